What follows belongs to an exercise in optimizing a design on an open flow for small area; a production flow would make more cautious choices. At most, simulation tests tie the RTL to the original design; equivalence was not proved. The runs stand in the order in which they began. Some may have run side by side, so a run need not build on the results above it, and the first need not be the original design. Not every run is shown, and edits may drop behaviour that the tests do not exercise. Only the layout flow was run in runs 3 and 4; the RTL was not checked for function there. Power and IR drop assume default switching activity.

===== design/flow/run.sh =====
#!/bin/bash
# synth_recipe.tcl (not shown) runs the flow's synth.tcl, then flattens the netlist and writes it again
# the make line also repeats each setting of config.mk as NAME=value (left out here)
make -C /OpenROAD-flow-scripts/flow DESIGN_CONFIG=/design/flow/config.mk WORK_HOME=/design/flow/orfs CLKGATE_MAP_FILE= SYNTH_SCRIPT=/design/flow/synth_recipe.tcl finish

===== design/flow/config.mk =====
export PLATFORM = sky130hd
export DESIGN_NAME = snow_overlay_top
export DESIGN_NICKNAME = snow_overlay_top
export VERILOG_FILES = /design/flow/design.v
export SDC_FILE = /design/flow/constraint.sdc
export NUM_CORES = 4
export LEC_CHECK = 0
export CAP_MARGIN = 20
export CORE_MARGIN = 2
export CORE_UTILIZATION = 40
export SLEW_MARGIN = 20

===== design/flow/design.v =====
`timescale 1ns/1ps
`default_nettype none
module raster_position (
    input  logic        clk_i,
    input  logic        rst_i,
    input  logic        cen_i,           
    input  logic [1:0]  blank_i,         
    output logic [10:0] pos_x_o,
    output logic [10:0] pos_y_o,
    output logic        frame_start_o    
);
    logic        hblank_q;    
    logic        vblank_q;    
    logic [10:0] x_q;
    logic [10:0] y_q;
    logic        h_fall;      
    logic        h_rise;      
    logic        v_fall;      
    assign h_fall = hblank_q & ~blank_i[0];
    assign h_rise = ~hblank_q & blank_i[0];
    assign v_fall = vblank_q & ~blank_i[1];
    always_ff @(posedge clk_i) begin
        if (rst_i) begin
            hblank_q <= 1'b0;
            vblank_q <= 1'b0;
            x_q      <= '0;
            y_q      <= '0;
        end else if (cen_i) begin
            hblank_q <= blank_i[0];
            vblank_q <= blank_i[1];
            if (h_fall) begin
                x_q <= '0;                   
            end else if (!blank_i[0]) begin
                x_q <= x_q + 11'd1;
            end
            if (v_fall) begin
                y_q <= '0;
            end else if (h_rise) begin
                y_q <= y_q + 11'd1;
            end
        end
    end
    assign pos_x_o       = x_q;
    assign pos_y_o       = y_q;
    assign frame_start_o = v_fall;   
endmodule
`default_nettype wire
`timescale 1ns/1ps
`default_nettype none
module snowflake_field (
    input  logic        clk_i,
    input  logic        rst_i,
    input  logic        cen_i,
    input  logic        frame_start_i,
    input  logic [10:0] pos_x_i,
    input  logic [10:0] pos_y_i,
    output logic        hit_o,
    output logic [23:0] rgb_o
);
    logic [12-1:0][10:0] fx;        
    logic [12-1:0][10:0] fy;
    logic [12-1:0][3:0]  fspeed;    
    logic [12-1:0][10:0] fx_nx;     
    logic [12-1:0][10:0] fy_nx;
    logic [12-1:0]       hit;       
    function automatic logic flake_hit(input logic [10:0] px, input logic [10:0] py,
                                       input logic [10:0] cx, input logic [10:0] cy);
        logic [10:0] dx;
        logic [10:0] dy;
        dx = (px >= cx) ? px - cx : cx - px;
        dy = (py >= cy) ? py - cy : cy - py;
        flake_hit = (dx <= 8) && (dy <= 8) &&
                    ((dx < 2 && dy < 2) ||                      
                     (dy < 2 && dx < 8) ||            
                     (dx < 2 && dy < 8) ||            
                     (dx == dy && dx < 8));           
    endfunction
    always_comb begin
        logic [11:0] y_sum;
        logic [11:0] x_sum;
        for (int j = 0; j < 12; j++) begin
            y_sum    = {1'b0, fy[j]} + {8'd0, fspeed[j]};
            x_sum    = {1'b0, fx[j]} + 12'(137);
            fx_nx[j] = fx[j];
            if (y_sum >= 12'(1080)) begin
                fy_nx[j] = '0;
                fx_nx[j] = (x_sum >= 12'(1920)) ?
                           11'(x_sum - 12'(1920)) : 11'(x_sum);
            end else begin
                fy_nx[j] = 11'(y_sum);
            end
        end
    end
    always_ff @(posedge clk_i) begin
        if (rst_i) begin
            for (int j = 0; j < 12; j++) begin   
                fx[j]     <= 11'((j * 160) % 1920);
                fy[j]     <= 11'((j * 90) % 1080);
                fspeed[j] <= 4'((j % 8) + 1);
            end
        end else if (cen_i && frame_start_i) begin
            fx <= fx_nx;                                  
            fy <= fy_nx;
        end
    end
    for (genvar j = 0; j < 12; j++) begin : g_draw
        assign hit[j] = flake_hit(pos_x_i, pos_y_i, fx[j], fy[j]);
    end
    assign hit_o = |hit;
    assign rgb_o = hit_o ? 24'(24'hFF_FF_FF) : 24'(24'h00_00_00);
endmodule
`default_nettype wire
`timescale 1ns/1ps
`default_nettype none
module character_sprites (
    input  logic [10:0] pos_x_i,
    input  logic [10:0] pos_y_i,
    output logic        hit_o,
    output logic [23:0] rgb_o
);
    logic [5-1:0]       ghost_hit;    
    logic [5-1:0][23:0] ghost_rgb;
    logic                         pac_hit;
    logic                         g_hit;        
    logic [23:0]                  g_rgb;
    function automatic logic pacman_hit(input logic [10:0] px, input logic [10:0] py);
        logic signed [12:0] rx;
        logic signed [12:0] ry;
        logic signed [12:0] ay;
        logic signed [26:0] d2;
        rx = 13'(px) - 13'(960);
        ry = 13'(py) - 13'(250);
        ay = (ry < 0) ? -ry : ry;
        d2 = rx * rx + ry * ry;
        pacman_hit = (d2 < 900) &&
                     !((rx > 0) && (ay * 64 < rx * 45));   
    endfunction
    function automatic logic [24:0] ghost_px(input logic [10:0] px, input logic [10:0] py,
                                             input int gx, input logic [23:0] col);
        logic signed [12:0] rx;
        logic signed [12:0] ry;
        logic signed [12:0] ax;
        logic signed [12:0] ay;
        logic signed [26:0] d2;
        logic               hit;
        logic [23:0]        rgb;
        rx = 13'(px) - 13'(gx);
        ry = 13'(py) - 13'(150);
        ax = (rx < 0) ? -rx : rx;
        ay = (ry < 0) ? -ry : ry;
        d2 = ax * ax + (ry + 13'sd5) * (ry + 13'sd5);
        hit = 1'b0;
        rgb = '0;
        if (ax <= 20 && ay <= 25) begin
            if (ry < -5) begin
                hit = (d2 < 400);               
            end else if (ry < 20) begin
                hit = 1'b1;                           
            end else begin                            
                hit = (rx >= -20 && rx < -12 && ry < 22) ||
                      (rx >= -12 && rx <  -4 && ry < 24) ||
                      (rx >=  -4 && rx <   4 && ry < 25) ||
                      (rx >=   4 && rx <  12 && ry < 24) ||
                      (rx >=  12 && rx <  20 && ry < 22);
            end
            rgb = col;
            if (ax >= 6 && ax <= 12 && ry >= -10 && ry <= -4) begin
                rgb = 24'hFF_FF_FF;
            end
            if (ax >= 8 && ax <= 10 && ry >= -8 && ry <= -6) begin
                rgb = 24'h00_00_00;                     
            end
        end
        ghost_px = {hit, rgb};
    endfunction
    for (genvar g = 0; g < 5; g++) begin : g_ghost
        localparam int GX = (g == 0) ? 150 : (g == 1) ? 550 :
                            (g == 2) ? 960 : (g == 3) ? 1180 : 1650;
        localparam logic [23:0] GCOL = (g == 0) ? 24'hFF_B0_FF : (g == 1) ? 24'hFF_00_00 :
                                       (g == 2) ? 24'h00_80_FF : (g == 3) ? 24'h00_FF_00 :
                                       24'h80_00_FF;
        assign {ghost_hit[g], ghost_rgb[g]} = ghost_px(pos_x_i, pos_y_i, GX, GCOL);
    end
    assign pac_hit = pacman_hit(pos_x_i, pos_y_i);
    always_comb begin
        g_hit = 1'b0;
        g_rgb = '0;
        for (int g = 0; g < 5; g++) begin
            if (ghost_hit[g]) begin                   
                g_hit = 1'b1;
                g_rgb = ghost_rgb[g];
            end
        end
        if (pac_hit) begin
            hit_o = 1'b1;
            rgb_o = 24'hFF_FF_00;
        end else if (g_hit) begin
            hit_o = 1'b1;
            rgb_o = g_rgb;
        end else begin
            hit_o = 1'b0;
            rgb_o = '0;
        end
    end
endmodule
`default_nettype wire
`timescale 1ns/1ps
`default_nettype none
module layer_compositor (
    input  logic        clk_i,
    input  logic        rst_i,
    input  logic        cen_i,
    input  logic [2:0]  sync_i,
    input  logic        char_hit_i,
    input  logic [23:0] char_rgb_i,
    input  logic        flake_hit_i,
    input  logic [23:0] flake_rgb_i,
    output logic [23:0] rgb_o,
    output logic [2:0]  sync_o
);
    logic [23:0] rgb_d;
    logic [23:0] rgb_q;
    logic [2:0]  sync_q;
    always_comb begin
        if (flake_hit_i) begin
            rgb_d = flake_rgb_i;          
        end else if (char_hit_i) begin
            rgb_d = char_rgb_i;           
        end else begin
            rgb_d = 24'h00_00_00;
        end
    end
    always_ff @(posedge clk_i) begin
        if (rst_i) begin
            rgb_q  <= '0;
            sync_q <= '0;
        end else if (cen_i) begin
            rgb_q  <= rgb_d;
            sync_q <= sync_i;             
        end
    end
    assign rgb_o  = rgb_q;
    assign sync_o = sync_q;
endmodule
`default_nettype wire
`timescale 1ns/1ps
`default_nettype none
module snow_overlay_top (
    input  logic        clk_i,
    input  logic        rst_i,
    input  logic        cen_i,      
    input  logic [1:0]  blank_i,    
    input  logic [2:0]  sync_i,     
    output logic [23:0] rgb_o,      
    output logic [2:0]  sync_o      
);
    logic [10:0] pos_x;
    logic [10:0] pos_y;
    logic        frame_start;
    logic        flake_hit;
    logic [23:0] flake_rgb;
    logic        char_hit;
    logic [23:0] char_rgb;
    raster_position u_raster (
        .clk_i         (clk_i),
        .rst_i         (rst_i),
        .cen_i         (cen_i),
        .blank_i       (blank_i),
        .pos_x_o       (pos_x),
        .pos_y_o       (pos_y),
        .frame_start_o (frame_start)
    );
    snowflake_field u_snow (
        .clk_i         (clk_i),
        .rst_i         (rst_i),
        .cen_i         (cen_i),
        .frame_start_i (frame_start),
        .pos_x_i       (pos_x),
        .pos_y_i       (pos_y),
        .hit_o         (flake_hit),
        .rgb_o         (flake_rgb)
    );
    character_sprites u_chars (
        .pos_x_i (pos_x),
        .pos_y_i (pos_y),
        .hit_o   (char_hit),
        .rgb_o   (char_rgb)
    );
    layer_compositor u_comp (
        .clk_i       (clk_i),
        .rst_i       (rst_i),
        .cen_i       (cen_i),
        .sync_i      (sync_i),
        .char_hit_i  (char_hit),
        .char_rgb_i  (char_rgb),
        .flake_hit_i (flake_hit),
        .flake_rgb_i (flake_rgb),
        .rgb_o       (rgb_o),
        .sync_o      (sync_o)
    );
endmodule
`default_nettype wire

===== design/flow/constraint.sdc =====
create_clock -name core_clock -period 12.5 [get_ports {clk_i}]
set_input_delay 2.5000 -clock core_clock [delete_from_list [all_inputs] [get_ports {clk_i}]]
set_output_delay 2.5000 -clock core_clock [all_outputs]
set_load 0.01 [all_outputs]

==> flow_summary.toml, run 1 <==
[status]
outcome = "finished clean"

[yosys]
synth-seq-cells = 290
ys_types = 101
ys_top_cells_by_area = "fa_1 (25%), ha_1 (17%), inv_1 (6.9%)"
synth_most_common_cell = "inv_1"
yosys_warnings = 4
synth_top_area_share_pct = 25.32
yosys.area_share.simple_pct = 15.20
synth_seq_area_share_pct = 6.053
synth-xor-area-share_pct = 7.916
synth_comb_area_leader = "adder cells"
synthTopCellsByCount = "inv_1 (1759), ha_1 (1279), fa_1 (1213)"
synth_area_um2 = 95920
synth_adder_area_share_pct = 42.04
synthMuxAreaShare_pct = 2.426
async_flop_share_pct = 0
avgSynthCellArea_um2 = 8.151
synth_top_cell_by_area = "fa_1"
ys.flop_type = "dfxtp_1"
synth_compound_area_share_pct = 17.86
synth-edff-count = 0
synth_cells = 11770

[clock_tree]
clockBufferDepth = 3
ctsHoldBuffers = 0
cts.sink_count = 290
cts-htree-levels = 2
clockRootBuffer = "clkbuf_16"
cts.reportedPaths.clkPinSlew_ns = 0.06
cts_tree = "built"
cts_inserted_buffers = 39
clk_latency_ns = 0.61

[worst_setup_path]
slowest_stage = "fa_1"
slowest_delay_ns = 0.55
worst-path-max-fanout = 9
reg2reg_from = "u_raster.y_q[2]"
r2r_cells = 45
worstSetupPathType = "flip-flop to flip-flop"
reg2reg_slack_ns = 0.60
setup.worst_path.start = "u_raster.y_q[2]"
endpoint_kind = "flip-flop"
crit_arrival_ns = 12.45
rr_endpoint = "u_comp.rgb_q[7]"
cp-start-kind = "flip-flop"
cp_common_cell = "fa_1"
crit_end = "u_comp.rgb_q[7]"
crit_required_ns = 13.05

[detailed_routing]
ant_nets = 0
drt_wl_total_mm = 308.4
drtIter0Drc = 6904
routedWlPerCell_um = 20.29
post-route-drc-count = 0
vias = 85390
vias_per_cell = 5.618
drt_pass1_iterations = 7

[timing]
period_share_pct = 95.16
max_clock_freq_mhz = 84.07
clock_skew_ns = 0.02480
setup_tns_ns = 0
setup_violations = 0
worst_slew_pin_slew_ns = 1.415
period_needed_ns = 11.90
drv_slew = 0
hold_viol = 0
slew_headroom_pct = 5.057

[floorplan]
core_um2 = 238100
pin_count = 35
dieHeight_um = 493.7
dieArea_um2 = 243700
fp.dieW_um = 493.7
num_rows = 179
start_util_pct = 40.29

[layout]
layout.nets = 14500
final_cells = 15200
syn_to_final_growth_pct = 7.756
drive_above_1_share_pct = 4.306
nFillCells = 23780
design_area_um2 = 103400
final_util_pct = 43.41

[place]
place_hpwl_mm = 250.3
port_buffers = 34
gp_congestion = 0.9656
place_inst = 15120
place_area_um2 = 101600

[global_routing]
antenna_found_initial = 6
track_usage_pct = 24.80
grt_max_degree = 45
grt_pass1_vias = 84070
overflow = 0
grt_pass1_wl_mm = 481.6

[run]
drv_cap = 0

[hold_path]
hold_path_class = "flip-flop to flip-flop"
hp-start = "u_raster.vblank_q"
==> cell type report <==
class                           count  area (um^2)  share of cell area, %
Timing Repair Buffer              266         2127                  2.058
Tap cell                         3167         3963                  3.834
Sequential cell                   290         5847                  5.657
Clock inverter                     23        285.3                 0.2760
Inverter                         1788         6726                  6.508
Clock buffer                       49         1075                  1.040
Multi-Input combinational cell   9615        83330                  80.62
Antenna cell                        1        2.502               0.002421
==> state kept, by name, indices dropped and copies added, names as in the netlist <==
name	cells
u_comp.rgb_q	6
u_comp.sync_q	3
u_raster.hblank_q	1
u_raster.vblank_q	1
u_raster.x_q	11
u_raster.y_q	11
u_snow.fx	132
u_snow.fy	125
==> critical path: cells and delay by family (launching register included) <==
family | cells | cell delay [ns]
xor gates and xnor gates | 2 | 0.28
DFF | 1 | 0.38
muxes | 1 | 0.28
buffers and inverters | 5 | 0.55
and+or+nand+nor | 13 | 2.74
adders and majority gates | 11 | 4.86
AOI/OAI and AO/OA | 13 | 2.77
==> cells in the final DEF (no fill, tap or decap), types with 112 or more instances in the layout <==
cell type	instances
a21o_1	230
ha_1	1278
dfxtp_1	269
nand3_1	263
buf_4	225
a31oi_1	119
mux2i_1	195
o21a_1	112
conb_1	276
inv_1	1746
fa_1	1212
a21oi_1	762
nor3_1	262
xnor2_1	611
nand2_1	851
nor2_1	923
xor2_1	208
o21ai_0	552
==> worst min path at each step <==
stage,end,slack [ns],depth (start not counted)
floorplan,u_snow.fy[69],0.44,2
global placement,u_raster.vblank_q,0.47,2
detailed placement,u_raster.vblank_q,0.48,2
CTS,u_snow.fy[69],0.49,2
global route,u_snow.fy[70],0.52,2
finish,u_raster.vblank_q,0.49,2
==> per-stage QoR <==
| stage | hold WS, ns | setup WS (ns) |
|---|---|---|
| after floorplan | 0.4434 | 0.1937 |
| after global placement | 0.4670 | 0.01440 |
| after detailed placement | 0.4824 | -0.08554 |
| after CTS | 0.4928 | 0.01889 |
| after global routing | 0.5171 | -0.04723 |
| final | 0.4893 | 0.6046 |
==> per-layer routing <==
metal / wire length (um) / part of all wire (%) / track usage (%) / vias up
met5: 27 / 0.0088 / 0 / -
met3: 19630 / 6.4 / 2.794 / 475
met4: 10830 / 3.5 / 7.428 / 4
li1: - / - / - / 40070
met1: 137600 / 45 / 34.53 / 42070
met2: 140300 / 46 / 40.27 / 2767
==> what timing repair did <==
action | 4_1_cts | 5_1_grt
resized for setup | 2 | 61
hold endpoints to repair | 0 | 0
setup buffers | 0 | 8
endpoints found under the setup margin | 6 | 6
pin swaps | 0 | 5
==> kinds of logic after synthesis <==
family                   after synthesis
adder cells (fa/ha/maj)             2496
AO/OA/AOI/OAI                       2669
AND/OR/NAND/NOR                     3096
multiplexers                         227
buffers and inverters               2137
flip-flops                           290
XOR/XNOR                             851
other                                  2
Power of run 1 is left out: the tool's default activity adds up to more than one toggle a clock period on the data nets, which glitch-free logic cannot reach.
==> run 2, diff against run 1 <==
==> design/flow/design.v (replaced) <==
`timescale 1ns/1ps
`default_nettype none
module raster_position (
    input  logic        clk_i,
    input  logic        rst_i,
    input  logic        cen_i,           
    input  logic [1:0]  blank_i,         
    output logic [10:0] pos_x_o,
    output logic [10:0] pos_y_o,
    output logic        frame_start_o    
);
    logic        hblank_q;    
    logic        vblank_q;    
    logic [10:0] x_q;
    logic [10:0] y_q;
    logic        h_fall;      
    logic        h_rise;      
    logic        v_fall;      
    assign h_fall = hblank_q & ~blank_i[0];
    assign h_rise = ~hblank_q & blank_i[0];
    assign v_fall = vblank_q & ~blank_i[1];
    function automatic logic [10:0] inc(input logic [10:0] a);
        logic c;
        c = 1'b1;
        for (int i = 0; i < 11; i++) begin
            inc[i] = a[i] ^ c;
            c      = a[i] & c;
        end
    endfunction
    always_ff @(posedge clk_i) begin
        if (rst_i) begin
            hblank_q <= 1'b0;
            vblank_q <= 1'b0;
            x_q      <= '0;
            y_q      <= '0;
        end else if (cen_i) begin
            hblank_q <= blank_i[0];
            vblank_q <= blank_i[1];
            if (h_fall) begin
                x_q <= '0;                   
            end else if (!blank_i[0]) begin
                x_q <= inc(x_q);
            end
            if (v_fall) begin
                y_q <= '0;
            end else if (h_rise) begin
                y_q <= inc(y_q);
            end
        end
    end
    assign pos_x_o       = x_q;
    assign pos_y_o       = y_q;
    assign frame_start_o = v_fall;   
endmodule
`default_nettype wire
`timescale 1ns/1ps
`default_nettype none
module snowflake_field (
    input  logic        clk_i,
    input  logic        rst_i,
    input  logic        cen_i,
    input  logic        frame_start_i,
    input  logic [10:0] pos_x_i,
    input  logic [10:0] pos_y_i,
    output logic        hit_o,
    output logic [23:0] rgb_o
);
    localparam int NS = 8;                    
    logic [NS-1:0][10:0] fx;                  
    logic [NS-1:0][10:0] fy;
    logic [NS-1:0][10:0] fx_nx;               
    logic [NS-1:0][10:0] fy_nx;
    logic [12-1:0] hit;              
    function automatic logic [12:0] rsub(input logic [11:0] a, input logic [11:0] b);
        logic       c;
        logic [11:0] d;
        c = 1'b1;
        for (int i = 0; i < 12; i++) begin
            d[i] = a[i] ^ ~b[i] ^ c;
            c    = (a[i] & ~b[i]) | (c & (a[i] ^ ~b[i]));
        end
        rsub = {c, d};
    endfunction
    function automatic logic ge(input logic [11:0] a, input logic [11:0] b);
        logic [12:0] t;
        t  = rsub(a, b);
        ge = t[12];
    endfunction
    function automatic logic [12:0] radd(input logic [11:0] a, input logic [11:0] b);
        logic       c;
        logic [11:0] d;
        c = 1'b0;
        for (int i = 0; i < 12; i++) begin
            d[i] = a[i] ^ b[i] ^ c;
            c    = (a[i] & b[i]) | (c & (a[i] ^ b[i]));
        end
        radd = {c, d};
    endfunction
    function automatic logic [2:0] mag(input logic [3:0] d);
        logic [2:0] n;
        n   = ~d[2:0];                          
        mag = d[3] ? {n[2] ^ (n[1] & n[0]), n[1] ^ n[0], ~n[0]} : d[2:0];
    endfunction
    function automatic logic star(input logic [3:0] dx, input logic [3:0] dy);
        logic [2:0] ax;
        logic [2:0] ay;
        ax   = mag(dx);
        ay   = mag(dy);
        star = (dx != 4'b1000) && (dy != 4'b1000) &&
               (ax[2:1] == 2'b00 || ay[2:1] == 2'b00 || ax == ay);
    endfunction
    function automatic logic [4:0] win(input logic [11:0] d, input int c);
        logic [11:0] lo;
        logic [11:0] hi;
        logic [12:0] t;
        lo  = 12'(c - 8) ^ 12'h800;             
        hi  = 12'(c + 7) ^ 12'h800;
        t   = rsub({8'd0, d[3:0]}, 12'(c & 15));
        win = {ge(d ^ 12'h800, lo) && ge(hi, d ^ 12'h800), t[3:0]};
    endfunction
    always_comb begin
        logic [11:0] y_sum;
        logic [11:0] x_sum;
        logic [12:0] x_wrap;
        for (int j = 0; j < NS; j++) begin
            y_sum    = 12'(radd({1'b0, fy[j]}, 12'(j + 1)));
            x_sum    = 12'(radd({1'b0, fx[j]}, 12'(137)));
            x_wrap   = rsub(x_sum, 12'(1920));
            fx_nx[j] = fx[j];
            if (ge(y_sum, 12'(1080))) begin
                fy_nx[j] = '0;
                fx_nx[j] = x_wrap[12] ? x_wrap[10:0] : x_sum[10:0];
            end else begin
                fy_nx[j] = 11'(y_sum);
            end
        end
    end
    always_ff @(posedge clk_i) begin
        if (rst_i) begin
            for (int j = 0; j < NS; j++) begin   
                fx[j] <= 11'((j * 160) % 1920);
                fy[j] <= 11'((j * 90) % 1080);
            end
        end else if (cen_i && frame_start_i) begin
            fx <= fx_nx;                         
            fy <= fy_nx;
        end
    end
    for (genvar j = 0; j < NS; j++) begin : g_draw
        logic [11:0] ddx;                       
        logic [11:0] ddy;                       
        logic [4:0]  wx;
        logic [4:0]  wy;
        assign ddx    = 12'(rsub({1'b0, pos_x_i}, {1'b0, fx[j]}));
        assign ddy    = 12'(rsub({1'b0, pos_y_i}, {1'b0, fy[j]}));
        assign wx     = win(ddx, 0);
        assign wy     = win(ddy, 0);
        assign hit[j] = wx[4] && wy[4] && star(wx[3:0], wy[3:0]);
        if (j < 4) begin : g_twin               
            logic       lo;                     
            logic       xw;                     
            logic       odd;                    
            logic [4:0] vx;
            logic [4:0] vy;
            assign lo  = ~ge({1'b0, fy[j]}, 12'd360);
            assign xw  = lo ? ge({1'b0, fx[j]}, 12'd640) : ge({1'b0, fx[j]}, 12'd503);
            assign odd = (j == 3) && fy[j][1];
            assign vx  = lo ? (xw ? win(ddx, -640) : win(ddx, 1280)) :
                              (xw ? win(ddx, -503) : win(ddx, 1417));
            assign vy  = lo ? win(ddy, 720) : odd ? win(ddy, -362) : win(ddy, -360);
            assign hit[j+8] = vx[4] && vy[4] && star(vx[3:0], vy[3:0]);
        end
    end
    assign hit_o = |hit;
    assign rgb_o = hit_o ? 24'(24'hFF_FF_FF) : 24'(24'h00_00_00);
endmodule
`default_nettype wire
`timescale 1ns/1ps
`default_nettype none
module character_sprites (
    input  logic [10:0] pos_x_i,
    input  logic [10:0] pos_y_i,
    output logic        hit_o,
    output logic [23:0] rgb_o
);
    function automatic logic ge(input logic [10:0] a, input logic [10:0] b);
        logic c;
        c = 1'b1;
        for (int i = 0; i < 11; i++) begin
            c = (a[i] & ~b[i]) | (c & ~(a[i] ^ b[i]));
        end
        ge = c;
    endfunction
    function automatic logic between(input logic [5:0] a, input logic [5:0] b,
                                     input logic [5:0] c);
        between = ge({5'd0, ~b[5], b[4:0]}, {5'd0, ~a[5], a[4:0]}) &&
                  ge({5'd0, ~c[5], c[4:0]}, {5'd0, ~b[5], b[4:0]});
    endfunction
    function automatic logic [5:0] sub6(input logic [5:0] a, input logic [5:0] b);
        logic c;
        c = 1'b1;
        for (int i = 0; i < 6; i++) begin
            sub6[i] = a[i] ^ ~b[i] ^ c;
            c       = (a[i] & ~b[i]) | (c & ~(a[i] ^ b[i]));
        end
    endfunction
    function automatic logic [12:0] ghost_row(input logic [5:0] ry);
        case (ry)
            6'd40: ghost_row = {1'b1, 6'd58, 6'd6};   
            6'd41: ghost_row = {1'b1, 6'd56, 6'd8};   
            6'd42: ghost_row = {1'b1, 6'd54, 6'd10};   
            6'd43: ghost_row = {1'b1, 6'd53, 6'd11};   
            6'd44: ghost_row = {1'b1, 6'd51, 6'd13};   
            6'd45: ghost_row = {1'b1, 6'd50, 6'd14};   
            6'd46: ghost_row = {1'b1, 6'd49, 6'd15};   
            6'd47: ghost_row = {1'b1, 6'd49, 6'd15};   
            6'd48: ghost_row = {1'b1, 6'd48, 6'd16};   
            6'd49: ghost_row = {1'b1, 6'd47, 6'd17};   
            6'd50: ghost_row = {1'b1, 6'd47, 6'd17};   
            6'd51: ghost_row = {1'b1, 6'd46, 6'd18};   
            6'd52: ghost_row = {1'b1, 6'd46, 6'd18};   
            6'd53: ghost_row = {1'b1, 6'd45, 6'd19};   
            6'd54: ghost_row = {1'b1, 6'd45, 6'd19};   
            6'd55: ghost_row = {1'b1, 6'd45, 6'd19};   
            6'd56: ghost_row = {1'b1, 6'd45, 6'd19};   
            6'd57: ghost_row = {1'b1, 6'd45, 6'd19};   
            6'd58: ghost_row = {1'b1, 6'd45, 6'd19};   
            6'd59: ghost_row = {1'b1, 6'd44, 6'd20};   
            6'd60: ghost_row = {1'b1, 6'd44, 6'd20};   
            6'd61: ghost_row = {1'b1, 6'd44, 6'd20};   
            6'd62: ghost_row = {1'b1, 6'd44, 6'd20};   
            6'd63: ghost_row = {1'b1, 6'd44, 6'd20};   
            6'd0: ghost_row = {1'b1, 6'd44, 6'd20};   
            6'd1: ghost_row = {1'b1, 6'd44, 6'd20};   
            6'd2: ghost_row = {1'b1, 6'd44, 6'd20};   
            6'd3: ghost_row = {1'b1, 6'd44, 6'd20};   
            6'd4: ghost_row = {1'b1, 6'd44, 6'd20};   
            6'd5: ghost_row = {1'b1, 6'd44, 6'd20};   
            6'd6: ghost_row = {1'b1, 6'd44, 6'd20};   
            6'd7: ghost_row = {1'b1, 6'd44, 6'd20};   
            6'd8: ghost_row = {1'b1, 6'd44, 6'd20};   
            6'd9: ghost_row = {1'b1, 6'd44, 6'd20};   
            6'd10: ghost_row = {1'b1, 6'd44, 6'd20};   
            6'd11: ghost_row = {1'b1, 6'd44, 6'd20};   
            6'd12: ghost_row = {1'b1, 6'd44, 6'd20};   
            6'd13: ghost_row = {1'b1, 6'd44, 6'd20};   
            6'd14: ghost_row = {1'b1, 6'd44, 6'd20};   
            6'd15: ghost_row = {1'b1, 6'd44, 6'd20};   
            6'd16: ghost_row = {1'b1, 6'd44, 6'd20};   
            6'd17: ghost_row = {1'b1, 6'd44, 6'd20};   
            6'd18: ghost_row = {1'b1, 6'd44, 6'd20};   
            6'd19: ghost_row = {1'b1, 6'd44, 6'd20};   
            6'd20: ghost_row = {1'b1, 6'd44, 6'd19};   
            6'd21: ghost_row = {1'b1, 6'd44, 6'd19};   
            6'd22: ghost_row = {1'b1, 6'd52, 6'd11};   
            6'd23: ghost_row = {1'b1, 6'd52, 6'd11};   
            6'd24: ghost_row = {1'b1, 6'd60, 6'd3};   
            default: ghost_row = '0;
        endcase
    endfunction
    function automatic logic [12:0] pac_row(input logic [5:0] ry);
        case (ry)
            6'd35: pac_row = {1'b1, 6'd57, 6'd7};   
            6'd36: pac_row = {1'b1, 6'd54, 6'd10};   
            6'd37: pac_row = {1'b1, 6'd51, 6'd13};   
            6'd38: pac_row = {1'b1, 6'd50, 6'd14};   
            6'd39: pac_row = {1'b1, 6'd48, 6'd16};   
            6'd40: pac_row = {1'b1, 6'd47, 6'd17};   
            6'd41: pac_row = {1'b1, 6'd45, 6'd19};   
            6'd42: pac_row = {1'b1, 6'd44, 6'd20};   
            6'd43: pac_row = {1'b1, 6'd43, 6'd21};   
            6'd44: pac_row = {1'b1, 6'd42, 6'd22};   
            6'd45: pac_row = {1'b1, 6'd41, 6'd23};   
            6'd46: pac_row = {1'b1, 6'd41, 6'd23};   
            6'd47: pac_row = {1'b1, 6'd40, 6'd24};   
            6'd48: pac_row = {1'b1, 6'd39, 6'd22};   
            6'd49: pac_row = {1'b1, 6'd39, 6'd21};   
            6'd50: pac_row = {1'b1, 6'd38, 6'd19};   
            6'd51: pac_row = {1'b1, 6'd37, 6'd18};   
            6'd52: pac_row = {1'b1, 6'd37, 6'd17};   
            6'd53: pac_row = {1'b1, 6'd37, 6'd15};   
            6'd54: pac_row = {1'b1, 6'd36, 6'd14};   
            6'd55: pac_row = {1'b1, 6'd36, 6'd12};   
            6'd56: pac_row = {1'b1, 6'd36, 6'd11};   
            6'd57: pac_row = {1'b1, 6'd35, 6'd9};   
            6'd58: pac_row = {1'b1, 6'd35, 6'd8};   
            6'd59: pac_row = {1'b1, 6'd35, 6'd7};   
            6'd60: pac_row = {1'b1, 6'd35, 6'd5};   
            6'd61: pac_row = {1'b1, 6'd35, 6'd4};   
            6'd62: pac_row = {1'b1, 6'd35, 6'd2};   
            6'd63: pac_row = {1'b1, 6'd35, 6'd1};   
            6'd0: pac_row = {1'b1, 6'd35, 6'd0};   
            6'd1: pac_row = {1'b1, 6'd35, 6'd1};   
            6'd2: pac_row = {1'b1, 6'd35, 6'd2};   
            6'd3: pac_row = {1'b1, 6'd35, 6'd4};   
            6'd4: pac_row = {1'b1, 6'd35, 6'd5};   
            6'd5: pac_row = {1'b1, 6'd35, 6'd7};   
            6'd6: pac_row = {1'b1, 6'd35, 6'd8};   
            6'd7: pac_row = {1'b1, 6'd35, 6'd9};   
            6'd8: pac_row = {1'b1, 6'd36, 6'd11};   
            6'd9: pac_row = {1'b1, 6'd36, 6'd12};   
            6'd10: pac_row = {1'b1, 6'd36, 6'd14};   
            6'd11: pac_row = {1'b1, 6'd37, 6'd15};   
            6'd12: pac_row = {1'b1, 6'd37, 6'd17};   
            6'd13: pac_row = {1'b1, 6'd37, 6'd18};   
            6'd14: pac_row = {1'b1, 6'd38, 6'd19};   
            6'd15: pac_row = {1'b1, 6'd39, 6'd21};   
            6'd16: pac_row = {1'b1, 6'd39, 6'd22};   
            6'd17: pac_row = {1'b1, 6'd40, 6'd24};   
            6'd18: pac_row = {1'b1, 6'd41, 6'd23};   
            6'd19: pac_row = {1'b1, 6'd41, 6'd23};   
            6'd20: pac_row = {1'b1, 6'd42, 6'd22};   
            6'd21: pac_row = {1'b1, 6'd43, 6'd21};   
            6'd22: pac_row = {1'b1, 6'd44, 6'd20};   
            6'd23: pac_row = {1'b1, 6'd45, 6'd19};   
            6'd24: pac_row = {1'b1, 6'd47, 6'd17};   
            6'd25: pac_row = {1'b1, 6'd48, 6'd16};   
            6'd26: pac_row = {1'b1, 6'd50, 6'd14};   
            6'd27: pac_row = {1'b1, 6'd51, 6'd13};   
            6'd28: pac_row = {1'b1, 6'd54, 6'd10};   
            6'd29: pac_row = {1'b1, 6'd57, 6'd7};   
            default: pac_row = '0;
        endcase
    endfunction
    logic [5-1:0] g_in;       
    logic [5:0]             g_rx;       
    logic [5:0]             g_ry;
    logic                   g_yin;
    logic [12:0]            g_row;
    logic                   g_hit;
    logic                   g_eye;
    logic                   g_pupil;
    logic [23:0]            g_col;
    logic [5:0]             p_rx;
    logic [5:0]             p_ry;
    logic                   p_in;
    logic [12:0]            p_row;
    logic                   pac_hit;
    always_comb begin
        g_rx  = '0;
        g_col = '0;
        g_in[0] = ge(pos_x_i, 11'(150 - 20)) &&
                  ge(11'(150 + 20), pos_x_i);
        g_in[1] = ge(pos_x_i, 11'(550 - 20)) &&
                  ge(11'(550 + 20), pos_x_i);
        g_in[2] = ge(pos_x_i, 11'(960 - 20)) &&
                  ge(11'(960 + 20), pos_x_i);
        g_in[3] = ge(pos_x_i, 11'(1180 - 20)) &&
                  ge(11'(1180 + 20), pos_x_i);
        g_in[4] = ge(pos_x_i, 11'(1650 - 20)) &&
                  ge(11'(1650 + 20), pos_x_i);
        if (g_in[0]) begin g_rx = sub6(pos_x_i[5:0], 6'(150)); g_col = 24'hFF_B0_FF; end
        if (g_in[1]) begin g_rx = sub6(pos_x_i[5:0], 6'(550)); g_col = 24'hFF_00_00; end
        if (g_in[2]) begin g_rx = sub6(pos_x_i[5:0], 6'(960)); g_col = 24'h00_80_FF; end
        if (g_in[3]) begin g_rx = sub6(pos_x_i[5:0], 6'(1180)); g_col = 24'h00_FF_00; end
        if (g_in[4]) begin g_rx = sub6(pos_x_i[5:0], 6'(1650)); g_col = 24'h80_00_FF; end
        g_ry  = sub6(pos_y_i[5:0], 6'(150));
        g_yin = ge(pos_y_i, 11'(150 - 25)) &&
                  ge(11'(150 + 25), pos_y_i);
        g_row = ghost_row(g_ry);
        g_hit = (|g_in) && g_yin && g_row[12] &&
                between(g_row[11:6], g_rx, g_row[5:0]);
        g_eye   = (between(6'd6, g_rx, 6'd12) || between(-6'sd12, g_rx, -6'sd6)) &&
                  between(-6'sd10, g_ry, -6'sd4);
        g_pupil = (between(6'd8, g_rx, 6'd10) || between(-6'sd10, g_rx, -6'sd8)) &&
                  between(-6'sd8, g_ry, -6'sd6);
        p_in  = ge(pos_x_i, 11'(960 - 32)) && ge(11'(960 + 31), pos_x_i) &&
                ge(pos_y_i, 11'(250 - 32)) && ge(11'(250 + 31), pos_y_i);
        p_rx  = sub6(pos_x_i[5:0], 6'(960));
        p_ry  = sub6(pos_y_i[5:0], 6'(250));
        p_row = pac_row(p_ry);
        pac_hit = p_in && p_row[12] &&
                  between(p_row[11:6], p_rx, p_row[5:0]);
        if (pac_hit) begin
            hit_o = 1'b1;
            rgb_o = 24'hFF_FF_00;
        end else if (g_hit) begin
            hit_o = 1'b1;
            rgb_o = g_pupil ? 24'h00_00_00 : g_eye ? 24'hFF_FF_FF : g_col;
        end else begin
            hit_o = 1'b0;
            rgb_o = '0;
        end
    end
endmodule
`default_nettype wire
`timescale 1ns/1ps
`default_nettype none
module layer_compositor (
    input  logic        clk_i,
    input  logic        rst_i,
    input  logic        cen_i,
    input  logic [2:0]  sync_i,
    input  logic        char_hit_i,
    input  logic [23:0] char_rgb_i,
    input  logic        flake_hit_i,
    input  logic [23:0] flake_rgb_i,
    output logic [23:0] rgb_o,
    output logic [2:0]  sync_o
);
    logic [23:0] rgb_d;
    logic [23:0] rgb_q;
    logic [2:0]  sync_q;
    always_comb begin
        if (flake_hit_i) begin
            rgb_d = flake_rgb_i;          
        end else if (char_hit_i) begin
            rgb_d = char_rgb_i;           
        end else begin
            rgb_d = 24'h00_00_00;
        end
    end
    always_ff @(posedge clk_i) begin
        if (rst_i) begin
            rgb_q  <= '0;
            sync_q <= '0;
        end else if (cen_i) begin
            rgb_q  <= rgb_d;
            sync_q <= sync_i;             
        end
    end
    assign rgb_o  = rgb_q;
    assign sync_o = sync_q;
endmodule
`default_nettype wire
`timescale 1ns/1ps
`default_nettype none
module snow_overlay_top (
    input  logic        clk_i,
    input  logic        rst_i,
    input  logic        cen_i,      
    input  logic [1:0]  blank_i,    
    input  logic [2:0]  sync_i,     
    output logic [23:0] rgb_o,      
    output logic [2:0]  sync_o      
);
    logic [10:0] pos_x;
    logic [10:0] pos_y;
    logic        frame_start;
    logic        flake_hit;
    logic [23:0] flake_rgb;
    logic        char_hit;
    logic [23:0] char_rgb;
    raster_position u_raster (
        .clk_i         (clk_i),
        .rst_i         (rst_i),
        .cen_i         (cen_i),
        .blank_i       (blank_i),
        .pos_x_o       (pos_x),
        .pos_y_o       (pos_y),
        .frame_start_o (frame_start)
    );
    snowflake_field u_snow (
        .clk_i         (clk_i),
        .rst_i         (rst_i),
        .cen_i         (cen_i),
        .frame_start_i (frame_start),
        .pos_x_i       (pos_x),
        .pos_y_i       (pos_y),
        .hit_o         (flake_hit),
        .rgb_o         (flake_rgb)
    );
    character_sprites u_chars (
        .pos_x_i (pos_x),
        .pos_y_i (pos_y),
        .hit_o   (char_hit),
        .rgb_o   (char_rgb)
    );
    layer_compositor u_comp (
        .clk_i       (clk_i),
        .rst_i       (rst_i),
        .cen_i       (cen_i),
        .sync_i      (sync_i),
        .char_hit_i  (char_hit),
        .char_rgb_i  (char_rgb),
        .flake_hit_i (flake_hit),
        .flake_rgb_i (flake_rgb),
        .rgb_o       (rgb_o),
        .sync_o      (sync_o)
    );
endmodule
`default_nettype wire
--- a/design/flow/config.mk
+++ b/design/flow/config.mk
@@ -5,6 +5,7 @@
 export SDC_FILE = /design/flow/constraint.sdc
 export NUM_CORES = 4
 export LEC_CHECK = 0
+export ABC_AREA = 1
 export CAP_MARGIN = 20
 export CORE_MARGIN = 2
 export CORE_UTILIZATION = 40
==> flow_summary.toml, run 2 <==
[hold_path]
hold_path_class = "flip-flop to flip-flop"

[timing]
slew_headroom_pct = 39.99
hold_viol = 0
drv_slew = 0
setup_violations = 0
worst_slew_pin_slew_ns = 0.8968
rsz0062_at_grt = "false"
period_share_pct = 58.96
setup_tns_ns = 0
period_needed_ns = 7.370
max_clock_freq_mhz = 135.7
clock_skew_ns = 0.01082

[place]
port_buffers = 34
gp_congestion = 0.9219
place_hpwl_mm = 42.50
place_inst = 3453

[pwr]
max-vdd-ir-drop_v = 0.00009336
powerDensity_nw_per_um2 = 84.43
p_leak_nw = 11.03
total_power_mw = 1.949

[worst_setup_path]
crit_arrival_ns = 7.82
cp-start-kind = "flip-flop"
worstSetupPathType = "flip-flop to flip-flop"
slowest_delay_ns = 0.61
endpoint_kind = "flip-flop"
crit_required_ns = 12.95
slowest_stage = "inv_1"
worst-path-max-fanout = 11
cp_common_cell = "fa_1"

[layout]
drive_above_1_share_pct = 4.692
syn_to_final_growth_pct = 9.067
regMostFlops = "u_snow.fx"
nFillCells = 5169
largest_reg_flops = 88
layout_commonest_cell = "inv_1"
layout.nets = 3262
final_cells = 3501
reg.largest.list = "u_snow.fx x88, u_snow.fy x83"
final_cell_mix = "inv_1 (520), nand2_1 (438), ha_1 (296)"
diodes = 0

[floorplan]
fp.dieW_um = 234.0
dieArea_um2 = 54770
start_util_pct = 40.36
core_um2 = 52450
num_rows = 84
pin_count = 35
dieHeight_um = 234.0

[clock_tree]
cts_setup_buffers = 0
cts-htree-levels = 1
ctsResizeCount = 0
clk_latency_ns = 0.56
cts.reportedPaths.clkPinSlew_ns = 0.06
clockRootBuffer = "clkbuf_16"
cts_tree = "built"
cts_inserted_buffers = 27
clockBufferDepth = 3
cts.sink_count = 204
ctsHoldBuffers = 0

[yosys]
synth_area_um2 = 21170
ys.flop_type = "dfxtp_1"
avgSynthCellArea_um2 = 7.560
async_flop_share_pct = 0
synth-edff-count = 0
synth_top_area_share_pct = 19.29
ys_types = 59
synthTopCellsByCount = "inv_1 (522), nand2_1 (438), ha_1 (296)"
synth_top_cell_by_area = "dfxtp_1"
ys_top_cells_by_area = "dfxtp_1 (19%), ha_1 (17%), fa_1 (16%)"
synth-seq-cells = 204
yosys_warnings = 4
synth_seq_area_share_pct = 19.29
synth_most_common_cell = "inv_1"
synth_cells = 2800

[global_routing]
grt_pass1_wl_mm = 92.77
grt_max_degree = 70
overflow = 0
grt_pass1_vias = 17950
track_usage_pct = 21.14
antenna_found_initial = 0

[status]
outcome = "finished clean"

[run]
drv_cap = 0

[detailed_routing]
drtIter0Drc = 1308
ant_nets = 0
vias = 18490
post-route-drc-count = 0
drt_pass1_iterations = 7
drt_wl_total_mm = 56.70
routedWlPerCell_um = 16.20
vias_per_cell = 5.281
[run 2: cell types whose count changed after synthesis, moves of 237 or more]
cell | before | now
o21ai_0 | 554 | 189
ha_1 | 1279 | 296
xnor2_1 | 631 | 18
nand2_1 | 853 | 438
clkbuf_1 | 288 | 51
fa_1 | 1213 | 164
a21oi_1 | 767 | 160
nor2_1 | 927 | 211
inv_1 | 1759 | 522
[run 2: cell families (layout without fill, tap and decap cells)]
logic type / after synthesis / in the layout / synth area share, %
simple gates: 921 / 921 / 18.85
buf+inv: 632 / 645 / 11.61
compound gates: 533 / 533 / 15.12
fa+ha+maj: 460 / 460 / 33.01
flops: 204 / 204 / 19.29
xor+xnor: 42 / 42 / 1.738
mux: 8 / 8 / 0.3783
[run 2: final timing paths]
| check | startpoint | to | slack [ns] | depth (start not counted) |
|---|---|---|---|---|
| worst min register to register | u_raster.vblank_q | u_raster.vblank_q | 0.46 | 2 |
| worst min-delay path | u_raster.vblank_q | u_raster.vblank_q | 0.46 | 2 |
| worst max register to register | u_raster.x_q[0] | u_comp.rgb_q[13] | 5.13 | 31 |
| worst max-delay path | u_raster.x_q[0] | u_comp.rgb_q[13] | 5.13 | 31 |
[run 2: metal layers]
metal / global-route usage (%) / vias up / wire, um
li1: - / 9155 / -
met4: 5.815 / 0 / 1721
met1: 28.51 / 8795 / 26380
met5: 0 / - / 0
met3: 2.274 / 104 / 2367
met2: 35.80 / 434 / 26230
[run 2: power breakdown]
| part | internal [mW] | switching [mW] | leakage [nW] | total, mW |
|---|---|---|---|---|
| clock | 0.523 | 0.323 | 0.466 | 0.846 |
| sequential | 0.665 | 0.0176 | 1.65 | 0.683 |
| combinational | 0.155 | 0.265 | 8.91 | 0.420 |
[run 2: layout make-up]
cell class	count	area, um^2	area share (%)
clock buffer	38	797.0	3.452
clock inverter	10	158.9	0.6883
inverter	536	2014	8.725
multi-input combinational	1964	14630	63.38
sequential	204	4085	17.69
tap	688	860.8	3.729
timing repair buffer	61	538.0	2.330
[run 2: through the flow]
step | area, um^2 | hold slack [ns] | setup WS, ns | util [%]
2_1_floorplan | 21170 | 0.4346 | 6.115 | -
6_report | 23090 | 0.4598 | 5.130 | 44.02
4_1_cts | 23090 | 0.4622 | 5.070 | 44.02
5_1_grt | 23090 | 0.4946 | 4.654 | 44.02
3_5_place_dp | 22130 | 0.4525 | 5.123 | 42.20
3_3_place_gp | 22130 | 0.4428 | 5.167 | 42.20
[run 2: critical path, delay by kind of cell (launching register included)]
family | cells | cell delay (ns)
AOI/OAI and AO/OA | 1 | 0.08
adders and majority gates | 11 | 4.27
and+or+nand+nor | 12 | 1.42
buffers and inverters | 7 | 1.11
DFF | 1 | 0.37
==> run 3, diff against run 2 <==
--- a/design/flow/design.v
+++ b/design/flow/design.v
@@ -19,34 +19,32 @@
     assign h_fall = hblank_q & ~blank_i[0];
     assign h_rise = ~hblank_q & blank_i[0];
     assign v_fall = vblank_q & ~blank_i[1];
-    function automatic logic [10:0] inc(input logic [10:0] a);
+    function automatic logic [10:0] inc(input logic [10:0] a, input logic ci);
         logic c;
-        c = 1'b1;
+        c = ci;
         for (int i = 0; i < 11; i++) begin
             inc[i] = a[i] ^ c;
             c      = a[i] & c;
         end
     endfunction
+    logic x_inc;
+    logic x_clr;
+    logic y_inc;
+    logic y_clr;
+    assign x_inc = cen_i && !blank_i[0];
+    assign x_clr = rst_i || (cen_i && h_fall);
+    assign y_inc = cen_i && h_rise;
+    assign y_clr = rst_i || (cen_i && v_fall);    
     always_ff @(posedge clk_i) begin
         if (rst_i) begin
             hblank_q <= 1'b0;
             vblank_q <= 1'b0;
-            x_q      <= '0;
-            y_q      <= '0;
         end else if (cen_i) begin
             hblank_q <= blank_i[0];
             vblank_q <= blank_i[1];
-            if (h_fall) begin
-                x_q <= '0;                   
-            end else if (!blank_i[0]) begin
-                x_q <= inc(x_q);
-            end
-            if (v_fall) begin
-                y_q <= '0;
-            end else if (h_rise) begin
-                y_q <= inc(y_q);
-            end
         end
+        x_q <= x_clr ? 11'd0 : inc(x_q, x_inc);
+        y_q <= y_clr ? 11'd0 : inc(y_q, y_inc);
     end
     assign pos_x_o       = x_q;
     assign pos_y_o       = y_q;
@@ -68,8 +66,6 @@
     localparam int NS = 8;                    
     logic [NS-1:0][10:0] fx;                  
     logic [NS-1:0][10:0] fy;
-    logic [NS-1:0][10:0] fx_nx;               
-    logic [NS-1:0][10:0] fy_nx;
     logic [12-1:0] hit;              
     function automatic logic [12:0] rsub(input logic [11:0] a, input logic [11:0] b);
         logic       c;
@@ -118,33 +114,61 @@
         t   = rsub({8'd0, d[3:0]}, 12'(c & 15));
         win = {ge(d ^ 12'h800, lo) && ge(hi, d ^ 12'h800), t[3:0]};
     endfunction
-    always_comb begin
-        logic [11:0] y_sum;
-        logic [11:0] x_sum;
-        logic [12:0] x_wrap;
-        for (int j = 0; j < NS; j++) begin
-            y_sum    = 12'(radd({1'b0, fy[j]}, 12'(j + 1)));
-            x_sum    = 12'(radd({1'b0, fx[j]}, 12'(137)));
-            x_wrap   = rsub(x_sum, 12'(1920));
-            fx_nx[j] = fx[j];
-            if (ge(y_sum, 12'(1080))) begin
-                fy_nx[j] = '0;
-                fx_nx[j] = x_wrap[12] ? x_wrap[10:0] : x_sum[10:0];
-            end else begin
-                fy_nx[j] = 11'(y_sum);
+    logic adv;                                  
+    assign adv = cen_i && frame_start_i;
+    for (genvar j = 0; j < NS; j++) begin : g_flake
+        localparam int S  = j + 1;              
+        localparam int X0 = (j * 160) % 1920;
+        localparam int Y0 = (j * 90) % 1080;
+        logic        wrap;                      
+        logic        xw;                        
+        logic [11:0] y_add;
+        logic [11:0] x_add;
+        logic [12:0] y_sum;
+        logic [12:0] x_sum;
+        logic [10:0] y_nx;
+        assign wrap  = adv && ge({1'b0, fy[j]}, 12'(1080 - S));
+        assign xw    = ge({1'b0, fx[j]}, 12'(1920 - 137));
+        assign y_add = adv ? 12'(S) : 12'd0;
+        assign x_add = wrap ? (xw ? 12'(137 + 2048 - 1920) :
+                                    12'(137)) : 12'd0;
+        assign y_sum = radd({1'b0, fy[j]}, y_add);
+        assign x_sum = radd({1'b0, fx[j]}, x_add);
+        assign y_nx  = wrap ? 11'd0 : y_sum[10:0];
+        if (j == 7) begin : g_y8
+            logic [10:3] yh;
+            logic        odd;
+            always_ff @(posedge clk_i) begin
+                if (rst_i) begin
+                    yh  <= 8'(Y0 >> 3);
+                    odd <= 1'b1;
+                end else begin
+                    yh  <= y_nx[10:3];
+                    odd <= y_nx[1];
+                end
             end
-        end
-    end
-    always_ff @(posedge clk_i) begin
-        if (rst_i) begin
-            for (int j = 0; j < NS; j++) begin   
-                fx[j] <= 11'((j * 160) % 1920);
-                fy[j] <= 11'((j * 90) % 1080);
+            assign fy[j] = {yh, odd, odd, 1'b0};
+        end else if (S % 2 == 0) begin : g_yeven
+            logic [10:1] yh;
+            always_ff @(posedge clk_i) begin
+                if (rst_i) yh <= 10'(Y0 >> 1);
+                else       yh <= y_nx[10:1];
             end
-        end else if (cen_i && frame_start_i) begin
-            fx <= fx_nx;                         
-            fy <= fy_nx;
+            assign fy[j] = {yh, 1'b0};
+        end else begin : g_y
+            logic [10:0] yh;
+            always_ff @(posedge clk_i) begin
+                if (rst_i) yh <= 11'(Y0);
+                else       yh <= y_nx;
+            end
+            assign fy[j] = yh;
+        end
+        logic [10:0] xq;
+        always_ff @(posedge clk_i) begin
+            if (rst_i) xq <= 11'(X0);
+            else       xq <= x_sum[10:0];
         end
+        assign fx[j] = xq;
     end
     for (genvar j = 0; j < NS; j++) begin : g_draw
         logic [11:0] ddx;                       
--- a/design/flow/config.mk
+++ b/design/flow/config.mk
@@ -9,4 +9,6 @@
 export CAP_MARGIN = 20
 export CORE_MARGIN = 2
 export CORE_UTILIZATION = 40
+export CTS_BUF_LIST = sky130_fd_sc_hd__clkbuf_2
+export CTS_CLUSTER_SIZE = 20
 export SLEW_MARGIN = 20
==> flow_summary.toml, run 3 <==
[worst_setup_path]
crit_required_ns = 13.40
slowest_delay_ns = 0.61
cp-start-kind = "flip-flop"
cp_common_cell = "fa_1"
crit_arrival_ns = 8.01
worst-path-max-fanout = 9
setup.worst_path.start = "u_raster.x_q[0]"
slowest_stage = "inv_1"
worstSetupPathType = "flip-flop to flip-flop"
reg2reg_from = "u_raster.x_q[0]"
endpoint_kind = "flip-flop"

[detailed_routing]
drt_wl_total_mm = 50.66
vias = 16470
vias_per_cell = 4.901
drt_pass1_iterations = 6
ant_nets = 0
drtIter0Drc = 1039
post-route-drc-count = 0
routedWlPerCell_um = 15.07

[floorplan]
dieHeight_um = 226.7
dieArea_um2 = 51370
pin_count = 35
start_util_pct = 40.51
num_rows = 81
fp.dieW_um = 226.7
core_um2 = 48950

[yosys]
synth_top_cell_by_area = "dfxtp_1"
synth_top_area_share_pct = 20.60
synthMuxAreaShare_pct = 0
ys_top_cells_by_area = "dfxtp_1 (21%), fa_1 (19%), ha_1 (16%)"
synthTopCellsByCount = "inv_1 (558), nand2_1 (435), nor2_1 (287)"
ys_types = 58
synth_seq_area_share_pct = 20.60
synth_compound_area_share_pct = 7.566
synth-edff-count = 0
synth-xor-area-share_pct = 2.694
synth_comb_area_leader = "adder cells"
yosys.area_share.simple_pct = 22.57
synth_cells = 2602
synth_adder_area_share_pct = 34.20
avgSynthCellArea_um2 = 7.621
async_flop_share_pct = 0
synth-seq-cells = 204
synth_most_common_cell = "inv_1"
ys.flop_type = "dfxtp_1"
synth_area_um2 = 19830
yosys_warnings = 4

[hold_path]
hold_path_class = "flip-flop to flip-flop"
hp-start = "u_raster.vblank_q"

[clock_tree]
clockBufferDepth = 3
cts_inserted_buffers = 55
cts-htree-levels = 2
ctsResizeCount = 0
cts_tree = "built"
clockRootBuffer = "clkbuf_2"
clk_latency_ns = 1.02
ctsHoldBuffers = 0
cts_setup_buffers = 0
cts.sink_count = 204
cts.reportedPaths.clkPinSlew_ns = 0.10

[layout]
largest_reg_flops = 88
syn_to_final_growth_pct = 7.616
layout_commonest_cell = "inv_1"
layout.nets = 3096
regMostFlops = "u_snow.g_flake.xq"
final_cell_mix = "inv_1 (558), nand2_1 (435), nor2_1 (287)"
reg.largest.list = "u_snow.g_flake.xq x88, u_snow.g_flake.genblk1.g_y.yh x44, u_snow.g_flake.genblk1.g_yeven.yh x30"
drive_above_1_share_pct = 6.788

[place]
port_buffers = 34
place_hpwl_mm = 38.95
gp_congestion = 0.9115

[global_routing]
antenna_found_initial = 1
overflow = 0
grt_max_degree = 56
grt_pass1_wl_mm = 82.52
grt_pass1_vias = 16400
track_usage_pct = 20.46

[timing]
rsz0062_at_grt = "false"
max_clock_freq_mhz = 140.6
slew_headroom_pct = 25.30
drv_slew = 0
clock_skew_ns = 0.09406
period_share_pct = 56.89
setup_violations = 0
worst_slew_pin_slew_ns = 1.119
period_needed_ns = 7.111
hold_viol = 0
setup_tns_ns = 0

[run]
drv_cap = 0

[pwr]
powerDensity_nw_per_um2 = 63.30
total_power_mw = 1.351
max-vdd-ir-drop_v = 0.00004217
p_leak_nw = 10.35

[status]
outcome = "finished clean"
run 3: kinds of logic (layout without fill, tap and decap cells):
family	count (synthesis)	after routing
simple gates	1029	1029
fa+ha+maj	431	431
flops	204	204
other cells	0	1
buf+inv	627	721
xor+xnor	61	61
compound gates	250	250
run 3: layout make-up:
class	instances	area, um^2
antenna	1	2.502
clock buffer	77	385.4
clock inverter	19	108.9
fill	4956	27610
inverter	572	2147
multi-input combinational	1771	13290
sequential	204	4088
tap	664	830.8
timing repair buffer	53	485.5
run 3: critical path, delay by kind of cell, from the launching register on:
family                   cells  cell delay (ns)
AND/OR/NAND/NOR              7             0.55
flip-flops                   1             0.46
AO/OA/AOI/OAI                4             0.71
buffers and inverters        6             0.95
adder cells (fa/ha/maj)     11             4.33
run 3: through the flow:
step | hold WS, ns | std cells | util (%) | area, um^2 | worst slack, ns
4_1_cts | 0.5227 | 3359 | 43.55 | 21320 | 5.325
3_3_place_gp | 0.4969 | 3263 | 42.55 | 20830 | 5.045
3_5_place_dp | 0.5025 | 3263 | 42.55 | 20830 | 4.878
2_1_floorplan | 0.4631 | 2602 | - | 19830 | 6.101
6_report | 0.5254 | 3361 | 43.59 | 21340 | 5.389
5_1_grt | 0.5482 | 3361 | 43.59 | 21340 | 5.074
run 3: routing by layer:
layer / share of wire, % / vias to the layer above / global-route usage, %
li1: - / 8263 / -
met1: 44 / 7740 / 25.43
met2: 48 / 368 / 35.81
met3: 4.8 / 102 / 3.019
met4: 2.9 / 0 / 7.534
met5: 0 / - / 0
run 3: path summary, 6_finish.rpt:
| kind | depth (start not counted) | slack [ns] | endpoint |
|---|---|---|---|
| worst max register to register | 28 | 5.39 | u_comp.rgb_q[15] |
| worst max-delay path | 28 | 5.39 | u_comp.rgb_q[15] |
| worst min register to register | 2 | 0.53 | u_raster.vblank_q |
| worst min-delay path | 2 | 0.53 | u_raster.vblank_q |
run 3: where the power goes:
part           internal [mW]  switching (mW)  total (mW)
logic                 0.0783           0.119       0.198
registers              0.657         0.00934       0.666
clock network          0.189           0.298       0.487
==> run 4, diff against run 3 <==
--- a/design/flow/config.mk
+++ b/design/flow/config.mk
@@ -9,6 +9,5 @@
 export CAP_MARGIN = 20
 export CORE_MARGIN = 2
 export CORE_UTILIZATION = 40
-export CTS_BUF_LIST = sky130_fd_sc_hd__clkbuf_2
-export CTS_CLUSTER_SIZE = 20
+export CTS_BUF_LIST = sky130_fd_sc_hd__clkbuf_4
 export SLEW_MARGIN = 20
==> flow_summary.toml, run 4 <==
[status]
outcome = "finished clean"

[layout]
final_cells = 3363
reg.largest.list = "u_snow.g_flake.xq x88, u_snow.g_flake.genblk1.g_y.yh x44, u_snow.g_flake.genblk1.g_yeven.yh x30"
final_cell_mix = "inv_1 (558), nand2_1 (435), nor2_1 (287)"
drive_above_1_share_pct = 6.894
largest_reg_flops = 88
layout_commonest_cell = "inv_1"
syn_to_final_growth_pct = 8.764
layout.nets = 3097
regMostFlops = "u_snow.g_flake.xq"
nFillCells = 4939

[detailed_routing]
vias_per_cell = 4.906
post-route-drc-count = 0
routedWlPerCell_um = 15.09
drt_pass1_iterations = 5
drtIter0Drc = 909
drt_wl_total_mm = 50.76
ant_nets = 0
vias = 16500

[floorplan]
core_um2 = 48950
num_rows = 81
dieArea_um2 = 51370
fp.dieW_um = 226.7
dieHeight_um = 226.7
pin_count = 35
start_util_pct = 40.51

[worst_setup_path]
slowest_stage = "inv_1"
cp-start-kind = "flip-flop"
crit_required_ns = 13.19
worstSetupPathType = "flip-flop to flip-flop"
crit_buf_inv = 6
endpoint_kind = "flip-flop"
worst-path-max-fanout = 9
slowest_delay_ns = 0.62
cp_common_cell = "fa_1"
crit_arrival_ns = 7.78
crit_family = "adder cells"

[yosys]
synth_top_area_share_pct = 20.60
synth_most_common_cell = "inv_1"
synth_top_cell_by_area = "dfxtp_1"
synth_cells = 2602
synth-seq-cells = 204
yosys_warnings = 4
avgSynthCellArea_um2 = 7.621
ys_types = 58
synthTopCellsByCount = "inv_1 (558), nand2_1 (435), nor2_1 (287)"
async_flop_share_pct = 0
synth-edff-count = 0
ys_top_cells_by_area = "dfxtp_1 (21%), fa_1 (19%), ha_1 (16%)"
synth_area_um2 = 19830
ys.flop_type = "dfxtp_1"
synth_seq_area_share_pct = 20.60

[clock_tree]
ctsHoldBuffers = 0
ctsResizeCount = 0
cts-htree-levels = 2
clockRootBuffer = "clkbuf_4"
cts.reportedPaths.clkPinSlew_ns = 0.06
cts_tree = "built"
cts_inserted_buffers = 57
clockBufferDepth = 3
cts_setup_buffers = 0
clk_latency_ns = 0.81
cts.sink_count = 204

[global_routing]
track_usage_pct = 20.52
grt_pass1_wl_mm = 82.74
antenna_found_initial = 1
overflow = 0
grt_max_degree = 56
grt_pass1_vias = 16470

[place]
pre_cts_ws_ns = 4.878
port_buffers = 34
place_hpwl_mm = 38.95
gp_congestion = 0.9115
place_inst = 3263

[pwr]
total_power_mw = 1.502
max-vdd-ir-drop_v = 0.00006177
powerDensity_nw_per_um2 = 69.63
p_leak_nw = 10.40

[timing]
max_clock_freq_mhz = 141.1
slew_headroom_pct = 27.23
worst_slew_pin_slew_ns = 1.090
setup_violations = 0
clock_skew_ns = 0.06526
hold_viol = 0
setup_tns_ns = 0
rsz0062_at_grt = "false"
period_needed_ns = 7.089
drv_slew = 0
fin_ws_ns = 5.411
period_share_pct = 56.71

[run]
drv_cap = 0

[hold_path]
hold_path_class = "flip-flop to flip-flop"
-- run 4: cell counts after synthesis --
Identical to the previous run, type by type.
-- run 4: layer usage --
metal | wire, um | track usage [%] | part of all wire (%)
met5 | 0 | 0 | 0
met4 | 1576 | 7.831 | 3.1
met3 | 2536 | 3.136 | 5.0
met2 | 24600 | 35.82 | 48
met1 | 22040 | 25.40 | 43
-- run 4: final cells by class --
class | instances | area, um^2 | area share (%)
multi-input combinational | 1771 | 13290 | 61.63
sequential | 204 | 4089 | 18.96
inverter | 572 | 2147 | 9.955
tap | 664 | 830.8 | 3.852
antenna | 1 | 2.502 | 0.01160
clock buffer | 82 | 615.6 | 2.854
timing repair buffer | 52 | 470.5 | 2.181
clock inverter | 17 | 120.1 | 0.5569
-- run 4: through the flow --
stage / instance area [um^2] / util [%] / hold slack, ns
after floorplan: 19830 / - / 0.4631
after global placement: 20830 / 42.55 / 0.4969
after detailed placement: 20830 / 42.55 / 0.5025
after CTS: 21560 / 44.05 / 0.5152
after global routing: 21570 / 44.06 / 0.5418
final: 21570 / 44.06 / 0.5159
-- run 4: worst paths after layout --
| kind | start | end | slack [ns] | cells past startpoint |
|---|---|---|---|---|
| max | u_raster.x_q[0] | u_comp.rgb_q[15] | 5.41 | 28 |
| min | u_snow.g_flake[7].g_y8.odd | u_snow.g_flake[7].g_y8.odd | 0.52 | 2 |
| max reg2reg | u_raster.x_q[0] | u_comp.rgb_q[15] | 5.41 | 28 |
| min reg2reg | u_snow.g_flake[7].g_y8.odd | u_snow.g_flake[7].g_y8.odd | 0.52 | 2 |
-- run 4: cells by family after synthesis --
group           Yosys count  share of synthesized area (%)
compound gates          250                          7.566
flops                   204                          20.60
fa+ha+maj               431                          34.20
buf+inv                 627                          12.37
simple gates           1029                          22.57
xor+xnor                 61                          2.694
-- run 4: report_power, final --
part           leakage [nW]  switching, mW  internal [mW]
logic                  8.31          0.120         0.0784
registers              1.65        0.00939          0.657
clock network         0.439          0.298          0.339
-- run 4: tightest hold or removal path: stages (launching register included) --
cell and delay, ns:
dfxtp_1 0.35, nand2_1 0.08, nand2_1 0.04
==> run 5, diff against run 4 <==
==> design/flow/design.v (replaced) <==
`timescale 1ns/1ps
`default_nettype none
module raster_position (
    input  logic        clk_i,
    input  logic        rst_i,
    input  logic        cen_i,           
    input  logic [1:0]  blank_i,         
    output logic [10:0] pos_x_o,
    output logic [10:0] pos_y_o,
    output logic        frame_start_o    
);
    logic        hblank_q;    
    logic        vblank_q;    
    logic [10:0] x_q;
    logic [10:0] y_q;
    logic        h_fall;      
    logic        h_rise;      
    logic        v_fall;      
    assign h_fall = hblank_q & ~blank_i[0];
    assign h_rise = ~hblank_q & blank_i[0];
    assign v_fall = vblank_q & ~blank_i[1];
    function automatic logic [10:0] inc(input logic [10:0] a, input logic ci);
        logic c;
        c = ci;
        for (int i = 0; i < 11; i++) begin
            inc[i] = a[i] ^ c;
            c      = a[i] & c;
        end
    endfunction
    logic x_inc;
    logic x_clr;
    logic y_inc;
    logic y_clr;
    assign x_inc = cen_i && !blank_i[0];
    assign x_clr = rst_i || (cen_i && h_fall);
    assign y_inc = cen_i && h_rise;
    assign y_clr = rst_i || (cen_i && v_fall);    
    always_ff @(posedge clk_i) begin
        if (rst_i) begin
            hblank_q <= 1'b0;
            vblank_q <= 1'b0;
        end else if (cen_i) begin
            hblank_q <= blank_i[0];
            vblank_q <= blank_i[1];
        end
        x_q <= x_clr ? 11'd0 : inc(x_q, x_inc);
        y_q <= y_clr ? 11'd0 : inc(y_q, y_inc);
    end
    assign pos_x_o       = x_q;
    assign pos_y_o       = y_q;
    assign frame_start_o = v_fall;   
endmodule
`default_nettype wire
`timescale 1ns/1ps
`default_nettype none
module snowflake_field (
    input  logic        clk_i,
    input  logic        rst_i,
    input  logic        cen_i,
    input  logic        frame_start_i,
    input  logic [10:0] pos_x_i,
    input  logic [10:0] pos_y_i,
    output logic        hit_o,
    output logic [23:0] rgb_o
);
    localparam int NS = 8;                    
    logic [NS-1:0][10:0] fx;                  
    logic [NS-1:0][10:0] fy;
    logic [12-1:0] hit;              
    function automatic logic [14:0] rsub(input logic [13:0] a, input logic [13:0] b);
        logic        c;
        logic [13:0] d;
        c = 1'b1;
        for (int i = 0; i < 14; i++) begin
            d[i] = a[i] ^ ~b[i] ^ c;
            c    = (a[i] & ~b[i]) | (c & (a[i] ^ ~b[i]));
        end
        rsub = {c, d};
    endfunction
    function automatic logic ge(input logic [13:0] a, input logic [13:0] b);
        logic [14:0] t;
        t  = rsub(a, b);
        ge = t[14];
    endfunction
    function automatic logic [14:0] radd(input logic [13:0] a, input logic [13:0] b);
        logic        c;
        logic [13:0] d;
        c = 1'b0;
        for (int i = 0; i < 14; i++) begin
            d[i] = a[i] ^ b[i] ^ c;
            c    = (a[i] & b[i]) | (c & (a[i] ^ b[i]));
        end
        radd = {c, d};
    endfunction
    function automatic logic [2:0] mag(input logic [3:0] d);
        logic [2:0] n;
        n   = ~d[2:0];                          
        mag = d[3] ? {n[2] ^ (n[1] & n[0]), n[1] ^ n[0], ~n[0]} : d[2:0];
    endfunction
    function automatic logic star(input logic [3:0] dx, input logic [3:0] dy);
        logic [2:0] ax;
        logic [2:0] ay;
        ax   = mag(dx);
        ay   = mag(dy);
        star = (dx != 4'b1000) && (dy != 4'b1000) &&
               (ax[2:1] == 2'b00 || ay[2:1] == 2'b00 || ax == ay);
    endfunction
    function automatic logic [4:0] win(input logic [11:0] d, input int c);
        logic [11:0] lo;
        logic [11:0] hi;
        logic [14:0] t;
        lo  = 12'(c - 8) ^ 12'h800;             
        hi  = 12'(c + 7) ^ 12'h800;
        t   = rsub({10'd0, d[3:0]}, 14'(c & 15));
        win = {ge({2'b0, d ^ 12'h800}, {2'b0, lo}) && ge({2'b0, hi}, {2'b0, d ^ 12'h800}), t[3:0]};
    endfunction
    logic adv;                                  
    logic p3;                                   
    assign adv = cen_i && frame_start_i;
    for (genvar j = 0; j < NS; j++) begin : g_flake
        localparam int S  = j + 1;              
        localparam int X0 = (j * 160) % 1920;
        localparam int Y0 = (j * 90) % 1080;
        if (j == 0 || j == 2 || j == 4 || j == 6 || j == 7) begin : g_st
            logic        wrap;                  
            logic        xw;                    
            logic [13:0] y_add;
            logic [13:0] x_add;
            logic [14:0] y_sum;
            logic [14:0] x_sum;
            logic [10:0] y_nx;
            logic [10:0] xq;
            assign wrap  = adv && ge({3'b0, fy[j]}, 14'(1080 - S));
            assign xw    = ge({3'b0, fx[j]}, 14'(1920 - 137));
            assign y_add = adv ? 14'(S) : 14'd0;
            assign x_add = wrap ? (xw ? 14'(137 + 2048 - 1920) :
                                        14'(137)) : 14'd0;
            assign y_sum = radd({3'b0, fy[j]}, y_add);
            assign x_sum = radd({3'b0, fx[j]}, x_add);
            assign y_nx  = wrap ? 11'd0 : y_sum[10:0];
            if (j == 7) begin : g_y8
                logic [10:3] yh;
                logic        odd;
                always_ff @(posedge clk_i) begin
                    if (rst_i) begin
                        yh  <= 8'(Y0 >> 3);
                        odd <= 1'b1;
                    end else begin
                        yh  <= y_nx[10:3];
                        odd <= y_nx[1];
                    end
                end
                assign fy[j] = {yh, odd, odd, 1'b0};
            end else begin : g_y
                logic [10:0] yh;
                always_ff @(posedge clk_i) begin
                    if (rst_i) yh <= 11'(Y0);
                    else       yh <= y_nx;
                end
                assign fy[j] = yh;
            end
            always_ff @(posedge clk_i) begin
                if (rst_i) xq <= 11'(X0);
                else       xq <= x_sum[10:0];
            end
            assign fx[j] = xq;
        end else begin : g_der
            localparam int P  = (j == 5) ? 2 : 0;           
            localparam int M  = (j == 3) ? 4 : 2;           
            localparam int SH = (j == 3) ? 2 : 1;           
            localparam int K  = (j == 3) ? 268 : 90;
            localparam int C  = (j == 3) ? 480 : 160;
            logic [3:0]  th;                    
            logic [13:0] ky;                    
            logic [13:0] cx;                    
            logic [14:0] y_sum;
            logic [14:0] x_sum;
            logic [4:0]  hs;                    
            logic [3:0]  hm;
            for (genvar k = 1; k <= 4; k++) begin : g_q
                if ((M * 1079 + K) >= 1080 * k) begin : g_t
                    assign th[k-1] = ge({3'b0, fy[P]}, 14'((1080 * k - K + M - 1) / M));
                end else begin : g_n
                    assign th[k-1] = 1'b0;
                end
            end
            always_comb begin
                if      (th[3]) begin ky = 14'(K - 4320); cx = 14'(C + 548); end
                else if (th[2]) begin ky = 14'(K - 3240); cx = 14'(C + 411); end
                else if (th[1]) begin ky = 14'(K - 2160); cx = 14'(C + 274); end
                else if (th[0]) begin ky = 14'(K - 1080); cx = 14'(C + 137); end
                else            begin ky = 14'(K);        cx = 14'(C);       end
                if (j == 3) ky[1] = p3;         
            end
            assign y_sum = radd(14'(fy[P]) << SH, ky);
            assign x_sum = radd(14'(fx[P]) << SH, cx);
            logic [14:0] hsum;
            logic [14:0] hinc;
            assign hsum  = radd(14'(x_sum[13:11]), 14'(x_sum[10:7]));
            assign hs    = hsum[4:0];
            assign hinc  = radd(14'(hs), 14'd1);   
            assign hm    = ge(14'(hs), 14'd15) ? hinc[3:0] : hs[3:0];
            assign fy[j] = y_sum[10:0];
            assign fx[j] = {hm, x_sum[6:0]};
        end
    end
    always_ff @(posedge clk_i) begin
        if (rst_i)                                    p3 <= 1'b1;
        else if (adv && fy[0] == 11'd202) p3 <= 1'b0;
    end
    for (genvar j = 0; j < NS; j++) begin : g_draw
        logic [11:0] ddx;                       
        logic [11:0] ddy;                       
        logic [4:0]  wx;
        logic [4:0]  wy;
        assign ddx    = 12'(rsub({3'b0, pos_x_i}, {3'b0, fx[j]}));
        assign ddy    = 12'(rsub({3'b0, pos_y_i}, {3'b0, fy[j]}));
        assign wx     = win(ddx, 0);
        assign wy     = win(ddy, 0);
        assign hit[j] = wx[4] && wy[4] && star(wx[3:0], wy[3:0]);
        if (j < 4) begin : g_twin               
            logic       lo;                     
            logic       xw;                     
            logic       odd;                    
            logic [4:0] vx;
            logic [4:0] vy;
            assign lo  = ~ge({3'b0, fy[j]}, 14'd360);
            assign xw  = lo ? ge({3'b0, fx[j]}, 14'd640) : ge({3'b0, fx[j]}, 14'd503);
            assign odd = (j == 3) && p3;
            assign vx  = lo ? (xw ? win(ddx, -640) : win(ddx, 1280)) :
                              (xw ? win(ddx, -503) : win(ddx, 1417));
            assign vy  = lo ? win(ddy, 720) : odd ? win(ddy, -362) : win(ddy, -360);
            assign hit[j+8] = vx[4] && vy[4] && star(vx[3:0], vy[3:0]);
        end
    end
    assign hit_o = |hit;
    assign rgb_o = hit_o ? 24'(24'hFF_FF_FF) : 24'(24'h00_00_00);
endmodule
`default_nettype wire
`timescale 1ns/1ps
`default_nettype none
module character_sprites (
    input  logic [10:0] pos_x_i,
    input  logic [10:0] pos_y_i,
    output logic        hit_o,
    output logic [23:0] rgb_o
);
    function automatic logic ge(input logic [10:0] a, input logic [10:0] b);
        logic c;
        c = 1'b1;
        for (int i = 0; i < 11; i++) begin
            c = (a[i] & ~b[i]) | (c & ~(a[i] ^ b[i]));
        end
        ge = c;
    endfunction
    function automatic logic [5:0] sub6(input logic [5:0] a, input logic [5:0] b);
        logic c;
        c = 1'b1;
        for (int i = 0; i < 6; i++) begin
            sub6[i] = a[i] ^ ~b[i] ^ c;
            c       = (a[i] & ~b[i]) | (c & ~(a[i] ^ b[i]));
        end
    endfunction
    function automatic logic run_hit(input logic [10:0] row, input logic [5:0] rx);
        logic [4:0] m;                        
        logic [4:0] t;
        m       = rx[4:0] ^ {5{rx[5]}};
        t       = rx[5] ? row[4:0] : row[9:5];
        run_hit = row[10] && ge({6'd0, t}, {6'd0, m});
    endfunction
    function automatic logic [10:0] ghost_row(input logic [5:0] ry);
        case (ry)
            6'd40: ghost_row = {1'b1, 5'd6, 5'd5};   
            6'd41: ghost_row = {1'b1, 5'd8, 5'd7};   
            6'd42: ghost_row = {1'b1, 5'd10, 5'd9};   
            6'd43: ghost_row = {1'b1, 5'd11, 5'd10};   
            6'd44: ghost_row = {1'b1, 5'd13, 5'd12};   
            6'd45: ghost_row = {1'b1, 5'd14, 5'd13};   
            6'd46: ghost_row = {1'b1, 5'd15, 5'd14};   
            6'd47: ghost_row = {1'b1, 5'd15, 5'd14};   
            6'd48: ghost_row = {1'b1, 5'd16, 5'd15};   
            6'd49: ghost_row = {1'b1, 5'd17, 5'd16};   
            6'd50: ghost_row = {1'b1, 5'd17, 5'd16};   
            6'd51: ghost_row = {1'b1, 5'd18, 5'd17};   
            6'd52: ghost_row = {1'b1, 5'd18, 5'd17};   
            6'd53: ghost_row = {1'b1, 5'd19, 5'd18};   
            6'd54: ghost_row = {1'b1, 5'd19, 5'd18};   
            6'd55: ghost_row = {1'b1, 5'd19, 5'd18};   
            6'd56: ghost_row = {1'b1, 5'd19, 5'd18};   
            6'd57: ghost_row = {1'b1, 5'd19, 5'd18};   
            6'd58: ghost_row = {1'b1, 5'd19, 5'd18};   
            6'd59: ghost_row = {1'b1, 5'd20, 5'd19};   
            6'd60: ghost_row = {1'b1, 5'd20, 5'd19};   
            6'd61: ghost_row = {1'b1, 5'd20, 5'd19};   
            6'd62: ghost_row = {1'b1, 5'd20, 5'd19};   
            6'd63: ghost_row = {1'b1, 5'd20, 5'd19};   
            6'd0: ghost_row = {1'b1, 5'd20, 5'd19};   
            6'd1: ghost_row = {1'b1, 5'd20, 5'd19};   
            6'd2: ghost_row = {1'b1, 5'd20, 5'd19};   
            6'd3: ghost_row = {1'b1, 5'd20, 5'd19};   
            6'd4: ghost_row = {1'b1, 5'd20, 5'd19};   
            6'd5: ghost_row = {1'b1, 5'd20, 5'd19};   
            6'd6: ghost_row = {1'b1, 5'd20, 5'd19};   
            6'd7: ghost_row = {1'b1, 5'd20, 5'd19};   
            6'd8: ghost_row = {1'b1, 5'd20, 5'd19};   
            6'd9: ghost_row = {1'b1, 5'd20, 5'd19};   
            6'd10: ghost_row = {1'b1, 5'd20, 5'd19};   
            6'd11: ghost_row = {1'b1, 5'd20, 5'd19};   
            6'd12: ghost_row = {1'b1, 5'd20, 5'd19};   
            6'd13: ghost_row = {1'b1, 5'd20, 5'd19};   
            6'd14: ghost_row = {1'b1, 5'd20, 5'd19};   
            6'd15: ghost_row = {1'b1, 5'd20, 5'd19};   
            6'd16: ghost_row = {1'b1, 5'd20, 5'd19};   
            6'd17: ghost_row = {1'b1, 5'd20, 5'd19};   
            6'd18: ghost_row = {1'b1, 5'd20, 5'd19};   
            6'd19: ghost_row = {1'b1, 5'd20, 5'd19};   
            6'd20: ghost_row = {1'b1, 5'd19, 5'd19};   
            6'd21: ghost_row = {1'b1, 5'd19, 5'd19};   
            6'd22: ghost_row = {1'b1, 5'd11, 5'd11};   
            6'd23: ghost_row = {1'b1, 5'd11, 5'd11};   
            6'd24: ghost_row = {1'b1, 5'd3, 5'd3};   
            default: ghost_row = '0;
        endcase
    endfunction
    function automatic logic [10:0] pac_row(input logic [5:0] ry);
        case (ry)
            6'd35: pac_row = {1'b1, 5'd7, 5'd6};   
            6'd36: pac_row = {1'b1, 5'd10, 5'd9};   
            6'd37: pac_row = {1'b1, 5'd13, 5'd12};   
            6'd38: pac_row = {1'b1, 5'd14, 5'd13};   
            6'd39: pac_row = {1'b1, 5'd16, 5'd15};   
            6'd40: pac_row = {1'b1, 5'd17, 5'd16};   
            6'd41: pac_row = {1'b1, 5'd19, 5'd18};   
            6'd42: pac_row = {1'b1, 5'd20, 5'd19};   
            6'd43: pac_row = {1'b1, 5'd21, 5'd20};   
            6'd44: pac_row = {1'b1, 5'd22, 5'd21};   
            6'd45: pac_row = {1'b1, 5'd23, 5'd22};   
            6'd46: pac_row = {1'b1, 5'd23, 5'd22};   
            6'd47: pac_row = {1'b1, 5'd24, 5'd23};   
            6'd48: pac_row = {1'b1, 5'd22, 5'd24};   
            6'd49: pac_row = {1'b1, 5'd21, 5'd24};   
            6'd50: pac_row = {1'b1, 5'd19, 5'd25};   
            6'd51: pac_row = {1'b1, 5'd18, 5'd26};   
            6'd52: pac_row = {1'b1, 5'd17, 5'd26};   
            6'd53: pac_row = {1'b1, 5'd15, 5'd26};   
            6'd54: pac_row = {1'b1, 5'd14, 5'd27};   
            6'd55: pac_row = {1'b1, 5'd12, 5'd27};   
            6'd56: pac_row = {1'b1, 5'd11, 5'd27};   
            6'd57: pac_row = {1'b1, 5'd9, 5'd28};   
            6'd58: pac_row = {1'b1, 5'd8, 5'd28};   
            6'd59: pac_row = {1'b1, 5'd7, 5'd28};   
            6'd60: pac_row = {1'b1, 5'd5, 5'd28};   
            6'd61: pac_row = {1'b1, 5'd4, 5'd28};   
            6'd62: pac_row = {1'b1, 5'd2, 5'd28};   
            6'd63: pac_row = {1'b1, 5'd1, 5'd28};   
            6'd0: pac_row = {1'b1, 5'd0, 5'd28};   
            6'd1: pac_row = {1'b1, 5'd1, 5'd28};   
            6'd2: pac_row = {1'b1, 5'd2, 5'd28};   
            6'd3: pac_row = {1'b1, 5'd4, 5'd28};   
            6'd4: pac_row = {1'b1, 5'd5, 5'd28};   
            6'd5: pac_row = {1'b1, 5'd7, 5'd28};   
            6'd6: pac_row = {1'b1, 5'd8, 5'd28};   
            6'd7: pac_row = {1'b1, 5'd9, 5'd28};   
            6'd8: pac_row = {1'b1, 5'd11, 5'd27};   
            6'd9: pac_row = {1'b1, 5'd12, 5'd27};   
            6'd10: pac_row = {1'b1, 5'd14, 5'd27};   
            6'd11: pac_row = {1'b1, 5'd15, 5'd26};   
            6'd12: pac_row = {1'b1, 5'd17, 5'd26};   
            6'd13: pac_row = {1'b1, 5'd18, 5'd26};   
            6'd14: pac_row = {1'b1, 5'd19, 5'd25};   
            6'd15: pac_row = {1'b1, 5'd21, 5'd24};   
            6'd16: pac_row = {1'b1, 5'd22, 5'd24};   
            6'd17: pac_row = {1'b1, 5'd24, 5'd23};   
            6'd18: pac_row = {1'b1, 5'd23, 5'd22};   
            6'd19: pac_row = {1'b1, 5'd23, 5'd22};   
            6'd20: pac_row = {1'b1, 5'd22, 5'd21};   
            6'd21: pac_row = {1'b1, 5'd21, 5'd20};   
            6'd22: pac_row = {1'b1, 5'd20, 5'd19};   
            6'd23: pac_row = {1'b1, 5'd19, 5'd18};   
            6'd24: pac_row = {1'b1, 5'd17, 5'd16};   
            6'd25: pac_row = {1'b1, 5'd16, 5'd15};   
            6'd26: pac_row = {1'b1, 5'd14, 5'd13};   
            6'd27: pac_row = {1'b1, 5'd13, 5'd12};   
            6'd28: pac_row = {1'b1, 5'd10, 5'd9};   
            6'd29: pac_row = {1'b1, 5'd7, 5'd6};   
            default: pac_row = '0;
        endcase
    endfunction
    logic [5-1:0] g_in;       
    logic [5:0]             g_rx;       
    logic [5:0]             g_ry;
    logic [4:0]             g_m;
    logic                   g_yin;
    logic                   g_hit;
    logic                   g_eye;
    logic                   g_pupil;
    logic [23:0]            g_col;
    logic [5:0]             p_rx;
    logic [5:0]             p_ry;
    logic                   p_in;
    logic                   pac_hit;
    always_comb begin
        g_rx  = '0;
        g_col = '0;
        g_in[0] = ge(pos_x_i, 11'(150 - 20)) &&
                  ge(11'(150 + 20), pos_x_i);
        g_in[1] = ge(pos_x_i, 11'(550 - 20)) &&
                  ge(11'(550 + 20), pos_x_i);
        g_in[2] = ge(pos_x_i, 11'(960 - 20)) &&
                  ge(11'(960 + 20), pos_x_i);
        g_in[3] = ge(pos_x_i, 11'(1180 - 20)) &&
                  ge(11'(1180 + 20), pos_x_i);
        g_in[4] = ge(pos_x_i, 11'(1650 - 20)) &&
                  ge(11'(1650 + 20), pos_x_i);
        if (g_in[0]) begin g_rx = sub6(pos_x_i[5:0], 6'(150)); g_col = 24'hFF_B0_FF; end
        if (g_in[1]) begin g_rx = sub6(pos_x_i[5:0], 6'(550)); g_col = 24'hFF_00_00; end
        if (g_in[2]) begin g_rx = sub6(pos_x_i[5:0], 6'(960)); g_col = 24'h00_80_FF; end
        if (g_in[3]) begin g_rx = sub6(pos_x_i[5:0], 6'(1180)); g_col = 24'h00_FF_00; end
        if (g_in[4]) begin g_rx = sub6(pos_x_i[5:0], 6'(1650)); g_col = 24'h80_00_FF; end
        g_ry  = sub6(pos_y_i[5:0], 6'(150));
        g_yin = ge(pos_y_i, 11'(150 - 25)) &&
                ge(11'(150 + 25), pos_y_i);
        g_hit = (|g_in) && g_yin && run_hit(ghost_row(g_ry), g_rx);
        g_m     = g_rx[4:0] ^ {5{g_rx[5]}};
        g_eye   = ge({6'd0, g_m}, g_rx[5] ? 11'd5 : 11'd6) &&
                  ge(g_rx[5] ? 11'd11 : 11'd12, {6'd0, g_m}) &&
                  ge({5'd0, ~g_ry[5], g_ry[4:0]}, 11'(32 - 10)) &&
                  ge(11'(32 - 4), {5'd0, ~g_ry[5], g_ry[4:0]});
        g_pupil = ge({6'd0, g_m}, g_rx[5] ? 11'd7 : 11'd8) &&
                  ge(g_rx[5] ? 11'd9 : 11'd10, {6'd0, g_m}) &&
                  ge({5'd0, ~g_ry[5], g_ry[4:0]}, 11'(32 - 8)) &&
                  ge(11'(32 - 6), {5'd0, ~g_ry[5], g_ry[4:0]});
        p_in    = ge(pos_x_i, 11'(960 - 32)) && ge(11'(960 + 31), pos_x_i) &&
                  ge(pos_y_i, 11'(250 - 32)) && ge(11'(250 + 31), pos_y_i);
        p_rx    = sub6(pos_x_i[5:0], 6'(960));
        p_ry    = sub6(pos_y_i[5:0], 6'(250));
        pac_hit = p_in && run_hit(pac_row(p_ry), p_rx);
        if (pac_hit) begin
            hit_o = 1'b1;
            rgb_o = 24'hFF_FF_00;
        end else if (g_hit) begin
            hit_o = 1'b1;
            rgb_o = g_pupil ? 24'h00_00_00 : g_eye ? 24'hFF_FF_FF : g_col;
        end else begin
            hit_o = 1'b0;
            rgb_o = '0;
        end
    end
endmodule
`default_nettype wire
`timescale 1ns/1ps
`default_nettype none
module layer_compositor (
    input  logic        clk_i,
    input  logic        rst_i,
    input  logic        cen_i,
    input  logic [2:0]  sync_i,
    input  logic        char_hit_i,
    input  logic [23:0] char_rgb_i,
    input  logic        flake_hit_i,
    input  logic [23:0] flake_rgb_i,
    output logic [23:0] rgb_o,
    output logic [2:0]  sync_o
);
    logic [23:0] rgb_d;
    logic [23:0] rgb_q;
    logic [2:0]  sync_q;
    always_comb begin
        if (flake_hit_i) begin
            rgb_d = flake_rgb_i;          
        end else if (char_hit_i) begin
            rgb_d = char_rgb_i;           
        end else begin
            rgb_d = 24'h00_00_00;
        end
    end
    always_ff @(posedge clk_i) begin
        if (rst_i) begin
            rgb_q  <= '0;
            sync_q <= '0;
        end else if (cen_i) begin
            rgb_q  <= rgb_d;
            sync_q <= sync_i;             
        end
    end
    assign rgb_o  = rgb_q;
    assign sync_o = sync_q;
endmodule
`default_nettype wire
`timescale 1ns/1ps
`default_nettype none
module snow_overlay_top (
    input  logic        clk_i,
    input  logic        rst_i,
    input  logic        cen_i,      
    input  logic [1:0]  blank_i,    
    input  logic [2:0]  sync_i,     
    output logic [23:0] rgb_o,      
    output logic [2:0]  sync_o      
);
    logic [10:0] pos_x;
    logic [10:0] pos_y;
    logic        frame_start;
    logic        flake_hit;
    logic [23:0] flake_rgb;
    logic        char_hit;
    logic [23:0] char_rgb;
    raster_position u_raster (
        .clk_i         (clk_i),
        .rst_i         (rst_i),
        .cen_i         (cen_i),
        .blank_i       (blank_i),
        .pos_x_o       (pos_x),
        .pos_y_o       (pos_y),
        .frame_start_o (frame_start)
    );
    snowflake_field u_snow (
        .clk_i         (clk_i),
        .rst_i         (rst_i),
        .cen_i         (cen_i),
        .frame_start_i (frame_start),
        .pos_x_i       (pos_x),
        .pos_y_i       (pos_y),
        .hit_o         (flake_hit),
        .rgb_o         (flake_rgb)
    );
    character_sprites u_chars (
        .pos_x_i (pos_x),
        .pos_y_i (pos_y),
        .hit_o   (char_hit),
        .rgb_o   (char_rgb)
    );
    layer_compositor u_comp (
        .clk_i       (clk_i),
        .rst_i       (rst_i),
        .cen_i       (cen_i),
        .sync_i      (sync_i),
        .char_hit_i  (char_hit),
        .char_rgb_i  (char_rgb),
        .flake_hit_i (flake_hit),
        .flake_rgb_i (flake_rgb),
        .rgb_o       (rgb_o),
        .sync_o      (sync_o)
    );
endmodule
`default_nettype wire
==> design/flow/flow/run.sh (new file) <==
#!/bin/bash
# Own layout flow: the standard synthesis, then the combinational logic between the
# (unchanged) flip-flops is re-mapped with a stronger ABC script, then the standard layout
# from floorplan to finish. Each tool's output goes to a log file of its own here.
set -euo pipefail
W=$(pwd)
F=$W/flow
YOSYS=${YOSYS_EXE:-/OpenROAD-flow-scripts/tools/install/yosys/bin/yosys}
[[ -x $YOSYS ]] || YOSYS=yosys

# 1. Standard synthesis (the standard flow's own script, unchanged)
bash standard.sh synth > "$W/synth_std.log" 2>&1
R=$(dirname "$(ls "$W"/orfs/results/*/snow_overlay_top/base/1_2_yosys.v | head -n 1)")
cp "$R/1_2_yosys.v" "$W/netlist_std.v"

# 2. Re-map the gates between the flip-flops
RESYN_LIB=$FLOW_HOME/platforms/$FLOW_PLATFORM/lib/sky130_fd_sc_hd__tt_025C_1v80.lib \
RESYN_NETLIST=$W/netlist_std.v RESYN_TOP=$FLOW_TOP RESYN_SCRIPT=$F/resyn.abc \
RESYN_STAT=$W/resyn_stat.txt RESYN_OUT=$W/netlist_resyn.v \
  "$YOSYS" -c "$F/resyn.tcl" > "$W/resyn.log" 2>&1
cp "$W/netlist_resyn.v" "$R/1_2_yosys.v"
rm -f "$R/1_synth.odb" "$R/1_synth.sdc"

# 3. Standard layout on the new netlist
bash standard.sh ${FLOW_MAKE_VARS:-} finish > "$W/layout.log" 2>&1
==> design/flow/flow/resyn.abc (new file) <==
strash
balance -l; resub -K 6 -l; rewrite -l; resub -K 6 -N 2 -l; refactor -l; resub -K 8 -l; balance -l; resub -K 8 -N 2 -l; rewrite -l; resub -K 10 -l; rewrite -z -l; resub -K 10 -N 2 -l; balance -l; resub -K 12 -l; refactor -z -l; resub -K 12 -N 2 -l; rewrite -z -l; balance -l
balance -l; resub -K 6 -l; rewrite -l; resub -K 6 -N 2 -l; refactor -l; resub -K 8 -l; balance -l; resub -K 8 -N 2 -l; rewrite -l; resub -K 10 -l; rewrite -z -l; resub -K 10 -N 2 -l; balance -l; resub -K 12 -l; refactor -z -l; resub -K 12 -N 2 -l; rewrite -z -l; balance -l
balance -l; resub -K 6 -l; rewrite -l; resub -K 6 -N 2 -l; refactor -l; resub -K 8 -l; balance -l; resub -K 8 -N 2 -l; rewrite -l; resub -K 10 -l; rewrite -z -l; resub -K 10 -N 2 -l; balance -l; resub -K 12 -l; refactor -z -l; resub -K 12 -N 2 -l; rewrite -z -l; balance -l
dch -f
amap
topo
dnsize -c
==> design/flow/flow/resyn.tcl (new file) <==
# Re-optimises the combinational logic of the standard synthesis's netlist with a stronger ABC
# script. Every flip-flop stays as the same instance, name and cell; only the gates between them
# are remapped. Reads and writes the netlist named by $::env(RESYN_NETLIST).
yosys -import
set lib $::env(RESYN_LIB)
set keep {sky130_fd_sc_hd__dfxtp_1 sky130_fd_sc_hd__dfxtp_2 sky130_fd_sc_hd__dfxtp_4 sky130_fd_sc_hd__conb_1}
set dont_use {sky130_fd_sc_hd__probe_p_8 sky130_fd_sc_hd__probec_p_8 sky130_fd_sc_hd__lpflow_bleeder_1 sky130_fd_sc_hd__lpflow_clkbufkapwr_1 sky130_fd_sc_hd__lpflow_clkbufkapwr_16 sky130_fd_sc_hd__lpflow_clkbufkapwr_2 sky130_fd_sc_hd__lpflow_clkbufkapwr_4 sky130_fd_sc_hd__lpflow_clkbufkapwr_8 sky130_fd_sc_hd__lpflow_clkinvkapwr_1 sky130_fd_sc_hd__lpflow_clkinvkapwr_16 sky130_fd_sc_hd__lpflow_clkinvkapwr_2 sky130_fd_sc_hd__lpflow_clkinvkapwr_4 sky130_fd_sc_hd__lpflow_clkinvkapwr_8 sky130_fd_sc_hd__lpflow_decapkapwr_12 sky130_fd_sc_hd__lpflow_decapkapwr_3 sky130_fd_sc_hd__lpflow_decapkapwr_4 sky130_fd_sc_hd__lpflow_decapkapwr_6 sky130_fd_sc_hd__lpflow_decapkapwr_8 sky130_fd_sc_hd__lpflow_inputiso0n_1 sky130_fd_sc_hd__lpflow_inputiso0p_1 sky130_fd_sc_hd__lpflow_inputiso1n_1 sky130_fd_sc_hd__lpflow_inputiso1p_1 sky130_fd_sc_hd__lpflow_inputisolatch_1 sky130_fd_sc_hd__lpflow_isobufsrc_1 sky130_fd_sc_hd__lpflow_isobufsrc_16 sky130_fd_sc_hd__lpflow_isobufsrc_2 sky130_fd_sc_hd__lpflow_isobufsrc_4 sky130_fd_sc_hd__lpflow_isobufsrc_8 sky130_fd_sc_hd__lpflow_isobufsrckapwr_16 sky130_fd_sc_hd__lpflow_lsbuf_lh_hl_isowell_tap_1 sky130_fd_sc_hd__lpflow_lsbuf_lh_hl_isowell_tap_2 sky130_fd_sc_hd__lpflow_lsbuf_lh_hl_isowell_tap_4 sky130_fd_sc_hd__lpflow_lsbuf_lh_isowell_4 sky130_fd_sc_hd__lpflow_lsbuf_lh_isowell_tap_1 sky130_fd_sc_hd__lpflow_lsbuf_lh_isowell_tap_2 sky130_fd_sc_hd__lpflow_lsbuf_lh_isowell_tap_4 }
read_liberty -ignore_miss_func $lib
read_verilog $::env(RESYN_NETLIST)
hierarchy -top $::env(RESYN_TOP)
foreach c $keep { catch { setattr -mod -set keep_hierarchy 1 $c } }
flatten
foreach c $keep { catch { blackbox $c } }
opt_clean -purge
set du_args {}
foreach c $dont_use { lappend du_args -dont_use $c }
abc -liberty $lib {*}$du_args -script $::env(RESYN_SCRIPT)
opt_clean -purge
splitnets
opt_clean -purge
hilomap -singleton -hicell sky130_fd_sc_hd__conb_1 HI -locell sky130_fd_sc_hd__conb_1 LO
insbuf -buf sky130_fd_sc_hd__buf_4 A X
tee -o $::env(RESYN_STAT) stat -liberty $lib
select $::env(RESYN_TOP)
write_verilog -noattr -nohex -nodec -selected $::env(RESYN_OUT)
==> design/flow/standard.sh (new file) <==
#!/bin/bash
# synth_recipe.tcl (not shown) runs the flow's synth.tcl, then flattens the netlist and writes it again
# the make line also repeats each setting of config.mk as NAME=value (left out here)
make -C /OpenROAD-flow-scripts/flow DESIGN_CONFIG=/design/flow/config.mk WORK_HOME=/design/flow/orfs CLKGATE_MAP_FILE= SYNTH_SCRIPT=/design/flow/synth_recipe.tcl "${@:-finish}"
--- a/design/flow/config.mk
+++ b/design/flow/config.mk
@@ -9,5 +9,4 @@
 export CAP_MARGIN = 20
 export CORE_MARGIN = 2
 export CORE_UTILIZATION = 40
-export CTS_BUF_LIST = sky130_fd_sc_hd__clkbuf_4
 export SLEW_MARGIN = 20
removed: design/flow/run.sh
==> flow_summary.toml, run 5 <==
[status]
outcome = "finished clean"

[worst_setup_path]
slowest_delay_ns = 0.46
worstSetupPathType = "flip-flop to flip-flop"
worst-path-max-fanout = 9
crit_arrival_ns = 9.30
r2r_cells = 55
crit_family = "simple AND/OR/NAND/NOR gates"
slowest_stage = "nor4b_1"
crit_required_ns = 12.89
endpoint_kind = "flip-flop"
cp_common_cell = "nand2_1"
crit_buf_inv = 7
cp_num_cells = 55
cp-start-kind = "flip-flop"

[timing]
setup_tns_ns = 0
period_needed_ns = 8.905
slew_headroom_pct = 29.64
setup_violations = 0
fin_ws_ns = 3.595
hold_viol = 0
max_clock_freq_mhz = 112.3
hold_ws_ns = 0.4856
rsz0062_at_grt = "false"
drv_slew = 0
worst_slew_pin_slew_ns = 1.047
period_share_pct = 71.24
clock_skew_ns = 0.01066

[detailed_routing]
drt_wl_total_mm = 63.34
post-route-drc-count = 0
drt_pass1_iterations = 7
vias_per_cell = 6.062
drtIter0Drc = 1828
routedWlPerCell_um = 18.97
vias = 20240
ant_nets = 0

[pwr]
total_power_mw = 1.163
p_comb_share_pct = 14.8
max-vdd-ir-drop_v = 0.00008660
p_leak_nw = 5.904
p_seq_share_pct = 39.9
switching_power_mw = 0.3725
powerDensity_nw_per_um2 = 66.17
switching_share_pct = 32.03
p_clk_share_pct = 45.3
p_int_mw = 0.7907

[layout]
final_cell_mix = "nor2_1 (492), o21ai_0 (457), nand2_1 (387)"
nFillCells = 4153
layout.nets = 2814
regArea_um2 = 2843
largest_reg_flops = 55
regMostFlops = "u_snow.g_flake.g_st.xq"
drive_above_1_share_pct = 2.731
reg.largest.list = "u_snow.g_flake.g_st.xq x55, u_snow.g_flake.g_st.g_y.yh x44"
multi_input_area_um2 = 11670
syn_to_final_growth_pct = 10.72
layout_commonest_cell = "nor2_1"

[hold_path]
holdPathStages = 2
hold_path_class = "flip-flop to flip-flop"

[place]
place_hpwl_mm = 46.47
gp_congestion = 0.9549
port_buffers = 34
pre_cts_ws_ns = 3.823

[clock_tree]
ctsResizeCount = 0
ctsHoldBuffers = 0
cts_inserted_buffers = 17
clockBufferDepth = 2
clockRootBuffer = "clkbuf_16"
cts-htree-levels = 4
cts_tree = "built"
cts.reportedPaths.clkPinSlew_ns = 0.07
cts.sink_count = 142
clk_latency_ns = 0.45
cts_setup_buffers = 0

[global_routing]
grt_pass1_vias = 18440
grt_pass1_wl_mm = 99.40
grt_max_degree = 47
antenna_found_initial = 1
overflow = 0
track_usage_pct = 30.48

[yosys]
synth_area_um2 = 15880
yosys_warnings = 4
avgSynthCellArea_um2 = 5.803
synth_cells = 2736

[floorplan]
core_um2 = 38920
num_rows = 72
pin_count = 35
fp.dieW_um = 203.2
dieArea_um2 = 41300
dieHeight_um = 203.2
start_util_pct = 40.80

[run]
drv_cap = 0
[run 5: cell count changes in the layout (fill, tap and decap cells not counted), moves of 82 or more]
cell / before / now
nand3_1: 150 / 41
inv_1: 558 / 0
a21oi_1: 53 / 176
clkinv_1: 17 / 310
nor2_1: 287 / 492
a22oi_1: 0 / 134
o21ai_0: 104 / 457
clkbuf_4: 82 / 0
ha_1: 246 / 0
fa_1: 185 / 0
[run 5: power by group through the flow]
stage	clock network (mW)	registers, mW	logic (mW)
after CTS	0.532	0.464	0.168
final	0.527	0.465	0.172
after floorplan	0	0.475	0.116
after detailed placement	0	0.475	0.168
after global placement	0	0.475	0.166
after global routing	0.548	0.465	0.189
[run 5: tightest hold or removal path: cells and delay by family (launching register included)]
family	cells	cell delay, ns
compound gates	1	0.07
flops	1	0.32
buf+inv	1	0.04
[run 5: stage by stage]
stage	util [%]	cell area (um^2)	cells
2_1_floorplan	-	15880	2736
3_3_place_gp	43.65	16990	3305
3_5_place_dp	43.65	16990	3305
4_1_cts	45.16	17570	3337
5_1_grt	45.16	17570	3337
6_report	45.17	17580	3339
[run 5: path summary, 6_finish.rpt]
check | start | endpoint | slack (ns)
worst max-delay path | u_snow.g_flake[0].g_st.g_y.yh[0] | u_comp.rgb_q[13] | 3.59
worst min-delay path | u_snow.p3 | u_snow.p3 | 0.49
worst max register to register | u_snow.g_flake[0].g_st.g_y.yh[0] | u_comp.rgb_q[13] | 3.59
worst min register to register | u_snow.p3 | u_snow.p3 | 0.49
[run 5: metal layers]
metal | up-vias | part of all wire [%] | track usage, % | routed length, um
met5 | - | 0.016 | 0 | 10
met1 | 9100 | 44 | 39.90 | 27670
met3 | 158 | 7.8 | 4.698 | 4916
met2 | 809 | 44 | 49.50 | 27910
li1 | 10170 | - | - | -
met4 | 2 | 4.5 | 13.53 | 2827
[run 5: layout make-up]
class,instances,area share [%]
sequential,142,16.17
antenna,2,0.02847
clock buffer,18,2.498
tap,518,3.687
timing repair buffer,78,3.786
multi-input combinational,2257,66.38
inverter,310,6.619
clock inverter,14,0.8327
==> run 6, diff against run 5 <==
--- a/design/flow/flow/run.sh
+++ b/design/flow/flow/run.sh
@@ -22,4 +22,4 @@
 rm -f "$R/1_synth.odb" "$R/1_synth.sdc"
 
 # 3. Standard layout on the new netlist
-bash standard.sh ${FLOW_MAKE_VARS:-} finish > "$W/layout.log" 2>&1
+bash standard.sh "BUFFER_PORTS_ARGS=-buffer_cell sky130_fd_sc_hd__buf_1" "CTS_ARGS=-sink_clustering_enable -repair_clock_nets -buf_list sky130_fd_sc_hd__clkbuf_8 -dont_use_dummy_load" finish > "$W/layout.log" 2>&1
==> flow_summary.toml, run 6 <==
[status]
outcome = "finished clean"

[timing]
setup_violations = 0
max_clock_freq_mhz = 111.5
drv_slew = 0
rsz0062_at_grt = "false"
hold_ws_ns = 0.4865
period_needed_ns = 8.971
worst_slew_pin_slew_ns = 1.012
period_share_pct = 71.77
fin_ws_ns = 3.529
clock_skew_ns = 0.03728
hold_viol = 0
setup_tns_ns = 0
slew_headroom_pct = 32.09

[clock_tree]
clockBufferDepth = 2
clockRootBuffer = "clkbuf_8"
cts.sink_count = 142
ctsHoldBuffers = 0
cts_tree = "built"
clk_latency_ns = 0.50
ctsResizeCount = 0
cts_setup_buffers = 0
cts.reportedPaths.clkPinSlew_ns = 0.08
cts_inserted_buffers = 17
cts-htree-levels = 4

[hold_path]
hold_path_class = "flip-flop to flip-flop"

[worst_setup_path]
reg2reg_slack_ns = 3.53
worstSetupPathType = "flip-flop to flip-flop"
cp-start-kind = "flip-flop"
worst-path-max-fanout = 9
endpoint_kind = "flip-flop"
slowest_delay_ns = 0.50
cp_common_cell = "nand2_1"
slowest_stage = "nor4b_1"
crit_arrival_ns = 9.39
crit_required_ns = 12.91

[floorplan]
pin_count = 35
fp.dieW_um = 203.2
core_um2 = 38920
start_util_pct = 40.80
num_rows = 72
dieArea_um2 = 41300
dieHeight_um = 203.2

[layout]
reg.largest.list = "u_snow.g_flake.g_st.xq x55, u_snow.g_flake.g_st.g_y.yh x44"
largest_reg_flops = 55
syn_to_final_growth_pct = 7.124
layout_commonest_cell = "nor2_1"
diodes = 0
final_cell_mix = "nor2_1 (492), o21ai_0 (457), nand2_1 (387)"
drive_above_1_share_pct = 2.176
nFillCells = 4240
regMostFlops = "u_snow.g_flake.g_st.xq"
layout.nets = 2813

[global_routing]
grt_pass1_vias = 18300
overflow = 0
grt_use_met3_pct = 5.545
grt_max_degree = 49
grt_busiest_layer = "met2"
grt_pass1_wl_mm = 97.02
antenna_found_initial = 0
grt_util_met2_pct = 48.03
use_met1_pct = 37.88
track_usage_pct = 29.81

[detailed_routing]
routedWlPerCell_um = 18.73
vias = 20310
vias_per_cell = 6.114
post-route-drc-count = 0
drt_wl_total_mm = 62.21
drtIter0Drc = 1829
drt_pass1_iterations = 9
ant_nets = 0

[yosys]
synth_cells = 2736
yosys_warnings = 4
synth_area_um2 = 15880
avgSynthCellArea_um2 = 5.803

[pwr]
max-vdd-ir-drop_v = 0.00006470
p_seq_share_pct = 50.5
p_clk_share_pct = 32.6
p_comb_share_pct = 16.9
p_int_mw = 0.6261
switching_share_pct = 32.10
powerDensity_nw_per_um2 = 54.22
p_leak_nw = 5.656
switching_power_mw = 0.2960

[place]
gp_congestion = 0.9678
port_buffers = 34
place_hpwl_mm = 46.09
pre_cts_ws_ns = 3.704

[run]
drv_cap = 0
==> run 6: worst paths after layout <==
| check | startpoint | endpoint | cells past startpoint |
|---|---|---|---|
| setup / recovery | u_snow.g_flake[0].g_st.g_y.yh[0] | u_comp.rgb_q[13] | 55 |
| hold / removal | u_raster.vblank_q | u_raster.vblank_q | 2 |
| setup reg to reg | u_snow.g_flake[0].g_st.g_y.yh[0] | u_comp.rgb_q[13] | 55 |
| hold reg to reg | u_raster.vblank_q | u_raster.vblank_q | 2 |
==> run 6: power groups by stage <==
stage                     registers (mW)  clock network (mW)  logic [mW]
after detailed placement           0.476                   0       0.152
final                              0.466               0.300       0.156
after global routing               0.467               0.317       0.172
after floorplan                    0.475                   0       0.116
after global placement             0.476                   0       0.150
after CTS                          0.465               0.303       0.152
==> run 6: cell type report <==
type	instances	area, um^2	share of cell area, %
inverters	310	1164	6.841
flip-flops and latches	142	2843	16.71
repair buffers	77	451.7	2.656
multi-input cells	2257	11670	68.60
clock buffers	17	234.0	1.376
well taps	518	648.1	3.811
==> run 6: metrics by stage <==
stage	util [%]	std cells	power, mW	area, um^2
floorplan	-	2736	0.5905	15880
global placement	43.10	3304	0.6254	16770
detailed placement	43.10	3304	0.6273	16770
CTS	43.71	3321	0.9208	17010
global route	43.71	3321	0.9551	17010
finish	43.71	3321	0.9222	17010
==> run 6: metal layers <==
| metal | wire length (um) | vias up | part of all wire [%] |
|---|---|---|---|
| met5 | 0 | - | 0 |
| met2 | 26690 | 867 | 43 |
| met4 | 3487 | 0 | 5.6 |
| li1 | - | 10110 | - |
| met3 | 5588 | 206 | 9.0 |
| met1 | 26440 | 9122 | 43 |
==> run 6: critical path, delay by kind of cell, from the launching register on <==
family | cells | cell delay, ns
AND/OR/NAND/NOR | 26 | 4.18
buffers and inverters | 7 | 1.02
flip-flops | 1 | 0.38
AO/OA/AOI/OAI | 22 | 3.34
==> run 7, diff against run 6 <==
--- a/design/flow/design.v
+++ b/design/flow/design.v
@@ -121,7 +121,7 @@
         localparam int S  = j + 1;              
         localparam int X0 = (j * 160) % 1920;
         localparam int Y0 = (j * 90) % 1080;
-        if (j == 0 || j == 2 || j == 4 || j == 6 || j == 7) begin : g_st
+        if (j == 0 || j == 2 || j == 4 || j == 6) begin : g_st
             logic        wrap;                  
             logic        xw;                    
             logic [13:0] y_add;
@@ -165,10 +165,10 @@
             end
             assign fx[j] = xq;
         end else begin : g_der
-            localparam int P  = (j == 5) ? 2 : 0;           
+            localparam int P  = (j == 5) ? 2 : (j == 7) ? 3 : 0;   
             localparam int M  = (j == 3) ? 4 : 2;           
             localparam int SH = (j == 3) ? 2 : 1;           
-            localparam int K  = (j == 3) ? 268 : 90;
+            localparam int K  = (j == 3) ? 268 : (j == 7) ? 88 : 90;
             localparam int C  = (j == 3) ? 480 : 160;
             logic [3:0]  th;                    
             logic [13:0] ky;                    
@@ -191,6 +191,7 @@
                 else if (th[0]) begin ky = 14'(K - 1080); cx = 14'(C + 137); end
                 else            begin ky = 14'(K);        cx = 14'(C);       end
                 if (j == 3) ky[1] = p3;         
+                if (j == 7 && p3) ky = th[0] ? 14'(84 - 1080) : 14'd90;
             end
             assign y_sum = radd(14'(fy[P]) << SH, ky);
             assign x_sum = radd(14'(fx[P]) << SH, cx);
--- a/design/flow/flow/run.sh
+++ b/design/flow/flow/run.sh
@@ -21,5 +21,9 @@
 cp "$W/netlist_resyn.v" "$R/1_2_yosys.v"
 rm -f "$R/1_synth.odb" "$R/1_synth.sdc"
 
-# 3. Standard layout on the new netlist
-bash standard.sh "BUFFER_PORTS_ARGS=-buffer_cell sky130_fd_sc_hd__buf_1" "CTS_ARGS=-sink_clustering_enable -repair_clock_nets -buf_list sky130_fd_sc_hd__clkbuf_8 -dont_use_dummy_load" finish > "$W/layout.log" 2>&1
+# 3. Standard layout on the new netlist. Ports get the smallest buffer; the clock tree uses
+# mid-size buffers without dummy loads.
+bash standard.sh \
+  "BUFFER_PORTS_ARGS=-buffer_cell sky130_fd_sc_hd__buf_1" \
+  "CTS_ARGS=-sink_clustering_enable -repair_clock_nets -buf_list sky130_fd_sc_hd__clkbuf_8 -dont_use_dummy_load" \
+  ${FLOW_MAKE_VARS:-} finish > "$W/layout.log" 2>&1
==> flow_summary.toml, run 7 <==
[worst_setup_path]
crit_arrival_ns = 11.59
cp-start-kind = "flip-flop"
crit_required_ns = 12.93
worst-path-max-fanout = 8
endpoint_kind = "flip-flop"
slowest_stage = "dfxtp_1"
worstSetupPathType = "flip-flop to flip-flop"
slowest_delay_ns = 0.45
cp_common_cell = "nand2_1"

[layout]
layout_commonest_cell = "nor2_1"
final_cells = 3333
drive_above_1_share_pct = 2.096
layout.nets = 2825
final_cell_mix = "nor2_1 (508), o21ai_0 (471), nand2_1 (386)"
syn_to_final_growth_pct = 7.147
reg.largest.list = "u_snow.g_flake.g_st.g_y.yh x44, u_snow.g_flake.g_st.xq x44"
diodes = 0

[clock_tree]
cts-htree-levels = 4
cts.sink_count = 122
cts.reportedPaths.clkPinSlew_ns = 0.09
cts_setup_buffers = 0
clockBufferDepth = 2
cts_tree = "built"
clk_latency_ns = 0.49
clockRootBuffer = "clkbuf_8"
ctsHoldBuffers = 0
cts_inserted_buffers = 17

[hold_path]
hold_path_class = "flip-flop to flip-flop"

[global_routing]
grt_pass1_wl_mm = 93.98
overflow = 0
grt_max_degree = 42
antenna_found_initial = 0
grt_pass1_vias = 18310
track_usage_pct = 28.84

[timing]
clock_skew_ns = 0.03086
slew_headroom_pct = 32.91
period_share_pct = 89.30
period_needed_ns = 11.16
setup_violations = 0
hold_viol = 0
fin_ws_ns = 1.337
hold_ws_ns = 0.4870
worst_slew_pin_slew_ns = 0.9810
drv_slew = 0
max_clock_freq_mhz = 89.58
setup_tns_ns = 0

[place]
port_buffers = 34
place_inst = 3316
place_hpwl_mm = 46.07
gp_congestion = 0.9503
pre_cts_ws_ns = 1.493

[yosys]
yosys_warnings = 4
synth_cells = 2752
synth_area_um2 = 15600
avgSynthCellArea_um2 = 5.668

[detailed_routing]
ant_nets = 0
met3WireLength_mm = 3.800
vias_per_cell = 6.055
drt_wl_total_mm = 59.83
wl_met1_mm = 25.05
post-route-drc-count = 0
top_layer = "met4"
drt_pass1_iterations = 6
drtIter0Drc = 1584
vias = 20180
routedWlPerCell_um = 17.95
wl_met2_mm = 28.03

[pwr]
p_comb_share_pct = 19.7
p_leak_nw = 5.503
switching_power_mw = 0.2783
p_int_mw = 0.5640
max-vdd-ir-drop_v = 0.00006217
p_clk_share_pct = 32.9
powerDensity_nw_per_um2 = 50.40
total_power_mw = 0.8423
p_seq_share_pct = 47.4
switching_share_pct = 33.05

[floorplan]
pin_count = 35
start_util_pct = 40.46
dieHeight_um = 201.5
dieArea_um2 = 40590
fp.dieW_um = 201.5
num_rows = 72
core_um2 = 38560

[status]
outcome = "finished clean"

[run]
drv_cap = 0
[run 7: final cells by class]
type | instances | area, um^2
multi-input combinational | 2296 | 11820
fill | 4255 | 21840
tap | 518 | 648.1
inverter | 307 | 1152
timing repair buffer | 73 | 421.7
clock buffer | 17 | 234.0
sequential | 122 | 2442
[run 7: worst max-delay path: cells and delay by family (launching register included)]
family	cells	cell delay [ns]
and+or+nand+nor	36	5.04
buffers and inverters	9	1.40
AOI/OAI and AO/OA	26	4.21
DFF	1	0.45
[run 7: per-stage QoR]
| step | area, um^2 | utilization (%) |
|---|---|---|
| 4_1_cts | 16710 | 43.33 |
| 3_3_place_gp | 16470 | 42.72 |
| 2_1_floorplan | 15600 | - |
| 3_5_place_dp | 16470 | 42.72 |
| 6_report | 16710 | 43.35 |
| 5_1_grt | 16710 | 43.35 |
[run 7: power by group through the flow]
stage                     sequential (mW)  clock (mW)  combinational, mW
after floorplan                     0.410           0              0.122
after global placement              0.408           0              0.161
after detailed placement            0.408           0              0.163
after CTS                           0.399       0.283              0.163
after global routing                0.400       0.297              0.184
final                               0.399       0.277              0.166
[run 7: final timing paths]
path                                    start          endpoint  slack, ns  depth (start not counted)
min                          u_comp.rgb_q[15]  u_comp.rgb_q[15]       0.49                          1
max          u_snow.g_flake[0].g_st.g_y.yh[0]  u_comp.rgb_q[13]       1.34                         71
max reg2reg  u_snow.g_flake[0].g_st.g_y.yh[0]  u_comp.rgb_q[13]       1.34                         71
min reg2reg                  u_comp.rgb_q[15]  u_comp.rgb_q[15]       0.49                          1
[run 7: metal layers]
layer  vias to the layer above  global-route usage [%]
met4                         0                   15.07
li1                      10160                       -
met1                      9102                   34.89
met3                       162                   3.547
met5                         -                       0
met2                       753                   50.00
[run 7: timing repair]
item                                   in CTS  in global routing
setup endpoints to repair                   0                  5
gates resized for setup                     0                  2
endpoints found under the hold margin       0                  0
==> run 8, diff against run 7 <==
--- a/design/flow/flow/run.sh
+++ b/design/flow/flow/run.sh
@@ -26,4 +26,4 @@
 bash standard.sh \
   "BUFFER_PORTS_ARGS=-buffer_cell sky130_fd_sc_hd__buf_1" \
   "CTS_ARGS=-sink_clustering_enable -repair_clock_nets -buf_list sky130_fd_sc_hd__clkbuf_8 -dont_use_dummy_load" \
-  ${FLOW_MAKE_VARS:-} finish > "$W/layout.log" 2>&1
+  "GPL_TIMING_DRIVEN=0" "REMOVE_ABC_BUFFERS=1" finish > "$W/layout.log" 2>&1
==> flow_summary.toml, run 8 <==
[status]
outcome = "finished clean"

[clock_tree]
ctsHoldBuffers = 0
cts.sink_count = 122
cts-htree-levels = 4
clockBufferDepth = 2
clockRootBuffer = "clkbuf_8"
cts_tree = "built"
cts.reportedPaths.clkPinSlew_ns = 0.07
cts_inserted_buffers = 17
clk_latency_ns = 0.50

[timing]
setup_tns_ns = 0
hold_viol = 0
worst_slew_pin_slew_ns = 1.150
drv_slew = 0
slew_headroom_pct = 23.25
period_needed_ns = 11.23
hold_ws_ns = 0.4799
setup_violations = 0
max_clock_freq_mhz = 89.05
rsz0062_at_grt = "false"
period_share_pct = 89.83
clock_skew_ns = 0.03626

[detailed_routing]
post-route-drc-count = 0
vias = 20190
routedWlPerCell_um = 17.50
drt_pass1_iterations = 6
drt_wl_total_mm = 57.73
vias_per_cell = 6.121
ant_nets = 0
drtIter0Drc = 1513

[layout]
syn_to_final_growth_pct = 5.960
multi_input_area_um2 = 11870
layout_commonest_cell = "nor2_1"
drive_above_1_share_pct = 1.367
nFillCells = 4273
layout.nets = 2790
diodes = 0
final_cells = 3298
reg.largest.list = "u_snow.g_flake.g_st.g_y.yh x44, u_snow.g_flake.g_st.xq x44"
final_util_pct = 42.87
regArea_um2 = 2444
final_cell_mix = "nor2_1 (504), o21ai_0 (471), nand2_1 (386)"

[worst_setup_path]
cp-start-kind = "flip-flop"
slowest_stage = "dfxtp_1"
rr_endpoint = "u_comp.rgb_q[23]"
reg2reg_from = "u_snow.g_flake[0].g_st.g_y.yh[0]"
slowest_delay_ns = 0.56
crit_required_ns = 12.87
crit_end = "u_comp.rgb_q[23]"
worst-path-max-fanout = 8
endpoint_kind = "flip-flop"
reg2reg_slack_ns = 1.27
setup.worst_path.start = "u_snow.g_flake[0].g_st.g_y.yh[0]"
cp_common_cell = "nand2_1"
worstSetupPathType = "flip-flop to flip-flop"
r2r_cells = 70
crit_arrival_ns = 11.60

[run]
drv_cap = 0

[pwr]
p_leak_nw = 5.346
p_clk_share_pct = 33.3
switching_power_mw = 0.2809
max-vdd-ir-drop_v = 0.00006324
p_int_mw = 0.5629
switching_share_pct = 33.29
p_comb_share_pct = 18.7
p_seq_share_pct = 48.0
powerDensity_nw_per_um2 = 51.05

[hold_path]
hold_path_class = "flip-flop to flip-flop"
hp-start = "u_raster.vblank_q"

[place]
gp_congestion = 0.9553
place_inst = 3279
place_hpwl_mm = 44.28
port_buffers = 34

[global_routing]
grt_max_degree = 36
grt_pass1_wl_mm = 91.83
track_usage_pct = 27.84
overflow = 0
grt_pass1_vias = 18280
antenna_found_initial = 0

[floorplan]
pin_count = 35
core_um2 = 38560
fp.dieW_um = 201.5
num_rows = 72
start_util_pct = 40.46
dieArea_um2 = 40590
dieHeight_um = 201.5

[yosys]
avgSynthCellArea_um2 = 5.668
synth_cells = 2752
synth_area_um2 = 15600
yosys_warnings = 4
## run 8: worst min-delay path by stage
stage / endpoint / cells after the start / slack, ns
final: u_raster.vblank_q / 2 / 0.48
after global routing: u_raster.vblank_q / 2 / 0.51
after CTS: u_raster.vblank_q / 2 / 0.48
after detailed placement: u_raster.vblank_q / 2 / 0.47
after global placement: u_comp.rgb_q[15] / 1 / 0.47
after floorplan: u_snow.g_flake[4].g_st.g_y.yh[10] / 2 / 0.45
## run 8: metal layers
| layer | routed length, um | track usage, % |
|---|---|---|
| met5 | 0 | 0 |
| met2 | 27300 | 48.51 |
| met4 | 2826 | 14.92 |
| met1 | 23990 | 33.28 |
| met3 | 3615 | 3.515 |
## run 8: per-stage QoR
step | area (um^2) | setup WS, ns | power (mW)
6_report | 16530 | 1.271 | 0.8438
5_1_grt | 16530 | 0.02121 | 0.8811
4_1_cts | 16450 | 0.3523 | 0.8461
3_5_place_dp | 16220 | 0.3963 | 0.5670
3_3_place_gp | 16170 | 0.5349 | 0.5637
2_1_floorplan | 15400 | 3.005 | 0.5184
## run 8: power by group through the flow
| stage | clock network [mW] | registers (mW) | logic, mW |
|---|---|---|---|
| final | 0.281 | 0.405 | 0.158 |
| after detailed placement | 0 | 0.413 | 0.154 |
| after global routing | 0.300 | 0.406 | 0.175 |
| after CTS | 0.287 | 0.405 | 0.154 |
| after global placement | 0 | 0.413 | 0.151 |
| after floorplan | 0 | 0.415 | 0.103 |
## run 8: cell type report
type	count	share of cell area [%]
multi-input combinational	2296	71.82
sequential	122	14.78
inverter	307	7.025
tap	518	3.921
clock buffer	17	1.416
timing repair buffer	38	1.037
## run 8: repair_timing
item | 4_1_cts | 5_1_grt
resized for setup | 0 | 13
setup buffers | 0 | 2
setup endpoints to repair | 0 | 6
## run 8: critical path: cells and delay by family (launching register included)
kind / cells / cell delay, ns
AO/OA/AOI/OAI: 26 / 4.35
AND/OR/NAND/NOR: 35 / 4.83
buffers and inverters: 9 / 1.39
flip-flops: 1 / 0.56
==> run 9, diff against run 8 <==
--- a/design/flow/flow/run.sh
+++ b/design/flow/flow/run.sh
@@ -25,5 +25,5 @@
 # mid-size buffers without dummy loads.
 bash standard.sh \
   "BUFFER_PORTS_ARGS=-buffer_cell sky130_fd_sc_hd__buf_1" \
-  "CTS_ARGS=-sink_clustering_enable -repair_clock_nets -buf_list sky130_fd_sc_hd__clkbuf_8 -dont_use_dummy_load" \
+  "CTS_ARGS=-sink_clustering_enable -repair_clock_nets -buf_list sky130_fd_sc_hd__clkbuf_8 -dont_use_dummy_load -sink_clustering_size 24 -sink_clustering_max_diameter 80" \
   "GPL_TIMING_DRIVEN=0" "REMOVE_ABC_BUFFERS=1" finish > "$W/layout.log" 2>&1
==> flow_summary.toml, run 9 <==
[global_routing]
antenna_found_initial = 0
grt_pass1_wl_mm = 91.83
track_usage_pct = 27.84
grt_max_degree = 36
grt_pass1_vias = 18280
overflow = 0

[timing]
worst_slew_pin_slew_ns = 1.150
clock_skew_ns = 0.03626
period_needed_ns = 11.23
hold_viol = 0
rsz0062_at_grt = "false"
period_share_pct = 89.83
slew_headroom_pct = 23.25
setup_tns_ns = 0
setup_violations = 0
max_clock_freq_mhz = 89.05
drv_slew = 0

[floorplan]
dieHeight_um = 201.5
core_um2 = 38560
fp.dieW_um = 201.5
num_rows = 72
dieArea_um2 = 40590
start_util_pct = 40.46
pin_count = 35

[layout]
nFillCells = 4273
syn_to_final_growth_pct = 5.960
drive_above_1_share_pct = 1.367
final_cells = 3298
diodes = 0
reg.largest.list = "u_snow.g_flake.g_st.g_y.yh x44, u_snow.g_flake.g_st.xq x44"
regArea_um2 = 2444
layout.nets = 2790
layout_commonest_cell = "nor2_1"
multi_input_area_um2 = 11870
final_cell_mix = "nor2_1 (504), o21ai_0 (471), nand2_1 (386)"

[place]
port_buffers = 34
gp_congestion = 0.9553
place_hpwl_mm = 44.28
place_inst = 3279

[clock_tree]
cts-htree-levels = 4
cts_tree = "built"
clockBufferDepth = 2
clk_latency_ns = 0.50
ctsHoldBuffers = 0
cts_inserted_buffers = 17
cts.reportedPaths.clkPinSlew_ns = 0.07
cts.sink_count = 122
clockRootBuffer = "clkbuf_8"

[detailed_routing]
routedWlPerCell_um = 17.50
drtIter0Drc = 1513
vias = 20190
drt_pass1_iterations = 6
ant_nets = 0
wl_met1_mm = 23.99
wl_met2_mm = 27.30
vias_per_cell = 6.121
met3WireLength_mm = 3.615
top_layer = "met4"
post-route-drc-count = 0
drt_wl_total_mm = 57.73

[worst_setup_path]
slowest_delay_ns = 0.56
slowest_stage = "dfxtp_1"
cp_common_cell = "nand2_1"
endpoint_kind = "flip-flop"
worstSetupPathType = "flip-flop to flip-flop"
crit_arrival_ns = 11.60
crit_required_ns = 12.87
cp-start-kind = "flip-flop"
worst-path-max-fanout = 8

[hold_path]
hold_path_class = "flip-flop to flip-flop"

[pwr]
p_leak_nw = 5.346
max-vdd-ir-drop_v = 0.00006324
powerDensity_nw_per_um2 = 51.05

[status]
outcome = "finished clean"

[yosys]
yosys_warnings = 4
synth_area_um2 = 15600
avgSynthCellArea_um2 = 5.668
synth_cells = 2752

[run]
drv_cap = 0
## run 9: cell type report
| cell class | instances | area share (%) |
|---|---|---|
| sequential | 122 | 14.78 |
| inverter | 307 | 7.025 |
| timing repair buffer | 38 | 1.037 |
| clock buffer | 17 | 1.416 |
| multi-input combinational | 2296 | 71.82 |
| tap | 518 | 3.921 |
## run 9: per-stage QoR
stage | setup WS, ns | instance area [um^2] | util [%] | total power, mW | hold slack (ns)
finish | 1.271 | 16530 | 42.87 | 0.8438 | 0.4799
global route | 0.02121 | 16530 | 42.87 | 0.8811 | 0.5119
CTS | 0.3523 | 16450 | 42.68 | 0.8461 | 0.4813
detailed placement | 0.3963 | 16220 | 42.07 | 0.5670 | 0.4732
global placement | 0.5349 | 16170 | 41.94 | 0.5637 | 0.4654
floorplan | 3.005 | 15400 | - | 0.5184 | 0.4485
## run 9: layer usage
metal | track usage, % | vias up
li1 | - | 10100
met2 | 48.51 | 708
met3 | 3.515 | 157
met1 | 33.28 | 9224
met4 | 14.92 | 0
met5 | 0 | -
## run 9: final timing paths
path | startpoint | to | slack [ns] | depth (start not counted)
worst max-delay path | u_snow.g_flake[0].g_st.g_y.yh[0] | u_comp.rgb_q[23] | 1.27 | 70
worst min-delay path | u_raster.vblank_q | u_raster.vblank_q | 0.48 | 2
worst max register to register | u_snow.g_flake[0].g_st.g_y.yh[0] | u_comp.rgb_q[23] | 1.27 | 70
worst min register to register | u_raster.vblank_q | u_raster.vblank_q | 0.48 | 2
## run 9: repair_timing
action | CTS | global route
endpoints found under the hold margin | 0 | 0
setup buffers | 0 | 2
gates resized for setup | 0 | 13
endpoints found under the setup margin | 0 | 6
## run 9: worst max-delay path: cells and delay by family (launching register included)
kind / cells / cell delay [ns]
flops: 1 / 0.56
simple gates: 35 / 4.83
compound gates: 26 / 4.35
buf+inv: 9 / 1.39
## run 9: where the power goes
| part | internal, mW | switching (mW) | total (mW) |
|---|---|---|---|
| combinational | 0.0493 | 0.108 | 0.158 |
| clock | 0.119 | 0.162 | 0.281 |
| sequential | 0.394 | 0.0109 | 0.405 |
==> run 10, diff against run 9 <==
--- a/design/flow/design.v
+++ b/design/flow/design.v
@@ -269,121 +269,98 @@
         t       = rx[5] ? row[4:0] : row[9:5];
         run_hit = row[10] && ge({6'd0, t}, {6'd0, m});
     endfunction
-    function automatic logic [10:0] ghost_row(input logic [5:0] ry);
+    function automatic logic ghost_run(input logic [6:0] row, input logic [5:0] rx);
+        logic [4:0] m;
+        m         = rx[4:0] ^ {5{rx[5]}};
+        ghost_run = row[6] && ge({6'd0, row[4:0]}, {6'd0, m}) &&
+                    (!rx[5] || row[5] || m != row[4:0]);
+    endfunction
+    function automatic logic [6:0] ghost_row(input logic [5:0] ry);
         case (ry)
-            6'd40: ghost_row = {1'b1, 5'd6, 5'd5};   
-            6'd41: ghost_row = {1'b1, 5'd8, 5'd7};   
-            6'd42: ghost_row = {1'b1, 5'd10, 5'd9};   
-            6'd43: ghost_row = {1'b1, 5'd11, 5'd10};   
-            6'd44: ghost_row = {1'b1, 5'd13, 5'd12};   
-            6'd45: ghost_row = {1'b1, 5'd14, 5'd13};   
-            6'd46: ghost_row = {1'b1, 5'd15, 5'd14};   
-            6'd47: ghost_row = {1'b1, 5'd15, 5'd14};   
-            6'd48: ghost_row = {1'b1, 5'd16, 5'd15};   
-            6'd49: ghost_row = {1'b1, 5'd17, 5'd16};   
-            6'd50: ghost_row = {1'b1, 5'd17, 5'd16};   
-            6'd51: ghost_row = {1'b1, 5'd18, 5'd17};   
-            6'd52: ghost_row = {1'b1, 5'd18, 5'd17};   
-            6'd53: ghost_row = {1'b1, 5'd19, 5'd18};   
-            6'd54: ghost_row = {1'b1, 5'd19, 5'd18};   
-            6'd55: ghost_row = {1'b1, 5'd19, 5'd18};   
-            6'd56: ghost_row = {1'b1, 5'd19, 5'd18};   
-            6'd57: ghost_row = {1'b1, 5'd19, 5'd18};   
-            6'd58: ghost_row = {1'b1, 5'd19, 5'd18};   
-            6'd59: ghost_row = {1'b1, 5'd20, 5'd19};   
-            6'd60: ghost_row = {1'b1, 5'd20, 5'd19};   
-            6'd61: ghost_row = {1'b1, 5'd20, 5'd19};   
-            6'd62: ghost_row = {1'b1, 5'd20, 5'd19};   
-            6'd63: ghost_row = {1'b1, 5'd20, 5'd19};   
-            6'd0: ghost_row = {1'b1, 5'd20, 5'd19};   
-            6'd1: ghost_row = {1'b1, 5'd20, 5'd19};   
-            6'd2: ghost_row = {1'b1, 5'd20, 5'd19};   
-            6'd3: ghost_row = {1'b1, 5'd20, 5'd19};   
-            6'd4: ghost_row = {1'b1, 5'd20, 5'd19};   
-            6'd5: ghost_row = {1'b1, 5'd20, 5'd19};   
-            6'd6: ghost_row = {1'b1, 5'd20, 5'd19};   
-            6'd7: ghost_row = {1'b1, 5'd20, 5'd19};   
-            6'd8: ghost_row = {1'b1, 5'd20, 5'd19};   
-            6'd9: ghost_row = {1'b1, 5'd20, 5'd19};   
-            6'd10: ghost_row = {1'b1, 5'd20, 5'd19};   
-            6'd11: ghost_row = {1'b1, 5'd20, 5'd19};   
-            6'd12: ghost_row = {1'b1, 5'd20, 5'd19};   
-            6'd13: ghost_row = {1'b1, 5'd20, 5'd19};   
-            6'd14: ghost_row = {1'b1, 5'd20, 5'd19};   
-            6'd15: ghost_row = {1'b1, 5'd20, 5'd19};   
-            6'd16: ghost_row = {1'b1, 5'd20, 5'd19};   
-            6'd17: ghost_row = {1'b1, 5'd20, 5'd19};   
-            6'd18: ghost_row = {1'b1, 5'd20, 5'd19};   
-            6'd19: ghost_row = {1'b1, 5'd20, 5'd19};   
-            6'd20: ghost_row = {1'b1, 5'd19, 5'd19};   
-            6'd21: ghost_row = {1'b1, 5'd19, 5'd19};   
-            6'd22: ghost_row = {1'b1, 5'd11, 5'd11};   
-            6'd23: ghost_row = {1'b1, 5'd11, 5'd11};   
-            6'd24: ghost_row = {1'b1, 5'd3, 5'd3};   
+            6'd40: ghost_row = {1'b1, 1'b0, 5'd6};   
+            6'd41: ghost_row = {1'b1, 1'b0, 5'd8};   
+            6'd42: ghost_row = {1'b1, 1'b0, 5'd10};   
+            6'd43: ghost_row = {1'b1, 1'b0, 5'd11};   
+            6'd44: ghost_row = {1'b1, 1'b0, 5'd13};   
+            6'd45: ghost_row = {1'b1, 1'b0, 5'd14};   
+            6'd46: ghost_row = {1'b1, 1'b0, 5'd15};   
+            6'd47: ghost_row = {1'b1, 1'b0, 5'd15};   
+            6'd48: ghost_row = {1'b1, 1'b0, 5'd16};   
+            6'd49: ghost_row = {1'b1, 1'b0, 5'd17};   
+            6'd50: ghost_row = {1'b1, 1'b0, 5'd17};   
+            6'd51: ghost_row = {1'b1, 1'b0, 5'd18};   
+            6'd52: ghost_row = {1'b1, 1'b0, 5'd18};   
+            6'd53: ghost_row = {1'b1, 1'b0, 5'd19};   
+            6'd54: ghost_row = {1'b1, 1'b0, 5'd19};   
+            6'd55: ghost_row = {1'b1, 1'b0, 5'd19};   
+            6'd56: ghost_row = {1'b1, 1'b0, 5'd19};   
+            6'd57: ghost_row = {1'b1, 1'b0, 5'd19};   
+            6'd58: ghost_row = {1'b1, 1'b0, 5'd19};   
+            6'd59: ghost_row = {1'b1, 1'b0, 5'd20};   
+            6'd60: ghost_row = {1'b1, 1'b0, 5'd20};   
+            6'd61: ghost_row = {1'b1, 1'b0, 5'd20};   
+            6'd62: ghost_row = {1'b1, 1'b0, 5'd20};   
+            6'd63: ghost_row = {1'b1, 1'b0, 5'd20};   
+            6'd0: ghost_row = {1'b1, 1'b0, 5'd20};   
+            6'd1: ghost_row = {1'b1, 1'b0, 5'd20};   
+            6'd2: ghost_row = {1'b1, 1'b0, 5'd20};   
+            6'd3: ghost_row = {1'b1, 1'b0, 5'd20};   
+            6'd4: ghost_row = {1'b1, 1'b0, 5'd20};   
+            6'd5: ghost_row = {1'b1, 1'b0, 5'd20};   
+            6'd6: ghost_row = {1'b1, 1'b0, 5'd20};   
+            6'd7: ghost_row = {1'b1, 1'b0, 5'd20};   
+            6'd8: ghost_row = {1'b1, 1'b0, 5'd20};   
+            6'd9: ghost_row = {1'b1, 1'b0, 5'd20};   
+            6'd10: ghost_row = {1'b1, 1'b0, 5'd20};   
+            6'd11: ghost_row = {1'b1, 1'b0, 5'd20};   
+            6'd12: ghost_row = {1'b1, 1'b0, 5'd20};   
+            6'd13: ghost_row = {1'b1, 1'b0, 5'd20};   
+            6'd14: ghost_row = {1'b1, 1'b0, 5'd20};   
+            6'd15: ghost_row = {1'b1, 1'b0, 5'd20};   
+            6'd16: ghost_row = {1'b1, 1'b0, 5'd20};   
+            6'd17: ghost_row = {1'b1, 1'b0, 5'd20};   
+            6'd18: ghost_row = {1'b1, 1'b0, 5'd20};   
+            6'd19: ghost_row = {1'b1, 1'b0, 5'd20};   
+            6'd20: ghost_row = {1'b1, 1'b1, 5'd19};   
+            6'd21: ghost_row = {1'b1, 1'b1, 5'd19};   
+            6'd22: ghost_row = {1'b1, 1'b1, 5'd11};   
+            6'd23: ghost_row = {1'b1, 1'b1, 5'd11};   
+            6'd24: ghost_row = {1'b1, 1'b1, 5'd3};   
             default: ghost_row = '0;
         endcase
     endfunction
-    function automatic logic [10:0] pac_row(input logic [5:0] ry);
-        case (ry)
-            6'd35: pac_row = {1'b1, 5'd7, 5'd6};   
-            6'd36: pac_row = {1'b1, 5'd10, 5'd9};   
-            6'd37: pac_row = {1'b1, 5'd13, 5'd12};   
-            6'd38: pac_row = {1'b1, 5'd14, 5'd13};   
-            6'd39: pac_row = {1'b1, 5'd16, 5'd15};   
-            6'd40: pac_row = {1'b1, 5'd17, 5'd16};   
-            6'd41: pac_row = {1'b1, 5'd19, 5'd18};   
-            6'd42: pac_row = {1'b1, 5'd20, 5'd19};   
-            6'd43: pac_row = {1'b1, 5'd21, 5'd20};   
-            6'd44: pac_row = {1'b1, 5'd22, 5'd21};   
-            6'd45: pac_row = {1'b1, 5'd23, 5'd22};   
-            6'd46: pac_row = {1'b1, 5'd23, 5'd22};   
-            6'd47: pac_row = {1'b1, 5'd24, 5'd23};   
-            6'd48: pac_row = {1'b1, 5'd22, 5'd24};   
-            6'd49: pac_row = {1'b1, 5'd21, 5'd24};   
-            6'd50: pac_row = {1'b1, 5'd19, 5'd25};   
-            6'd51: pac_row = {1'b1, 5'd18, 5'd26};   
-            6'd52: pac_row = {1'b1, 5'd17, 5'd26};   
-            6'd53: pac_row = {1'b1, 5'd15, 5'd26};   
-            6'd54: pac_row = {1'b1, 5'd14, 5'd27};   
-            6'd55: pac_row = {1'b1, 5'd12, 5'd27};   
-            6'd56: pac_row = {1'b1, 5'd11, 5'd27};   
-            6'd57: pac_row = {1'b1, 5'd9, 5'd28};   
-            6'd58: pac_row = {1'b1, 5'd8, 5'd28};   
-            6'd59: pac_row = {1'b1, 5'd7, 5'd28};   
-            6'd60: pac_row = {1'b1, 5'd5, 5'd28};   
-            6'd61: pac_row = {1'b1, 5'd4, 5'd28};   
-            6'd62: pac_row = {1'b1, 5'd2, 5'd28};   
-            6'd63: pac_row = {1'b1, 5'd1, 5'd28};   
-            6'd0: pac_row = {1'b1, 5'd0, 5'd28};   
-            6'd1: pac_row = {1'b1, 5'd1, 5'd28};   
-            6'd2: pac_row = {1'b1, 5'd2, 5'd28};   
-            6'd3: pac_row = {1'b1, 5'd4, 5'd28};   
-            6'd4: pac_row = {1'b1, 5'd5, 5'd28};   
-            6'd5: pac_row = {1'b1, 5'd7, 5'd28};   
-            6'd6: pac_row = {1'b1, 5'd8, 5'd28};   
-            6'd7: pac_row = {1'b1, 5'd9, 5'd28};   
-            6'd8: pac_row = {1'b1, 5'd11, 5'd27};   
-            6'd9: pac_row = {1'b1, 5'd12, 5'd27};   
-            6'd10: pac_row = {1'b1, 5'd14, 5'd27};   
-            6'd11: pac_row = {1'b1, 5'd15, 5'd26};   
-            6'd12: pac_row = {1'b1, 5'd17, 5'd26};   
-            6'd13: pac_row = {1'b1, 5'd18, 5'd26};   
-            6'd14: pac_row = {1'b1, 5'd19, 5'd25};   
-            6'd15: pac_row = {1'b1, 5'd21, 5'd24};   
-            6'd16: pac_row = {1'b1, 5'd22, 5'd24};   
-            6'd17: pac_row = {1'b1, 5'd24, 5'd23};   
-            6'd18: pac_row = {1'b1, 5'd23, 5'd22};   
-            6'd19: pac_row = {1'b1, 5'd23, 5'd22};   
-            6'd20: pac_row = {1'b1, 5'd22, 5'd21};   
-            6'd21: pac_row = {1'b1, 5'd21, 5'd20};   
-            6'd22: pac_row = {1'b1, 5'd20, 5'd19};   
-            6'd23: pac_row = {1'b1, 5'd19, 5'd18};   
-            6'd24: pac_row = {1'b1, 5'd17, 5'd16};   
-            6'd25: pac_row = {1'b1, 5'd16, 5'd15};   
-            6'd26: pac_row = {1'b1, 5'd14, 5'd13};   
-            6'd27: pac_row = {1'b1, 5'd13, 5'd12};   
-            6'd28: pac_row = {1'b1, 5'd10, 5'd9};   
-            6'd29: pac_row = {1'b1, 5'd7, 5'd6};   
+    function automatic logic [10:0] pac_row(input logic [4:0] ay);
+        case (ay)
+            5'd0: pac_row = {1'b1, 5'd0, 5'd28};
+            5'd1: pac_row = {1'b1, 5'd1, 5'd28};
+            5'd2: pac_row = {1'b1, 5'd2, 5'd28};
+            5'd3: pac_row = {1'b1, 5'd4, 5'd28};
+            5'd4: pac_row = {1'b1, 5'd5, 5'd28};
+            5'd5: pac_row = {1'b1, 5'd7, 5'd28};
+            5'd6: pac_row = {1'b1, 5'd8, 5'd28};
+            5'd7: pac_row = {1'b1, 5'd9, 5'd28};
+            5'd8: pac_row = {1'b1, 5'd11, 5'd27};
+            5'd9: pac_row = {1'b1, 5'd12, 5'd27};
+            5'd10: pac_row = {1'b1, 5'd14, 5'd27};
+            5'd11: pac_row = {1'b1, 5'd15, 5'd26};
+            5'd12: pac_row = {1'b1, 5'd17, 5'd26};
+            5'd13: pac_row = {1'b1, 5'd18, 5'd26};
+            5'd14: pac_row = {1'b1, 5'd19, 5'd25};
+            5'd15: pac_row = {1'b1, 5'd21, 5'd24};
+            5'd16: pac_row = {1'b1, 5'd22, 5'd24};
+            5'd17: pac_row = {1'b1, 5'd24, 5'd23};
+            5'd18: pac_row = {1'b1, 5'd23, 5'd22};
+            5'd19: pac_row = {1'b1, 5'd23, 5'd22};
+            5'd20: pac_row = {1'b1, 5'd22, 5'd21};
+            5'd21: pac_row = {1'b1, 5'd21, 5'd20};
+            5'd22: pac_row = {1'b1, 5'd20, 5'd19};
+            5'd23: pac_row = {1'b1, 5'd19, 5'd18};
+            5'd24: pac_row = {1'b1, 5'd17, 5'd16};
+            5'd25: pac_row = {1'b1, 5'd16, 5'd15};
+            5'd26: pac_row = {1'b1, 5'd14, 5'd13};
+            5'd27: pac_row = {1'b1, 5'd13, 5'd12};
+            5'd28: pac_row = {1'b1, 5'd10, 5'd9};
+            5'd29: pac_row = {1'b1, 5'd7, 5'd6};
             default: pac_row = '0;
         endcase
     endfunction
@@ -391,6 +368,7 @@
     logic [5:0]             g_rx;       
     logic [5:0]             g_ry;
     logic [4:0]             g_m;
+    logic [5:0]             g_c;        
     logic                   g_yin;
     logic                   g_hit;
     logic                   g_eye;
@@ -398,10 +376,10 @@
     logic [23:0]            g_col;
     logic [5:0]             p_rx;
     logic [5:0]             p_ry;
+    logic [5:0]             p_ay;
     logic                   p_in;
     logic                   pac_hit;
     always_comb begin
-        g_rx  = '0;
         g_col = '0;
         g_in[0] = ge(pos_x_i, 11'(150 - 20)) &&
                   ge(11'(150 + 20), pos_x_i);
@@ -413,16 +391,18 @@
                   ge(11'(1180 + 20), pos_x_i);
         g_in[4] = ge(pos_x_i, 11'(1650 - 20)) &&
                   ge(11'(1650 + 20), pos_x_i);
-        if (g_in[0]) begin g_rx = sub6(pos_x_i[5:0], 6'(150)); g_col = 24'hFF_B0_FF; end
-        if (g_in[1]) begin g_rx = sub6(pos_x_i[5:0], 6'(550)); g_col = 24'hFF_00_00; end
-        if (g_in[2]) begin g_rx = sub6(pos_x_i[5:0], 6'(960)); g_col = 24'h00_80_FF; end
-        if (g_in[3]) begin g_rx = sub6(pos_x_i[5:0], 6'(1180)); g_col = 24'h00_FF_00; end
-        if (g_in[4]) begin g_rx = sub6(pos_x_i[5:0], 6'(1650)); g_col = 24'h80_00_FF; end
+        g_c = '0;
+        if (g_in[0]) begin g_c = 6'(150); g_col = 24'hFF_B0_FF; end
+        if (g_in[1]) begin g_c = 6'(550); g_col = 24'hFF_00_00; end
+        if (g_in[2]) begin g_c = 6'(960); g_col = 24'h00_80_FF; end
+        if (g_in[3]) begin g_c = 6'(1180); g_col = 24'h00_FF_00; end
+        if (g_in[4]) begin g_c = 6'(1650); g_col = 24'h80_00_FF; end
+        g_rx = sub6(pos_x_i[5:0], g_c);
         g_ry  = sub6(pos_y_i[5:0], 6'(150));
         g_yin = ge(pos_y_i, 11'(150 - 25)) &&
                 ge(11'(150 + 25), pos_y_i);
-        g_hit = (|g_in) && g_yin && run_hit(ghost_row(g_ry), g_rx);
-        g_m     = g_rx[4:0] ^ {5{g_rx[5]}};
+        g_hit = (|g_in) && g_yin && ghost_run(ghost_row(g_ry), g_rx);
+        g_m   = g_rx[4:0] ^ {5{g_rx[5]}};
         g_eye   = ge({6'd0, g_m}, g_rx[5] ? 11'd5 : 11'd6) &&
                   ge(g_rx[5] ? 11'd11 : 11'd12, {6'd0, g_m}) &&
                   ge({5'd0, ~g_ry[5], g_ry[4:0]}, 11'(32 - 10)) &&
@@ -432,10 +412,11 @@
                   ge({5'd0, ~g_ry[5], g_ry[4:0]}, 11'(32 - 8)) &&
                   ge(11'(32 - 6), {5'd0, ~g_ry[5], g_ry[4:0]});
         p_in    = ge(pos_x_i, 11'(960 - 32)) && ge(11'(960 + 31), pos_x_i) &&
-                  ge(pos_y_i, 11'(250 - 32)) && ge(11'(250 + 31), pos_y_i);
+                  ge(pos_y_i, 11'(250 - 31)) && ge(11'(250 + 31), pos_y_i);
         p_rx    = sub6(pos_x_i[5:0], 6'(960));
         p_ry    = sub6(pos_y_i[5:0], 6'(250));
-        pac_hit = p_in && run_hit(pac_row(p_ry), p_rx);
+        p_ay    = p_ry[5] ? sub6(6'd0, p_ry) : p_ry;     
+        pac_hit = p_in && run_hit(pac_row(p_ay[4:0]), p_rx);
         if (pac_hit) begin
             hit_o = 1'b1;
             rgb_o = 24'hFF_FF_00;
--- a/design/flow/flow/run.sh
+++ b/design/flow/flow/run.sh
@@ -25,5 +25,5 @@
 # mid-size buffers without dummy loads.
 bash standard.sh \
   "BUFFER_PORTS_ARGS=-buffer_cell sky130_fd_sc_hd__buf_1" \
-  "CTS_ARGS=-sink_clustering_enable -repair_clock_nets -buf_list sky130_fd_sc_hd__clkbuf_8 -dont_use_dummy_load -sink_clustering_size 24 -sink_clustering_max_diameter 80" \
+  "CTS_ARGS=-sink_clustering_enable -repair_clock_nets -buf_list sky130_fd_sc_hd__clkbuf_8 -dont_use_dummy_load" \
   "GPL_TIMING_DRIVEN=0" "REMOVE_ABC_BUFFERS=1" finish > "$W/layout.log" 2>&1
==> flow_summary.toml, run 10 <==
[detailed_routing]
drtIter0Drc = 1378
vias = 19320
drt_wl_total_mm = 52.88
post-route-drc-count = 0
drt_pass1_iterations = 6
vias_per_cell = 5.996
routedWlPerCell_um = 16.41
ant_nets = 0

[timing]
period_share_pct = 89.41
max_clock_freq_mhz = 89.47
drv_slew = 0
period_needed_ns = 11.18
hold_viol = 0
fin_ws_ns = 1.323
clock_skew_ns = 0.02771
slew_headroom_pct = 26.57
worst_slew_pin_slew_ns = 1.093
setup_violations = 0

[layout]
layout.nets = 2721
layout_commonest_cell = "nor2_1"
multi_input_area_um2 = 11590
regArea_um2 = 2445
final_cell_mix = "nor2_1 (472), o21ai_0 (466), nand2_1 (398)"
design_area_um2 = 16170
reg.largest.list = "u_snow.g_flake.g_st.g_y.yh x44, u_snow.g_flake.g_st.xq x44"
syn_to_final_growth_pct = 6.041
nFillCells = 4079
drive_above_1_share_pct = 1.365
diodes = 0

[floorplan]
start_util_pct = 40.57
num_rows = 71
pin_count = 35
fp.dieW_um = 199.2
core_um2 = 37580
dieArea_um2 = 39690
dieHeight_um = 199.2

[worst_setup_path]
slowest_delay_ns = 0.46
worst-path-max-fanout = 6
worstSetupPathType = "flip-flop to flip-flop"
endpoint_kind = "flip-flop"
cp-start-kind = "flip-flop"
slowest_stage = "nor2_1"
crit_arrival_ns = 11.53
crit_required_ns = 12.86

[pwr]
max-vdd-ir-drop_v = 0.00005955
total_power_mw = 0.8287
powerDensity_nw_per_um2 = 51.26
p_leak_nw = 5.265

[clock_tree]
cts_tree = "built"
clk_latency_ns = 0.49
cts-htree-levels = 4
clockRootBuffer = "clkbuf_8"
cts_setup_buffers = 0
cts.sink_count = 122
cts.reportedPaths.clkPinSlew_ns = 0.06
clockBufferDepth = 2
cts_inserted_buffers = 17

[place]
gp_congestion = 0.9397
place_hpwl_mm = 41.52
port_buffers = 34
pre_cts_ws_ns = 0.1128
place_area_um2 = 15890

[hold_path]
hold_path_class = "flip-flop to flip-flop"

[global_routing]
grt_max_degree = 37
overflow = 0
grt_pass1_vias = 17290
grt_pass1_wl_mm = 83.56
track_usage_pct = 26.23
antenna_found_initial = 0

[yosys]
synth_cells = 2683
avgSynthCellArea_um2 = 5.682
yosys_warnings = 4
synth_area_um2 = 15250

[run]
drv_cap = 0

[status]
outcome = "finished clean"
run 10: critical path: cells and delay by family (launching register included):
family,cells,cell delay (ns)
AND/OR/NAND/NOR,38,5.58
AO/OA/AOI/OAI,21,3.68
buffers and inverters,7,1.37
flip-flops,1,0.44
run 10: power breakdown:
group | internal, mW | switching (mW)
sequential | 0.394 | 0.0104
clock | 0.119 | 0.159
combinational | 0.0474 | 0.0986
total | 0.561 | 0.268
run 10: final cells by class:
| cell class | count | share of cell area (%) |
|---|---|---|
| Clock buffer | 17 | 1.447 |
| Inverter | 284 | 6.625 |
| Multi-Input combinational cell | 2250 | 71.68 |
| Sequential cell | 122 | 15.12 |
| Tap cell | 511 | 3.955 |
| Timing Repair Buffer | 38 | 1.169 |
run 10: worst paths after layout:
path | startpoint | to | slack [ns] | cells past startpoint
worst max-delay path | u_snow.g_flake[0].g_st.g_y.yh[1] | u_comp.rgb_q[23] | 1.32 | 66
worst min-delay path | u_snow.g_flake[2].g_st.g_y.yh[10] | u_snow.g_flake[2].g_st.g_y.yh[10] | 0.49 | 2
worst max register to register | u_snow.g_flake[0].g_st.g_y.yh[1] | u_comp.rgb_q[23] | 1.32 | 66
worst min register to register | u_snow.g_flake[2].g_st.g_y.yh[10] | u_snow.g_flake[2].g_st.g_y.yh[10] | 0.49 | 2
run 10: routing by layer:
metal / vias up / wire length [um] / track usage [%]
met3: 113 / 3019 / 2.667
met5: - / 0 / 0
met1: 8741 / 22280 / 31.42
met4: 0 / 1977 / 11.06
li1: 9865 / - / -
met2: 599 / 25600 / 47.49
run 10: what timing repair did:
action,4_1_cts,5_1_grt
setup endpoints to repair,0,6
endpoints found under the hold margin,0,0
resized for setup,0,13
hold buffers,0,0
run 10: through the flow:
step                      hold slack (ns)  TNS (ns)  utilization, %  cells
after floorplan                    0.4469         0               -   2656
after global placement             0.4632    -2.507           42.07   3201
after detailed placement           0.4821         0           42.27   3205
after CTS                          0.4935         0           42.90   3222
after global routing               0.5010  -0.04541           43.02   3222
final                              0.4856         0           43.02   3222
==> run 11, diff against run 10 <==
--- a/design/flow/flow/run.sh
+++ b/design/flow/flow/run.sh
@@ -25,5 +25,5 @@
 # mid-size buffers without dummy loads.
 bash standard.sh \
   "BUFFER_PORTS_ARGS=-buffer_cell sky130_fd_sc_hd__buf_1" \
-  "CTS_ARGS=-sink_clustering_enable -repair_clock_nets -buf_list sky130_fd_sc_hd__clkbuf_8 -dont_use_dummy_load" \
+  "CTS_ARGS=-sink_clustering_enable -repair_clock_nets -buf_list sky130_fd_sc_hd__clkbuf_16 -dont_use_dummy_load -sink_clustering_size 30 -sink_clustering_max_diameter 100" \
   "GPL_TIMING_DRIVEN=0" "REMOVE_ABC_BUFFERS=1" finish > "$W/layout.log" 2>&1
==> flow_summary.toml, run 11 <==
[place]
gp_congestion = 0.9397
place_hpwl_mm = 41.52
place_area_um2 = 15890
place_inst = 3205
port_buffers = 34

[global_routing]
grt_busiest_layer = "met2"
grt_pass1_vias = 17360
grt_util_met2_pct = 47.36
overflow = 0
grt_max_degree = 37
grt_pass1_wl_mm = 83.85
antenna_found_initial = 0
grt_use_met3_pct = 2.650
track_usage_pct = 26.35
use_met1_pct = 31.44

[detailed_routing]
vias_per_cell = 5.991
drt_pass1_iterations = 8
ant_nets = 0
drt_wl_total_mm = 53.07
drtIter0Drc = 1358
routedWlPerCell_um = 16.47
vias = 19300
post-route-drc-count = 0

[timing]
drv_slew = 0
setup_violations = 0
worst_slew_pin_slew_ns = 1.132
period_share_pct = 89.38
setup_tns_ns = 0
period_needed_ns = 11.17
hold_viol = 0
clock_skew_ns = 0.02009
max_clock_freq_mhz = 89.51
slew_headroom_pct = 23.98

[hold_path]
hold_path_class = "flip-flop to flip-flop"
holdPathStages = 2

[yosys]
avgSynthCellArea_um2 = 5.682
synth_area_um2 = 15250
yosys_warnings = 4
synth_cells = 2683

[floorplan]
core_um2 = 37580
start_util_pct = 40.57
pin_count = 35
fp.dieW_um = 199.2
dieHeight_um = 199.2
num_rows = 71
dieArea_um2 = 39690

[clock_tree]
cts.sink_count = 122
cts_tree = "built"
cts-htree-levels = 4
cts_setup_buffers = 0
clockRootBuffer = "clkbuf_16"
ctsHoldBuffers = 0
cts.reportedPaths.clkPinSlew_ns = 0.05
cts_inserted_buffers = 17
clk_latency_ns = 0.45
clockBufferDepth = 2

[layout]
final_cells = 3222
design_area_um2 = 16360
diodes = 0
final_cell_mix = "nor2_1 (472), o21ai_0 (466), nand2_1 (398)"
nFillCells = 4062
syn_to_final_growth_pct = 7.296
layout.nets = 2721
layout_commonest_cell = "nor2_1"
drive_above_1_share_pct = 1.365
final_util_pct = 43.53
reg.largest.list = "u_snow.g_flake.g_st.g_y.yh x44, u_snow.g_flake.g_st.xq x44"

[pwr]
p_int_mw = 0.6766
p_comb_share_pct = 15.2
switching_power_mw = 0.2836
max-vdd-ir-drop_v = 0.00009312
p_leak_nw = 5.352
switching_share_pct = 29.54
p_clk_share_pct = 42.6
powerDensity_nw_per_um2 = 58.70
p_seq_share_pct = 42.2

[worst_setup_path]
worstSetupPathType = "flip-flop to flip-flop"
worst-path-max-fanout = 7
crit_required_ns = 12.82
slowest_stage = "dfxtp_1"
cp_common_cell = "nand2_1"
crit_arrival_ns = 11.49
slowest_delay_ns = 0.45
cp-start-kind = "flip-flop"
endpoint_kind = "flip-flop"
r2r_cells = 69

[run]
drv_cap = 0

[status]
outcome = "finished clean"
-- run 11: final timing paths --
kind | start | slack (ns) | to
worst min-delay path | u_raster.vblank_q | 0.48 | u_raster.vblank_q
worst max-delay path | u_snow.g_flake[0].g_st.g_y.yh[1] | 1.33 | u_comp.rgb_q[23]
worst min register to register | u_raster.vblank_q | 0.48 | u_raster.vblank_q
worst max register to register | u_snow.g_flake[0].g_st.g_y.yh[1] | 1.33 | u_comp.rgb_q[23]
-- run 11: critical path: cells and delay by family (launching register included) --
kind	cells	cell delay, ns
buffers and inverters	8	1.44
AND/OR/NAND/NOR	38	5.23
flip-flops	1	0.45
AO/OA/AOI/OAI	23	3.94
-- run 11: cell type report --
cell class / count / area (um^2) / area share, %
multi-input combinational: 2250 / 11590 / 70.84
sequential: 122 / 2445 / 14.95
inverter: 284 / 1071 / 6.547
tap: 511 / 639.4 / 3.909
clock buffer: 17 / 425.4 / 2.601
timing repair buffer: 38 / 188.9 / 1.155
-- run 11: per-stage QoR --
step | hold slack (ns) | worst slack (ns) | total power, mW
after detailed placement | 0.4821 | 0.1128 | 0.5559
final | 0.4841 | 1.328 | 0.9602
after floorplan | 0.4469 | 3.097 | 0.5122
after global routing | 0.4992 | -0.03403 | 0.9958
after global placement | 0.4632 | -0.6687 | 0.5504
after CTS | 0.4917 | 0.07566 | 0.9602
-- run 11: power by group through the flow --
stage	sequential [mW]	clock [mW]	combinational, mW
4_1_cts	0.405	0.412	0.144
6_report	0.405	0.409	0.146
3_3_place_gp	0.413	0	0.138
3_5_place_dp	0.413	0	0.143
5_1_grt	0.406	0.425	0.164
2_1_floorplan	0.415	0	0.0974
-- run 11: layer usage --
layer  part of all wire [%]  routed length [um]
met1                     43               22640
met2                     48               25520
met3                    5.2                2740
met4                    4.1                2168
met5                      0                   0
-- run 11: timing repair --
item	in CTS	in global routing
resized for setup	0	13
setup endpoints to repair	0	6
hold endpoints to repair	0	0
==> run 12, diff against run 11 <==
--- a/design/flow/flow/run.sh
+++ b/design/flow/flow/run.sh
@@ -25,5 +25,5 @@
 # mid-size buffers without dummy loads.
 bash standard.sh \
   "BUFFER_PORTS_ARGS=-buffer_cell sky130_fd_sc_hd__buf_1" \
-  "CTS_ARGS=-sink_clustering_enable -repair_clock_nets -buf_list sky130_fd_sc_hd__clkbuf_16 -dont_use_dummy_load -sink_clustering_size 30 -sink_clustering_max_diameter 100" \
+  "CTS_ARGS=-sink_clustering_enable -repair_clock_nets -buf_list sky130_fd_sc_hd__clkbuf_8 -dont_use_dummy_load" \
   "GPL_TIMING_DRIVEN=0" "REMOVE_ABC_BUFFERS=1" finish > "$W/layout.log" 2>&1
==> design/flow/flow/resyn.abc (replaced) <==
strash
&get -n
&deepsyn -T 120
&put
dch -f
amap -F 4 -A 10 -m
topo
dnsize -c
==> flow_summary.toml, run 12 <==
[pwr]
p_comb_share_pct = 18.1
switching_share_pct = 31.95
total_power_mw = 0.8239
max-vdd-ir-drop_v = 0.00006437
powerDensity_nw_per_um2 = 52.13
switching_power_mw = 0.2633
p_seq_share_pct = 49.3
p_leak_nw = 5.225
p_int_mw = 0.5606
p_clk_share_pct = 32.6

[clock_tree]
clockBufferDepth = 2
ctsHoldBuffers = 0
cts-htree-levels = 4
cts_tree = "built"
cts.sink_count = 122
clockRootBuffer = "clkbuf_8"
cts.reportedPaths.clkPinSlew_ns = 0.08
clk_latency_ns = 0.47
cts_setup_buffers = 0
cts_inserted_buffers = 17

[timing]
hold_viol = 0
period_needed_ns = 11.45
rsz0062_at_grt = "false"
clock_skew_ns = 0.03400
slew_headroom_pct = 23.12
drv_slew = 0
max_clock_freq_mhz = 87.35
setup_violations = 0
period_share_pct = 91.58
hold_ws_ns = 0.4846
setup_tns_ns = 0
worst_slew_pin_slew_ns = 1.152

[layout]
final_util_pct = 43.07
final_cell_mix = "nor2_1 (577), a21oi_1 (360), clkinv_1 (288)"
diodes = 0
layout.nets = 2674
design_area_um2 = 15810
drive_above_1_share_pct = 1.314
syn_to_final_growth_pct = 5.805
nFillCells = 4013
layout_commonest_cell = "nor2_1"
reg.largest.list = "u_snow.g_flake.g_st.g_y.yh x44, u_snow.g_flake.g_st.xq x44"

[detailed_routing]
routedWlPerCell_um = 18.07
drt_wl_total_mm = 56.58
drt_pass1_iterations = 5
post-route-drc-count = 0
vias = 19500
vias_per_cell = 6.224
ant_nets = 0
drtIter0Drc = 1877

[worst_setup_path]
slowest_stage = "dfxtp_1"
cp-start-kind = "flip-flop"
crit_required_ns = 12.86
cp_common_cell = "nor2_1"
slowest_delay_ns = 0.55
worst-path-max-fanout = 11
endpoint_kind = "flip-flop"
worstSetupPathType = "flip-flop to flip-flop"
crit_arrival_ns = 11.81

[floorplan]
fp.dieW_um = 197.3
dieHeight_um = 197.3
num_rows = 70
start_util_pct = 40.71
dieArea_um2 = 38910
core_um2 = 36700
pin_count = 35

[yosys]
synth_cells = 2635
avgSynthCellArea_um2 = 5.669
yosys_warnings = 4
synth_area_um2 = 14940

[place]
gp_congestion = 0.9545
place_hpwl_mm = 41.18
place_area_um2 = 15540
port_buffers = 34

[global_routing]
grt_pass1_vias = 16910
antenna_found_initial = 0
grt_pass1_wl_mm = 87.60
overflow = 0
grt_max_degree = 41
track_usage_pct = 28.37

[hold_path]
hold_path_class = "flip-flop to flip-flop"

[status]
outcome = "finished clean"

[run]
drv_cap = 0
run 12: timing repair:
action | CTS | global route
gates resized for setup | 0 | 6
endpoints found under the setup margin | 0 | 6
hold endpoints to repair | 0 | 0
run 12: metal layers:
layer / routed length (um) / GRT usage [%] / vias up
li1: - / - / 9789
met1: 24460 / 36.86 / 8688
met2: 24580 / 46.18 / 832
met3: 4642 / 3.824 / 186
met4: 2903 / 13.95 / 0
met5: 0 / 0 / -
run 12: worst paths after layout:
check                                         from                 to  slack [ns]  depth (start not counted)
setup / recovery  u_snow.g_flake[0].g_st.g_y.yh[0]   u_comp.rgb_q[23]        1.05                         59
hold / removal                   u_raster.vblank_q  u_raster.vblank_q        0.48                          2
setup reg to reg  u_snow.g_flake[0].g_st.g_y.yh[0]   u_comp.rgb_q[23]        1.05                         59
hold reg to reg                  u_raster.vblank_q  u_raster.vblank_q        0.48                          2
run 12: layout make-up:
class                           count  area [um^2]  area share (%)
Inverter                          290         1094           6.919
Tap cell                          468        585.6           3.705
Sequential cell                   122         2445           15.47
Timing Repair Buffer               39        193.9           1.227
Multi-Input combinational cell   2196        11250           71.20
Clock buffer                       17        234.0           1.480
run 12: power groups by stage:
stage	sequential (mW)	combinational, mW	clock [mW]
4_1_cts	0.406	0.146	0.271
2_1_floorplan	0.415	0.0980	0
3_3_place_gp	0.414	0.141	0
5_1_grt	0.407	0.166	0.285
6_report	0.406	0.149	0.268
3_5_place_dp	0.414	0.145	0
run 12: critical path: cells and delay by family (launching register included):
kind                   cells  cell delay [ns]
DFF                        1             0.55
AOI/OAI and AO/OA         22             4.24
buffers and inverters      6             1.39
and+or+nand+nor           31             5.19
run 12: through the flow:
step / setup slack [ns] / instances
after floorplan: 3.392 / 2608
after detailed placement: 0.8798 / 3115
after global routing: 0.1683 / 3132
final: 1.052 / 3132
after CTS: 0.8113 / 3132
after global placement: 0.4469 / 3110
==> run 13, diff against run 12 <==
--- a/design/flow/flow/run.sh
+++ b/design/flow/flow/run.sh
@@ -25,5 +25,5 @@
 # mid-size buffers without dummy loads.
 bash standard.sh \
   "BUFFER_PORTS_ARGS=-buffer_cell sky130_fd_sc_hd__buf_1" \
-  "CTS_ARGS=-sink_clustering_enable -repair_clock_nets -buf_list sky130_fd_sc_hd__clkbuf_8 -dont_use_dummy_load" \
+  "CTS_ARGS=-sink_clustering_enable -repair_clock_nets -buf_list {sky130_fd_sc_hd__clkbuf_4 sky130_fd_sc_hd__clkbuf_8} -dont_use_dummy_load" \
   "GPL_TIMING_DRIVEN=0" "REMOVE_ABC_BUFFERS=1" finish > "$W/layout.log" 2>&1
==> design/flow/flow/resyn.abc (replaced) <==
strash
balance -l; resub -K 6 -l; rewrite -l; resub -K 6 -N 2 -l; refactor -l; resub -K 8 -l; balance -l; resub -K 8 -N 2 -l; rewrite -l; resub -K 10 -l; rewrite -z -l; resub -K 10 -N 2 -l; balance -l; resub -K 12 -l; refactor -z -l; resub -K 12 -N 2 -l; rewrite -z -l; balance -l
balance -l; resub -K 6 -l; rewrite -l; resub -K 6 -N 2 -l; refactor -l; resub -K 8 -l; balance -l; resub -K 8 -N 2 -l; rewrite -l; resub -K 10 -l; rewrite -z -l; resub -K 10 -N 2 -l; balance -l; resub -K 12 -l; refactor -z -l; resub -K 12 -N 2 -l; rewrite -z -l; balance -l
balance -l; resub -K 6 -l; rewrite -l; resub -K 6 -N 2 -l; refactor -l; resub -K 8 -l; balance -l; resub -K 8 -N 2 -l; rewrite -l; resub -K 10 -l; rewrite -z -l; resub -K 10 -N 2 -l; balance -l; resub -K 12 -l; refactor -z -l; resub -K 12 -N 2 -l; rewrite -z -l; balance -l
dch -f
amap
topo
dnsize -c
==> flow_summary.toml, run 13 <==
[worst_setup_path]
worstSetupPathType = "flip-flop to flip-flop"
crit_arrival_ns = 11.53
crit_required_ns = 12.86
r2r_cells = 66
reg2reg_from = "u_snow.g_flake[0].g_st.g_y.yh[1]"
worst-path-max-fanout = 6
slowest_delay_ns = 0.46
endpoint_kind = "flip-flop"
reg2reg_slack_ns = 1.32
cp-start-kind = "flip-flop"
slowest_stage = "nor2_1"
rr_endpoint = "u_comp.rgb_q[23]"

[detailed_routing]
post-route-drc-count = 0
drtIter0Drc = 1378
vias = 19320
top_layer = "met4"
ant_nets = 0
met3WireLength_mm = 3.019
wl_met1_mm = 22.28
drt_pass1_iterations = 6
drt_wl_total_mm = 52.88
wl_met2_mm = 25.60
vias_per_cell = 5.996
routedWlPerCell_um = 16.41

[place]
gp_congestion = 0.9397
place_hpwl_mm = 41.52
place_inst = 3205
port_buffers = 34

[pwr]
p_leak_nw = 5.265
max-vdd-ir-drop_v = 0.00005955
powerDensity_nw_per_um2 = 51.26
total_power_mw = 0.8287

[timing]
setup_tns_ns = 0
setup_violations = 0
slew_headroom_pct = 26.57
period_share_pct = 89.41
max_clock_freq_mhz = 89.47
period_needed_ns = 11.18
drv_slew = 0
clock_skew_ns = 0.02771
worst_slew_pin_slew_ns = 1.093
hold_viol = 0

[hold_path]
hold-path-endpoint = "u_snow.g_flake[2].g_st.g_y.yh[10]"
hp-start = "u_snow.g_flake[2].g_st.g_y.yh[10]"
hold_path_class = "flip-flop to flip-flop"
holdPathStages = 2

[layout]
final_cells = 3222
layout.nets = 2721
syn_to_final_growth_pct = 6.041
reg.largest.list = "u_snow.g_flake.g_st.g_y.yh x44, u_snow.g_flake.g_st.xq x44"
drive_above_1_share_pct = 1.365
nFillCells = 4079
layout_commonest_cell = "nor2_1"
final_cell_mix = "nor2_1 (472), o21ai_0 (466), nand2_1 (398)"
diodes = 0

[floorplan]
core_um2 = 37580
dieHeight_um = 199.2
num_rows = 71
fp.dieW_um = 199.2
pin_count = 35
dieArea_um2 = 39690
start_util_pct = 40.57

[status]
outcome = "finished clean"

[yosys]
yosys_warnings = 4
avgSynthCellArea_um2 = 5.682
synth_cells = 2683
synth_area_um2 = 15250

[clock_tree]
cts.sink_count = 122
clockRootBuffer = "clkbuf_8"
cts-htree-levels = 4
clk_latency_ns = 0.49
cts_setup_buffers = 0
cts_inserted_buffers = 17
cts.reportedPaths.clkPinSlew_ns = 0.06
cts_tree = "built"
clockBufferDepth = 2

[run]
drv_cap = 0

[global_routing]
overflow = 0
grt_pass1_wl_mm = 83.56
grt_max_degree = 37
track_usage_pct = 26.23
antenna_found_initial = 0
grt_pass1_vias = 17290
-- run 13: layer usage --
layer	vias to the layer above	track usage [%]
met3	113	2.667
met5	-	0
li1	9865	-
met4	0	11.06
met2	599	47.49
met1	8741	31.42
-- run 13: worst max-delay path by stage --
| stage | start | endpoint | slack, ns | depth (start not counted) |
|---|---|---|---|---|
| floorplan | u_snow.g_flake[0].g_st.g_y.yh[0] | u_comp.rgb_q[15] | 3.10 | 72 |
| global placement | u_snow.g_flake[0].g_st.g_y.yh[0] | u_comp.rgb_q[23] | -0.67 | 63 |
| global route | u_snow.g_flake[0].g_st.g_y.yh[1] | u_comp.rgb_q[15] | -0.04 | 72 |
| detailed placement | u_snow.g_flake[0].g_st.g_y.yh[0] | u_comp.rgb_q[23] | 0.11 | 71 |
| CTS | u_snow.g_flake[0].g_st.g_y.yh[0] | u_comp.rgb_q[23] | 0.07 | 71 |
| finish | u_snow.g_flake[0].g_st.g_y.yh[1] | u_comp.rgb_q[23] | 1.32 | 66 |
-- run 13: stage by stage --
| stage | hold WS [ns] | setup slack (ns) | utilization [%] | area, um^2 |
|---|---|---|---|---|
| after global routing | 0.5010 | -0.03637 | 43.02 | 16170 |
| final | 0.4856 | 1.323 | 43.02 | 16170 |
| after detailed placement | 0.4821 | 0.1128 | 42.27 | 15890 |
| after global placement | 0.4632 | -0.6687 | 42.07 | 15810 |
| after floorplan | 0.4469 | 3.097 | - | 15040 |
| after CTS | 0.4935 | 0.07495 | 42.90 | 16120 |
-- run 13: area by class of cell --
| type | count | area [um^2] | area share (%) |
|---|---|---|---|
| Inverter | 284 | 1071 | 6.625 |
| Multi-Input combinational cell | 2250 | 11590 | 71.68 |
| Sequential cell | 122 | 2445 | 15.12 |
| Clock buffer | 17 | 234.0 | 1.447 |
| Tap cell | 511 | 639.4 | 3.955 |
| Timing Repair Buffer | 38 | 188.9 | 1.169 |
-- run 13: critical path, delay by kind of cell (launching register included) --
kind                   cells  cell delay [ns]
flip-flops                 1             0.44
AND/OR/NAND/NOR           38             5.58
AO/OA/AOI/OAI             21             3.68
buffers and inverters      7             1.37
-- run 13: report_power, final --
| group | switching [mW] | internal (mW) | leakage (nW) |
|---|---|---|---|
| combinational | 0.0986 | 0.0474 | 4.15 |
| sequential | 0.0104 | 0.394 | 0.988 |
| clock | 0.159 | 0.119 | 0.122 |
-- run 13: what timing repair did --
action | 4_1_cts | 5_1_grt
resized for setup | 0 | 13
endpoints found under the setup margin | 0 | 6
hold buffers | 0 | 0
==> run 14, diff against run 13 <==
--- a/design/flow/flow/run.sh
+++ b/design/flow/flow/run.sh
@@ -25,5 +25,5 @@
 # mid-size buffers without dummy loads.
 bash standard.sh \
   "BUFFER_PORTS_ARGS=-buffer_cell sky130_fd_sc_hd__buf_1" \
-  "CTS_ARGS=-sink_clustering_enable -repair_clock_nets -buf_list {sky130_fd_sc_hd__clkbuf_4 sky130_fd_sc_hd__clkbuf_8} -dont_use_dummy_load" \
+  "CTS_ARGS=-sink_clustering_enable -repair_clock_nets -buf_list sky130_fd_sc_hd__clkbuf_8 -dont_use_dummy_load" \
   "GPL_TIMING_DRIVEN=0" "REMOVE_ABC_BUFFERS=1" finish > "$W/layout.log" 2>&1
==> design/flow/flow/resyn.abc (replaced) <==
strash
&get -n
&deepsyn -T 120
&put
dch -f
amap -F 4 -A 10 -m
topo
dnsize -c
--- a/design/flow/config.mk
+++ b/design/flow/config.mk
@@ -6,7 +6,7 @@
 export NUM_CORES = 4
 export LEC_CHECK = 0
 export ABC_AREA = 1
-export CAP_MARGIN = 20
+export CAP_MARGIN = 0
 export CORE_MARGIN = 2
 export CORE_UTILIZATION = 40
-export SLEW_MARGIN = 20
+export SLEW_MARGIN = 0
==> flow_summary.toml, run 14 <==
[pwr]
powerDensity_nw_per_um2 = 52.45
max-vdd-ir-drop_v = 0.00006637
p_leak_nw = 5.197

[worst_setup_path]
worstSetupPathType = "flip-flop to flip-flop"
crit_arrival_ns = 11.82
cp-start-kind = "flip-flop"
crit_family = "simple AND/OR/NAND/NOR gates"
worst-path-max-fanout = 11
slowest_delay_ns = 0.54
crit_buf_inv = 6
endpoint_kind = "flip-flop"
crit_required_ns = 12.85
slowest_stage = "dfxtp_1"
cp_common_cell = "nor2_1"

[timing]
max_clock_freq_mhz = 87.15
worst_slew_pin_slew_ns = 1.275
setup_violations = 0
hold_viol = 0
period_needed_ns = 11.47
rsz0062_at_grt = "false"
slew_headroom_pct = 14.89
drv_slew = 0
setup_tns_ns = 0
period_share_pct = 91.79
clock_skew_ns = 0.02990
fin_ws_ns = 1.026

[clock_tree]
cts.sink_count = 122
clk_latency_ns = 0.47
cts_tree = "built"
ctsHoldBuffers = 0
cts-htree-levels = 4
clockBufferDepth = 2
cts_inserted_buffers = 17
cts.reportedPaths.clkPinSlew_ns = 0.08
clockRootBuffer = "clkbuf_8"

[global_routing]
grt_pass1_vias = 16890
grt_max_degree = 46
overflow = 0
grt_pass1_wl_mm = 88.02
antenna_found_initial = 0
track_usage_pct = 28.41

[layout]
nFillCells = 3959
reg.largest.list = "u_snow.g_flake.g_st.g_y.yh x44, u_snow.g_flake.g_st.xq x44"
final_cell_mix = "nor2_1 (577), a21oi_1 (360), clkinv_1 (288)"
drive_above_1_share_pct = 1.052
final_util_pct = 42.89
layout_commonest_cell = "nor2_1"
layout.nets = 2671
syn_to_final_growth_pct = 5.369

[detailed_routing]
drt_wl_total_mm = 56.77
vias_per_cell = 6.214
post-route-drc-count = 0
drtIter0Drc = 2022
ant_nets = 0
drt_pass1_iterations = 7
routedWlPerCell_um = 18.14
vias = 19450

[status]
outcome = "finished clean"

[hold_path]
hold_path_class = "flip-flop to flip-flop"

[yosys]
avgSynthCellArea_um2 = 5.669
synth_cells = 2635
yosys_warnings = 4
synth_area_um2 = 14940

[floorplan]
dieHeight_um = 197.3
start_util_pct = 40.71
num_rows = 70
fp.dieW_um = 197.3
core_um2 = 36700
dieArea_um2 = 38910
pin_count = 35

[place]
port_buffers = 34
place_hpwl_mm = 41.02
pre_cts_ws_ns = 0.7768
gp_congestion = 0.9545

[run]
drv_cap = 0
## run 14: metal layers
metal  vias up  routed length, um  GRT usage, %
met4         0               2243         11.61
met2       815              25390         47.10
met5         -                  0             0
met1      8729              24670         37.25
li1       9754                  -             -
met3       153               4474         3.603
## run 14: report_power, final
group | internal (mW) | switching (mW) | total [mW]
clock | 0.119 | 0.152 | 0.272
sequential | 0.394 | 0.0117 | 0.406
combinational | 0.0457 | 0.102 | 0.148
total | 0.559 | 0.266 | 0.826
## run 14: through the flow
stage | hold WS (ns) | power (mW) | instance area (um^2) | cells
after floorplan | 0.4554 | 0.5132 | 14740 | 2608
after global placement | 0.4715 | 0.5552 | 15450 | 3110
after detailed placement | 0.4833 | 0.5581 | 15480 | 3112
after CTS | 0.4944 | 0.8246 | 15710 | 3129
after global routing | 0.5309 | 0.8616 | 15740 | 3129
final | 0.4927 | 0.8256 | 15740 | 3130
## run 14: worst paths after layout
check	start	to	slack, ns	cells past startpoint
max	u_snow.g_flake[0].g_st.g_y.yh[0]	u_comp.rgb_q[15]	1.03	58
min	u_raster.vblank_q	u_raster.vblank_q	0.49	2
max reg2reg	u_snow.g_flake[0].g_st.g_y.yh[0]	u_comp.rgb_q[15]	1.03	58
min reg2reg	u_raster.vblank_q	u_raster.vblank_q	0.49	2
## run 14: area by class of cell
cell class / instances / area [um^2] / share of cell area [%]
Inverter: 290 / 1094 / 6.948
Sequential cell: 122 / 2442 / 15.52
Timing Repair Buffer: 36 / 141.4 / 0.8983
Multi-Input combinational cell: 2196 / 11240 / 71.42
Clock buffer: 17 / 234.0 / 1.486
Tap cell: 468 / 585.6 / 3.720
Antenna cell: 1 / 2.502 / 0.01590
## run 14: tightest hold or removal path, stage by stage (launching register included)
cell and delay (ns):
dfxtp_1 0.32, nor2_1 0.08, nor3_1 0.06
## run 14: timing repair
| item | in CTS | in global routing |
|---|---|---|
| setup endpoints to repair | 0 | 6 |
| setup buffers | 0 | 0 |
| endpoints found under the hold margin | 0 | 0 |
| resized for setup | 0 | 6 |
==> run 15, diff against run 14 <==
--- a/design/flow/design.v
+++ b/design/flow/design.v
@@ -262,6 +262,14 @@
             c       = (a[i] & ~b[i]) | (c & ~(a[i] ^ b[i]));
         end
     endfunction
+    function automatic logic [7:0] sub8(input logic [7:0] a, input logic [7:0] b);
+        logic c;
+        c = 1'b1;
+        for (int i = 0; i < 8; i++) begin
+            sub8[i] = a[i] ^ ~b[i] ^ c;
+            c       = (a[i] & ~b[i]) | (c & ~(a[i] ^ b[i]));
+        end
+    endfunction
     function automatic logic run_hit(input logic [10:0] row, input logic [5:0] rx);
         logic [4:0] m;                        
         logic [4:0] t;
@@ -364,11 +372,13 @@
             default: pac_row = '0;
         endcase
     endfunction
-    logic [5-1:0] g_in;       
+    logic                   g_blk;      
+    logic                   g_xin;      
+    logic [7:0]             g_rx7;
     logic [5:0]             g_rx;       
     logic [5:0]             g_ry;
     logic [4:0]             g_m;
-    logic [5:0]             g_c;        
+    logic [7:0]             g_c;        
     logic                   g_yin;
     logic                   g_hit;
     logic                   g_eye;
@@ -381,27 +391,26 @@
     logic                   pac_hit;
     always_comb begin
         g_col = '0;
-        g_in[0] = ge(pos_x_i, 11'(150 - 20)) &&
-                  ge(11'(150 + 20), pos_x_i);
-        g_in[1] = ge(pos_x_i, 11'(550 - 20)) &&
-                  ge(11'(550 + 20), pos_x_i);
-        g_in[2] = ge(pos_x_i, 11'(960 - 20)) &&
-                  ge(11'(960 + 20), pos_x_i);
-        g_in[3] = ge(pos_x_i, 11'(1180 - 20)) &&
-                  ge(11'(1180 + 20), pos_x_i);
-        g_in[4] = ge(pos_x_i, 11'(1650 - 20)) &&
-                  ge(11'(1650 + 20), pos_x_i);
-        g_c = '0;
-        if (g_in[0]) begin g_c = 6'(150); g_col = 24'hFF_B0_FF; end
-        if (g_in[1]) begin g_c = 6'(550); g_col = 24'hFF_00_00; end
-        if (g_in[2]) begin g_c = 6'(960); g_col = 24'h00_80_FF; end
-        if (g_in[3]) begin g_c = 6'(1180); g_col = 24'h00_FF_00; end
-        if (g_in[4]) begin g_c = 6'(1650); g_col = 24'h80_00_FF; end
-        g_rx = sub6(pos_x_i[5:0], g_c);
+        g_blk = 1'b1;
+        g_col = '0;
+        g_c   = '0;
+        case (pos_x_i[10:7])
+            4'd1:    begin g_c = 8'(150 - 128);  g_col = 24'hFF_B0_FF; end
+            4'd4:    begin g_c = 8'(550 - 512);  g_col = 24'hFF_00_00; end
+            4'd7:    begin g_c = 8'(960 - 896);  g_col = 24'h00_80_FF; end
+            4'd9:    begin g_c = 8'(1180 - 1152); g_col = 24'h00_FF_00; end
+            4'd12:   begin g_c = 8'(1650 - 1536); g_col = 24'h80_00_FF; end
+            4'd13:   begin g_c = 8'(1650 - 1664); g_col = 24'h80_00_FF; end
+            default: g_blk = 1'b0;
+        endcase
+        g_rx7 = sub8({1'b0, pos_x_i[6:0]}, g_c);
+        g_rx  = g_rx7[5:0];
+        g_xin = g_blk && ge({3'd0, ~g_rx7[7], g_rx7[6:0]}, 11'(128 - 20)) &&
+                ge(11'(128 + 20), {3'd0, ~g_rx7[7], g_rx7[6:0]});
         g_ry  = sub6(pos_y_i[5:0], 6'(150));
         g_yin = ge(pos_y_i, 11'(150 - 25)) &&
                 ge(11'(150 + 25), pos_y_i);
-        g_hit = (|g_in) && g_yin && ghost_run(ghost_row(g_ry), g_rx);
+        g_hit = g_xin && g_yin && ghost_run(ghost_row(g_ry), g_rx);
         g_m   = g_rx[4:0] ^ {5{g_rx[5]}};
         g_eye   = ge({6'd0, g_m}, g_rx[5] ? 11'd5 : 11'd6) &&
                   ge(g_rx[5] ? 11'd11 : 11'd12, {6'd0, g_m}) &&
==> flow_summary.toml, run 15 <==
[status]
outcome = "finished clean"

[worst_setup_path]
reg2reg_from = "u_snow.g_flake[0].g_st.g_y.yh[0]"
cp-start-kind = "flip-flop"
reg2reg_slack_ns = 1.05
cp_common_cell = "nor2_1"
crit_arrival_ns = 11.90
slowest_delay_ns = 0.58
worstSetupPathType = "flip-flop to flip-flop"
r2r_cells = 62
slowest_stage = "dfxtp_1"
endpoint_kind = "flip-flop"
crit_buf_inv = 4
crit_family = "compound AO/OA/AOI/OAI gates"
rr_endpoint = "u_comp.rgb_q[15]"
worst-path-max-fanout = 12
crit_required_ns = 12.95

[hold_path]
holdPathStages = 2
hold_path_class = "flip-flop to flip-flop"
hp-start = "u_raster.vblank_q"
hold-path-endpoint = "u_raster.vblank_q"

[yosys]
synth_cells = 2631
avgSynthCellArea_um2 = 5.693
synth_area_um2 = 14980
yosys_warnings = 4

[global_routing]
antenna_found_initial = 0
grt_max_degree = 44
grt_pass1_wl_mm = 83.52
overflow = 0
grt_pass1_vias = 16840
track_usage_pct = 26.71

[timing]
hold_viol = 0
setup_tns_ns = 0
period_needed_ns = 11.45
slew_headroom_pct = 3.652
hold_ws_ns = 0.4876
drv_slew = 0
max_clock_freq_mhz = 87.36
setup_violations = 0
period_share_pct = 91.58
worst_slew_pin_slew_ns = 1.434
rsz0062_at_grt = "false"
clock_skew_ns = 0.03483

[floorplan]
pin_count = 35
dieHeight_um = 197.5
start_util_pct = 40.72
num_rows = 70
dieArea_um2 = 39010
core_um2 = 36790
fp.dieW_um = 197.5

[detailed_routing]
vias_per_cell = 6.159
routedWlPerCell_um = 16.96
post-route-drc-count = 0
drtIter0Drc = 1420
drt_pass1_iterations = 5
drt_wl_total_mm = 53.00
vias = 19250
ant_nets = 0

[clock_tree]
cts.sink_count = 122
cts_inserted_buffers = 17
cts-htree-levels = 4
clockBufferDepth = 2
cts.reportedPaths.clkPinSlew_ns = 0.09
cts_tree = "built"
clockRootBuffer = "clkbuf_8"
clk_latency_ns = 0.50
ctsHoldBuffers = 0
ctsResizeCount = 0
cts_setup_buffers = 0

[layout]
reg.largest.list = "u_snow.g_flake.g_st.g_y.yh x44, u_snow.g_flake.g_st.xq x44"
drive_above_1_share_pct = 1.091
final_cells = 3125
layout_commonest_cell = "nor2_1"
diodes = 0
layout.nets = 2667
syn_to_final_growth_pct = 5.313
final_cell_mix = "nor2_1 (615), a21oi_1 (366), clkinv_1 (264)"

[place]
gp_congestion = 0.9730
place_inst = 3108
port_buffers = 34
place_hpwl_mm = 40.97

[run]
drv_cap = 0

[pwr]
p_leak_nw = 5.414
powerDensity_nw_per_um2 = 52.26
max-vdd-ir-drop_v = 0.00007138
## run 15: report_power, final
part           total, mW  switching (mW)  internal [mW]  leakage [nW]
sequential         0.404         0.00984          0.394         0.987
combinational      0.144          0.0983         0.0462          4.30
clock              0.276           0.157          0.119         0.122
total              0.824           0.265          0.559          5.41
## run 15: worst max path at each step
stage | from | end | slack (ns) | depth (start not counted)
2_1_floorplan | u_snow.g_flake[0].g_st.g_y.yh[6] | u_comp.rgb_q[15] | 3.38 | 62
3_3_place_gp | u_snow.g_flake[0].g_st.g_y.yh[6] | u_comp.rgb_q[15] | 0.03 | 58
3_5_place_dp | u_snow.g_flake[0].g_st.g_y.yh[0] | u_comp.rgb_q[15] | 0.51 | 60
4_1_cts | u_snow.g_flake[0].g_st.g_y.yh[0] | u_comp.rgb_q[15] | 0.47 | 60
5_1_grt | u_snow.g_flake[0].g_st.g_y.yh[0] | u_comp.rgb_q[15] | 0.03 | 63
6_report | u_snow.g_flake[0].g_st.g_y.yh[0] | u_comp.rgb_q[15] | 1.05 | 62
## run 15: cell type report
class | count | area [um^2]
Clock buffer | 17 | 234.0
Inverter | 266 | 1003
Sequential cell | 122 | 2442
Fill cell | 3979 | 21010
Tap cell | 468 | 585.6
Multi-Input combinational cell | 2216 | 11370
Timing Repair Buffer | 36 | 141.4
## run 15: metrics by stage
stage	setup slack, ns	area [um^2]	total power [mW]	util (%)
floorplan	3.377	14780	0.5121	-
global placement	0.02586	15490	0.5504	42.11
detailed placement	0.5062	15520	0.5537	42.19
CTS	0.4658	15750	0.8258	42.82
global route	0.02747	15770	0.8592	42.88
finish	1.053	15770	0.8244	42.88
## run 15: worst min-delay path, stage by stage (launching register included)
cell and delay [ns]:
dfxtp_1 0.32, nor2_1 0.08, nor3_1 0.05
## run 15: routing by layer
metal | part of all wire [%] | up-vias | GRT usage, %
li1 | - | 9764 | -
met1 | 42 | 8700 | 32.77
met3 | 6.7 | 116 | 3.415
met2 | 47 | 667 | 46.97
met4 | 3.7 | 0 | 11.06
met5 | 0 | - | 0
==> run 16, diff against run 15 <==
--- a/design/flow/config.mk
+++ b/design/flow/config.mk
@@ -8,5 +8,6 @@
 export ABC_AREA = 1
 export CAP_MARGIN = 0
 export CORE_MARGIN = 2
-export CORE_UTILIZATION = 40
+export CORE_UTILIZATION = 65
+export PLACE_DENSITY = 0.75
 export SLEW_MARGIN = 0
==> flow_summary.toml, run 16 <==
[status]
outcome = "finished clean"

[global_routing]
overflow = 0
grt_pass1_wl_mm = 81.79
grt_pass1_vias = 17370
track_usage_pct = 41.44
antenna_found_initial = 0
grt_max_degree = 44

[clock_tree]
cts.reportedPaths.clkPinSlew_ns = 0.07
cts.sink_count = 122
cts_inserted_buffers = 17
clockBufferDepth = 2
clockRootBuffer = "clkbuf_8"
ctsHoldBuffers = 0
cts-htree-levels = 4
cts_tree = "built"
clk_latency_ns = 0.49

[pwr]
total_power_mw = 0.8382
max-vdd-ir-drop_v = 0.00005245
powerDensity_nw_per_um2 = 53.87
p_leak_nw = 5.417

[timing]
clock_skew_ns = 0.03872
rsz0062_at_grt = "false"
hold_viol = 0
max_clock_freq_mhz = 87.95
period_needed_ns = 11.37
fin_ws_ns = 1.130
setup_violations = 0
worst_slew_pin_slew_ns = 1.211
setup_tns_ns = 0
drv_slew = 0
slew_headroom_pct = 18.67
period_share_pct = 90.96

[detailed_routing]
ant_nets = 0
post-route-drc-count = 0
drt_wl_total_mm = 51.37
routedWlPerCell_um = 17.45
drt_pass1_iterations = 10
drtIter0Drc = 1885
vias = 19770
vias_per_cell = 6.717

[worst_setup_path]
endpoint_kind = "flip-flop"
cp-start-kind = "flip-flop"
crit_arrival_ns = 11.77
slowest_delay_ns = 0.58
worst-path-max-fanout = 12
cp_common_cell = "nor2_1"
worstSetupPathType = "flip-flop to flip-flop"
crit_required_ns = 12.90
slowest_stage = "dfxtp_1"

[place]
place_hpwl_mm = 38.36
port_buffers = 34
gp_congestion = 1.001
place_inst = 2925
pre_cts_ws_ns = 0.8228

[floorplan]
pin_count = 35
num_rows = 55
fp.dieW_um = 155.8
dieArea_um2 = 24270
dieHeight_um = 155.8
start_util_pct = 66.16
core_um2 = 22640

[yosys]
yosys_warnings = 4
synth_area_um2 = 14980
avgSynthCellArea_um2 = 5.693
synth_cells = 2631

[layout]
final_cells = 2943
syn_to_final_growth_pct = 3.876
nFillCells = 2117
reg.largest.list = "u_snow.g_flake.g_st.g_y.yh x44, u_snow.g_flake.g_st.xq x44"
diodes = 0
final_cell_mix = "nor2_1 (616), a21oi_1 (365), clkinv_1 (264)"
layout.nets = 2668
drive_above_1_share_pct = 1.166
layout_commonest_cell = "nor2_1"

[hold_path]
hold_path_class = "flip-flop to flip-flop"

[run]
drv_cap = 0
-- run 16: final timing paths --
check	startpoint	to	slack, ns	depth (start not counted)
hold / removal	u_snow.g_flake[4].g_st.xq[3]	u_snow.g_flake[4].g_st.xq[3]	0.50	1
setup / recovery	u_snow.g_flake[0].g_st.g_y.yh[0]	u_comp.rgb_q[15]	1.13	62
hold reg to reg	u_snow.g_flake[4].g_st.xq[3]	u_snow.g_flake[4].g_st.xq[3]	0.50	1
setup reg to reg	u_snow.g_flake[0].g_st.g_y.yh[0]	u_comp.rgb_q[15]	1.13	62
-- run 16: area by class of cell --
type	instances	area (um^2)	area share, %
timing repair buffer	37	148.9	0.9570
multi-input combinational	2216	11370	73.10
sequential	122	2442	15.70
inverter	266	1003	6.450
clock buffer	17	234.0	1.504
tap	285	356.6	2.292
-- run 16: critical path, delay by kind of cell, from the launching register on --
family,cells,cell delay (ns)
and+or+nand+nor,28,3.98
AOI/OAI and AO/OA,29,5.62
DFF,1,0.58
buffers and inverters,5,1.12
-- run 16: through the flow --
stage | hold slack [ns] | utilization [%] | cell area, um^2
4_1_cts | 0.4975 | 68.57 | 15520
3_3_place_gp | 0.4669 | 67.40 | 15260
2_1_floorplan | 0.4587 | - | 14780
3_5_place_dp | 0.4826 | 67.53 | 15290
6_report | 0.4998 | 68.72 | 15560
5_1_grt | 0.5151 | 68.72 | 15560
-- run 16: timing repair --
item | in CTS | in global routing
endpoints found under the setup margin | 0 | 6
setup buffers | 0 | 1
resized for setup | 0 | 6
-- run 16: where the power goes --
| part | internal [mW] | switching [mW] | leakage (nW) | total, mW |
|---|---|---|---|---|
| Clock | 0.120 | 0.171 | 0.122 | 0.291 |
| Sequential | 0.394 | 0.00925 | 0.987 | 0.403 |
| Combinational | 0.0462 | 0.0976 | 4.31 | 0.144 |
-- run 16: routing by layer --
| layer | global-route usage [%] | up-vias | wire (um) |
|---|---|---|---|
| met5 | 0 | - | 0 |
| met4 | 29.18 | 0 | 4057 |
| met3 | 6.250 | 269 | 4829 |
| met2 | 69.05 | 1055 | 22930 |
| met1 | 48.93 | 8673 | 19550 |
| li1 | - | 9770 | - |
==> run 17, diff against run 16 <==
--- a/design/flow/design.v
+++ b/design/flow/design.v
@@ -130,6 +130,7 @@
             logic [14:0] x_sum;
             logic [10:0] y_nx;
             logic [10:0] xq;
+            logic [10:0] yq;
             assign wrap  = adv && ge({3'b0, fy[j]}, 14'(1080 - S));
             assign xw    = ge({3'b0, fx[j]}, 14'(1920 - 137));
             assign y_add = adv ? 14'(S) : 14'd0;
@@ -138,27 +139,11 @@
             assign y_sum = radd({3'b0, fy[j]}, y_add);
             assign x_sum = radd({3'b0, fx[j]}, x_add);
             assign y_nx  = wrap ? 11'd0 : y_sum[10:0];
-            if (j == 7) begin : g_y8
-                logic [10:3] yh;
-                logic        odd;
-                always_ff @(posedge clk_i) begin
-                    if (rst_i) begin
-                        yh  <= 8'(Y0 >> 3);
-                        odd <= 1'b1;
-                    end else begin
-                        yh  <= y_nx[10:3];
-                        odd <= y_nx[1];
-                    end
-                end
-                assign fy[j] = {yh, odd, odd, 1'b0};
-            end else begin : g_y
-                logic [10:0] yh;
-                always_ff @(posedge clk_i) begin
-                    if (rst_i) yh <= 11'(Y0);
-                    else       yh <= y_nx;
-                end
-                assign fy[j] = yh;
+            always_ff @(posedge clk_i) begin
+                if (rst_i) yq <= 11'(Y0);
+                else       yq <= y_nx;
             end
+            assign fy[j] = yq;
             always_ff @(posedge clk_i) begin
                 if (rst_i) xq <= 11'(X0);
                 else       xq <= x_sum[10:0];
@@ -374,7 +359,7 @@
     endfunction
     logic                   g_blk;      
     logic                   g_xin;      
-    logic [7:0]             g_rx7;
+    logic [7:0]             g_rxb;      
     logic [5:0]             g_rx;       
     logic [5:0]             g_ry;
     logic [4:0]             g_m;
@@ -390,7 +375,6 @@
     logic                   p_in;
     logic                   pac_hit;
     always_comb begin
-        g_col = '0;
         g_blk = 1'b1;
         g_col = '0;
         g_c   = '0;
@@ -403,10 +387,10 @@
             4'd13:   begin g_c = 8'(1650 - 1664); g_col = 24'h80_00_FF; end
             default: g_blk = 1'b0;
         endcase
-        g_rx7 = sub8({1'b0, pos_x_i[6:0]}, g_c);
-        g_rx  = g_rx7[5:0];
-        g_xin = g_blk && ge({3'd0, ~g_rx7[7], g_rx7[6:0]}, 11'(128 - 20)) &&
-                ge(11'(128 + 20), {3'd0, ~g_rx7[7], g_rx7[6:0]});
+        g_rxb = sub8({1'b0, pos_x_i[6:0]}, g_c);
+        g_rx  = g_rxb[5:0];
+        g_xin = g_blk && ge({3'd0, ~g_rxb[7], g_rxb[6:0]}, 11'(128 - 20)) &&
+                ge(11'(128 + 20), {3'd0, ~g_rxb[7], g_rxb[6:0]});
         g_ry  = sub6(pos_y_i[5:0], 6'(150));
         g_yin = ge(pos_y_i, 11'(150 - 25)) &&
                 ge(11'(150 + 25), pos_y_i);
--- a/design/flow/config.mk
+++ b/design/flow/config.mk
@@ -8,6 +8,5 @@
 export ABC_AREA = 1
 export CAP_MARGIN = 0
 export CORE_MARGIN = 2
-export CORE_UTILIZATION = 65
-export PLACE_DENSITY = 0.75
+export CORE_UTILIZATION = 40
 export SLEW_MARGIN = 0
==> flow_summary.toml, run 17 <==
[status]
outcome = "finished clean"

[floorplan]
dieArea_um2 = 39010
pin_count = 35
fp.dieW_um = 197.5
dieHeight_um = 197.5
core_um2 = 36790
num_rows = 70
start_util_pct = 40.72

[place]
pre_cts_ws_ns = 0.6611
place_area_um2 = 15520
place_hpwl_mm = 40.88
gp_congestion = 0.9644
place_inst = 3108
port_buffers = 34

[pwr]
max-vdd-ir-drop_v = 0.00005968
switching_share_pct = 31.76
p_int_mw = 0.5601
powerDensity_nw_per_um2 = 51.93
p_seq_share_pct = 49.2
total_power_mw = 0.8207
switching_power_mw = 0.2607
p_clk_share_pct = 33.3
p_comb_share_pct = 17.5
p_leak_nw = 5.430

[layout]
drive_above_1_share_pct = 1.240
diodes = 0
layout.nets = 2671
multi_input_area_um2 = 11370
regArea_um2 = 2442
nFillCells = 3999
final_cells = 3129
final_util_pct = 42.97
design_area_um2 = 15810
layout_commonest_cell = "nor2_1"
syn_to_final_growth_pct = 5.522
final_cell_mix = "nor2_1 (616), a21oi_1 (365), clkinv_1 (264)"
reg.largest.list = "u_snow.g_flake.g_st.xq x44, u_snow.g_flake.g_st.yq x44"

[worst_setup_path]
crit_required_ns = 12.93
crit_family = "compound AO/OA/AOI/OAI gates"
cp-start-kind = "flip-flop"
worst-path-max-fanout = 10
crit_buf_inv = 4
slowest_stage = "dfxtp_1"
endpoint_kind = "flip-flop"
slowest_delay_ns = 0.55
crit_arrival_ns = 11.86
cp_common_cell = "nor2_1"
worstSetupPathType = "flip-flop to flip-flop"
reg2reg_from = "u_snow.g_flake[0].g_st.yq[0]"
setup.worst_path.start = "u_snow.g_flake[0].g_st.yq[0]"

[timing]
clock_skew_ns = 0.03593
hold_viol = 0
setup_tns_ns = 0
setup_violations = 0
period_needed_ns = 11.43
drv_slew = 0
fin_ws_ns = 1.069
period_share_pct = 91.45
worst_slew_pin_slew_ns = 1.329
rsz0062_at_grt = "false"
slew_headroom_pct = 10.71
hold_ws_ns = 0.4912
max_clock_freq_mhz = 87.48

[global_routing]
track_usage_pct = 26.24
grt_max_degree = 44
overflow = 0
grt_pass1_vias = 16820
antenna_found_initial = 1
grt_pass1_wl_mm = 82.34

[yosys]
synth_cells = 2631
yosys_warnings = 4
synth_area_um2 = 14980
avgSynthCellArea_um2 = 5.693

[detailed_routing]
vias_per_cell = 6.039
routedWlPerCell_um = 16.62
drt_pass1_iterations = 5
post-route-drc-count = 0
vias = 18900
ant_nets = 0
drtIter0Drc = 1410
drt_wl_total_mm = 52.00

[clock_tree]
ctsHoldBuffers = 0
clockBufferDepth = 2
cts.reportedPaths.clkPinSlew_ns = 0.09
cts_tree = "built"
cts-htree-levels = 4
clockRootBuffer = "clkbuf_8"
cts_inserted_buffers = 17
cts.sink_count = 122
clk_latency_ns = 0.49

[run]
drv_cap = 0

[hold_path]
hp-start = "u_raster.vblank_q"
hold_path_class = "flip-flop to flip-flop"
==> run 17: final timing paths <==
path                                          end  slack, ns  cells past startpoint
worst min register to register  u_raster.vblank_q       0.49                      2
worst min-delay path            u_raster.vblank_q       0.49                      2
worst max register to register   u_comp.rgb_q[15]       1.07                     62
worst max-delay path             u_comp.rgb_q[15]       1.07                     62
==> run 17: power by group through the flow <==
stage	sequential (mW)	combinational [mW]	clock [mW]
finish	0.404	0.144	0.273
global route	0.405	0.160	0.295
CTS	0.404	0.141	0.280
detailed placement	0.412	0.140	0
global placement	0.412	0.138	0
floorplan	0.414	0.0977	0
==> run 17: final cells by class <==
type | instances | share of cell area (%)
Tap cell | 468 | 3.705
Clock buffer | 17 | 1.480
Inverter | 266 | 6.349
Multi-Input combinational cell | 2216 | 71.93
Sequential cell | 122 | 15.45
Timing Repair Buffer | 40 | 1.085
==> run 17: timing repair <==
item	CTS	global route
endpoints found under the hold margin	0	0
setup endpoints to repair	0	6
resized for setup	0	6
setup buffers	0	4
==> run 17: worst min-delay path, delay by kind of cell, from the launching register on <==
family	cells	cell delay, ns
flip-flops	1	0.32
AND/OR/NAND/NOR	2	0.13
==> run 17: metal layers <==
metal,vias up,global-route usage (%),routed length (um)
met2,543,45.37,24090
met1,8423,31.66,22460
li1,9802,-,-
met5,-,0,9
met4,2,13.45,2561
met3,127,3.654,2882
==> run 18, diff against run 17 <==
--- a/design/flow/design.v
+++ b/design/flow/design.v
@@ -92,27 +92,17 @@
         end
         radd = {c, d};
     endfunction
-    function automatic logic [2:0] mag(input logic [3:0] d);
-        logic [2:0] n;
-        n   = ~d[2:0];                          
-        mag = d[3] ? {n[2] ^ (n[1] & n[0]), n[1] ^ n[0], ~n[0]} : d[2:0];
-    endfunction
-    function automatic logic star(input logic [3:0] dx, input logic [3:0] dy);
-        logic [2:0] ax;
-        logic [2:0] ay;
-        ax   = mag(dx);
-        ay   = mag(dy);
-        star = (dx != 4'b1000) && (dy != 4'b1000) &&
-               (ax[2:1] == 2'b00 || ay[2:1] == 2'b00 || ax == ay);
+    function automatic logic star(input logic [3:0] u, input logic [3:0] v);
+        logic [14:0] s;
+        s    = radd(14'(u), 14'(v));
+        star = (u != 4'hf) && (v != 4'hf) &&
+               (u == 4'd6 || u == 4'd7 || u == 4'd8 || v == 4'd6 || v == 4'd7 || v == 4'd8 ||
+                u == v || s[4:0] == 5'd14);
     endfunction
     function automatic logic [4:0] win(input logic [11:0] d, input int c);
-        logic [11:0] lo;
-        logic [11:0] hi;
         logic [14:0] t;
-        lo  = 12'(c - 8) ^ 12'h800;             
-        hi  = 12'(c + 7) ^ 12'h800;
-        t   = rsub({10'd0, d[3:0]}, 14'(c & 15));
-        win = {ge({2'b0, d ^ 12'h800}, {2'b0, lo}) && ge({2'b0, hi}, {2'b0, d ^ 12'h800}), t[3:0]};
+        t   = rsub({2'b0, d}, 14'(c));
+        win = {t[11:4] == 8'd0, t[3:0]};
     endfunction
     logic adv;                                  
     logic p3;                                   
@@ -176,7 +166,7 @@
                 else if (th[0]) begin ky = 14'(K - 1080); cx = 14'(C + 137); end
                 else            begin ky = 14'(K);        cx = 14'(C);       end
                 if (j == 3) ky[1] = p3;         
-                if (j == 7 && p3) ky = th[0] ? 14'(84 - 1080) : 14'd90;
+                if (j == 7 && p3) ky = th[1] ? 14'(84 - 2160) : th[0] ? 14'(84 - 1080) : 14'd90;
             end
             assign y_sum = radd(14'(fy[P]) << SH, ky);
             assign x_sum = radd(14'(fx[P]) << SH, cx);
@@ -194,13 +184,17 @@
         if (rst_i)                                    p3 <= 1'b1;
         else if (adv && fy[0] == 11'd202) p3 <= 1'b0;
     end
+    logic [14:0] x7;                            
+    logic [14:0] y7;
+    assign x7 = radd({3'b0, pos_x_i}, 14'd7);
+    assign y7 = radd({3'b0, pos_y_i}, 14'd7);
     for (genvar j = 0; j < NS; j++) begin : g_draw
         logic [11:0] ddx;                       
         logic [11:0] ddy;                       
         logic [4:0]  wx;
         logic [4:0]  wy;
-        assign ddx    = 12'(rsub({3'b0, pos_x_i}, {3'b0, fx[j]}));
-        assign ddy    = 12'(rsub({3'b0, pos_y_i}, {3'b0, fy[j]}));
+        assign ddx    = 12'(rsub({2'b0, x7[11:0]}, {3'b0, fx[j]}));
+        assign ddy    = 12'(rsub({2'b0, y7[11:0]}, {3'b0, fy[j]}));
         assign wx     = win(ddx, 0);
         assign wy     = win(ddy, 0);
         assign hit[j] = wx[4] && wy[4] && star(wx[3:0], wy[3:0]);
--- a/design/flow/config.mk
+++ b/design/flow/config.mk
@@ -6,7 +6,7 @@
 export NUM_CORES = 4
 export LEC_CHECK = 0
 export ABC_AREA = 1
-export CAP_MARGIN = 0
+export CAP_MARGIN = 20
 export CORE_MARGIN = 2
 export CORE_UTILIZATION = 40
-export SLEW_MARGIN = 0
+export SLEW_MARGIN = 20
==> flow_summary.toml, run 18 <==
[status]
outcome = "finished clean"

[clock_tree]
cts_tree = "built"
ctsHoldBuffers = 0
clockRootBuffer = "clkbuf_8"
clk_latency_ns = 0.49
cts-htree-levels = 4
cts.reportedPaths.clkPinSlew_ns = 0.07
clockBufferDepth = 2
cts_inserted_buffers = 17
cts.sink_count = 122
cts_setup_buffers = 0

[yosys]
synth_cells = 2621
yosys_warnings = 4
synth_area_um2 = 14860
avgSynthCellArea_um2 = 5.670

[place]
port_buffers = 34
place_hpwl_mm = 43.88
gp_congestion = 0.9789

[worst_setup_path]
slowest_delay_ns = 0.50
reg2reg_slack_ns = 1.25
worst-path-max-fanout = 9
slowest_stage = "dfxtp_1"
cp-start-kind = "flip-flop"
worstSetupPathType = "flip-flop to flip-flop"
endpoint_kind = "flip-flop"
crit_arrival_ns = 11.64
reg2reg_from = "u_snow.g_flake[0].g_st.yq[0]"
cp_common_cell = "nor2_1"
rr_endpoint = "u_comp.rgb_q[15]"
crit_required_ns = 12.90
r2r_cells = 56

[floorplan]
pin_count = 35
start_util_pct = 40.59
dieArea_um2 = 38710
num_rows = 70
fp.dieW_um = 196.7
dieHeight_um = 196.7
core_um2 = 36610

[detailed_routing]
post-route-drc-count = 0
vias = 19350
drt_pass1_iterations = 6
drtIter0Drc = 2067
ant_nets = 0
vias_per_cell = 6.195
drt_wl_total_mm = 56.90
routedWlPerCell_um = 18.21

[global_routing]
grt_util_met2_pct = 45.78
grt_busiest_layer = "met2"
grt_pass1_vias = 16610
grt_use_met3_pct = 5.253
use_met1_pct = 38.02
antenna_found_initial = 1
track_usage_pct = 28.85
grt_max_degree = 40
overflow = 0
grt_pass1_wl_mm = 88.20

[pwr]
powerDensity_nw_per_um2 = 66.97
p_leak_nw = 5.271
max-vdd-ir-drop_v = 0.00008226

[timing]
slew_headroom_pct = 22.79
hold_ws_ns = 0.4815
drv_slew = 0
setup_violations = 0
rsz0062_at_grt = "false"
setup_tns_ns = 0
period_share_pct = 89.98
clock_skew_ns = 0.02183
period_needed_ns = 11.25
max_clock_freq_mhz = 88.91
worst_slew_pin_slew_ns = 1.154
hold_viol = 0

[layout]
layout_commonest_cell = "nor2_1"
syn_to_final_growth_pct = 6.567
reg.largest.list = "u_snow.g_flake.g_st.xq x44, u_snow.g_flake.g_st.yq x44"
layout.nets = 2666
diodes = 0
final_cell_mix = "nor2_1 (563), clkinv_1 (338), o21ai_0 (311)"
drive_above_1_share_pct = 1.958

[hold_path]
holdPathStages = 2
hold-path-endpoint = "u_comp.rgb_q[15]"
hold_path_class = "flip-flop to flip-flop"
hp-start = "u_comp.rgb_q[15]"

[run]
drv_cap = 0
## run 18: worst max path at each step
stage / startpoint / to / depth (start not counted)
2_1_floorplan: u_snow.g_flake[0].g_st.yq[0] / u_comp.rgb_q[15] / 56
3_3_place_gp: u_snow.g_flake[0].g_st.yq[0] / u_comp.rgb_q[15] / 56
3_5_place_dp: u_snow.g_flake[0].g_st.yq[0] / u_comp.rgb_q[15] / 56
4_1_cts: u_snow.g_flake[0].g_st.yq[0] / u_comp.rgb_q[15] / 56
5_1_grt: u_snow.g_flake[0].g_st.yq[0] / u_comp.rgb_q[15] / 56
6_report: u_snow.g_flake[0].g_st.yq[0] / u_comp.rgb_q[15] / 56
## run 18: worst max-delay path: cells and delay by family (launching register included)
family / cells / cell delay (ns)
DFF: 1 / 0.50
and+or+nand+nor: 20 / 3.56
AOI/OAI and AO/OA: 27 / 5.13
buffers and inverters: 9 / 1.98
## run 18: cell type report
type,count,area [um^2]
fill,4005,20770
multi-input combinational,2132,11030
sequential,122,2442
inverter,340,1279
tap,468,585.6
timing repair buffer,45,265.3
clock buffer,17,234.0
## run 18: power breakdown
part           switching [mW]  internal (mW)
clock                   0.162          0.119
combinational           0.252          0.121
sequential             0.0112          0.395
## run 18: through the flow
step | power, mW | setup WS, ns | utilization (%) | instances | cell area [um^2]
3_3_place_gp | 0.7646 | 1.042 | 41.99 | 3096 | 15370
5_1_grt | 1.119 | 0.07014 | 43.26 | 3124 | 15840
4_1_cts | 1.055 | 0.9361 | 43.23 | 3124 | 15830
3_5_place_dp | 0.7774 | 0.9998 | 42.59 | 3107 | 15590
6_report | 1.061 | 1.253 | 43.26 | 3124 | 15840
2_1_floorplan | 0.6757 | 3.838 | - | 2594 | 14660
## run 18: what timing repair did
action | in CTS | in global routing
hold endpoints to repair | 0 | 0
gates resized for setup | 0 | 4
setup endpoints to repair | 0 | 6
## run 18: routing by layer
metal | vias up | routed length [um]
met2 | 878 | 24440
met1 | 8689 | 24590
met5 | - | 0
met3 | 148 | 5234
li1 | 9637 | -
met4 | 0 | 2632
==> run 19, diff against run 18 <==
--- a/design/flow/config.mk
+++ b/design/flow/config.mk
@@ -9,4 +9,4 @@
 export CAP_MARGIN = 20
 export CORE_MARGIN = 2
 export CORE_UTILIZATION = 40
-export SLEW_MARGIN = 20
+export SLEW_MARGIN = 0
==> flow_summary.toml, run 19 <==
[place]
place_hpwl_mm = 44.24
gp_congestion = 0.9789
port_buffers = 34

[global_routing]
antenna_found_initial = 0
overflow = 0
grt_pass1_vias = 16750
track_usage_pct = 28.93
grt_pass1_wl_mm = 88.70
grt_max_degree = 40

[timing]
hold_viol = 0
period_share_pct = 90.71
worst_slew_pin_slew_ns = 1.209
period_needed_ns = 11.34
max_clock_freq_mhz = 88.20
drv_slew = 0
clock_skew_ns = 0.02516
setup_tns_ns = 0
rsz0062_at_grt = "false"
slew_headroom_pct = 19.08
setup_violations = 0

[layout]
multi_input_area_um2 = 10970
reg.largest.list = "u_snow.g_flake.g_st.xq x44, u_snow.g_flake.g_st.yq x44"
drive_above_1_share_pct = 1.727
layout_commonest_cell = "nor2_1"
layout.nets = 2673
syn_to_final_growth_pct = 6.542
final_cell_mix = "nor2_1 (565), clkinv_1 (338), o21ai_0 (310)"
regArea_um2 = 2442
nFillCells = 4044

[yosys]
avgSynthCellArea_um2 = 5.670
synth_area_um2 = 14860
synth_cells = 2621
yosys_warnings = 4

[worst_setup_path]
cp-start-kind = "flip-flop"
crit_buf_inv = 9
rr_endpoint = "u_comp.rgb_q[15]"
endpoint_kind = "flip-flop"
crit_required_ns = 12.90
cp_num_cells = 56
cp_common_cell = "nor2_1"
slowest_stage = "dfxtp_1"
reg2reg_slack_ns = 1.16
setup.worst_path.start = "u_snow.g_flake[0].g_st.yq[0]"
worst-path-max-fanout = 9
r2r_cells = 56
worstSetupPathType = "flip-flop to flip-flop"
crit_end = "u_comp.rgb_q[15]"
slowest_delay_ns = 0.51
crit_family = "compound AO/OA/AOI/OAI gates"
crit_arrival_ns = 11.74
reg2reg_from = "u_snow.g_flake[0].g_st.yq[0]"

[pwr]
p_comb_share_pct = 35.3
switching_share_pct = 39.85
p_int_mw = 0.6346
total_power_mw = 1.055
switching_power_mw = 0.4204
p_leak_nw = 5.298
p_clk_share_pct = 26.2
powerDensity_nw_per_um2 = 66.63
p_seq_share_pct = 38.5
max-vdd-ir-drop_v = 0.00008542

[detailed_routing]
vias = 19270
routedWlPerCell_um = 18.08
ant_nets = 0
drtIter0Drc = 2142
post-route-drc-count = 0
drt_pass1_iterations = 6
drt_wl_total_mm = 56.63
vias_per_cell = 6.152

[floorplan]
start_util_pct = 40.59
pin_count = 35
dieArea_um2 = 38710
fp.dieW_um = 196.7
dieHeight_um = 196.7
core_um2 = 36610
num_rows = 70

[clock_tree]
cts-htree-levels = 4
cts_inserted_buffers = 17
cts_setup_buffers = 0
cts.reportedPaths.clkPinSlew_ns = 0.07
clockRootBuffer = "clkbuf_8"
cts_tree = "built"
clockBufferDepth = 2
cts.sink_count = 122
clk_latency_ns = 0.50

[status]
outcome = "finished clean"

[run]
drv_cap = 0

[hold_path]
hold_path_class = "flip-flop to flip-flop"
## run 19: layout make-up
cell class                      count  area share, %
Multi-Input combinational cell   2132          69.27
Sequential cell                   122          15.43
Inverter                          340          8.077
Tap cell                          468          3.698
Timing Repair Buffer               52          2.039
Clock buffer                       17          1.478
Antenna cell                        1        0.01581
## run 19: power by group through the flow
stage          clock [mW]  combinational, mW  sequential, mW
2_1_floorplan           0              0.260           0.416
3_3_place_gp            0              0.351           0.414
3_5_place_dp            0              0.362           0.414
4_1_cts             0.283              0.364           0.406
5_1_grt             0.297              0.413           0.407
6_report            0.277              0.372           0.406
## run 19: timing repair
action	CTS	global route
gates resized for setup	0	4
hold buffers	0	0
setup endpoints to repair	0	6
## run 19: worst min path at each step
stage                            startpoint                           end  cells past startpoint
2_1_floorplan  u_snow.g_flake[6].g_st.xq[4]  u_snow.g_flake[6].g_st.xq[4]                      1
3_3_place_gp   u_snow.g_flake[6].g_st.xq[4]  u_snow.g_flake[6].g_st.xq[4]                      1
3_5_place_dp   u_snow.g_flake[6].g_st.xq[4]  u_snow.g_flake[6].g_st.xq[4]                      1
4_1_cts                    u_comp.rgb_q[15]              u_comp.rgb_q[15]                      2
5_1_grt                    u_comp.rgb_q[15]              u_comp.rgb_q[15]                      2
6_report                   u_comp.rgb_q[15]              u_comp.rgb_q[15]                      2
## run 19: metrics by stage
stage                     area (um^2)  cells  hold WS, ns  setup slack, ns  util [%]
final                           15830   3132       0.4832            1.162     43.25
after global routing            15830   3131       0.5008           0.1391     43.24
after global placement          15370   3096       0.4569            1.042     41.99
after floorplan                 14660   2594       0.4473            3.838         -
after detailed placement        15590   3114       0.4712           0.9566     42.59
after CTS                       15830   3131       0.4837           0.8770     43.23
## run 19: metal layers
layer / part of all wire [%] / global-route usage (%) / up-vias
li1: - / - / 9635
met1: 43 / 38.18 / 8654
met2: 43 / 45.98 / 842
met3: 9.3 / 4.500 / 136
met4: 4.6 / 14.23 / 0
met5: 0 / 0 / -
## run 19: worst register-to-register path: cells and delay by family (launching register included)
kind | cells | cell delay (ns)
AOI/OAI and AO/OA | 27 | 5.19
buffers and inverters | 9 | 1.96
DFF | 1 | 0.51
and+or+nand+nor | 20 | 3.59
==> run 20, diff against run 19 <==
--- a/design/flow/config.mk
+++ b/design/flow/config.mk
@@ -6,7 +6,7 @@
 export NUM_CORES = 4
 export LEC_CHECK = 0
 export ABC_AREA = 1
-export CAP_MARGIN = 20
+export CAP_MARGIN = 10
 export CORE_MARGIN = 2
 export CORE_UTILIZATION = 40
 export SLEW_MARGIN = 0
==> flow_summary.toml, run 20 <==
[worst_setup_path]
slowest_stage = "dfxtp_1"
worst-path-max-fanout = 9
crit_arrival_ns = 11.68
cp_common_cell = "nor2_1"
crit_required_ns = 12.90
crit_buf_inv = 9
cp-start-kind = "flip-flop"
crit_family = "compound AO/OA/AOI/OAI gates"
endpoint_kind = "flip-flop"
slowest_delay_ns = 0.51
worstSetupPathType = "flip-flop to flip-flop"

[global_routing]
track_usage_pct = 28.78
antenna_found_initial = 0
grt_pass1_wl_mm = 88.07
overflow = 0
grt_max_degree = 40
grt_pass1_vias = 16700

[clock_tree]
cts.sink_count = 122
ctsHoldBuffers = 0
clockBufferDepth = 2
cts.reportedPaths.clkPinSlew_ns = 0.07
cts-htree-levels = 4
clockRootBuffer = "clkbuf_8"
clk_latency_ns = 0.50
cts_setup_buffers = 0
cts_tree = "built"
ctsResizeCount = 0
cts_inserted_buffers = 17

[timing]
period_needed_ns = 11.29
clock_skew_ns = 0.03098
period_share_pct = 90.28
rsz0062_at_grt = "false"
slew_headroom_pct = 16.03
worst_slew_pin_slew_ns = 1.255
setup_violations = 0
max_clock_freq_mhz = 88.61
hold_viol = 0
setup_tns_ns = 0
drv_slew = 0

[floorplan]
dieHeight_um = 196.7
dieArea_um2 = 38710
start_util_pct = 40.59
num_rows = 70
fp.dieW_um = 196.7
pin_count = 35
core_um2 = 36610

[place]
port_buffers = 34
gp_congestion = 0.9789
place_hpwl_mm = 44.13
place_inst = 3111

[status]
outcome = "finished clean"

[layout]
drive_above_1_share_pct = 1.690
layout_commonest_cell = "nor2_1"
nFillCells = 4027
final_util_pct = 43.22
final_cell_mix = "nor2_1 (565), clkinv_1 (338), o21ai_0 (310)"
syn_to_final_growth_pct = 6.483
final_cells = 3131
reg.largest.list = "u_snow.g_flake.g_st.xq x44, u_snow.g_flake.g_st.yq x44"
layout.nets = 2672

[detailed_routing]
post-route-drc-count = 0
routedWlPerCell_um = 18.19
drt_wl_total_mm = 56.96
drt_pass1_iterations = 5
vias = 19220
ant_nets = 0
drtIter0Drc = 2140
vias_per_cell = 6.139

[yosys]
synth_area_um2 = 14860
synth_cells = 2621
yosys_warnings = 4
avgSynthCellArea_um2 = 5.670

[hold_path]
hold_path_class = "flip-flop to flip-flop"

[run]
drv_cap = 0

[pwr]
p_leak_nw = 5.292
powerDensity_nw_per_um2 = 67.11
max-vdd-ir-drop_v = 0.00007636
## run 20: cell types whose count changed in the layout (fill, tap and decap cells not counted), sizes merged
| cell | before | now |
|---|---|---|
| buf | 52 | 51 |
## run 20: where the power goes
| part | leakage (nW) | internal, mW | switching [mW] |
|---|---|---|---|
| clock | 0.122 | 0.120 | 0.164 |
| sequential | 0.987 | 0.395 | 0.0112 |
| combinational | 4.18 | 0.121 | 0.252 |
| total | 5.29 | 0.635 | 0.427 |
## run 20: per-layer routing
layer	track usage, %	up-vias	part of all wire [%]
li1	-	9648	-
met1	38.16	8635	44
met2	45.06	783	42
met3	4.825	154	8.7
met4	14.56	0	5.2
met5	0	-	0
## run 20: cell type report
cell class,instances,area [um^2],share of cell area [%]
inverter,340,1279,8.081
clock buffer,17,234.0,1.479
antenna,1,2.502,0.01581
timing repair buffer,51,309.0,1.953
tap,468,585.6,3.700
sequential,122,2442,15.43
multi-input combinational,2132,10970,69.34
## run 20: path summary, 6_finish.rpt
check | start | end | slack, ns | depth (start not counted)
worst max-delay path | u_snow.g_flake[0].g_st.yq[0] | u_comp.rgb_q[15] | 1.21 | 56
worst min-delay path | u_comp.rgb_q[15] | u_comp.rgb_q[15] | 0.48 | 2
worst max register to register | u_snow.g_flake[0].g_st.yq[0] | u_comp.rgb_q[15] | 1.21 | 56
worst min register to register | u_comp.rgb_q[15] | u_comp.rgb_q[15] | 0.48 | 2
## run 20: worst reg2reg max path: cells and delay by family (launching register included)
kind | cells | cell delay, ns
buf+inv | 9 | 1.98
flops | 1 | 0.51
compound gates | 27 | 5.17
simple gates | 20 | 3.54
## run 20: stage by stage
stage	setup WS [ns]	cell area, um^2	hold WS, ns	total power [mW]
2_1_floorplan	3.838	14660	0.4473	0.6757
3_3_place_gp	1.042	15370	0.4569	0.7646
3_5_place_dp	0.9817	15560	0.4736	0.7764
4_1_cts	0.8998	15800	0.4858	1.054
5_1_grt	0.1094	15820	0.5047	1.117
6_report	1.215	15820	0.4849	1.062
==> run 21, diff against run 20 <==
--- a/design/flow/design.v
+++ b/design/flow/design.v
@@ -92,17 +92,27 @@
         end
         radd = {c, d};
     endfunction
-    function automatic logic star(input logic [3:0] u, input logic [3:0] v);
-        logic [14:0] s;
-        s    = radd(14'(u), 14'(v));
-        star = (u != 4'hf) && (v != 4'hf) &&
-               (u == 4'd6 || u == 4'd7 || u == 4'd8 || v == 4'd6 || v == 4'd7 || v == 4'd8 ||
-                u == v || s[4:0] == 5'd14);
+    function automatic logic [2:0] mag(input logic [3:0] d);
+        logic [2:0] n;
+        n   = ~d[2:0];                          
+        mag = d[3] ? {n[2] ^ (n[1] & n[0]), n[1] ^ n[0], ~n[0]} : d[2:0];
+    endfunction
+    function automatic logic star(input logic [3:0] dx, input logic [3:0] dy);
+        logic [2:0] ax;
+        logic [2:0] ay;
+        ax   = mag(dx);
+        ay   = mag(dy);
+        star = (dx != 4'b1000) && (dy != 4'b1000) &&
+               (ax[2:1] == 2'b00 || ay[2:1] == 2'b00 || ax == ay);
     endfunction
     function automatic logic [4:0] win(input logic [11:0] d, input int c);
+        logic [11:0] lo;
+        logic [11:0] hi;
         logic [14:0] t;
-        t   = rsub({2'b0, d}, 14'(c));
-        win = {t[11:4] == 8'd0, t[3:0]};
+        lo  = 12'(c - 8) ^ 12'h800;             
+        hi  = 12'(c + 7) ^ 12'h800;
+        t   = rsub({10'd0, d[3:0]}, 14'(c & 15));
+        win = {ge({2'b0, d ^ 12'h800}, {2'b0, lo}) && ge({2'b0, hi}, {2'b0, d ^ 12'h800}), t[3:0]};
     endfunction
     logic adv;                                  
     logic p3;                                   
@@ -184,17 +194,13 @@
         if (rst_i)                                    p3 <= 1'b1;
         else if (adv && fy[0] == 11'd202) p3 <= 1'b0;
     end
-    logic [14:0] x7;                            
-    logic [14:0] y7;
-    assign x7 = radd({3'b0, pos_x_i}, 14'd7);
-    assign y7 = radd({3'b0, pos_y_i}, 14'd7);
     for (genvar j = 0; j < NS; j++) begin : g_draw
         logic [11:0] ddx;                       
         logic [11:0] ddy;                       
         logic [4:0]  wx;
         logic [4:0]  wy;
-        assign ddx    = 12'(rsub({2'b0, x7[11:0]}, {3'b0, fx[j]}));
-        assign ddy    = 12'(rsub({2'b0, y7[11:0]}, {3'b0, fy[j]}));
+        assign ddx    = 12'(rsub({3'b0, pos_x_i}, {3'b0, fx[j]}));
+        assign ddy    = 12'(rsub({3'b0, pos_y_i}, {3'b0, fy[j]}));
         assign wx     = win(ddx, 0);
         assign wy     = win(ddy, 0);
         assign hit[j] = wx[4] && wy[4] && star(wx[3:0], wy[3:0]);
--- a/design/flow/config.mk
+++ b/design/flow/config.mk
@@ -6,7 +6,7 @@
 export NUM_CORES = 4
 export LEC_CHECK = 0
 export ABC_AREA = 1
-export CAP_MARGIN = 10
+export CAP_MARGIN = 20
 export CORE_MARGIN = 2
 export CORE_UTILIZATION = 40
-export SLEW_MARGIN = 0
+export SLEW_MARGIN = 20
==> flow_summary.toml, run 21 <==
[status]
outcome = "finished clean"

[global_routing]
antenna_found_initial = 1
track_usage_pct = 29.83
grt_pass1_vias = 17080
grt_busiest_layer = "met2"
overflow = 0
use_met1_pct = 38.23
grt_use_met3_pct = 4.900
grt_max_degree = 31
grt_util_met2_pct = 47.98
grt_pass1_wl_mm = 91.12

[clock_tree]
cts_tree = "built"
clk_latency_ns = 0.52
clockBufferDepth = 2
cts.reportedPaths.clkPinSlew_ns = 0.10
clockRootBuffer = "clkbuf_8"
cts_setup_buffers = 0
cts.sink_count = 122
cts-htree-levels = 4
cts_inserted_buffers = 17

[worst_setup_path]
cp_common_cell = "nor2_1"
crit_arrival_ns = 11.72
crit_required_ns = 12.92
endpoint_kind = "flip-flop"
slowest_delay_ns = 0.46
slowest_stage = "dfxtp_1"
cp-start-kind = "flip-flop"
worst-path-max-fanout = 13
worstSetupPathType = "flip-flop to flip-flop"

[detailed_routing]
drt_pass1_iterations = 6
drtIter0Drc = 1875
post-route-drc-count = 0
ant_nets = 0
vias_per_cell = 6.262
drt_wl_total_mm = 58.77
vias = 19630
routedWlPerCell_um = 18.75

[timing]
drv_slew = 0
slew_headroom_pct = 12.23
period_share_pct = 90.40
max_clock_freq_mhz = 88.50
worst_slew_pin_slew_ns = 1.306
rsz0062_at_grt = "false"
hold_viol = 0
setup_tns_ns = 0
setup_violations = 0
fin_ws_ns = 1.200
hold_ws_ns = 0.4603
clock_skew_ns = 0.04403
period_needed_ns = 11.30

[floorplan]
start_util_pct = 40.78
core_um2 = 36790
fp.dieW_um = 197.7
dieHeight_um = 197.7
pin_count = 35
num_rows = 70
dieArea_um2 = 39070

[layout]
nFillCells = 4064
multi_input_area_um2 = 11300
final_cell_mix = "nor2_1 (576), a21oi_1 (360), clkinv_1 (287)"
reg.largest.list = "u_snow.g_flake.g_st.xq x44, u_snow.g_flake.g_st.yq x44"
syn_to_final_growth_pct = 5.630
regArea_um2 = 2444
layout_commonest_cell = "nor2_1"
drive_above_1_share_pct = 1.275
layout.nets = 2676

[pwr]
powerDensity_nw_per_um2 = 53.54
total_power_mw = 0.8484
p_leak_nw = 5.263
max-vdd-ir-drop_v = 0.00006994

[yosys]
synth_area_um2 = 15000
synth_cells = 2637
yosys_warnings = 4
avgSynthCellArea_um2 = 5.689

[run]
drv_cap = 0

[place]
place_hpwl_mm = 44.36
pre_cts_ws_ns = 0.8831
port_buffers = 34
gp_congestion = 0.9696

[hold_path]
hold_path_class = "flip-flop to flip-flop"
==> run 21: timing repair <==
item | 4_1_cts | 5_1_grt
setup endpoints to repair | 0 | 6
gates resized for setup | 0 | 8
hold buffers | 0 | 0
==> run 21: final timing paths <==
path	from	endpoint	slack (ns)	cells after the start
max	u_snow.g_flake[0].g_st.yq[0]	u_comp.rgb_q[23]	1.20	63
min	u_raster.hblank_q	u_raster.hblank_q	0.46	2
max reg2reg	u_snow.g_flake[0].g_st.yq[0]	u_comp.rgb_q[23]	1.20	63
min reg2reg	u_raster.hblank_q	u_raster.hblank_q	0.46	2
==> run 21: critical path: cells and delay by family, from the launching register on <==
family	cells	cell delay, ns
compound gates	24	4.32
buf+inv	6	1.39
flops	1	0.46
simple gates	33	5.00
==> run 21: final cells by class <==
cell class | instances | area share, %
tap | 468 | 3.696
clock buffer | 17 | 1.477
inverter | 290 | 6.925
timing repair buffer | 39 | 1.177
multi-input combinational | 2198 | 71.29
antenna | 1 | 0.01579
sequential | 122 | 15.42
==> run 21: stage by stage <==
step	util, %	instances	cell area, um^2
after floorplan	-	2610	14800
after global placement	42.17	3112	15510
after detailed placement	42.36	3117	15580
after CTS	43.00	3134	15820
after global routing	43.07	3134	15840
final	43.07	3135	15850
==> run 21: metal layers <==
layer  vias up  share of wire, %
met5         -             0.022
met4         2               5.5
met3       164               7.9
met2       801                44
met1      8859                43
li1       9806                 -
==> run 21: power breakdown <==
group / switching (mW) / internal, mW
clock: 0.165 / 0.119
combinational: 0.112 / 0.0473
sequential: 0.0110 / 0.394
total: 0.288 / 0.560

-- what the ideal ports hide --
How much do the figures lean on ideal ports? The routed layouts below were timed once more, with nothing changed but the port constraints.
Step 1, drivers: a clkbuf_16 drives clk_i and a buf_2 each remaining input, both assumed.
Step 2, shift: input delay + t, output delay - t, t = (earliest + latest rising clock arrival at the registers) / 2. This alone moves slack from input paths to output paths.
Three values: ideal ports, drivers, drivers and shift; two values: the first two.
run | t (ns) | setup slack, ns | worst hold slack (ns)
run 1 | 0.674 | 0.605 / 0.605 / 0.605 | 0.489 / 0.489 / 0.489
run 2 | 0.611 | 5.130 / 5.130 / 5.130 | 0.460 / 0.460 / 0.460
run 3 | 1.026 | 5.389 / 5.389 / 4.865 | 0.525 / 0.525 / 0.525
run 4 | 0.827 | 5.411 / 5.411 / 4.845 | 0.516 / 0.516 / 0.516
run 5 | 0.504 | 3.595 / 3.595 / 3.595 | 0.486 / 0.486 / 0.486
run 6 | 0.531 | 3.529 / 3.529 / 3.529 | 0.487 / 0.487 / 0.487
run 7 | 0.526 | 1.337 / 1.337 / 1.337 | 0.487 / 0.487 / 0.487
run 8 | 0.526 | 1.271 / 1.271 / 1.271 | 0.480 / 0.480 / 0.480
run 9 | 0.526 | 1.271 / 1.271 / 1.271 | 0.480 / 0.480 / 0.480
run 10 | 0.522 | 1.323 / 1.323 / 1.323 | 0.486 / 0.486 / 0.486
run 11 | 0.487 | 1.328 / 1.328 / 1.328 | 0.484 / 0.484 / 0.484
run 12 | 0.502 | 1.052 / 1.052 / 1.052 | 0.485 / 0.485 / 0.485
run 13 | 0.522 | 1.323 / 1.323 / 1.323 | 0.486 / 0.486 / 0.486
run 14 | 0.502 | 1.026 / 1.026 / 1.026 | 0.493 / 0.493 / 0.493
run 15 | 0.528 | 1.053 / 1.053 / 1.053 | 0.488 / 0.488 / 0.488
run 16 | 0.514 | 1.130 / 1.130 / 1.130 | 0.500 / 0.500 / 0.500
run 17 | 0.524 | 1.069 / 1.069 / 1.069 | 0.491 / 0.491 / 0.491
run 18 | 0.522 | 1.253 / 1.253 / 1.253 | 0.482 / 0.482 / 0.482
run 19 | 0.531 | 1.162 / 1.162 / 1.162 | 0.483 / 0.483 / 0.483
run 20 | 0.526 | 1.215 / 1.215 / 1.215 | 0.485 / 0.485 / 0.485
run 21 | 0.547 | 1.200 / 1.200 / 1.200 | 0.460 / 0.460 / 0.460
After both steps setup and hold are still met in every run listed. The setup slack of run 4, which loses most, moves by 0.000 ns with the drivers and by -0.566 ns with both steps.
